Context: an optimization exercise on an open-source flow, tuned for small area, a short achievable clock period and few clock cycles. The choices shown serve that exercise and are no tape-out recipe.
Function was checked by simulation only, so behaviour that the tests miss may differ from the original.
Order is by start time. A run may have started before the one above it ended, and the first run may already hold edits.
The series may have gaps, and a smaller design here may also do less where the tests do not look.

==> flow/constraint.sdc <==
create_clock -name core_clock -period 7.0 [get_ports {CLK}]
set_input_delay 1.4000 -clock core_clock [delete_from_list [all_inputs] [get_ports {CLK}]]
set_output_delay 1.4000 -clock core_clock [all_outputs]
set_load 0.01 [all_outputs]
==> flow/design.v <==
`timescale 1ns/1ps
package rvCorePkg;
    localparam int xLen = 32;
    typedef logic [4:0] regIdx_t;
    localparam logic [6:0] opR     = 7'h33;
    localparam logic [6:0] opImm   = 7'h13;
    localparam logic [6:0] opLoad  = 7'h03;
    localparam logic [6:0] opStore = 7'h23;
    localparam logic [31:0] nopWord = 32'h0000_0013;  
    typedef enum logic [3:0] {
        aluAdd, aluSub, aluAnd, aluOr, aluXor,
        aluSll, aluSrl, aluSra, aluSlt, aluSltu
    } aluOp_e;
    typedef union packed {
        struct packed {
            logic [6:0] funct7;
            regIdx_t    rs2;
            regIdx_t    rs1;
            logic [2:0] funct3;
            regIdx_t    rd;
            logic [6:0] opcode;
        } rFmt;
        struct packed {
            logic [11:0] imm12;
            regIdx_t     rs1;
            logic [2:0]  funct3;
            regIdx_t     rd;
            logic [6:0]  opcode;
        } iFmt;
        struct packed {
            logic [6:0] immHi;
            regIdx_t    rs2;
            regIdx_t    rs1;
            logic [2:0] funct3;
            logic [4:0] immLo;
            logic [6:0] opcode;
        } sFmt;
    } instrWord_u;
    typedef enum logic [1:0] {fromRegFile, fromMem, fromWb} fwdSel_e;
    typedef struct packed {
        logic            regWe;      
        regIdx_t         rd;
        logic            isLoad;
        logic            isStore;
        logic [xLen-1:0] aluResult;  
        logic [xLen-1:0] storeData;
    } exMemReg_t;
    typedef struct packed {
        logic            regWe;
        regIdx_t         rd;
        logic            isLoad;
        logic [xLen-1:0] aluResult;
        logic [xLen-1:0] loadData;
    } memWbReg_t;
    typedef struct packed {
        logic            we;
        logic [9:0]      addr;   
        logic [xLen-1:0] wdata;
    } ramReq_t;
endpackage
`timescale 1ns/1ps
module aluUnit (
    input  logic [rvCorePkg::xLen-1:0] a,
    input  logic [rvCorePkg::xLen-1:0] b,
    input  rvCorePkg::aluOp_e          op,
    output logic [rvCorePkg::xLen-1:0] y
);
    logic [4:0] shamt;
    logic       ltSigned;
    logic       ltUnsigned;
    assign shamt      = b[4:0];
    assign ltSigned   = $signed(a) < $signed(b);
    assign ltUnsigned = a < b;
    always_comb begin
        case (op)
            rvCorePkg::aluAdd:  y = a + b;
            rvCorePkg::aluSub:  y = a - b;
            rvCorePkg::aluAnd:  y = a & b;
            rvCorePkg::aluOr:   y = a | b;
            rvCorePkg::aluXor:  y = a ^ b;
            rvCorePkg::aluSll:  y = a << shamt;
            rvCorePkg::aluSrl:  y = a >> shamt;
            rvCorePkg::aluSra:  y = $signed(a) >>> shamt;  
            rvCorePkg::aluSlt:  y = {{(rvCorePkg::xLen-1){1'b0}}, ltSigned};
            rvCorePkg::aluSltu: y = {{(rvCorePkg::xLen-1){1'b0}}, ltUnsigned};
            default: y = '0;
        endcase
    end
endmodule
`timescale 1ns/1ps
module regFile (
    input  logic            CLK,
    input  rvCorePkg::regIdx_t         rs1,
    input  rvCorePkg::regIdx_t         rs2,
    output logic [rvCorePkg::xLen-1:0] rs1Data,
    output logic [rvCorePkg::xLen-1:0] rs2Data,
    input  logic            we,
    input  rvCorePkg::regIdx_t         rd,
    input  logic [rvCorePkg::xLen-1:0] wdata
);
    logic [rvCorePkg::xLen-1:0] regs [32];
    assign rs1Data = (rs1 == '0) ? '0 : regs[rs1];
    assign rs2Data = (rs2 == '0) ? '0 : regs[rs2];
    always_ff @(posedge CLK) begin
        if (we && rd != '0) begin
            regs[rd] <= wdata;
        end
    end
endmodule
`timescale 1ns/1ps
module hazardUnit (
    input  rvCorePkg::instrWord_u idInstr,
    input  rvCorePkg::instrWord_u exInstr,
    input  rvCorePkg::exMemReg_t  exMem,
    input  rvCorePkg::memWbReg_t  memWb,
    output logic       stall,
    output logic [1:0]            fwdA,
    output logic [1:0]            fwdB
);
    logic idUsesRs1;
    logic idUsesRs2;
    logic exIsLoad;
    function automatic logic [1:0] pickSrc(input rvCorePkg::regIdx_t rs,
                                           input rvCorePkg::exMemReg_t em,
                                           input rvCorePkg::memWbReg_t mw);
        if (rs == '0) pickSrc = rvCorePkg::fromRegFile;
        else if (em.regWe && !em.isLoad && em.rd == rs) pickSrc = rvCorePkg::fromMem;
        else if (mw.regWe && mw.rd == rs) pickSrc = rvCorePkg::fromWb;
        else pickSrc = rvCorePkg::fromRegFile;
    endfunction
    always_comb begin
        fwdA = pickSrc(exInstr.rFmt.rs1, exMem, memWb);
        fwdB = pickSrc(exInstr.rFmt.rs2, exMem, memWb);
    end
    assign exIsLoad  = exInstr.iFmt.opcode == rvCorePkg::opLoad;
    assign idUsesRs2 = idInstr.rFmt.opcode == rvCorePkg::opR || idInstr.rFmt.opcode == rvCorePkg::opStore;
    assign idUsesRs1 = idUsesRs2 || idInstr.iFmt.opcode == rvCorePkg::opImm
                       || idInstr.iFmt.opcode == rvCorePkg::opLoad;
    assign stall = exIsLoad && exInstr.iFmt.rd != '0
                   && ((idUsesRs1 && idInstr.rFmt.rs1 == exInstr.iFmt.rd)
                       || (idUsesRs2 && idInstr.rFmt.rs2 == exInstr.iFmt.rd));
endmodule
`timescale 1ns/1ps
module fetchDecode #(
    parameter int addrBits = 10
) (
    input  logic                CLK,
    input  logic                rstN,
    input  logic [rvCorePkg::xLen-1:0]     instr,
    input  logic                stall,
    output logic [addrBits-1:0] instrAddr,
    output rvCorePkg::instrWord_u          idInstr
);
    logic [addrBits-1:0] pc;  
    assign instrAddr = pc;
    always_ff @(posedge CLK) begin
        if (!rstN) begin
            pc <= '0;
        end else if (!stall) begin
            pc <= pc + 1'b1;
        end
    end
    always_ff @(posedge CLK) begin
        if (!rstN) begin
            idInstr <= rvCorePkg::nopWord;
        end else if (!stall) begin
            idInstr <= instr;
        end
    end
endmodule
`timescale 1ns/1ps
module executeStage (
    input  logic            CLK,
    input  logic            rstN,
    input  rvCorePkg::instrWord_u      idInstr,
    input  logic            stall,
    input  logic [1:0]                 fwdA,
    input  logic [1:0]                 fwdB,
    input  logic [rvCorePkg::xLen-1:0] wbData,
    input  logic [rvCorePkg::xLen-1:0] rs1Data,
    input  logic [rvCorePkg::xLen-1:0] rs2Data,
    output rvCorePkg::instrWord_u      exInstr,
    output rvCorePkg::exMemReg_t       exMem
);
    logic            isR;
    logic            isImm;
    logic            isLoad;
    logic            isStore;
    rvCorePkg::aluOp_e          aluOp;
    logic [rvCorePkg::xLen-1:0] immI;
    logic [rvCorePkg::xLen-1:0] immS;
    logic [rvCorePkg::xLen-1:0] opA;
    logic [rvCorePkg::xLen-1:0] opB;
    logic [rvCorePkg::xLen-1:0] aluY;
    rvCorePkg::exMemReg_t       exNext;
    function automatic logic [rvCorePkg::xLen-1:0] pickOperand(
            input logic [1:0] sel, input logic [rvCorePkg::xLen-1:0] rfData,
            input logic [rvCorePkg::xLen-1:0] memData, input logic [rvCorePkg::xLen-1:0] wbVal);
        case (sel)
            rvCorePkg::fromMem: pickOperand = memData;
            rvCorePkg::fromWb:  pickOperand = wbVal;
            default:            pickOperand = rfData;
        endcase
    endfunction
    always_ff @(posedge CLK) begin
        if (!rstN || stall) begin
            exInstr <= rvCorePkg::nopWord;  
        end else begin
            exInstr <= idInstr;
        end
    end
    assign isR     = exInstr.rFmt.opcode == rvCorePkg::opR;
    assign isImm   = exInstr.iFmt.opcode == rvCorePkg::opImm;
    assign isLoad  = exInstr.iFmt.opcode == rvCorePkg::opLoad;
    assign isStore = exInstr.sFmt.opcode == rvCorePkg::opStore;
    always_comb begin
        aluOp = rvCorePkg::aluAdd;  
        if (isR || isImm) begin
            case (exInstr.rFmt.funct3)
                3'h0: aluOp = (isR && exInstr.rFmt.funct7[5]) ? rvCorePkg::aluSub : rvCorePkg::aluAdd;
                3'h1: aluOp = rvCorePkg::aluSll;
                3'h2: aluOp = rvCorePkg::aluSlt;
                3'h3: aluOp = rvCorePkg::aluSltu;
                3'h4: aluOp = rvCorePkg::aluXor;
                3'h5: aluOp = exInstr.rFmt.funct7[5] ? rvCorePkg::aluSra : rvCorePkg::aluSrl;  
                3'h6: aluOp = rvCorePkg::aluOr;
                default: aluOp = rvCorePkg::aluAnd;
            endcase
        end
    end
    assign immI = {{(rvCorePkg::xLen-12){exInstr.iFmt.imm12[11]}}, exInstr.iFmt.imm12};
    assign immS = {{(rvCorePkg::xLen-12){exInstr.sFmt.immHi[6]}}, exInstr.sFmt.immHi, exInstr.sFmt.immLo};
    assign opA = pickOperand(fwdA, rs1Data, exMem.aluResult, wbData);
    assign opB = isR ? pickOperand(fwdB, rs2Data, exMem.aluResult, wbData)
                     : (isStore ? immS : immI);
    aluUnit alu (
        .a  (opA),
        .b  (opB),
        .op (aluOp),
        .y  (aluY)
    );
    always_comb begin
        exNext.regWe     = (isR || isImm || isLoad) && exInstr.rFmt.rd != '0;
        exNext.rd        = exInstr.rFmt.rd;
        exNext.isLoad    = isLoad;
        exNext.isStore   = isStore;
        exNext.aluResult = aluY;
        exNext.storeData = pickOperand(fwdB, rs2Data, exMem.aluResult, wbData);
    end
    always_ff @(posedge CLK) begin
        if (!rstN) begin
            exMem <= '0;
        end else begin
            exMem <= exNext;
        end
    end
endmodule
`timescale 1ns/1ps
module memWriteback #(
    parameter int addrBits = 10
) (
    input  logic            CLK,
    input  logic            rstN,
    input  rvCorePkg::exMemReg_t       exMem,
    input  logic [rvCorePkg::xLen-1:0] ramRdata,
    output rvCorePkg::ramReq_t         ramReq,
    output logic [rvCorePkg::xLen-1:0] gpio,
    output rvCorePkg::memWbReg_t       memWb,
    output logic [rvCorePkg::xLen-1:0] wbData
);
    logic gpioHit;
    assign gpioHit = exMem.aluResult[addrBits-1:0] == '0;
    always_comb begin
        ramReq.we                  = exMem.isStore && !gpioHit;
        ramReq.addr                = '0;
        ramReq.addr[addrBits-1:0]  = exMem.aluResult[addrBits-1:0];
        ramReq.wdata               = exMem.storeData;
    end
    always_ff @(posedge CLK) begin
        if (!rstN) begin
            gpio <= '0;
        end else if (exMem.isStore && gpioHit) begin
            gpio <= exMem.storeData;
        end
    end
    always_ff @(posedge CLK) begin
        if (!rstN) begin
            memWb <= '0;
        end else begin
            memWb.regWe     <= exMem.regWe;
            memWb.rd        <= exMem.rd;
            memWb.isLoad    <= exMem.isLoad;
            memWb.aluResult <= exMem.aluResult;
            memWb.loadData  <= ramRdata;  
        end
    end
    assign wbData = memWb.isLoad ? memWb.loadData : memWb.aluResult;
endmodule
`timescale 1ns/1ps
module rvCore #(
    parameter int addrBits = 10
) (
    input  logic                CLK,
    input  logic                rstN,
    input  logic [rvCorePkg::xLen-1:0]     instr,
    output logic [addrBits-1:0] instrAddr,
    output logic                ramWe,
    output logic [9:0]          ramAddr,    
    output logic [rvCorePkg::xLen-1:0]     ramWdata,
    input  logic [rvCorePkg::xLen-1:0]     ramRdata,
    output logic [rvCorePkg::xLen-1:0]     gpio
);
    rvCorePkg::instrWord_u      idInstr;
    rvCorePkg::instrWord_u      exInstr;
    rvCorePkg::exMemReg_t       exMem;
    rvCorePkg::memWbReg_t       memWb;
    logic            stall;
    logic [1:0]                 fwdA;
    logic [1:0]                 fwdB;
    logic [rvCorePkg::xLen-1:0] rs1Data;
    logic [rvCorePkg::xLen-1:0] rs2Data;
    logic [rvCorePkg::xLen-1:0] wbData;
    rvCorePkg::ramReq_t         ramReq;
    assign ramWe    = ramReq.we;
    assign ramAddr  = ramReq.addr;
    assign ramWdata = ramReq.wdata;
    fetchDecode #(.addrBits(addrBits)) fetch (
        .CLK(CLK), .rstN(rstN), .instr(instr), .stall(stall),
        .instrAddr(instrAddr), .idInstr(idInstr)
    );
    hazardUnit hazard (
        .idInstr(idInstr), .exInstr(exInstr), .exMem(exMem), .memWb(memWb),
        .stall(stall), .fwdA(fwdA), .fwdB(fwdB)
    );
    regFile regs (
        .CLK(CLK), .rs1(exInstr.rFmt.rs1), .rs2(exInstr.rFmt.rs2),
        .rs1Data(rs1Data), .rs2Data(rs2Data),
        .we(memWb.regWe), .rd(memWb.rd), .wdata(wbData)
    );
    executeStage execute (
        .CLK(CLK), .rstN(rstN), .idInstr(idInstr), .stall(stall),
        .fwdA(fwdA), .fwdB(fwdB), .wbData(wbData),
        .rs1Data(rs1Data), .rs2Data(rs2Data),
        .exInstr(exInstr), .exMem(exMem)
    );
    memWriteback #(.addrBits(addrBits)) memWb0 (
        .CLK(CLK), .rstN(rstN), .exMem(exMem), .ramRdata(ramRdata),
        .ramReq(ramReq), .gpio(gpio), .memWb(memWb), .wbData(wbData)
    );
endmodule
==> flow/config.mk <==
export PLATFORM = sky130hd
export DESIGN_NAME = rvCore
export DESIGN_NICKNAME = rvCore
export VERILOG_FILES = /design/flow/design.v
export SDC_FILE = /design/flow/constraint.sdc
export NUM_CORES = 4
export LEC_CHECK = 0
export CAP_MARGIN = 20
export CORE_MARGIN = 2
export CORE_UTILIZATION = 40
export SLEW_MARGIN = 20
==> flow/run.sh <==
#!/bin/bash
# synth_recipe.tcl (not shown) runs the flow's synth.tcl, then flattens the netlist and writes it again
# the make line also repeats each setting of config.mk as NAME=value (left out here)
make -C /OpenROAD-flow-scripts/flow DESIGN_CONFIG=/design/flow/config.mk WORK_HOME=/design/flow/orfs CLKGATE_MAP_FILE= SYNTH_SCRIPT=/design/flow/synth_recipe.tcl finish
==> results.sh, run 1 <==
export IMPL_cts_tree="done"
export IMPL_min_path_type="reg2reg"
export IMPL_cts_root_buf="clkbuf_16"
export IMPL_finalHoldViolations=0
export IMPL_synthesis_area_um2=65300
export IMPL_status="timing/DRC/antenna clean"
export IMPL_grt_overflow=0
export IMPL_ys_warnings_count=6
export IMPL_slew_headroom_pct=22.4
export IMPL_final_period_utilization_pct=97.2
export IMPL_register_bit_total_from_synthesis=1273
export IMPL_final_max_slew_violation_count=0
export IMPL_global_route_wire_length_before_repair_mm=363
export IMPL_final_cells=7155
export IMPL_synth_top_cells_by_count="1024 x edfxtp_1, 482 x mux4_2, 351 x mux2i_1"
export IMPL_max_freq_ghz=0.147
export IMPL_max_clock_path_buffers=3
export IMPL_synth_top_cell_area_share_pct=47.1
export IMPL_critical_path_endpoint_type="flip-flop"
export IMPL_synth_avg_cell_area_um2=14.2
export IMPL_cp_launch_type="flip-flop"
export IMPL_cts_repair_resized=0
export IMPL_clk_latency_ns=0.83
export IMPL_cts_buffers=139
export IMPL_rsz0062_at_grt="no"
export IMPL_route_detailed_vias_per_inst=6.55
export IMPL_cp_required_ns=7.65
export IMPL_wire_per_inst_um=36.7
export IMPL_fin_skew_ns=0.0469
export IMPL_floorplan_die_area_um2=167000
export IMPL_seq_total_area_yosys_pct=54.7
export IMPL_number_of_global_route_vias_before_repair=45100
export IMPL_drt_iter0_markers=6506
export IMPL_totalNegativeSetupSlack_ns=0
export IMPL_io_buffer_count=150
export IMPL_post_route_drc_count=0
export IMPL_num_io_pins=151
export IMPL_totalWireLength_mm=263
export IMPL_largest_net_degree_at_the_start_of_global_routing=83
export IMPL_die_h_um=408
export IMPL_flow_area_growth_from_synthesis_pct=15.8
export IMPL_antenna_found_initial=18
export IMPL_ys_dominant_reg_cell="edfxtp_1"
export IMPL_share_of_flip_flops_with_an_asynchronous_set_or_reset_after_synthesis_pct=0
export IMPL_chipWidth_um=408
export IMPL_cts_hold_buf=0
export IMPL_row_count=148
export IMPL_setup_viol=0
export IMPL_max_cap_violations=0
export IMPL_synth_cell_type_count=88
export IMPL_fraction_of_layout_instances_using_a_drive_strength_above_1_pct=23.6
export IMPL_synth_area_leaders="edfxtp_1 47%, mux4_2 17%, dfxtp_1 7.6%, mux2i_1 5.4%, ha_1 1.9%"
export IMPL_post_cts_setup_buffers=0
export IMPL_vias=46900
export IMPL_synth_largest_area_cell="edfxtp_1"
export IMPL_cp_data_arrival_time_ns=7.46
export IMPL_first_drt_pass_iteration_count=6
export IMPL_dp_hpwl_mm=175
export IMPL_clkSlewWorstSetupHoldPaths_ns=0.07
export IMPL_period_needed_ns=6.81
export IMPL_placeableCoreArea_um2=162000
export IMPL_detail_route_antenna_nets=0
export IMPL_clock_sink_count=1273
export IMPL_synth_most_common_cell="edfxtp_1"
export IMPL_crit_type="reg2reg"
export IMPL_cts_htree_levels=4
export IMPL_critical_path_peak_fanout=45
export IMPL_initial_utilization_pct=40.2
export IMPL_track_usage_pct=31.0
export IMPL_synthesis_instances=4598
export IMPL_share_of_the_core_filled_with_cells_pct=46.6
export IMPL_place_congestion=1.01
export IMPL_place_inst=6898
export IMPL_synth_enable_flop_cells=1024
export IMPL_num_nets_final=5030
export IMPL_tightest_slew_ns=1.16
[metal layers]
metal | GRT usage [%] | up-vias | part of all wire (%) | routed length (um)
li1 | - | 18900 | - | -
met1 | 41.1 | 24400 | 39 | 102000
met2 | 48.4 | 2982 | 46 | 120000
met3 | 6.52 | 650 | 9.8 | 25700
met4 | 15.2 | 12 | 5.6 | 14800
met5 | 0 | - | 0.037 | 97
[path summary, 6_finish.rpt]
kind,startpoint,end,slack (ns),cells past startpoint
worst max-delay path,execute.exInstr[20],execute.exMem[47],0.19,19
worst min-delay path,fetch.idInstr[1],execute.exInstr[1],0.44,1
worst max register to register,execute.exInstr[20],execute.exMem[47],0.19,19
worst min register to register,fetch.idInstr[1],execute.exInstr[1],0.44,1
[layout by cell type (no fill, tap or decap), types with 21 or more instances in the layout]
master | Yosys | final
nor2_1 | 240 | 205
o22ai_1 | 28 | 28
o211ai_1 | 25 | 25
a32oi_1 | 23 | 23
dfxtp_1 | 249 | 239
nand2b_1 | 30 | 30
a211oi_1 | 37 | 37
o221ai_1 | 33 | 33
a31oi_1 | 36 | 35
mux2_2 | 53 | 53
a21oi_1 | 159 | 159
a22oi_1 | 158 | 158
conb_1 | 1 | 32
ha_1 | 98 | 98
clkbuf_1 | 207 | 23
nand3_1 | 57 | 57
a21o_1 | 29 | 29
inv_1 | 106 | 105
clkinv_1 | 1 | 31
nor2_4 | 0 | 35
nor3_1 | 43 | 41
o21ai_0 | 109 | 107
clkbuf_16 | 0 | 142
mux4_2 | 482 | 482
xnor2_1 | 39 | 39
a22o_1 | 33 | 33
nand2_1 | 260 | 260
and3_1 | 52 | 51
and2_1 | 96 | 94
clkinv_2 | 0 | 21
buf_4 | 49 | 316
mux2i_1 | 351 | 350
edfxtp_1 | 1024 | 1024
buf_12 | 0 | 21
clkdlybuf4s50_1 | 0 | 149
a221oi_1 | 30 | 30
[per-stage QoR]
| step | setup slack, ns | hold WS (ns) | cell area [um^2] |
|---|---|---|---|
| 2_1_floorplan | 0.371 | 0.410 | 65400 |
| 3_3_place_gp | 0.357 | 0.425 | 71000 |
| 3_5_place_dp | 0.374 | 0.433 | 71000 |
| 4_1_cts | 0.346 | 0.447 | 75600 |
| 5_1_grt | 0.0625 | 0.465 | 75600 |
| 6_report | 0.194 | 0.440 | 75600 |
[kinds of logic after synthesis]
group           synth area share [%]
compound gates                  9.74
xor+xnor                       0.724
fa+ha+maj                       1.94
buf+inv                         3.38
flops                           54.7
mux                             23.0
other cells                  0.00574
simple gates                    6.54
[critical path, stage by stage (launching register included)]
cell and delay, ns:
dfxtp_4 0.39, buf_12 0.33, mux4_2 0.58, mux4_2 0.48
mux2i_1 0.45, o21ai_0 0.16, a22o_1 0.31, mux2i_1 0.48
ha_1 0.42, or3_1 0.42, or4_1 0.50, nand2b_1 0.20
o2111ai_1 0.21, xnor2_1 0.14, nor2_1 0.05, buf_4 0.15
a211oi_1 0.71, buf_4 0.25, o221a_2 0.17, a21oi_1 0.13
[flip-flops by register name, indices dropped and copies added (netlist names)]
signal / flops
fetch.pc: 10
execute.exInstr: 32
execute.exMem: 72
memWb0.gpio: 32
regs.regs: 1024
memWb0.memWb: 71
fetch.idInstr: 32
[final cells by class]
type,instances,area (um^2)
fillers,14300,86800
flip-flops and latches,1273,35800
multi-input cells,2854,27900
repair buffers,486,4280
clock buffers,175,3760
well taps,2175,2720
clock inverters,80,806
inverters,110,415
diodes,2,5.00
Testbench counts, summed over its fixed seeds: cycles 20,124.
Power of run 1 is not shown: the default activity estimate is doubtful for this run.
==> inputs of run 2 (changes only) <==
==> flow/design.v (replaced) <==
`timescale 1ns/1ps
package rvCorePkg;
    localparam int xLen = 32;
    localparam logic [6:0] opR     = 7'h33;
    localparam logic [6:0] opImm   = 7'h13;
    localparam logic [6:0] opLoad  = 7'h03;
    localparam logic [6:0] opStore = 7'h23;
endpackage
`timescale 1ns/1ps
module aluUnit (
    input  logic [31:0] a,
    input  logic [31:0] b,
    input  logic        sub,       
    input  logic        selSum,
    input  logic        selSlt,
    input  logic        selSltu,
    input  logic        selXor,
    input  logic        selOr,
    input  logic        selAnd,
    input  logic        selSll,
    input  logic        selSr,     
    input  logic        arith,     
    output logic [31:0] y
);
    logic [32:0] sum;
    logic        ltu;
    logic        lt;
    logic [4:0]  sh;
    logic [31:0] shIn;
    logic [31:0] shOut;
    logic [31:0] shRev;
    logic        fill;
    assign sum = {1'b0, a} + {1'b0, b ^ {32{sub}}} + {32'd0, sub};
    assign ltu = ~sum[32];
    assign lt  = (a[31] ^ b[31]) ? a[31] : sum[31];
    assign sh   = b[4:0];
    assign fill = arith & a[31];
    always_comb begin
        for (int i = 0; i < 32; i++) shIn[i] = selSll ? a[31-i] : a[i];
    end
    assign shOut = 32'($signed({fill, shIn}) >>> sh);
    always_comb begin
        for (int i = 0; i < 32; i++) shRev[i] = shOut[31-i];
    end
    assign y = ({32{selSum}} & sum[31:0])
             | ({32{selXor}} & (a ^ b))
             | ({32{selOr}}  & (a | b))
             | ({32{selAnd}} & (a & b))
             | ({32{selSr}}  & shOut)
             | ({32{selSll}} & shRev)
             | {31'd0, (selSlt & lt) | (selSltu & ltu)};
endmodule
`timescale 1ns/1ps
module regFile (
    input  logic        CLK,
    input  logic [4:0]  rs1,
    input  logic [4:0]  rs2,
    output logic [31:0] rs1Data,
    output logic [31:0] rs2Data,
    input  logic        we,
    input  logic [4:0]  rd,
    input  logic [31:0] wdata
);
    logic [31:0] regs [1:31];
    always_comb begin
        rs1Data = '0;
        rs2Data = '0;
        for (int i = 1; i < 32; i++) begin
            rs1Data = rs1Data | ({32{rs1 == 5'(i)}} & regs[i]);
            rs2Data = rs2Data | ({32{rs2 == 5'(i)}} & regs[i]);
        end
    end
    always_ff @(posedge CLK) begin
        for (int i = 1; i < 32; i++) begin
            if (we && rd == 5'(i)) regs[i] <= wdata;
        end
    end
endmodule
`timescale 1ns/1ps
`timescale 1ns/1ps
`timescale 1ns/1ps
`timescale 1ns/1ps
`timescale 1ns/1ps
module rvCore #(
    parameter int addrBits = 10
) (
    input  logic                CLK,
    input  logic                rstN,
    input  logic [31:0]         instr,
    output logic [addrBits-1:0] instrAddr,
    output logic                ramWe,
    output logic [9:0]          ramAddr,    
    output logic [31:0]         ramWdata,
    input  logic [31:0]         ramRdata,
    output logic [31:0]         gpio
);
    logic [addrBits-1:0] pc;
    logic                stall;
    assign instrAddr = pc;
    always_ff @(posedge CLK) begin
        if (!rstN)       pc <= '0;
        else if (!stall) pc <= pc + 1'b1;
    end
    logic [31:7] dIr;
    logic        dR, dI, dL, dS;    
    always_ff @(posedge CLK) begin
        if (!rstN) begin
            {dR, dI, dL, dS} <= '0;
        end else if (!stall) begin
            dR <= instr[6:0] == rvCorePkg::opR;
            dI <= instr[6:0] == rvCorePkg::opImm;
            dL <= instr[6:0] == rvCorePkg::opLoad;
            dS <= instr[6:0] == rvCorePkg::opStore;
        end
    end
    always_ff @(posedge CLK) begin
        if (!stall) dIr <= instr[31:7];
    end
    logic [4:0]  dRd, dRs1, dRs2;
    logic [2:0]  dF3;
    logic        dAlt;
    logic [11:0] dImmI;
    logic [9:0]  dImmS;
    logic        dUses1, dUses2, dWrites;
    assign dRd    = dIr[11:7];
    assign dF3    = dIr[14:12];
    assign dRs1   = dIr[19:15];
    assign dRs2   = dIr[24:20];
    assign dAlt   = dIr[30];
    assign dImmI  = dIr[31:20];
    assign dImmS  = {dIr[29:25], dIr[11:7]};
    assign dUses1 = dR | dI | dL | dS;
    assign dUses2 = dR | dS;
    assign dWrites = (dR | dI | dL) && dRd != 5'd0;
    logic        eWe, eLd, eSt;
    logic [4:0]  eRd;
    logic        mWe, mLd, mRamWe, mGpioWe;
    logic [4:0]  mRd;
    logic [31:0] mX;         
    logic [9:0]  mAddr;
    assign stall = eWe && eLd
                   && ((dUses1 && dRs1 == eRd) || (dUses2 && dRs2 == eRd));
    logic [31:0] rf1, rf2, mVal, dA, dB;
    assign mVal = mLd ? ramRdata : mX;
    regFile regs (
        .CLK(CLK), .rs1(dRs1), .rs2(dRs2), .rs1Data(rf1), .rs2Data(rf2),
        .we(mWe), .rd(mRd), .wdata(mVal)
    );
    always_comb begin
        dA = (mWe && mRd == dRs1) ? mVal : rf1;
        if (dI || dL)                    dB = {{20{dImmI[11]}}, dImmI};
        else if (mWe && mRd == dRs2)     dB = mVal;
        else                             dB = rf2;
    end
    logic [31:0] eA, eB;
    logic [9:0]  eImm;
    logic        eFwdA, eFwdB;
    logic        eSub, eSelSum, eSelSlt, eSelSltu, eSelXor, eSelOr, eSelAnd;
    logic        eSelSll, eSelSr, eArith;
    always_ff @(posedge CLK) begin
        if (!rstN || stall) begin
            eWe <= 1'b0;
            eLd <= 1'b0;
            eSt <= 1'b0;
        end else begin
            eWe <= dWrites;
            eLd <= dL;
            eSt <= dS;
        end
    end
    always_ff @(posedge CLK) begin
        eRd   <= dRd;
        eA    <= dA;
        eB    <= dB;
        eImm  <= dS ? dImmS : dImmI[9:0];
        eFwdA <= dUses1 && eWe && !eLd && eRd == dRs1;
        eFwdB <= dUses2 && eWe && !eLd && eRd == dRs2;
        eSub     <= (dR && dF3 == 3'd0 && dAlt) || dF3 == 3'd2 || dF3 == 3'd3;
        eSelSum  <= dF3 == 3'd0;
        eSelSll  <= dF3 == 3'd1;
        eSelSlt  <= dF3 == 3'd2;
        eSelSltu <= dF3 == 3'd3;
        eSelXor  <= dF3 == 3'd4;
        eSelSr   <= dF3 == 3'd5;
        eSelOr   <= dF3 == 3'd6;
        eSelAnd  <= dF3 == 3'd7;
        eArith   <= dAlt && dF3 == 3'd5;
    end
    logic [31:0] opA, opB, aluY;
    logic [9:0]  eAddr;
    assign opA = eFwdA ? mX : eA;
    assign opB = eFwdB ? mX : eB;
    aluUnit alu (
        .a(opA), .b(opB), .sub(eSub),
        .selSum(eSelSum), .selSlt(eSelSlt), .selSltu(eSelSltu),
        .selXor(eSelXor), .selOr(eSelOr), .selAnd(eSelAnd),
        .selSll(eSelSll), .selSr(eSelSr), .arith(eArith),
        .y(aluY)
    );
    assign eAddr = opA[9:0] + eImm;
    always_ff @(posedge CLK) begin
        if (!rstN) begin
            mWe     <= 1'b0;
            mLd     <= 1'b0;
            mRamWe  <= 1'b0;
            mGpioWe <= 1'b0;
        end else begin
            mWe     <= eWe;
            mLd     <= eLd;
            mRamWe  <= eSt && eAddr != 10'd0;
            mGpioWe <= eSt && eAddr == 10'd0;
        end
    end
    always_ff @(posedge CLK) begin
        mRd   <= eRd;
        mAddr <= eAddr;
        mX    <= eSt ? opB : aluY;
    end
    assign ramWe    = mRamWe;
    assign ramAddr  = mAddr;
    assign ramWdata = mX;
    always_ff @(posedge CLK) begin
        if (!rstN)        gpio <= '0;
        else if (mGpioWe) gpio <= mX;
    end
endmodule
==> results.sh, run 2 <==
export IMPL_status="timing/DRC/antenna clean"
export IMPL_synth_avg_cell_area_um2=12.7
export IMPL_number_of_global_route_vias_before_repair=45000
export IMPL_num_nets_final=4759
export IMPL_io_buffer_count=150
export IMPL_cts_hold_buf=0
export IMPL_final_max_slew_violation_count=0
export IMPL_max_cap_violations=0
export IMPL_cts_buffers=120
export IMPL_initial_utilization_pct=40.4
export IMPL_register_bit_total_from_synthesis=1208
export IMPL_min_path_type="reg2reg"
export IMPL_synth_cell_type_count=84
export IMPL_seq_total_area_yosys_pct=60.8
export IMPL_max_freq_ghz=0.210
export IMPL_totalWireLength_mm=280
export IMPL_layout_commonest_cell="edfxtp_1"
export IMPL_clock_sink_count=1208
export IMPL_slew_headroom_pct=11.0
export IMPL_placeableCoreArea_um2=140000
export IMPL_cts_htree_levels=3
export IMPL_place_congestion=1.01
export IMPL_grt_overflow=0
export IMPL_floorplan_die_area_um2=144000
export IMPL_ys_warnings_count=4
export IMPL_tightest_slew_ns=1.32
export IMPL_max_clock_path_buffers=3
export IMPL_post_cts_setup_buffers=0
export IMPL_rsz0062_at_grt="no"
export IMPL_largest_register="regs.regs"
export IMPL_flow_area_growth_from_synthesis_pct=15.5
export IMPL_synthesis_area_um2=56500
export IMPL_vias=48800
export IMPL_final_period_utilization_pct=68.0
export IMPL_cts_repair_resized=0
export IMPL_synth_area_leaders="edfxtp_1 54%, a22oi_1 8.2%, dfxtp_1 6.8%, a221oi_1 2.5%, nand2_1 2.3%"
export IMPL_first_drt_pass_iteration_count=14
export IMPL_row_count=137
export IMPL_flip_flop_count_of_the_largest_register_after_layout=992
export IMPL_crit_type="reg2reg"
export IMPL_chipWidth_um=380
export IMPL_totalNegativeSetupSlack_ns=0
export IMPL_largest_net_degree_at_the_start_of_global_routing=65
export IMPL_period_needed_ns=4.76
export IMPL_most_common_layout_cells="1017 x edfxtp_1, 621 x a22oi_1, 353 x nand2_1"
export IMPL_track_usage_pct=37.3
export IMPL_detail_route_antenna_nets=0
export IMPL_cts_tree="done"
export IMPL_cp_launch_type="flip-flop"
export IMPL_critical_path_endpoint_type="flip-flop"
export IMPL_dp_hpwl_mm=165
export IMPL_fin_skew_ns=0.0566
export IMPL_route_detailed_vias_per_inst=7.42
export IMPL_critical_path_peak_fanout=36
export IMPL_synth_top_cells_by_count="1017 x edfxtp_1, 621 x a22oi_1, 353 x nand2_1"
export IMPL_clkSlewWorstSetupHoldPaths_ns=0.07
export IMPL_cp_required_ns=7.62
export IMPL_synth_most_common_cell="edfxtp_1"
export IMPL_setup_viol=0
export IMPL_synth_largest_area_cell="edfxtp_1"
export IMPL_synthesis_instances=4462
export IMPL_num_io_pins=151
export IMPL_fraction_of_layout_instances_using_a_drive_strength_above_1_pct=12.7
export IMPL_synth_enable_flop_cells=1017
export IMPL_cp_data_arrival_time_ns=5.38
export IMPL_post_route_drc_count=0
export IMPL_clk_latency_ns=0.79
export IMPL_die_h_um=380
export IMPL_finalHoldViolations=0
export IMPL_synth_top_cell_area_share_pct=54.0
export IMPL_share_of_flip_flops_with_an_asynchronous_set_or_reset_after_synthesis_pct=0
export IMPL_ys_dominant_reg_cell="edfxtp_1"
export IMPL_antenna_found_initial=12
export IMPL_wire_per_inst_um=42.7
export IMPL_global_route_wire_length_before_repair_mm=376
export IMPL_cts_root_buf="clkbuf_16"
export IMPL_drt_iter0_markers=10800
run 2: changes by cell type after synthesis, moves of 58 or more:
cell and change:
mux4_2 -457, nand2_1 +93, a222oi_1 +62, nand4_1 +68, mux2i_1 -220, a22o_1 +116
and2_1 -80, a221oi_1 +130, dfxtp_1 -58, buf_2 -78, a22oi_1 +463
run 2: logic make-up after synthesis:
logic type,count (synthesis),synth area share [%]
buf+inv,415,2.87
xor+xnor,84,1.30
flops,1208,60.8
compound gates,1401,18.9
mux,237,5.34
fa+ha+maj,107,2.39
simple gates,1010,8.45
run 2: stage by stage:
stage / std cells / setup slack [ns] / hold slack, ns / utilization (%) / instance area [um^2]
3_3_place_gp: 6340 / 2.29 / 0.358 / 43.8 / 61300
6_report: 6574 / 2.24 / 0.388 / 46.7 / 65300
4_1_cts: 6567 / 2.30 / 0.384 / 46.7 / 65300
5_1_grt: 6567 / 2.09 / 0.395 / 46.7 / 65300
3_5_place_dp: 6340 / 2.35 / 0.360 / 43.8 / 61300
2_1_floorplan: 4462 / 2.82 / 0.348 / - / 56500
run 2: worst paths after layout:
check / cells after the start / startpoint / slack (ns) / endpoint
worst max-delay path: 9 / eFwdB / 2.24 / mX[25]
worst min-delay path: 0 / dIr[25] / 0.39 / eImm[5]
worst max register to register: 9 / eFwdB / 2.24 / mX[25]
worst min register to register: 0 / dIr[25] / 0.39 / eImm[5]
run 2: cell type report:
class	count	area (um^2)
multi-input cells	2839	21300
flip-flops and latches	1208	34400
diodes	7	17.5
repair buffers	322	2880
inverters	95	357
fillers	12500	74600
well taps	1876	2350
clock inverters	69	748
clock buffers	158	3300
run 2: metal layers:
| layer | track usage [%] | wire [um] | vias up |
|---|---|---|---|
| met4 | 25.4 | 24800 | 6 |
| met5 | 0.661 | 43 | - |
| li1 | - | - | 18300 |
| met1 | 45.5 | 93800 | 23700 |
| met3 | 15.6 | 47300 | 1488 |
| met2 | 53.5 | 115000 | 5364 |
run 2: critical path, stage by stage (launching register included):
cell and delay [ns]:
dfxtp_2 0.36, buf_4 0.57, mux2i_4 0.85, inv_2 0.52, mux2_1 0.44, mux2i_1 0.32
o21ba_2 0.20, a21oi_1 0.20, a2111oi_0 0.93, a22oi_1 0.15
Testbench counts for the RTL of run 2, summed over its fixed seeds: cycles 20,124.
Power of run 2 is not shown: the default activity estimate is doubtful for this run.
==> inputs of run 3 (changes only) <==
--- a/flow/config.mk
+++ b/flow/config.mk
@@ -8,4 +8,5 @@
 export CAP_MARGIN = 20
 export CORE_MARGIN = 2
 export CORE_UTILIZATION = 40
+export SETUP_SLACK_MARGIN = 4.0
 export SLEW_MARGIN = 20
==> results.sh, run 3 <==
export IMPL_totalNegativeSetupSlack_ns=0
export IMPL_drt_iter0_markers=11400
export IMPL_max_clock_path_buffers=3
export IMPL_num_io_pins=151
export IMPL_ys_warnings_count=4
export IMPL_clk_latency_ns=0.80
export IMPL_synthesis_area_um2=56500
export IMPL_max_freq_ghz=0.279
export IMPL_ys_dominant_reg_cell="edfxtp_1"
export IMPL_register_bit_total_from_synthesis=1208
export IMPL_fillerInstances=12000
export IMPL_route_detailed_vias_per_inst=7.34
export IMPL_flow_area_growth_from_synthesis_pct=25.0
export IMPL_cp_data_arrival_time_ns=4.20
export IMPL_cts_root_buf="clkbuf_16"
export IMPL_io_buffer_count=150
export IMPL_synth_enable_flop_cells=1017
export IMPL_share_of_flip_flops_with_an_asynchronous_set_or_reset_after_synthesis_pct=0
export IMPL_slew_headroom_pct=27.3
export IMPL_initial_utilization_pct=40.4
export IMPL_layout_commonest_cell="edfxtp_1"
export IMPL_final_period_utilization_pct=51.2
export IMPL_cts_hold_buf=0
export IMPL_min_path_type="reg2reg"
export IMPL_most_common_layout_cells="1017 x edfxtp_1, 618 x a22oi_1, 346 x nand2_1"
export IMPL_rsz0062_at_grt="yes"
export IMPL_wire_per_inst_um=42.1
export IMPL_synth_most_common_cell="edfxtp_1"
export IMPL_synth_avg_cell_area_um2=12.7
export IMPL_setup_viol=0
export IMPL_dp_hpwl_mm=164
export IMPL_antenna_found_initial=20
export IMPL_cts_buffers=121
export IMPL_synth_largest_area_cell="edfxtp_1"
export IMPL_critical_path_endpoint_type="flip-flop"
export IMPL_detail_route_antenna_nets=0
export IMPL_seq_total_area_yosys_pct=60.8
export IMPL_cp_required_ns=7.62
export IMPL_cts_htree_levels=3
export IMPL_status="timing/DRC/antenna clean"
export IMPL_synth_cell_type_count=84
export IMPL_fin_skew_ns=0.0752
export IMPL_chipWidth_um=380
export IMPL_final_max_slew_violation_count=0
export IMPL_tightest_slew_ns=1.09
export IMPL_num_nets_final=5066
export IMPL_period_needed_ns=3.58
export IMPL_synth_area_leaders="edfxtp_1 54%, a22oi_1 8.2%, dfxtp_1 6.8%, a221oi_1 2.5%, nand2_1 2.3%"
export IMPL_post_route_drc_count=0
export IMPL_total_non_filler_cell_area_in_the_finished_layout_um2=70600
export IMPL_clkSlewWorstSetupHoldPaths_ns=0.07
export IMPL_crit_type="reg2reg"
export IMPL_grt_overflow=0
export IMPL_synthesis_instances=4462
export IMPL_max_cap_violations=0
export IMPL_clock_sink_count=1208
export IMPL_floorplan_die_area_um2=144000
export IMPL_largest_net_degree_at_the_start_of_global_routing=65
export IMPL_fin_hold_ws_ns=0.370
export IMPL_finalHoldViolations=0
export IMPL_synth_top_cell_area_share_pct=54.0
export IMPL_vias=50500
export IMPL_row_count=137
export IMPL_cp_launch_type="flip-flop"
export IMPL_fraction_of_layout_instances_using_a_drive_strength_above_1_pct=24.1
export IMPL_die_h_um=380
export IMPL_flip_flop_count_of_the_largest_register_after_layout=992
export IMPL_global_route_wire_length_before_repair_mm=386
export IMPL_number_of_global_route_vias_before_repair=46600
export IMPL_totalWireLength_mm=290
export IMPL_synth_top_cells_by_count="1017 x edfxtp_1, 621 x a22oi_1, 353 x nand2_1"
export IMPL_cts_tree="done"
export IMPL_largest_register="regs.regs"
export IMPL_track_usage_pct=38.4
export IMPL_place_congestion=0.969
export IMPL_critical_path_peak_fanout=3
export IMPL_placeableCoreArea_um2=140000
export IMPL_first_drt_pass_iteration_count=12
export IMPL_placed_instance_area_um2=61300
run 3: cell count changes in the layout (fill, tap and decap cells not counted), sizes merged:
cell / delta
buf: +295
clkdlybuf4s50: -81
dlygate4sd2: +78
clkinv: +14
clkbuf: -13
clkinvlp: +9
inv: -5
bufbuf: +4
bufinv: +3
clkdlybuf4s15: +2
diode: +2
mux2i: +2
dlymetal6s2s: +1
nand3: +1
run 3: critical path: stages, from the launching register on:
cell and delay [ns]:
dfxtp_4 0.36, buf_6 0.12, buf_6 0.12, buf_6 0.11, o211ai_1 0.28, nand2_2 0.15
nor2_4 0.12, fa_2 0.24, nor2b_2 0.05, o31a_1 0.30, o31ai_4 0.31, a21oi_2 0.12
a2111o_1 0.52, a2111o_1 0.47, nand3_1 0.08, a22oi_1 0.07
run 3: through the flow:
| step | instances | util [%] | setup slack (ns) |
|---|---|---|---|
| after detailed placement | 6334 | 43.8 | 2.59 |
| after CTS | 6803 | 49.6 | 3.61 |
| after global placement | 6332 | 43.8 | 2.51 |
| after global routing | 6877 | 50.5 | 3.40 |
| after floorplan | 4462 | - | 3.50 |
| final | 6886 | 50.5 | 3.42 |
run 3: path summary, 6_finish.rpt:
| path | to | slack [ns] | from | cells after the start |
|---|---|---|---|---|
| setup / recovery | mX[30] | 3.42 | eFwdB | 15 |
| hold reg to reg | eImm[5] | 0.37 | dIr[25] | 0 |
| setup reg to reg | mX[30] | 3.42 | eFwdB | 15 |
| hold / removal | eImm[5] | 0.37 | dIr[25] | 0 |
run 3: layout make-up:
type	count	area [um^2]	area share, %
sequential	1208	34500	48.8
clock buffer	143	3180	4.51
tap	1876	2350	3.32
inverter	95	377	0.533
timing repair inverter	2	25.0	0.0354
multi-input combinational	2842	23200	32.8
antenna	9	22.5	0.0319
timing repair buffer	623	6050	8.56
clock inverter	88	965	1.37
run 3: repair_timing:
item                                    in CTS  in global routing
pin swaps                                  118                 58
gates cloned                                12                  1
setup buffers                              226                 73
gates resized for setup                    515                158
endpoints found under the setup margin     208                138
run 3: routing by layer:
layer,global-route usage (%),vias up,share of wire (%)
met3,17.6,1647,18
met1,46.2,24400,33
met2,55.0,5575,41
met4,25.2,20,9.1
li1,-,18900,-
met5,0,-,0.050
run 3: cell families (layout without fill, tap and decap cells):
family / after synthesis / after routing / share of synthesized area [%]
simple gates: 1010 / 1011 / 8.45
flops: 1208 / 1208 / 60.8
other cells: 0 / 9 / 0
xor+xnor: 84 / 84 / 1.30
mux: 237 / 239 / 5.34
compound gates: 1401 / 1401 / 18.9
buf+inv: 415 / 951 / 2.87
fa+ha+maj: 107 / 107 / 2.39
Power of run 3 is not shown: the default activity estimate is doubtful for this run.
==> inputs of run 4 (changes only) <==
--- a/flow/design.v
+++ b/flow/design.v
@@ -30,7 +30,31 @@
     logic [31:0] shOut;
     logic [31:0] shRev;
     logic        fill;
-    assign sum = {1'b0, a} + {1'b0, b ^ {32{sub}}} + {32'd0, sub};
+    logic [31:0] bx, gen, prop;
+    logic [31:0] gl [0:5];
+    logic [31:0] pl [0:5];
+    logic [32:0] carry;
+    assign bx   = b ^ {32{sub}};
+    assign gen  = a & bx;
+    assign prop = a ^ bx;
+    always_comb begin
+        gl[0] = gen;
+        pl[0] = prop;
+        gl[0][0] = gen[0] | (prop[0] & sub);
+        for (int l = 0; l < 5; l++) begin
+            for (int i = 0; i < 32; i++) begin
+                if (i >= (1 << l)) begin
+                    gl[l+1][i] = gl[l][i] | (pl[l][i] & gl[l][i - (1 << l)]);
+                    pl[l+1][i] = pl[l][i] & pl[l][i - (1 << l)];
+                end else begin
+                    gl[l+1][i] = gl[l][i];
+                    pl[l+1][i] = pl[l][i];
+                end
+            end
+        end
+        carry = {gl[5], sub};
+    end
+    assign sum = {carry[32], prop ^ carry[31:0]};
     assign ltu = ~sum[32];
     assign lt  = (a[31] ^ b[31]) ? a[31] : sum[31];
     assign sh   = b[4:0];
@@ -137,6 +161,7 @@
     logic        mWe, mLd, mRamWe, mGpioWe;
     logic [4:0]  mRd;
     logic [31:0] mX;         
+    logic [31:0] mFA, mFB;   
     logic [9:0]  mAddr;
     assign stall = eWe && eLd
                    && ((dUses1 && dRs1 == eRd) || (dUses2 && dRs2 == eRd));
@@ -146,15 +171,20 @@
         .CLK(CLK), .rs1(dRs1), .rs2(dRs2), .rs1Data(rf1), .rs2Data(rf2),
         .we(mWe), .rd(mRd), .wdata(mVal)
     );
-    always_comb begin
-        dA = (mWe && mRd == dRs1) ? mVal : rf1;
+    logic dFwdA, dFwdB;
+    assign dFwdA = dUses1 && eWe && !eLd && eRd == dRs1;
+    assign dFwdB = dUses2 && eWe && !eLd && eRd == dRs2;
+    always_comb begin
+        if (dFwdA)                       dA = '0;
+        else if (mWe && mRd == dRs1)     dA = mVal;
+        else                             dA = rf1;
         if (dI || dL)                    dB = {{20{dImmI[11]}}, dImmI};
+        else if (dFwdB)                  dB = '0;
         else if (mWe && mRd == dRs2)     dB = mVal;
         else                             dB = rf2;
     end
     logic [31:0] eA, eB;
     logic [9:0]  eImm;
-    logic        eFwdA, eFwdB;
     logic        eSub, eSelSum, eSelSlt, eSelSltu, eSelXor, eSelOr, eSelAnd;
     logic        eSelSll, eSelSr, eArith;
     always_ff @(posedge CLK) begin
@@ -173,8 +203,6 @@
         eA    <= dA;
         eB    <= dB;
         eImm  <= dS ? dImmS : dImmI[9:0];
-        eFwdA <= dUses1 && eWe && !eLd && eRd == dRs1;
-        eFwdB <= dUses2 && eWe && !eLd && eRd == dRs2;
         eSub     <= (dR && dF3 == 3'd0 && dAlt) || dF3 == 3'd2 || dF3 == 3'd3;
         eSelSum  <= dF3 == 3'd0;
         eSelSll  <= dF3 == 3'd1;
@@ -188,8 +216,8 @@
     end
     logic [31:0] opA, opB, aluY;
     logic [9:0]  eAddr;
-    assign opA = eFwdA ? mX : eA;
-    assign opB = eFwdB ? mX : eB;
+    assign opA = eA | mFA;
+    assign opB = eB | mFB;
     aluUnit alu (
         .a(opA), .b(opB), .sub(eSub),
         .selSum(eSelSum), .selSlt(eSelSlt), .selSltu(eSelSltu),
@@ -215,6 +243,8 @@
         mRd   <= eRd;
         mAddr <= eAddr;
         mX    <= eSt ? opB : aluY;
+        mFA   <= dFwdA ? aluY : '0;
+        mFB   <= dFwdB ? aluY : '0;
     end
     assign ramWe    = mRamWe;
     assign ramAddr  = mAddr;
==> flow/config.mk (replaced) <==
export PLATFORM = sky130hd
export DESIGN_NAME = rvCore
export DESIGN_NICKNAME = rvCore
export VERILOG_FILES = /design/flow/design.v
export SDC_FILE = /design/flow/constraint.sdc
export NUM_CORES = 4
export LEC_CHECK = 0
export ABC_AREA = 1
export CAP_MARGIN = 20
export CORE_MARGIN = 2
export CORE_UTILIZATION = 30
export PLACE_DENSITY = 0.45
export SETUP_SLACK_MARGIN = 4.5
export SLEW_MARGIN = 20
export TNS_END_PERCENT = 1
==> results.sh, run 4 <==
export IMPL_status="timing/DRC/antenna clean"
export IMPL_cts_tree="done"
export IMPL_min_path_type="reg2reg"
export IMPL_setup_viol=0
export IMPL_fraction_of_layout_instances_using_a_drive_strength_above_1_pct=15.0
export IMPL_critical_path_peak_fanout=16
export IMPL_crit_path_frequent_cell="nand2_1"
export IMPL_finalHoldViolations=0
export IMPL_synth_comb_area_leader="simple AND/OR/NAND/NOR gates"
export IMPL_final_period_utilization_pct=44.8
export IMPL_seq_total_area_yosys_pct=58.6
export IMPL_ys_dominant_reg_cell="edfxtp_1"
export IMPL_chipWidth_um=454
export IMPL_vias=58400
export IMPL_cts_htree_levels=4
export IMPL_cts_root_buf="clkbuf_16"
export IMPL_floorplan_die_area_um2=206000
export IMPL_cp_required_ns=7.73
export IMPL_crit_type="reg2reg"
export IMPL_synth_top_cells_by_count="1538 x nand2_1, 1017 x edfxtp_1, 854 x inv_1"
export IMPL_cp_data_arrival_time_ns=3.86
export IMPL_row_count=165
export IMPL_wire_per_inst_um=37.7
export IMPL_global_route_wire_length_before_repair_mm=479
export IMPL_synth_compound_area_share_pct=11.5
export IMPL_clkSlewWorstSetupHoldPaths_ns=0.06
export IMPL_crit_path_cell_trace="nand2_1 > nor2_1 > nand2_1 > buf_12 > inv_4 > buf_6 > a22oi_1 > nand4_1 > a211oi_2 > nand4_1 > nand2_1 > inv_1"
export IMPL_drt_iter0_markers=10600
export IMPL_antenna_found_initial=35
export IMPL_clk_latency_ns=0.86
export IMPL_synth_largest_area_cell="edfxtp_1"
export IMPL_largest_stage_delay_on_the_critical_path_ns=0.52
export IMPL_post_route_drc_count=0
export IMPL_largest_net_degree_at_the_start_of_global_routing=60
export IMPL_dp_hpwl_mm=226
export IMPL_most_common_layout_cells="1476 x nand2_1, 1017 x edfxtp_1, 820 x inv_1"
export IMPL_rsz0062_at_grt="yes"
export IMPL_place_congestion=0.989
export IMPL_synth_top_cell_area_share_pct=50.3
export IMPL_tightest_slew_ns=1.22
export IMPL_track_usage_pct=34.6
export IMPL_cp_launch_type="flip-flop"
export IMPL_synthesis_area_um2=60800
export IMPL_first_drt_pass_iteration_count=7
export IMPL_num_nets_final=7086
export IMPL_critical_path_endpoint_type="flip-flop"
export IMPL_final_max_slew_violation_count=0
export IMPL_post_synth_fa_ha_maj_area_fraction_pct=2.23
export IMPL_share_of_flip_flops_with_an_asynchronous_set_or_reset_after_synthesis_pct=0
export IMPL_die_h_um=454
export IMPL_register_bit_total_from_synthesis=1270
export IMPL_grt_overflow=0
export IMPL_cts_buffers=146
export IMPL_totalWireLength_mm=368
export IMPL_flow_area_growth_from_synthesis_pct=24.2
export IMPL_period_needed_ns=3.13
export IMPL_max_freq_ghz=0.319
export IMPL_slew_headroom_pct=18.4
export IMPL_max_cap_violations=0
export IMPL_synth_xor_area_share_pct=0.692
export IMPL_max_clock_path_buffers=3
export IMPL_io_buffer_count=150
export IMPL_synth_cell_type_count=58
export IMPL_post_synth_and_or_nand_nor_area_fraction_pct=19.4
export IMPL_flip_flop_count_of_the_largest_register_after_layout=992
export IMPL_yosys_mux_area_fraction_pct=0
export IMPL_clock_sink_count=1270
export IMPL_synth_avg_cell_area_um2=9.40
export IMPL_initial_utilization_pct=30.1
export IMPL_synth_enable_flop_cells=1017
export IMPL_num_io_pins=151
export IMPL_placeableCoreArea_um2=202000
export IMPL_crit_slowest_cell="edfxtp_1"
export IMPL_fin_skew_ns=0.0376
export IMPL_number_of_global_route_vias_before_repair=52800
export IMPL_ys_warnings_count=6
export IMPL_route_detailed_vias_per_inst=6.00
export IMPL_synthesis_instances=6466
export IMPL_detail_route_antenna_nets=0
export IMPL_layout_commonest_cell="nand2_1"
export IMPL_largest_register="regs.regs"
export IMPL_synth_most_common_cell="nand2_1"
export IMPL_synth_area_leaders="edfxtp_1 50%, nand2_1 9.5%, dfxtp_1 8.3%, inv_1 5.3%, nand3_1 3.3%"
export IMPL_totalNegativeSetupSlack_ns=0
## run 4: cell count changes after synthesis, sizes merged, moves of 204 or more
cell   before   now
o22ai      10   247
nor2      226   522
nand2     353  1554
nand3      76   411
inv        95   896
a22oi     621    54
o21ai     100   304
## run 4: repair_timing
item,4_1_cts,5_1_grt
pin swaps,31,72
hold buffers,0,0
setup buffers,120,69
resized for setup,480,312
cloned,9,1
setup endpoints to repair,770,668
## run 4: metrics by stage
step | util [%] | hold slack, ns | area (um^2) | setup slack [ns] | cells
floorplan | - | 0.348 | 60800 | 4.48 | 6466
global placement | 32.9 | 0.389 | 66300 | 2.51 | 9234
detailed placement | 32.9 | 0.371 | 66400 | 2.46 | 9237
CTS | 36.5 | 0.386 | 73600 | 3.94 | 9634
global route | 37.4 | 0.410 | 75400 | 3.90 | 9709
finish | 37.4 | 0.390 | 75500 | 3.87 | 9742
## run 4: worst max-delay path, delay by kind of cell, from the launching register on
kind / cells / cell delay (ns)
buf+inv: 4 / 0.65
simple gates: 6 / 1.33
flops: 1 / 0.52
compound gates: 2 / 0.39
## run 4: worst paths after layout
path	from	end	slack [ns]	cells past startpoint
setup / recovery	dIr[16]	eA[17]	3.87	12
hold reg to reg	dIr[26]	eImm[6]	0.39	0
setup reg to reg	dIr[16]	eA[17]	3.87	12
hold / removal	dIr[26]	eImm[6]	0.39	0
## run 4: cell type report
cell class	instances	area, um^2
Sequential cell	1270	35700
Timing Repair Buffer	567	5860
Inverter	904	3670
Clock inverter	81	713
Fill cell	20200	126000
Clock buffer	187	4040
Antenna cell	37	92.6
Multi-Input combinational cell	4024	22100
Tap cell	2672	3340
## run 4: kinds of logic after synthesis
group | after synthesis
adder cells (fa/ha/maj) | 107
XOR/XNOR | 48
AO/OA/AOI/OAI | 1084
flip-flops | 1270
buffers and inverters | 1174
AND/OR/NAND/NOR | 2783
## run 4: metal layers
metal	GRT usage, %	vias up	wire length (um)
met5	0	-	160
met4	24.7	22	33100
met3	11.2	1433	47800
met2	51.1	5221	155000
met1	42.5	28400	132000
li1	-	23300	-
Testbench counts for the RTL of run 4, summed over its fixed seeds: cycles 20,124.
Power of run 4 is not shown: the default activity estimate is doubtful for this run.
==> inputs of run 5 (changes only) <==
--- a/flow/design.v
+++ b/flow/design.v
@@ -77,8 +77,8 @@
 `timescale 1ns/1ps
 module regFile (
     input  logic        CLK,
-    input  logic [4:0]  rs1,
-    input  logic [4:0]  rs2,
+    input  logic [31:1] rs1Sel,    
+    input  logic [31:1] rs2Sel,
     output logic [31:0] rs1Data,
     output logic [31:0] rs2Data,
     input  logic        we,
@@ -90,8 +90,8 @@
         rs1Data = '0;
         rs2Data = '0;
         for (int i = 1; i < 32; i++) begin
-            rs1Data = rs1Data | ({32{rs1 == 5'(i)}} & regs[i]);
-            rs2Data = rs2Data | ({32{rs2 == 5'(i)}} & regs[i]);
+            rs1Data = rs1Data | ({32{rs1Sel[i]}} & regs[i]);
+            rs2Data = rs2Data | ({32{rs2Sel[i]}} & regs[i]);
         end
     end
     always_ff @(posedge CLK) begin
@@ -137,8 +137,15 @@
             dS <= instr[6:0] == rvCorePkg::opStore;
         end
     end
-    always_ff @(posedge CLK) begin
-        if (!stall) dIr <= instr[31:7];
+    logic [31:1] dSel1, dSel2;
+    always_ff @(posedge CLK) begin
+        if (!stall) begin
+            dIr <= instr[31:7];
+            for (int i = 1; i < 32; i++) begin
+                dSel1[i] <= instr[19:15] == 5'(i);
+                dSel2[i] <= instr[24:20] == 5'(i);
+            end
+        end
     end
     logic [4:0]  dRd, dRs1, dRs2;
     logic [2:0]  dF3;
@@ -168,7 +175,7 @@
     logic [31:0] rf1, rf2, mVal, dA, dB;
     assign mVal = mLd ? ramRdata : mX;
     regFile regs (
-        .CLK(CLK), .rs1(dRs1), .rs2(dRs2), .rs1Data(rf1), .rs2Data(rf2),
+        .CLK(CLK), .rs1Sel(dSel1), .rs2Sel(dSel2), .rs1Data(rf1), .rs2Data(rf2),
         .we(mWe), .rd(mRd), .wdata(mVal)
     );
     logic dFwdA, dFwdB;
--- a/flow/config.mk
+++ b/flow/config.mk
@@ -7,6 +7,8 @@
 export LEC_CHECK = 0
 export ABC_AREA = 1
 export CAP_MARGIN = 20
+export CELL_PAD_IN_SITES_DETAIL_PLACEMENT = 1
+export CELL_PAD_IN_SITES_GLOBAL_PLACEMENT = 2
 export CORE_MARGIN = 2
 export CORE_UTILIZATION = 30
 export PLACE_DENSITY = 0.45
==> results.sh, run 5 <==
export IMPL_track_usage_pct=35.4
export IMPL_num_nets_final=6711
export IMPL_num_io_pins=151
export IMPL_status="timing/DRC/antenna clean"
export IMPL_rsz0062_at_grt="yes"
export IMPL_worst_r2r_startpoint="dSel1[25]"
export IMPL_chipWidth_um=455
export IMPL_wl_met1_mm=152
export IMPL_min_path_type="reg2reg"
export IMPL_cts_root_buf="clkbuf_16"
export IMPL_fin_skew_ns=0.0525
export IMPL_most_common_layout_cells="2117 x nand2_1, 1079 x edfxtp_1, 484 x nand3_1"
export IMPL_totalNegativeSetupSlack_ns=0
export IMPL_synthesis_instances=6230
export IMPL_worst_setup_path_startpoint="dSel1[25]"
export IMPL_cp_launch_type="flip-flop"
export IMPL_route_detailed_vias_per_inst=5.83
export IMPL_clkSlewWorstSetupHoldPaths_ns=0.06
export IMPL_seq_total_area_yosys_pct=61.3
export IMPL_fraction_of_layout_instances_using_a_drive_strength_above_1_pct=12.8
export IMPL_cts_tree="done"
export IMPL_flow_area_growth_from_synthesis_pct=21.1
export IMPL_share_of_flip_flops_with_an_asynchronous_set_or_reset_after_synthesis_pct=0
export IMPL_cts_buffers=163
export IMPL_post_route_drc_count=0
export IMPL_cp_required_ns=7.58
export IMPL_register_bit_total_from_synthesis=1332
export IMPL_synthesis_area_um2=61100
export IMPL_dp_hpwl_mm=233
export IMPL_first_drt_pass_iteration_count=5
export IMPL_routed_wl_met3_mm=28.0
export IMPL_crit_type="reg2reg"
export IMPL_worst_hold_startpoint="dIr[29]"
export IMPL_totalWireLength_mm=375
export IMPL_synth_largest_area_cell="edfxtp_1"
export IMPL_placeableCoreArea_um2=202000
export IMPL_tightest_slew_ns=1.35
export IMPL_number_of_global_route_vias_before_repair=53000
export IMPL_ys_warnings_count=6
export IMPL_largest_net_degree_at_the_start_of_global_routing=72
export IMPL_largest_register="regs.regs"
export IMPL_crit_path_cell_trace="buf_4 > a22o_1 > a2111oi_0 > a31oi_2"
export IMPL_io_buffer_count=150
export IMPL_clock_sink_count=1332
export IMPL_detail_route_antenna_nets=0
export IMPL_final_period_utilization_pct=45.5
export IMPL_max_freq_ghz=0.314
export IMPL_synth_top_cell_area_share_pct=53.0
export IMPL_highest_signal_layer_in_the_routed_design="met5"
export IMPL_final_max_slew_violation_count=0
export IMPL_setup_viol=0
export IMPL_cts_hold_buf=0
export IMPL_largest_stage_delay_on_the_critical_path_ns=0.84
export IMPL_synth_area_leaders="edfxtp_1 53%, nand2_1 13%, dfxtp_1 8.3%, nand3_1 4.1%, nand4_1 2.9%"
export IMPL_cts_htree_levels=4
export IMPL_crit_slowest_cell="edfxtp_1"
export IMPL_layout_commonest_cell="nand2_1"
export IMPL_critical_path_peak_fanout=22
export IMPL_critical_path_endpoint_type="flip-flop"
export IMPL_period_needed_ns=3.19
export IMPL_drt_iter0_markers=6361
export IMPL_ys_dominant_reg_cell="edfxtp_1"
export IMPL_flip_flop_count_of_the_largest_register_after_layout=992
export IMPL_initial_utilization_pct=30.2
export IMPL_wire_per_inst_um=40.0
export IMPL_routed_wl_met2_mm=172
export IMPL_antenna_found_initial=29
export IMPL_synth_enable_flop_cells=1079
export IMPL_clk_latency_ns=0.86
export IMPL_grt_overflow=0
export IMPL_synth_top_cells_by_count="2147 x nand2_1, 1079 x edfxtp_1, 501 x nand3_1"
export IMPL_max_cap_violations=0
export IMPL_row_count=165
export IMPL_final_cells=9367
export IMPL_die_h_um=455
export IMPL_synth_cell_type_count=62
export IMPL_max_clock_path_buffers=3
export IMPL_synth_most_common_cell="nand2_1"
export IMPL_cp_data_arrival_time_ns=3.77
export IMPL_floorplan_die_area_um2=207000
export IMPL_slew_headroom_pct=9.66
export IMPL_global_route_wire_length_before_repair_mm=489
export IMPL_synth_avg_cell_area_um2=9.80
export IMPL_place_inst=8958
export IMPL_vias=54600
export IMPL_finalHoldViolations=0
export IMPL_place_congestion=0.895
run 5: worst paths after layout:
| kind | endpoint | slack, ns | cells past startpoint |
|---|---|---|---|
| worst min-delay path | eImm[9] | 0.38 | 0 |
| worst max-delay path | eA[14] | 3.81 | 4 |
| worst max register to register | eA[14] | 3.81 | 4 |
| worst min register to register | eImm[9] | 0.38 | 0 |
run 5: timing repair:
item                                     CTS  global route
gates resized for setup                  336           164
gates cloned                               7             7
pin swaps                                 23            40
endpoints found under the setup margin  1330          1671
setup buffers                             35            37
run 5: kinds of logic (layout without fill, tap and decap cells):
family | after synthesis | after routing | synth area share (%)
other | 0 | 22 | 0
xor gates and xnor gates | 50 | 50 | 0.717
buffers and inverters | 624 | 1065 | 3.93
and+or+nand+nor | 3429 | 3431 | 23.9
DFF | 1332 | 1332 | 61.3
AOI/OAI and AO/OA | 670 | 670 | 7.56
muxes | 18 | 18 | 0.295
adders and majority gates | 107 | 107 | 2.22
run 5: cell type report:
class | instances | area [um^2]
antenna | 22 | 55.1
fill | 22600 | 128000
sequential | 1332 | 37600
clock inverter | 81 | 782
timing repair buffer | 431 | 3850
multi-input combinational | 4276 | 22600
clock buffer | 219 | 4420
inverter | 325 | 1310
tap | 2672 | 3340
timing repair inverter | 9 | 56.3
run 5: metal layers:
metal / vias up / global-route usage [%]
met1: 28600 / 45.8
met4: 12 / 17.4
li1: 22600 / -
met5: - / 0
met3: 744 / 6.10
met2: 2646 / 57.1
run 5: worst max-delay path, delay by kind of cell, from the launching register on:
family          cells  cell delay [ns]
compound gates      3             1.46
flops               1             0.84
buf+inv             1             0.57
run 5: metrics by stage:
step / util, % / hold slack [ns] / instance area [um^2] / setup WS [ns]
2_1_floorplan: - / 0.348 / 61100 / 4.40
3_5_place_dp: 32.9 / 0.365 / 66600 / 2.72
5_1_grt: 36.6 / 0.381 / 74000 / 3.88
3_3_place_gp: 32.9 / 0.369 / 66600 / 2.45
4_1_cts: 36.0 / 0.379 / 72900 / 3.95
6_report: 36.6 / 0.384 / 74000 / 3.81
Testbench counts for the RTL of run 5, summed over its fixed seeds: cycles 20,124.
Power of run 5 is not shown: the default activity estimate is doubtful for this run.
==> inputs of run 6 (changes only) <==
--- a/flow/config.mk
+++ b/flow/config.mk
@@ -12,6 +12,6 @@
 export CORE_MARGIN = 2
 export CORE_UTILIZATION = 30
 export PLACE_DENSITY = 0.45
-export SETUP_SLACK_MARGIN = 4.5
+export SETUP_SLACK_MARGIN = 5.0
 export SLEW_MARGIN = 20
 export TNS_END_PERCENT = 1
==> results.sh, run 6 <==
export IMPL_place_congestion=0.889
export IMPL_critical_path_endpoint_type="flip-flop"
export IMPL_ys_dominant_reg_cell="edfxtp_1"
export IMPL_fin_skew_ns=0.0666
export IMPL_clock_sink_count=1332
export IMPL_synth_top_cells_by_count="2147 x nand2_1, 1079 x edfxtp_1, 501 x nand3_1"
export IMPL_cp_launch_type="input port"
export IMPL_flow_area_growth_from_synthesis_pct=28.5
export IMPL_crit_type="in2reg"
export IMPL_final_max_slew_violation_count=0
export IMPL_totalWireLength_mm=394
export IMPL_tightest_slew_ns=1.34
export IMPL_initial_utilization_pct=30.2
export IMPL_num_io_pins=151
export IMPL_rsz0062_at_grt="yes"
export IMPL_largest_register="regs.regs"
export IMPL_synth_enable_flop_cells=1079
export IMPL_timing_critical_path_buf_inv=3
export IMPL_cts_hold_buf=0
export IMPL_grt_overflow=0
export IMPL_vias=55500
export IMPL_crit_slowest_cell="clkinvlp_4"
export IMPL_floorplan_die_area_um2=207000
export IMPL_totalNegativeSetupSlack_ns=0
export IMPL_post_route_drc_count=0
export IMPL_detail_route_antenna_nets=0
export IMPL_cp_required_ns=7.42
export IMPL_register_bit_total_from_synthesis=1332
export IMPL_row_count=165
export IMPL_synth_avg_cell_area_um2=9.80
export IMPL_most_common_layout_cells="2091 x nand2_1, 1079 x edfxtp_1, 465 x nand3_1"
export IMPL_flip_flop_count_of_the_largest_register_after_layout=992
export IMPL_drt_iter0_markers=6608
export IMPL_seq_total_area_yosys_pct=61.3
export IMPL_synth_top_cell_area_share_pct=53.0
export IMPL_period_needed_ns=2.95
export IMPL_synth_most_common_cell="nand2_1"
export IMPL_synth_largest_area_cell="edfxtp_1"
export IMPL_max_freq_ghz=0.339
export IMPL_status="timing/DRC/antenna clean"
export IMPL_layout_setup_ws_ns=4.05
export IMPL_fin_hold_ws_ns=0.376
export IMPL_dp_hpwl_mm=235
export IMPL_largest_stage_delay_on_the_critical_path_ns=0.73
export IMPL_fraction_of_layout_instances_using_a_drive_strength_above_1_pct=18.4
export IMPL_max_clock_path_buffers=3
export IMPL_io_buffer_count=150
export IMPL_first_drt_pass_iteration_count=6
export IMPL_synth_cell_type_count=62
export IMPL_finalHoldViolations=0
export IMPL_global_route_wire_length_before_repair_mm=501
export IMPL_placeableCoreArea_um2=202000
export IMPL_crit_path_cell_trace="clkdlybuf4s50_1 > inv_1 > nand2_1 > o21ai_1 > clkinvlp_4"
export IMPL_final_period_utilization_pct=42.2
export IMPL_layout_commonest_cell="nand2_1"
export IMPL_place_ws_ns=2.78
export IMPL_worst_path_dominant_cell_family="buffers and inverters"
export IMPL_cts_htree_levels=4
export IMPL_largest_net_degree_at_the_start_of_global_routing=51
export IMPL_cts_tree="done"
export IMPL_synthesis_instances=6230
export IMPL_chipWidth_um=455
export IMPL_cts_buffers=163
export IMPL_share_of_flip_flops_with_an_asynchronous_set_or_reset_after_synthesis_pct=0
export IMPL_setup_viol=0
export IMPL_cts_root_buf="clkbuf_16"
export IMPL_critical_path_peak_fanout=16
export IMPL_wire_per_inst_um=41.1
export IMPL_synth_area_leaders="edfxtp_1 53%, nand2_1 13%, dfxtp_1 8.3%, nand3_1 4.1%, nand4_1 2.9%"
export IMPL_synthesis_area_um2=61100
export IMPL_slew_headroom_pct=9.96
export IMPL_num_nets_final=6945
export IMPL_clkSlewWorstSetupHoldPaths_ns=0.06
export IMPL_track_usage_pct=36.1
export IMPL_place_inst=8963
export IMPL_final_cells=9588
export IMPL_min_path_type="reg2reg"
export IMPL_clk_latency_ns=0.85
export IMPL_route_detailed_vias_per_inst=5.78
export IMPL_die_h_um=455
export IMPL_ys_warnings_count=6
export IMPL_number_of_global_route_vias_before_repair=54500
export IMPL_antenna_found_initial=22
export IMPL_max_cap_violations=0
export IMPL_cp_data_arrival_time_ns=3.37
## run 6: cell counts after synthesis
No cell type changed its count.
## run 6: layout make-up
type / instances / area [um^2]
multi-input combinational: 4278 / 23700
antenna: 5 / 12.5
clock inverter: 66 / 544
timing repair inverter: 11 / 72.6
timing repair buffer: 661 / 7160
sequential: 1332 / 37600
fill: 22200 / 124000
inverter: 325 / 1350
clock buffer: 238 / 4660
tap: 2672 / 3340
## run 6: stage by stage
step	util (%)	instance area (um^2)
final	38.8	78500
after global routing	38.8	78500
after CTS	37.4	75600
after detailed placement	33.0	66800
after global placement	32.9	66600
after floorplan	-	61200
## run 6: worst paths after layout
check / start / end / slack (ns) / depth (start not counted)
max: ramRdata[13] / regs.regs[9][13] / 4.05 / 5
min: dIr[29] / eImm[9] / 0.38 / 0
max reg2reg: eA[0] / mX[2] / 4.06 / 12
min reg2reg: dIr[29] / eImm[9] / 0.38 / 0
## run 6: cells by family (layout without fill, tap and decap cells)
| family | count (synthesis) | after routing | share of synthesized area, % |
|---|---|---|---|
| flops | 1332 | 1332 | 61.3 |
| fa+ha+maj | 107 | 107 | 2.22 |
| simple gates | 3429 | 3433 | 23.9 |
| mux | 18 | 18 | 0.295 |
| xor+xnor | 50 | 50 | 0.717 |
| compound gates | 670 | 670 | 7.56 |
| other cells | 0 | 5 | 0 |
| buf+inv | 624 | 1301 | 3.93 |
## run 6: repair_timing
item,CTS,global route
pin swaps,110,71
setup endpoints to repair,2258,2302
gates resized for setup,735,296
cloned,22,24
setup buffers,151,118
## run 6: metal layers
metal / wire, um / vias up / GRT usage [%]
met5: 89 / - / 0
met4: 28300 / 14 / 19.4
met3: 27100 / 807 / 5.88
met2: 187000 / 2454 / 61.3
met1: 151000 / 29100 / 43.9
li1: - / 23100 / -
Power of run 6 is not shown: the default activity estimate is doubtful for this run.
==> inputs of run 7 (changes only) <==
--- a/flow/design.v
+++ b/flow/design.v
@@ -77,8 +77,8 @@
 `timescale 1ns/1ps
 module regFile (
     input  logic        CLK,
-    input  logic [31:1] rs1Sel,    
-    input  logic [31:1] rs2Sel,
+    input  logic [4:0]  rs1,
+    input  logic [4:0]  rs2,
     output logic [31:0] rs1Data,
     output logic [31:0] rs2Data,
     input  logic        we,
@@ -90,8 +90,8 @@
         rs1Data = '0;
         rs2Data = '0;
         for (int i = 1; i < 32; i++) begin
-            rs1Data = rs1Data | ({32{rs1Sel[i]}} & regs[i]);
-            rs2Data = rs2Data | ({32{rs2Sel[i]}} & regs[i]);
+            rs1Data = rs1Data | ({32{rs1 == 5'(i)}} & regs[i]);
+            rs2Data = rs2Data | ({32{rs2 == 5'(i)}} & regs[i]);
         end
     end
     always_ff @(posedge CLK) begin
@@ -127,26 +127,11 @@
     end
     logic [31:7] dIr;
     logic        dR, dI, dL, dS;    
-    always_ff @(posedge CLK) begin
-        if (!rstN) begin
-            {dR, dI, dL, dS} <= '0;
-        end else if (!stall) begin
-            dR <= instr[6:0] == rvCorePkg::opR;
-            dI <= instr[6:0] == rvCorePkg::opImm;
-            dL <= instr[6:0] == rvCorePkg::opLoad;
-            dS <= instr[6:0] == rvCorePkg::opStore;
-        end
-    end
-    logic [31:1] dSel1, dSel2;
-    always_ff @(posedge CLK) begin
-        if (!stall) begin
-            dIr <= instr[31:7];
-            for (int i = 1; i < 32; i++) begin
-                dSel1[i] <= instr[19:15] == 5'(i);
-                dSel2[i] <= instr[24:20] == 5'(i);
-            end
-        end
-    end
+    assign dIr = instr[31:7];
+    assign dR  = instr[6:0] == rvCorePkg::opR;
+    assign dI  = instr[6:0] == rvCorePkg::opImm;
+    assign dL  = instr[6:0] == rvCorePkg::opLoad;
+    assign dS  = instr[6:0] == rvCorePkg::opStore;
     logic [4:0]  dRd, dRs1, dRs2;
     logic [2:0]  dF3;
     logic        dAlt;
@@ -175,7 +160,7 @@
     logic [31:0] rf1, rf2, mVal, dA, dB;
     assign mVal = mLd ? ramRdata : mX;
     regFile regs (
-        .CLK(CLK), .rs1Sel(dSel1), .rs2Sel(dSel2), .rs1Data(rf1), .rs2Data(rf2),
+        .CLK(CLK), .rs1(dRs1), .rs2(dRs2), .rs1Data(rf1), .rs2Data(rf2),
         .we(mWe), .rd(mRd), .wdata(mVal)
     );
     logic dFwdA, dFwdB;
--- a/flow/config.mk
+++ b/flow/config.mk
@@ -12,6 +12,6 @@
 export CORE_MARGIN = 2
 export CORE_UTILIZATION = 30
 export PLACE_DENSITY = 0.45
-export SETUP_SLACK_MARGIN = 5.0
+export SETUP_SLACK_MARGIN = 4.6
 export SLEW_MARGIN = 20
 export TNS_END_PERCENT = 1
==> results.sh, run 7 <==
export IMPL_status="timing/DRC/antenna clean"
export IMPL_row_count=164
export IMPL_most_common_layout_cells="1474 x nand2_1, 992 x edfxtp_1, 839 x inv_1"
export IMPL_flow_area_growth_from_synthesis_pct=30.3
export IMPL_tightest_slew_ns=1.28
export IMPL_clk_latency_ns=0.86
export IMPL_max_cap_violations=0
export IMPL_track_usage_pct=41.7
export IMPL_worst_r2r_startpoint="mFA[2]"
export IMPL_cp_launch_type="flip-flop"
export IMPL_initial_utilization_pct=30.1
export IMPL_ff2ff_path_depth=12
export IMPL_cts_tree="done"
export IMPL_ys_warnings_count=6
export IMPL_chipWidth_um=451
export IMPL_synthesis_area_um2=59900
export IMPL_largest_register="regs.regs"
export IMPL_synthesis_instances=6476
export IMPL_cp_data_arrival_time_ns=3.71
export IMPL_register_bit_total_from_synthesis=1241
export IMPL_synth_avg_cell_area_um2=9.26
export IMPL_cts_root_buf="clkbuf_16"
export IMPL_wire_per_inst_um=44.3
export IMPL_setup_viol=0
export IMPL_num_io_pins=151
export IMPL_crit_type="reg2reg"
export IMPL_synth_largest_area_cell="edfxtp_1"
export IMPL_die_h_um=451
export IMPL_grt_busiest_layer="met2"
export IMPL_post_synth_fa_ha_maj_area_fraction_pct=2.26
export IMPL_globalRouteMet3Util_pct=11.4
export IMPL_route_detailed_vias_per_inst=6.06
export IMPL_grt_overflow=0
export IMPL_fillerInstances=22300
export IMPL_drt_iter0_markers=9121
export IMPL_global_route_wire_length_before_repair_mm=560
export IMPL_totalWireLength_mm=439
export IMPL_synth_compound_area_share_pct=11.5
export IMPL_met1_usage_pct=50.7
export IMPL_largest_stage_delay_on_the_critical_path_ns=0.42
export IMPL_dp_hpwl_mm=278
export IMPL_yosys_mux_area_fraction_pct=0
export IMPL_share_of_flip_flops_with_an_asynchronous_set_or_reset_after_synthesis_pct=0
export IMPL_synth_top_cells_by_count="1560 x nand2_1, 992 x edfxtp_1, 893 x inv_1"
export IMPL_vias=60000
export IMPL_worst_path_dominant_cell_family="simple AND/OR/NAND/NOR gates"
export IMPL_crit_slowest_cell="or3b_4"
export IMPL_number_of_global_route_vias_before_repair=56800
export IMPL_area_of_combinational_cells_with_multiple_inputs_um2=23000
export IMPL_slew_headroom_pct=14.0
export IMPL_synth_most_common_cell="nand2_1"
export IMPL_floorplan_die_area_um2=203000
export IMPL_cp_required_ns=7.74
export IMPL_clkSlewWorstSetupHoldPaths_ns=0.05
export IMPL_synth_enable_flop_cells=992
export IMPL_post_route_drc_count=0
export IMPL_min_path_type="reg2reg"
export IMPL_timing_reg2reg_setup_slack_ns=4.03
export IMPL_flip_flop_count_of_the_largest_register_after_layout=992
export IMPL_seq_total_area_yosys_pct=58.0
export IMPL_fraction_of_layout_instances_using_a_drive_strength_above_1_pct=19.7
export IMPL_max_freq_ghz=0.336
export IMPL_final_max_slew_violation_count=0
export IMPL_first_drt_pass_iteration_count=9
export IMPL_synth_comb_area_leader="simple AND/OR/NAND/NOR gates"
export IMPL_synth_area_leaders="edfxtp_1 50%, nand2_1 9.8%, dfxtp_1 8.3%, inv_1 5.6%, nand3_1 3.5%"
export IMPL_critical_path_peak_fanout=5
export IMPL_num_nets_final=7240
export IMPL_rsz0062_at_grt="yes"
export IMPL_io_buffer_count=150
export IMPL_finalHoldViolations=0
export IMPL_crit_path_cell_trace="nor2_4 > clkinvlp_4 > buf_4 > ha_2 > a21oi_2 > buf_4 > nand2_1 > xor2_1 > or3b_4 > nor3_4 > nand3_4 > nor3_2"
export IMPL_layout_area_seq_um2=34900
export IMPL_placeableCoreArea_um2=199000
export IMPL_cp_num_cells=12
export IMPL_clock_sink_count=1241
export IMPL_ys_dominant_reg_cell="edfxtp_1"
export IMPL_synth_xor_area_share_pct=0.774
export IMPL_fin_skew_ns=0.0584
export IMPL_globalRouteMet2Util_pct=63.9
export IMPL_largest_net_degree_at_the_start_of_global_routing=45
export IMPL_timing_critical_path_buf_inv=3
export IMPL_post_synth_and_or_nand_nor_area_fraction_pct=19.6
export IMPL_detail_route_antenna_nets=0
export IMPL_synth_top_cell_area_share_pct=49.7
export IMPL_max_clock_path_buffers=3
export IMPL_r2r_end="mGpioWe"
export IMPL_period_needed_ns=2.97
export IMPL_cts_htree_levels=4
export IMPL_final_period_utilization_pct=42.5
export IMPL_worst_setup_path_startpoint="mFA[2]"
export IMPL_cts_buffers=152
export IMPL_totalNegativeSetupSlack_ns=0
export IMPL_place_congestion=0.950
export IMPL_layout_commonest_cell="nand2_1"
export IMPL_synth_cell_type_count=54
export IMPL_crit_path_frequent_cell="buf_4"
export IMPL_critical_path_endpoint_type="flip-flop"
export IMPL_antenna_found_initial=59
export IMPL_worst_setup_path_endpoint="mGpioWe"
## run 7: cell types whose count changed after synthesis, sizes merged, moves of 139 or more
cell | before | now
nand4 | 281 | 126
inv | 319 | 937
nor2 | 339 | 478
o21ai | 157 | 347
nand2 | 2150 | 1572
o22ai | 3 | 247
## run 7: through the flow
stage	setup WS, ns	area (um^2)	hold slack (ns)	utilization, %	instances
floorplan	4.16	60100	0.364	-	6476
global placement	1.39	65900	0.404	33.1	9279
detailed placement	1.46	66100	0.385	33.2	9286
CTS	3.97	76700	0.402	38.5	9792
global route	4.03	78000	0.413	39.2	9870
finish	4.03	78100	0.403	39.2	9901
## run 7: per-layer routing
metal | share of wire (%) | vias up
li1 | - | 23600
met1 | 37 | 30700
met2 | 44 | 4401
met3 | 11 | 1342
met4 | 8.6 | 32
met5 | 0.053 | -
## run 7: worst min-delay path by stage
stage,start,endpoint,slack (ns),depth (start not counted)
floorplan,eRd[0],mRd[0],0.36,0
global placement,eRd[1],mRd[1],0.40,0
detailed placement,eRd[1],mRd[1],0.39,0
CTS,eRd[1],mRd[1],0.40,0
global route,eRd[1],mRd[1],0.41,0
finish,eRd[1],mRd[1],0.40,0
## run 7: kinds of logic (layout without fill, tap and decap cells)
group,count (synthesis),in the layout
AND/OR/NAND/NOR,2782,2784
flip-flops,1241,1241
buffers and inverters,1205,1922
AO/OA/AOI/OAI,1088,1088
adder cells (fa/ha/maj),107,107
XOR/XNOR,53,53
other,0,50
## run 7: layout make-up
type,count,area share (%)
Multi-Input combinational cell,4032,29.5
Timing Repair inverter,8,0.0705
Inverter,947,5.09
Timing Repair Buffer,685,9.70
Tap cell,2656,4.25
Clock inverter,79,1.14
Clock buffer,203,5.38
Sequential cell,1241,44.7
Antenna cell,50,0.160
## run 7: worst register-to-register path: cells and delay by family (launching register included)
family | cells | cell delay [ns]
AO/OA/AOI/OAI | 1 | 0.20
flip-flops | 1 | 0.32
XOR/XNOR | 1 | 0.16
adder cells (fa/ha/maj) | 1 | 0.32
AND/OR/NAND/NOR | 6 | 1.39
buffers and inverters | 3 | 0.50
## run 7: timing repair
action                      CTS  global route
gates cloned                 19             9
setup buffers               205            49
gates resized for setup    1024           251
setup endpoints to repair  1868          1914
pin swaps                   128            68
hold buffers                  0             0
Testbench counts for the RTL of run 7, summed over its fixed seeds: cycles 20,076.
Power of run 7 is not shown: the default activity estimate is doubtful for this run.
==> inputs of run 8 (changes only) <==
--- a/flow/config.mk
+++ b/flow/config.mk
@@ -12,6 +12,6 @@
 export CORE_MARGIN = 2
 export CORE_UTILIZATION = 30
 export PLACE_DENSITY = 0.45
-export SETUP_SLACK_MARGIN = 4.6
+export SETUP_SLACK_MARGIN = 5.0
 export SLEW_MARGIN = 20
 export TNS_END_PERCENT = 1
==> results.sh, run 8 <==
export IMPL_layout_commonest_cell="nand2_1"
export IMPL_clk_latency_ns=0.85
export IMPL_synth_largest_area_cell="edfxtp_1"
export IMPL_largest_net_degree_at_the_start_of_global_routing=49
export IMPL_max_freq_ghz=0.341
export IMPL_row_count=164
export IMPL_max_clock_path_buffers=3
export IMPL_synth_area_leaders="edfxtp_1 50%, nand2_1 9.8%, dfxtp_1 8.3%, inv_1 5.6%, nand3_1 3.5%"
export IMPL_period_needed_ns=2.94
export IMPL_tightest_slew_ns=1.27
export IMPL_max_cap_violations=0
export IMPL_cts_tree="done"
export IMPL_clock_sink_count=1241
export IMPL_final_max_slew_violation_count=0
export IMPL_critical_path_peak_fanout=9
export IMPL_antenna_found_initial=57
export IMPL_synth_cell_type_count=54
export IMPL_status="timing/DRC/antenna clean"
export IMPL_post_route_drc_count=0
export IMPL_track_usage_pct=41.7
export IMPL_dp_hpwl_mm=276
export IMPL_share_of_flip_flops_with_an_asynchronous_set_or_reset_after_synthesis_pct=0
export IMPL_met1_usage_pct=50.6
export IMPL_min_path_type="reg2reg"
export IMPL_synth_most_common_cell="nand2_1"
export IMPL_chipWidth_um=451
export IMPL_cts_buffers=153
export IMPL_num_nets_final=7268
export IMPL_seq_total_area_yosys_pct=58.0
export IMPL_placeableCoreArea_um2=199000
export IMPL_wire_per_inst_um=44.0
export IMPL_cp_data_arrival_time_ns=3.65
export IMPL_totalWireLength_mm=437
export IMPL_ys_dominant_reg_cell="edfxtp_1"
export IMPL_fraction_of_layout_instances_using_a_drive_strength_above_1_pct=20.2
export IMPL_clkSlewWorstSetupHoldPaths_ns=0.06
export IMPL_number_of_global_route_vias_before_repair=56600
export IMPL_fin_hold_ws_ns=0.408
export IMPL_floorplan_die_area_um2=203000
export IMPL_route_detailed_vias_per_inst=6.03
export IMPL_layout_setup_ws_ns=4.06
export IMPL_global_route_wire_length_before_repair_mm=560
export IMPL_synthesis_area_um2=59900
export IMPL_globalRouteMet2Util_pct=63.5
export IMPL_register_bit_total_from_synthesis=1241
export IMPL_cp_launch_type="input port"
export IMPL_setup_viol=0
export IMPL_flip_flop_count_of_the_largest_register_after_layout=992
export IMPL_synth_enable_flop_cells=992
export IMPL_layout_area_seq_um2=34900
export IMPL_area_of_combinational_cells_with_multiple_inputs_um2=23100
export IMPL_rsz0062_at_grt="yes"
export IMPL_place_congestion=0.952
export IMPL_cts_htree_levels=4
export IMPL_totalNegativeSetupSlack_ns=0
export IMPL_most_common_layout_cells="1467 x nand2_1, 992 x edfxtp_1, 834 x inv_1"
export IMPL_synthesis_instances=6476
export IMPL_num_io_pins=151
export IMPL_largest_register="regs.regs"
export IMPL_cts_hold_buf=0
export IMPL_flow_area_growth_from_synthesis_pct=31.1
export IMPL_synth_top_cells_by_count="1560 x nand2_1, 992 x edfxtp_1, 893 x inv_1"
export IMPL_drt_iter0_markers=9269
export IMPL_synth_avg_cell_area_um2=9.26
export IMPL_detail_route_antenna_nets=0
export IMPL_fin_skew_ns=0.0263
export IMPL_vias=59900
export IMPL_synth_top_cell_area_share_pct=49.7
export IMPL_slew_headroom_pct=15.1
export IMPL_critical_path_endpoint_type="flip-flop"
export IMPL_io_buffer_count=150
export IMPL_final_period_utilization_pct=42.0
export IMPL_grt_busiest_layer="met2"
export IMPL_globalRouteMet3Util_pct=11.9
export IMPL_die_h_um=451
export IMPL_fillerInstances=22200
export IMPL_crit_type="in2reg"
export IMPL_finalHoldViolations=0
export IMPL_ys_warnings_count=6
export IMPL_first_drt_pass_iteration_count=7
export IMPL_initial_utilization_pct=30.1
export IMPL_place_ws_ns=1.92
export IMPL_cts_root_buf="clkbuf_16"
export IMPL_grt_overflow=0
export IMPL_cp_required_ns=7.72
-- run 8: changes by cell type in the layout (fill, tap and decap cells not counted), moves of 9 or more --
cell | previous run | this run
clkdlybuf4s15_2 | 2 | 20
ha_1 | 73 | 82
buf_4 | 331 | 355
dlygate4sd2_1 | 62 | 44
nand2_2 | 58 | 70
clkbuf_2 | 9 | 0
-- run 8: stage by stage --
step	area, um^2	util, %	instances
after floorplan	60100	-	6476
after global placement	65900	33.1	9265
after detailed placement	66000	33.1	9272
after CTS	76400	38.3	9782
after global routing	78500	39.4	9903
final	78600	39.4	9935
-- run 8: repair_timing --
item / in CTS / in global routing
setup endpoints to repair: 2204 / 2251
setup buffers: 206 / 88
gates cloned: 22 / 6
gates resized for setup: 1043 / 281
pin swaps: 105 / 48
-- run 8: cell families after synthesis --
group,synth area share [%]
buf+inv,7.80
simple gates,19.6
compound gates,11.5
xor+xnor,0.774
fa+ha+maj,2.26
flops,58.0
-- run 8: routing by layer --
metal / wire (um) / up-vias
li1: - / 23700
met1: 162000 / 30600
met2: 191000 / 4312
met3: 46600 / 1346
met4: 37700 / 40
met5: 340 / -
-- run 8: final timing paths --
| kind | from | end | slack, ns | depth (start not counted) |
|---|---|---|---|---|
| setup / recovery | instr[23] | eB[3] | 4.06 | 13 |
| hold / removal | eRd[2] | mRd[2] | 0.41 | 0 |
| setup reg to reg | mRd[0] | regs.regs[29][9] | 4.07 | 5 |
| hold reg to reg | eRd[2] | mRd[2] | 0.41 | 0 |
-- run 8: cell type report --
type,count,share of cell area [%]
repair inverters,13,0.129
repair buffers,708,9.94
diodes,57,0.182
inverters,947,5.12
multi-input cells,4031,29.4
flip-flops and latches,1241,44.5
clock inverters,75,1.14
clock buffers,207,5.40
well taps,2656,4.23
-- run 8: worst max-delay path: stages --
cell	delay, ns
buf_6	0.15
inv_1	0.10
nand2_1	0.13
nor2_1	0.12
nand2_2	0.13
inv_4	0.16
buf_6	0.26
nand2_1	0.11
o2111ai_1	0.17
nor4_2	0.32
nand3_2	0.33
nand2_1	0.15
nand2_1	0.06
Power of run 8 is not shown: the default activity estimate is doubtful for this run.
==> inputs of run 9 (changes only) <==
--- a/flow/design.v
+++ b/flow/design.v
@@ -77,8 +77,8 @@
 `timescale 1ns/1ps
 module regFile (
     input  logic        CLK,
-    input  logic [4:0]  rs1,
-    input  logic [4:0]  rs2,
+    input  logic [31:1] rs1Sel,    
+    input  logic [31:1] rs2Sel,
     output logic [31:0] rs1Data,
     output logic [31:0] rs2Data,
     input  logic        we,
@@ -90,8 +90,8 @@
         rs1Data = '0;
         rs2Data = '0;
         for (int i = 1; i < 32; i++) begin
-            rs1Data = rs1Data | ({32{rs1 == 5'(i)}} & regs[i]);
-            rs2Data = rs2Data | ({32{rs2 == 5'(i)}} & regs[i]);
+            rs1Data = rs1Data | ({32{rs1Sel[i]}} & regs[i]);
+            rs2Data = rs2Data | ({32{rs2Sel[i]}} & regs[i]);
         end
     end
     always_ff @(posedge CLK) begin
@@ -127,11 +127,26 @@
     end
     logic [31:7] dIr;
     logic        dR, dI, dL, dS;    
-    assign dIr = instr[31:7];
-    assign dR  = instr[6:0] == rvCorePkg::opR;
-    assign dI  = instr[6:0] == rvCorePkg::opImm;
-    assign dL  = instr[6:0] == rvCorePkg::opLoad;
-    assign dS  = instr[6:0] == rvCorePkg::opStore;
+    always_ff @(posedge CLK) begin
+        if (!rstN) begin
+            {dR, dI, dL, dS} <= '0;
+        end else if (!stall) begin
+            dR <= instr[6:0] == rvCorePkg::opR;
+            dI <= instr[6:0] == rvCorePkg::opImm;
+            dL <= instr[6:0] == rvCorePkg::opLoad;
+            dS <= instr[6:0] == rvCorePkg::opStore;
+        end
+    end
+    logic [31:1] dSel1, dSel2;
+    always_ff @(posedge CLK) begin
+        if (!stall) begin
+            dIr <= instr[31:7];
+            for (int i = 1; i < 32; i++) begin
+                dSel1[i] <= instr[19:15] == 5'(i);
+                dSel2[i] <= instr[24:20] == 5'(i);
+            end
+        end
+    end
     logic [4:0]  dRd, dRs1, dRs2;
     logic [2:0]  dF3;
     logic        dAlt;
@@ -160,7 +175,7 @@
     logic [31:0] rf1, rf2, mVal, dA, dB;
     assign mVal = mLd ? ramRdata : mX;
     regFile regs (
-        .CLK(CLK), .rs1(dRs1), .rs2(dRs2), .rs1Data(rf1), .rs2Data(rf2),
+        .CLK(CLK), .rs1Sel(dSel1), .rs2Sel(dSel2), .rs1Data(rf1), .rs2Data(rf2),
         .we(mWe), .rd(mRd), .wdata(mVal)
     );
     logic dFwdA, dFwdB;
==> flow/flow/run.sh (new file) <==
#!/bin/bash
# The standard layout (standard.sh, all ORFS steps from synthesis to finish)
# with one change: buffer_ports gives every input and output port a buf_2
# buffer instead of the delay cell (clkdlybuf4s50) it picks by default.
# ORFS writes each step's full log under orfs/logs/; make's own output goes
# to standard_make.log here.
set -euo pipefail
export BUFFER_PORTS_ARGS="-buffer_cell sky130_fd_sc_hd__buf_2"
bash standard.sh > standard_make.log 2>&1
==> flow/standard.sh (new file) <==
#!/bin/bash
# synth_recipe.tcl (not shown) runs the flow's synth.tcl, then flattens the netlist and writes it again
# the make line also repeats each setting of config.mk as NAME=value (left out here)
make -C /OpenROAD-flow-scripts/flow DESIGN_CONFIG=/design/flow/config.mk WORK_HOME=/design/flow/orfs CLKGATE_MAP_FILE= SYNTH_SCRIPT=/design/flow/synth_recipe.tcl "${@:-finish}"
removed: flow/run.sh
==> results.sh, run 9 <==
export IMPL_first_drt_pass_iteration_count=5
export IMPL_chipWidth_um=455
export IMPL_num_nets_final=6815
export IMPL_max_clock_path_buffers=3
export IMPL_io_buffer_count=150
export IMPL_fraction_of_layout_instances_using_a_drive_strength_above_1_pct=18.3
export IMPL_tightest_slew_ns=1.16
export IMPL_cp_required_ns=7.49
export IMPL_synthesis_instances=6230
export IMPL_clock_sink_count=1332
export IMPL_share_of_the_core_filled_with_cells_pct=37.6
export IMPL_seq_total_area_yosys_pct=61.3
export IMPL_num_io_pins=151
export IMPL_number_of_global_route_vias_before_repair=53400
export IMPL_ff2ff_path_depth=5
export IMPL_clkSlewWorstSetupHoldPaths_ns=0.06
export IMPL_timing_reg2reg_setup_slack_ns=4.03
export IMPL_die_h_um=455
export IMPL_placeableCoreArea_um2=202000
export IMPL_post_route_drc_count=0
export IMPL_critical_path_endpoint_type="flip-flop"
export IMPL_worst_r2r_startpoint="dSel1[29]"
export IMPL_fillerInstances=22500
export IMPL_max_cap_violations=0
export IMPL_track_usage_pct=34.6
export IMPL_share_of_flip_flops_with_an_asynchronous_set_or_reset_after_synthesis_pct=0
export IMPL_drt_iter0_markers=5697
export IMPL_yosys_mux_area_fraction_pct=0.295
export IMPL_dp_hpwl_mm=228
export IMPL_synth_top_cell_area_share_pct=53.0
export IMPL_post_synth_and_or_nand_nor_area_fraction_pct=23.9
export IMPL_totalWireLength_mm=371
export IMPL_slew_headroom_pct=22.8
export IMPL_cts_tree="done"
export IMPL_route_detailed_vias_per_inst=5.70
export IMPL_synthesis_area_um2=61100
export IMPL_synth_top_cells_by_count="2147 x nand2_1, 1079 x edfxtp_1, 501 x nand3_1"
export IMPL_synth_compound_area_share_pct=7.56
export IMPL_synth_xor_area_share_pct=0.717
export IMPL_place_inst=8962
export IMPL_place_congestion=0.902
export IMPL_holdPathStages=0
export IMPL_wire_per_inst_um=39.2
export IMPL_synth_most_common_cell="nand2_1"
export IMPL_ys_dominant_reg_cell="edfxtp_1"
export IMPL_largest_net_degree_at_the_start_of_global_routing=77
export IMPL_synth_enable_flop_cells=1079
export IMPL_antenna_found_initial=32
export IMPL_crit_type="reg2reg"
export IMPL_global_route_wire_length_before_repair_mm=482
export IMPL_layout_commonest_cell="nand2_1"
export IMPL_fin_skew_ns=0.0516
export IMPL_cts_buffers=164
export IMPL_final_period_utilization_pct=42.4
export IMPL_synth_area_leaders="edfxtp_1 53%, nand2_1 13%, dfxtp_1 8.3%, nand3_1 4.1%, nand4_1 2.9%"
export IMPL_vias=54000
export IMPL_r2r_end="eA[22]"
export IMPL_grt_overflow=0
export IMPL_cts_root_buf="clkbuf_16"
export IMPL_final_cells=9467
export IMPL_detail_route_antenna_nets=0
export IMPL_totalNegativeSetupSlack_ns=0
export IMPL_finalHoldViolations=0
export IMPL_layout_setup_ws_ns=4.03
export IMPL_synth_cell_type_count=62
export IMPL_cp_data_arrival_time_ns=3.45
export IMPL_max_freq_ghz=0.337
export IMPL_rsz0062_at_grt="yes"
export IMPL_worst_setup_path_endpoint="eA[22]"
export IMPL_initial_utilization_pct=30.2
export IMPL_ys_warnings_count=6
export IMPL_critical_path_peak_fanout=19
export IMPL_worst_setup_path_startpoint="dSel1[29]"
export IMPL_register_bit_total_from_synthesis=1332
export IMPL_synth_avg_cell_area_um2=9.80
export IMPL_largest_register="regs.regs"
export IMPL_clk_latency_ns=0.84
export IMPL_flow_area_growth_from_synthesis_pct=24.7
export IMPL_synth_largest_area_cell="edfxtp_1"
export IMPL_row_count=165
export IMPL_setup_viol=0
export IMPL_final_max_slew_violation_count=0
export IMPL_place_ws_ns=3.08
export IMPL_status="timing/DRC/antenna clean"
export IMPL_min_path_type="reg2reg"
export IMPL_most_common_layout_cells="2082 x nand2_1, 1079 x edfxtp_1, 468 x nand3_1"
export IMPL_floorplan_die_area_um2=207000
export IMPL_flip_flop_count_of_the_largest_register_after_layout=992
export IMPL_post_synth_fa_ha_maj_area_fraction_pct=2.22
export IMPL_cp_launch_type="flip-flop"
export IMPL_synth_comb_area_leader="simple AND/OR/NAND/NOR gates"
export IMPL_cts_htree_levels=4
export IMPL_period_needed_ns=2.97
-- run 9: critical path, cell delays in order (launching register included) --
cell	delay, ns
edfxtp_1	0.70
buf_4	0.45
a21oi_1	0.22
nand4_1	0.11
nor4_1	0.56
a41oi_2	0.56
-- run 9: final cells by class --
cell class                 instances  area [um^2]  share of cell area (%)
clock inverter                    90          875                    1.15
multi-input combinational       4278        23500                    30.8
clock buffer                     218         4560                    5.99
antenna                           11         27.5                  0.0361
sequential                      1332        37600                    49.4
timing repair buffer             534         4900                    6.44
inverter                         325         1330                    1.75
tap                             2672         3340                    4.39
timing repair inverter             7         63.8                  0.0838
-- run 9: metal layers --
layer	GRT usage [%]	vias up	part of all wire (%)
met3	5.38	746	5.9
met1	42.6	28300	40
met2	57.7	2087	47
met4	19.9	14	7.0
met5	0	-	0.022
li1	-	22800	-
-- run 9: logic make-up after synthesis --
logic type / count (synthesis)
compound gates: 670
xor+xnor: 50
fa+ha+maj: 107
mux: 18
buf+inv: 624
flops: 1332
simple gates: 3429
-- run 9: per-stage QoR --
| stage | instance area [um^2] | hold slack, ns |
|---|---|---|
| finish | 76200 | 0.397 |
| global placement | 66000 | 0.374 |
| floorplan | 61200 | 0.348 |
| CTS | 74300 | 0.398 |
| global route | 76200 | 0.398 |
| detailed placement | 66000 | 0.381 |
-- run 9: timing repair --
item	4_1_cts	5_1_grt
gates cloned	15	13
pin swaps	87	47
setup endpoints to repair	2145	2141
resized for setup	505	237
setup buffers	94	64
hold buffers	0	0
-- run 9: worst min-delay path by stage --
stage / startpoint / to / slack [ns]
6_report: dIr[29] / eImm[9] / 0.40
4_1_cts: dIr[29] / eImm[9] / 0.40
3_5_place_dp: dIr[26] / eImm[6] / 0.38
5_1_grt: dIr[25] / eImm[5] / 0.40
3_3_place_gp: dIr[29] / eImm[9] / 0.37
2_1_floorplan: dIr[25] / eImm[5] / 0.35
Testbench counts for the RTL of run 9, summed over its fixed seeds: cycles 20,124.
Power of run 9 is not shown: the default activity estimate is doubtful for this run.
==> inputs of run 10 (changes only) <==
--- a/flow/design.v
+++ b/flow/design.v
@@ -138,13 +138,16 @@
         end
     end
     logic [31:1] dSel1, dSel2;
-    always_ff @(posedge CLK) begin
-        if (!stall) begin
-            dIr <= instr[31:7];
-            for (int i = 1; i < 32; i++) begin
-                dSel1[i] <= instr[19:15] == 5'(i);
-                dSel2[i] <= instr[24:20] == 5'(i);
-            end
+    logic [4:0] nRs1, nRs2;
+    assign nRs1 = stall ? dIr[19:15] : instr[19:15];
+    assign nRs2 = stall ? dIr[24:20] : instr[24:20];
+    always_ff @(posedge CLK) begin
+        if (!stall) dIr <= instr[31:7];
+    end
+    always_ff @(posedge CLK) begin
+        for (int i = 1; i < 32; i++) begin
+            dSel1[i] <= nRs1 == 5'(i);
+            dSel2[i] <= nRs2 == 5'(i);
         end
     end
     logic [4:0]  dRd, dRs1, dRs2;
--- a/flow/config.mk
+++ b/flow/config.mk
@@ -14,4 +14,4 @@
 export PLACE_DENSITY = 0.45
 export SETUP_SLACK_MARGIN = 5.0
 export SLEW_MARGIN = 20
-export TNS_END_PERCENT = 1
+export TNS_END_PERCENT = 0
==> results.sh, run 10 <==
export IMPL_cp_launch_type="flip-flop"
export IMPL_num_io_pins=151
export IMPL_max_cap_violations=0
export IMPL_clkSlewWorstSetupHoldPaths_ns=0.07
export IMPL_largest_register="regs.regs"
export IMPL_cp_data_arrival_time_ns=3.68
export IMPL_cts_buffers=163
export IMPL_first_drt_pass_iteration_count=6
export IMPL_slew_headroom_pct=18.6
export IMPL_cts_root_buf="clkbuf_16"
export IMPL_worst_setup_path_endpoint="eA[3]"
export IMPL_dp_hpwl_mm=234
export IMPL_period_needed_ns=3.01
export IMPL_row_count=165
export IMPL_fraction_of_layout_instances_using_a_drive_strength_above_1_pct=15.4
export IMPL_min_path_type="reg2reg"
export IMPL_cts_hold_buf=0
export IMPL_die_h_um=454
export IMPL_synth_area_leaders="edfxtp_1 50%, nand2_1 12%, dfxtp_1 10%, nand3_1 3.5%, a22o_1 3.0%"
export IMPL_synth_enable_flop_cells=1017
export IMPL_io_buffer_count=150
export IMPL_detail_route_antenna_nets=0
export IMPL_worst_r2r_startpoint="dSel1[29]"
export IMPL_track_usage_pct=35.9
export IMPL_num_nets_final=6537
export IMPL_synth_top_cell_area_share_pct=50.3
export IMPL_flow_area_growth_from_synthesis_pct=19.2
export IMPL_ys_warnings_count=6
export IMPL_synth_top_cells_by_count="1896 x nand2_1, 1017 x edfxtp_1, 425 x nand3_1"
export IMPL_share_of_flip_flops_with_an_asynchronous_set_or_reset_after_synthesis_pct=0
export IMPL_floorplan_die_area_um2=206000
export IMPL_chipWidth_um=454
export IMPL_drt_iter0_markers=5986
export IMPL_route_detailed_vias_per_inst=5.88
export IMPL_clock_sink_count=1332
export IMPL_clk_latency_ns=0.86
export IMPL_synth_most_common_cell="nand2_1"
export IMPL_worst_setup_path_startpoint="dSel1[29]"
export IMPL_final_cells=9186
export IMPL_cts_tree="done"
export IMPL_vias=54000
export IMPL_finalHoldViolations=0
export IMPL_register_bit_total_from_synthesis=1332
export IMPL_global_route_wire_length_before_repair_mm=496
export IMPL_initial_utilization_pct=30.1
export IMPL_totalWireLength_mm=378
export IMPL_max_clock_path_buffers=3
export IMPL_holdPathStages=0
export IMPL_timing_reg2reg_setup_slack_ns=3.99
export IMPL_place_inst=8807
export IMPL_tightest_slew_ns=1.22
export IMPL_antenna_found_initial=30
export IMPL_max_freq_ghz=0.332
export IMPL_synth_avg_cell_area_um2=9.92
export IMPL_grt_overflow=0
export IMPL_synthesis_area_um2=60700
export IMPL_most_common_layout_cells="1865 x nand2_1, 1017 x edfxtp_1, 411 x nand3_1"
export IMPL_post_route_drc_count=0
export IMPL_flip_flop_count_of_the_largest_register_after_layout=992
export IMPL_rsz0062_at_grt="yes"
export IMPL_status="timing/DRC/antenna clean"
export IMPL_critical_path_endpoint_type="flip-flop"
export IMPL_number_of_global_route_vias_before_repair=53400
export IMPL_synth_cell_type_count=60
export IMPL_crit_type="reg2reg"
export IMPL_wire_per_inst_um=41.2
export IMPL_fin_skew_ns=0.0485
export IMPL_totalNegativeSetupSlack_ns=0
export IMPL_ff2ff_path_depth=8
export IMPL_cts_htree_levels=4
export IMPL_synthesis_instances=6123
export IMPL_critical_path_peak_fanout=19
export IMPL_r2r_end="eA[3]"
export IMPL_cp_required_ns=7.66
export IMPL_setup_viol=0
export IMPL_place_congestion=0.898
export IMPL_layout_commonest_cell="nand2_1"
export IMPL_placeableCoreArea_um2=202000
export IMPL_seq_total_area_yosys_pct=60.7
export IMPL_final_max_slew_violation_count=0
export IMPL_synth_largest_area_cell="edfxtp_1"
export IMPL_largest_net_degree_at_the_start_of_global_routing=65
export IMPL_final_period_utilization_pct=43.0
export IMPL_ys_dominant_reg_cell="edfxtp_1"
## run 10: changes by cell type after synthesis, moves of 32 or more
cell and delta:
a21oi_1 -40, a221oi_1 +79, a22o_1 +100, dfxtp_1 +62, edfxtp_1 -62, inv_1 +47, nand2_1 -251, nand3_1 -76
nand4_1 -32, nor2_1 +82
## run 10: timing repair
| item | 4_1_cts | 5_1_grt |
|---|---|---|
| pin swaps | 42 | 16 |
| setup buffers | 43 | 15 |
| cloned | 4 | 1 |
| endpoints found under the setup margin | 2267 | 2271 |
| resized for setup | 285 | 79 |
## run 10: area by class of cell
type | count | area (um^2)
Inverter | 382 | 1470
Antenna cell | 11 | 27.5
Timing Repair inverter | 1 | 11.3
Sequential cell | 1332 | 37000
Timing Repair Buffer | 377 | 2840
Tap cell | 2672 | 3340
Clock inverter | 67 | 592
Multi-Input combinational cell | 4107 | 22500
Fill cell | 22500 | 129000
Clock buffer | 237 | 4590
## run 10: worst min-delay path by stage
stage / slack [ns] / to / from
final: 0.40 / eRd[2] / dIr[9]
after detailed placement: 0.39 / eRd[2] / dIr[9]
after global placement: 0.40 / eRd[2] / dIr[9]
after CTS: 0.40 / eRd[2] / dIr[9]
after global routing: 0.42 / mRd[4] / eRd[4]
after floorplan: 0.35 / eImm[5] / dIr[25]
## run 10: cells by family (layout without fill, tap and decap cells)
group                    after synthesis  in the layout  share of synthesized area (%)
XOR/XNOR                              49             49                          0.707
adder cells (fa/ha/maj)              107            107                           2.23
AND/OR/NAND/NOR                     3125           3126                           21.8
buffers and inverters                685           1064                           4.33
AO/OA/AOI/OAI                        825            825                           10.3
flip-flops                          1332           1332                           60.7
other                                  0             11                              0
## run 10: through the flow
stage,instance area (um^2),utilization [%],hold WS [ns],setup WS (ns)
4_1_cts,71900,35.7,0.402,4.13
6_report,72400,35.9,0.400,3.99
3_3_place_gp,65200,32.3,0.396,2.74
5_1_grt,72400,35.9,0.417,4.00
3_5_place_dp,65300,32.4,0.392,2.75
2_1_floorplan,60800,-,0.348,4.48
## run 10: critical path, cell delays in order (launching register included)
cell and delay, ns:
dfxtp_4 0.70, buf_4 0.69, nand2_1 0.17, nand2_1 0.12
a221o_1 0.11, nor3_1 0.06, nand4_1 0.22, nor2_1 0.10
a211oi_2 0.59
## run 10: metal layers
layer | wire length, um | vias up | global-route usage (%)
met5 | 11 | - | 0
met1 | 154000 | 28400 | 45.9
met4 | 22100 | 2 | 17.9
li1 | - | 22300 | -
met2 | 178000 | 2598 | 59.1
met3 | 24600 | 737 | 5.17
Testbench counts for the RTL of run 10, summed over its fixed seeds: cycles 20,124.
Power of run 10 is not shown: the default activity estimate is doubtful for this run.
==> inputs of run 11 (changes only) <==
--- a/flow/design.v
+++ b/flow/design.v
@@ -77,8 +77,8 @@
 `timescale 1ns/1ps
 module regFile (
     input  logic        CLK,
-    input  logic [31:1] rs1Sel,    
-    input  logic [31:1] rs2Sel,
+    input  logic [4:0]  rs1,
+    input  logic [4:0]  rs2,
     output logic [31:0] rs1Data,
     output logic [31:0] rs2Data,
     input  logic        we,
@@ -90,8 +90,8 @@
         rs1Data = '0;
         rs2Data = '0;
         for (int i = 1; i < 32; i++) begin
-            rs1Data = rs1Data | ({32{rs1Sel[i]}} & regs[i]);
-            rs2Data = rs2Data | ({32{rs2Sel[i]}} & regs[i]);
+            rs1Data = rs1Data | ({32{rs1 == 5'(i)}} & regs[i]);
+            rs2Data = rs2Data | ({32{rs2 == 5'(i)}} & regs[i]);
         end
     end
     always_ff @(posedge CLK) begin
@@ -127,29 +127,11 @@
     end
     logic [31:7] dIr;
     logic        dR, dI, dL, dS;    
-    always_ff @(posedge CLK) begin
-        if (!rstN) begin
-            {dR, dI, dL, dS} <= '0;
-        end else if (!stall) begin
-            dR <= instr[6:0] == rvCorePkg::opR;
-            dI <= instr[6:0] == rvCorePkg::opImm;
-            dL <= instr[6:0] == rvCorePkg::opLoad;
-            dS <= instr[6:0] == rvCorePkg::opStore;
-        end
-    end
-    logic [31:1] dSel1, dSel2;
-    logic [4:0] nRs1, nRs2;
-    assign nRs1 = stall ? dIr[19:15] : instr[19:15];
-    assign nRs2 = stall ? dIr[24:20] : instr[24:20];
-    always_ff @(posedge CLK) begin
-        if (!stall) dIr <= instr[31:7];
-    end
-    always_ff @(posedge CLK) begin
-        for (int i = 1; i < 32; i++) begin
-            dSel1[i] <= nRs1 == 5'(i);
-            dSel2[i] <= nRs2 == 5'(i);
-        end
-    end
+    assign dIr = instr[31:7];
+    assign dR  = instr[6:0] == rvCorePkg::opR;
+    assign dI  = instr[6:0] == rvCorePkg::opImm;
+    assign dL  = instr[6:0] == rvCorePkg::opLoad;
+    assign dS  = instr[6:0] == rvCorePkg::opStore;
     logic [4:0]  dRd, dRs1, dRs2;
     logic [2:0]  dF3;
     logic        dAlt;
@@ -178,7 +160,7 @@
     logic [31:0] rf1, rf2, mVal, dA, dB;
     assign mVal = mLd ? ramRdata : mX;
     regFile regs (
-        .CLK(CLK), .rs1Sel(dSel1), .rs2Sel(dSel2), .rs1Data(rf1), .rs2Data(rf2),
+        .CLK(CLK), .rs1(dRs1), .rs2(dRs2), .rs1Data(rf1), .rs2Data(rf2),
         .we(mWe), .rd(mRd), .wdata(mVal)
     );
     logic dFwdA, dFwdB;
==> results.sh, run 11 <==
export IMPL_status="timing/DRC/antenna clean"
export IMPL_fin_skew_ns=0.0393
export IMPL_holdPathStages=0
export IMPL_num_io_pins=151
export IMPL_grt_busiest_layer="met2"
export IMPL_wire_per_inst_um=44.4
export IMPL_cts_hold_buf=0
export IMPL_synth_top_cells_by_count="1560 x nand2_1, 992 x edfxtp_1, 893 x inv_1"
export IMPL_most_common_layout_cells="1489 x nand2_1, 992 x edfxtp_1, 850 x inv_1"
export IMPL_clock_sink_count=1241
export IMPL_max_clock_path_buffers=3
export IMPL_worst_r2r_startpoint="mRd[1]"
export IMPL_cts_tree="done"
export IMPL_num_nets_final=7109
export IMPL_finalHoldViolations=0
export IMPL_cp_data_arrival_time_ns=3.76
export IMPL_globalRouteMet3Util_pct=10.2
export IMPL_synth_avg_cell_area_um2=9.26
export IMPL_ys_dominant_reg_cell="edfxtp_1"
export IMPL_floorplan_die_area_um2=203000
export IMPL_min_path_type="reg2reg"
export IMPL_synth_enable_flop_cells=992
export IMPL_clk_latency_ns=0.85
export IMPL_setup_viol=0
export IMPL_largest_net_degree_at_the_start_of_global_routing=43
export IMPL_slew_headroom_pct=14.3
export IMPL_placeableCoreArea_um2=199000
export IMPL_post_synth_fa_ha_maj_area_fraction_pct=2.26
export IMPL_tightest_slew_ns=1.29
export IMPL_share_of_flip_flops_with_an_asynchronous_set_or_reset_after_synthesis_pct=0
export IMPL_synth_cell_type_count=54
export IMPL_synth_area_leaders="edfxtp_1 50%, nand2_1 9.8%, dfxtp_1 8.3%, inv_1 5.6%, nand3_1 3.5%"
export IMPL_number_of_global_route_vias_before_repair=56000
export IMPL_yosys_mux_area_fraction_pct=0
export IMPL_ff2ff_path_depth=5
export IMPL_io_buffer_count=150
export IMPL_final_max_slew_violation_count=0
export IMPL_global_route_wire_length_before_repair_mm=555
export IMPL_row_count=164
export IMPL_route_detailed_vias_per_inst=5.98
export IMPL_initial_utilization_pct=30.1
export IMPL_hold_path_end="mRd[1]"
export IMPL_critical_path_endpoint_type="flip-flop"
export IMPL_synth_comb_area_leader="simple AND/OR/NAND/NOR gates"
export IMPL_r2r_end="regs.regs[2][21]"
export IMPL_synth_most_common_cell="nand2_1"
export IMPL_flow_area_growth_from_synthesis_pct=25.4
export IMPL_synth_xor_area_share_pct=0.774
export IMPL_track_usage_pct=41.4
export IMPL_ys_warnings_count=6
export IMPL_chipWidth_um=451
export IMPL_antenna_found_initial=49
export IMPL_grt_overflow=0
export IMPL_clkSlewWorstSetupHoldPaths_ns=0.06
export IMPL_first_drt_pass_iteration_count=7
export IMPL_critical_path_peak_fanout=15
export IMPL_post_synth_and_or_nand_nor_area_fraction_pct=19.6
export IMPL_met1_usage_pct=51.0
export IMPL_synth_largest_area_cell="edfxtp_1"
export IMPL_vias=58400
export IMPL_cp_required_ns=7.75
export IMPL_register_bit_total_from_synthesis=1241
export IMPL_max_cap_violations=0
export IMPL_worst_hold_startpoint="eRd[1]"
export IMPL_max_freq_ghz=0.332
export IMPL_totalNegativeSetupSlack_ns=0
export IMPL_cts_buffers=152
export IMPL_synthesis_area_um2=59900
export IMPL_die_h_um=451
export IMPL_period_needed_ns=3.02
export IMPL_flip_flop_count_of_the_largest_register_after_layout=992
export IMPL_cts_root_buf="clkbuf_16"
export IMPL_place_congestion=0.948
export IMPL_cp_launch_type="input port"
export IMPL_synth_compound_area_share_pct=11.5
export IMPL_rsz0062_at_grt="yes"
export IMPL_post_route_drc_count=0
export IMPL_layout_commonest_cell="nand2_1"
export IMPL_synthesis_instances=6476
export IMPL_drt_iter0_markers=8807
export IMPL_final_period_utilization_pct=43.1
export IMPL_seq_total_area_yosys_pct=58.0
export IMPL_crit_type="in2reg"
export IMPL_fraction_of_layout_instances_using_a_drive_strength_above_1_pct=18.6
export IMPL_detail_route_antenna_nets=0
export IMPL_timing_reg2reg_setup_slack_ns=3.99
export IMPL_cts_htree_levels=4
export IMPL_totalWireLength_mm=433
export IMPL_largest_register="regs.regs"
export IMPL_synth_top_cell_area_share_pct=49.7
export IMPL_globalRouteMet2Util_pct=63.5
export IMPL_dp_hpwl_mm=286
[run 11: logic make-up (layout without fill, tap and decap cells)]
family	after synthesis	after routing
and+or+nand+nor	2782	2783
DFF	1241	1241
buffers and inverters	1205	1787
AOI/OAI and AO/OA	1088	1088
adders and majority gates	107	107
xor gates and xnor gates	53	53
other	0	43
[run 11: worst max-delay path by stage]
stage                          from           end  slack [ns]  cells past startpoint
final                     instr[18]         eA[9]        3.98                     10
after CTS                    mX[22]  ramWdata[22]        4.08                      1
after global placement    instr[24]        eB[10]        1.70                     11
after floorplan            instr[1]        eB[26]        4.15                     12
after detailed placement  instr[24]        eB[10]        1.84                     11
after global routing           eSub        mFA[0]        4.03                     20
[run 11: through the flow]
stage               setup slack [ns]  instances  utilization [%]  instance area, um^2  hold WS, ns
floorplan                       4.15       6476                -                60000        0.364
global placement                1.70       9266             32.7                65100        0.408
detailed placement              1.84       9277             32.8                65300        0.389
CTS                             4.08       9659             36.9                73500        0.407
global route                    4.03       9746             37.7                75100        0.421
finish                          3.98       9758             37.7                75200        0.413
[run 11: repair_timing]
item | CTS | global route
pin swaps | 69 | 65
resized for setup | 578 | 270
setup buffers | 97 | 49
cloned | 8 | 4
endpoints found under the setup margin | 2189 | 2163
[run 11: routing by layer]
layer	vias to the layer above	wire, um
li1	23300	-
met3	1188	43800
met4	26	37600
met5	-	160
met1	29800	162000
met2	4045	190000
[run 11: area by class of cell]
| type | count | area (um^2) |
|---|---|---|
| tap | 2656 | 3320 |
| timing repair inverter | 3 | 15.0 |
| antenna | 43 | 108 |
| clock inverter | 75 | 758 |
| clock buffer | 202 | 4240 |
| multi-input combinational | 4031 | 22800 |
| inverter | 947 | 3810 |
| sequential | 1241 | 34900 |
| timing repair buffer | 560 | 5250 |
| fill | 22400 | 124000 |
[run 11: worst max-delay path, cell delays in order]
cell and delay [ns]:
clkbuf_4 0.18, nand2_2 0.14, inv_1 0.08, nand3_1 0.14, buf_4 0.58, o21ai_0 0.21
nor4_2 0.48, nand3_4 0.28, nand3_1 0.14, inv_1 0.04
Testbench counts for the RTL of run 11, summed over its fixed seeds: cycles 20,076.
Power of run 11 is not shown: the default activity estimate is doubtful for this run.
==> inputs of run 12 (changes only) <==
--- a/flow/design.v
+++ b/flow/design.v
@@ -77,8 +77,8 @@
 `timescale 1ns/1ps
 module regFile (
     input  logic        CLK,
-    input  logic [4:0]  rs1,
-    input  logic [4:0]  rs2,
+    input  logic [31:1] rs1Sel,    
+    input  logic [31:1] rs2Sel,
     output logic [31:0] rs1Data,
     output logic [31:0] rs2Data,
     input  logic        we,
@@ -90,8 +90,8 @@
         rs1Data = '0;
         rs2Data = '0;
         for (int i = 1; i < 32; i++) begin
-            rs1Data = rs1Data | ({32{rs1 == 5'(i)}} & regs[i]);
-            rs2Data = rs2Data | ({32{rs2 == 5'(i)}} & regs[i]);
+            rs1Data = rs1Data | ({32{rs1Sel[i]}} & regs[i]);
+            rs2Data = rs2Data | ({32{rs2Sel[i]}} & regs[i]);
         end
     end
     always_ff @(posedge CLK) begin
@@ -127,11 +127,29 @@
     end
     logic [31:7] dIr;
     logic        dR, dI, dL, dS;    
-    assign dIr = instr[31:7];
-    assign dR  = instr[6:0] == rvCorePkg::opR;
-    assign dI  = instr[6:0] == rvCorePkg::opImm;
-    assign dL  = instr[6:0] == rvCorePkg::opLoad;
-    assign dS  = instr[6:0] == rvCorePkg::opStore;
+    always_ff @(posedge CLK) begin
+        if (!rstN) begin
+            {dR, dI, dL, dS} <= '0;
+        end else if (!stall) begin
+            dR <= instr[6:0] == rvCorePkg::opR;
+            dI <= instr[6:0] == rvCorePkg::opImm;
+            dL <= instr[6:0] == rvCorePkg::opLoad;
+            dS <= instr[6:0] == rvCorePkg::opStore;
+        end
+    end
+    logic [31:1] dSel1, dSel2;
+    logic [4:0] nRs1, nRs2;
+    assign nRs1 = stall ? dIr[19:15] : instr[19:15];
+    assign nRs2 = stall ? dIr[24:20] : instr[24:20];
+    always_ff @(posedge CLK) begin
+        if (!stall) dIr <= instr[31:7];
+    end
+    always_ff @(posedge CLK) begin
+        for (int i = 1; i < 32; i++) begin
+            dSel1[i] <= nRs1 == 5'(i);
+            dSel2[i] <= nRs2 == 5'(i);
+        end
+    end
     logic [4:0]  dRd, dRs1, dRs2;
     logic [2:0]  dF3;
     logic        dAlt;
@@ -160,7 +178,7 @@
     logic [31:0] rf1, rf2, mVal, dA, dB;
     assign mVal = mLd ? ramRdata : mX;
     regFile regs (
-        .CLK(CLK), .rs1(dRs1), .rs2(dRs2), .rs1Data(rf1), .rs2Data(rf2),
+        .CLK(CLK), .rs1Sel(dSel1), .rs2Sel(dSel2), .rs1Data(rf1), .rs2Data(rf2),
         .we(mWe), .rd(mRd), .wdata(mVal)
     );
     logic dFwdA, dFwdB;
--- a/flow/config.mk
+++ b/flow/config.mk
@@ -11,6 +11,8 @@
 export CELL_PAD_IN_SITES_GLOBAL_PLACEMENT = 2
 export CORE_MARGIN = 2
 export CORE_UTILIZATION = 30
+export CTS_CLUSTER_DIAMETER = 80
+export CTS_CLUSTER_SIZE = 20
 export PLACE_DENSITY = 0.45
 export SETUP_SLACK_MARGIN = 5.0
 export SLEW_MARGIN = 20
==> results.sh, run 12 <==
export IMPL_max_clock_path_buffers=3
export IMPL_ys_warnings_count=6
export IMPL_post_route_drc_count=0
export IMPL_cts_hold_buf=0
export IMPL_clk_latency_ns=0.81
export IMPL_detail_route_antenna_nets=0
export IMPL_synth_avg_cell_area_um2=9.92
export IMPL_placeableCoreArea_um2=202000
export IMPL_most_common_layout_cells="1848 x nand2_1, 1017 x edfxtp_1, 400 x nand3_1"
export IMPL_synth_largest_area_cell="edfxtp_1"
export IMPL_cts_buffers=112
export IMPL_dp_hpwl_mm=234
export IMPL_status="timing/DRC/antenna clean"
export IMPL_num_nets_final=6516
export IMPL_antenna_found_initial=27
export IMPL_fin_skew_ns=0.0637
export IMPL_crit_type="reg2reg"
export IMPL_highest_signal_layer_in_the_routed_design="met5"
export IMPL_chipWidth_um=454
export IMPL_clkSlewWorstSetupHoldPaths_ns=0.09
export IMPL_place_inst=8807
export IMPL_total_non_filler_cell_area_in_the_finished_layout_um2=72200
export IMPL_setup_viol=0
export IMPL_largest_register="regs.regs"
export IMPL_flow_area_growth_from_synthesis_pct=18.8
export IMPL_share_of_flip_flops_with_an_asynchronous_set_or_reset_after_synthesis_pct=0
export IMPL_critical_path_peak_fanout=18
export IMPL_grt_overflow=0
export IMPL_wire_per_inst_um=41.5
export IMPL_seq_total_area_yosys_pct=60.7
export IMPL_final_period_utilization_pct=42.7
export IMPL_num_io_pins=151
export IMPL_final_cells=9122
export IMPL_ys_dominant_reg_cell="edfxtp_1"
export IMPL_initial_utilization_pct=30.1
export IMPL_row_count=165
export IMPL_share_of_the_core_filled_with_cells_pct=35.8
export IMPL_finalHoldViolations=0
export IMPL_synth_top_cell_area_share_pct=50.3
export IMPL_synth_cell_type_count=60
export IMPL_route_detailed_vias_per_inst=5.90
export IMPL_global_route_wire_length_before_repair_mm=497
export IMPL_routed_wl_met2_mm=178
export IMPL_final_max_slew_violation_count=0
export IMPL_totalNegativeSetupSlack_ns=0
export IMPL_max_cap_violations=0
export IMPL_synth_enable_flop_cells=1017
export IMPL_fraction_of_layout_instances_using_a_drive_strength_above_1_pct=17.0
export IMPL_synth_area_leaders="edfxtp_1 50%, nand2_1 12%, dfxtp_1 10%, nand3_1 3.5%, a22o_1 3.0%"
export IMPL_number_of_global_route_vias_before_repair=53300
export IMPL_largest_net_degree_at_the_start_of_global_routing=65
export IMPL_first_drt_pass_iteration_count=5
export IMPL_routed_wl_met3_mm=23.2
export IMPL_critical_path_endpoint_type="flip-flop"
export IMPL_clock_sink_count=1332
export IMPL_track_usage_pct=35.9
export IMPL_tightest_slew_ns=1.22
export IMPL_cp_required_ns=7.69
export IMPL_synthesis_area_um2=60700
export IMPL_drt_iter0_markers=6033
export IMPL_max_freq_ghz=0.334
export IMPL_min_path_type="reg2reg"
export IMPL_synth_most_common_cell="nand2_1"
export IMPL_layout_commonest_cell="nand2_1"
export IMPL_cts_root_buf="clkbuf_16"
export IMPL_period_needed_ns=2.99
export IMPL_synthesis_instances=6123
export IMPL_totalWireLength_mm=379
export IMPL_cp_data_arrival_time_ns=3.68
export IMPL_place_congestion=0.898
export IMPL_vias=53800
export IMPL_placed_instance_area_um2=65300
export IMPL_cts_tree="done"
export IMPL_slew_headroom_pct=18.9
export IMPL_wl_met1_mm=155
export IMPL_flip_flop_count_of_the_largest_register_after_layout=992
export IMPL_io_buffer_count=150
export IMPL_synth_top_cells_by_count="1896 x nand2_1, 1017 x edfxtp_1, 425 x nand3_1"
export IMPL_cts_htree_levels=3
export IMPL_die_h_um=454
export IMPL_rsz0062_at_grt="yes"
export IMPL_floorplan_die_area_um2=206000
export IMPL_register_bit_total_from_synthesis=1332
export IMPL_cp_launch_type="flip-flop"
run 12: logic make-up after synthesis:
logic type | count (synthesis) | share of synthesized area [%]
AO/OA/AOI/OAI | 825 | 10.3
buffers and inverters | 685 | 4.33
adder cells (fa/ha/maj) | 107 | 2.23
AND/OR/NAND/NOR | 3125 | 21.8
flip-flops | 1332 | 60.7
XOR/XNOR | 49 | 0.707
run 12: critical path: stages, from the launching register on:
cell and delay [ns]:
dfxtp_2 0.60, buf_4 0.47, nand2_1 0.16, nand4_1 0.09, a21oi_1 0.17, nand4_1 0.17, nor4_1 0.41, nand4_1 0.44
o211ai_1 0.22, nand2_1 0.09
run 12: worst paths after layout:
path | to | startpoint | slack (ns) | depth (start not counted)
max | eB[14] | dSel2[15] | 4.01 | 9
min | eRd[2] | dIr[9] | 0.40 | 0
max reg2reg | eB[14] | dSel2[15] | 4.01 | 9
min reg2reg | eRd[2] | dIr[9] | 0.40 | 0
run 12: through the flow:
| stage | hold slack (ns) | setup slack [ns] |
|---|---|---|
| 6_report | 0.403 | 4.01 |
| 2_1_floorplan | 0.348 | 4.48 |
| 3_5_place_dp | 0.392 | 2.75 |
| 4_1_cts | 0.408 | 4.19 |
| 3_3_place_gp | 0.396 | 2.74 |
| 5_1_grt | 0.416 | 4.08 |
run 12: cell type report:
cell class | count | area [um^2]
flip-flops and latches | 1332 | 37000
inverters | 382 | 1490
repair buffers | 402 | 3130
well taps | 2672 | 3340
clock inverters | 89 | 1040
repair inverters | 5 | 65.1
multi-input cells | 4108 | 23100
clock buffers | 124 | 2930
fillers | 22400 | 130000
diodes | 8 | 20.0
run 12: metal layers:
metal / up-vias / GRT usage (%)
met1: 28400 / 46.1
li1: 22200 / -
met2: 2471 / 59.3
met5: - / 0
met4: 2 / 17.6
met3: 701 / 4.99
run 12: what timing repair did:
item	CTS	global route
endpoints found under the setup margin	2237	2279
gates cloned	8	3
pin swaps	82	37
gates resized for setup	418	108
setup buffers	71	12
Testbench counts for the RTL of run 12, summed over its fixed seeds: cycles 20,124.
Power of run 12 is not shown: the default activity estimate is doubtful for this run.
==> inputs of run 13 (changes only) <==
--- a/flow/config.mk
+++ b/flow/config.mk
@@ -16,4 +16,4 @@
 export PLACE_DENSITY = 0.45
 export SETUP_SLACK_MARGIN = 5.0
 export SLEW_MARGIN = 20
-export TNS_END_PERCENT = 0
+export TNS_END_PERCENT = 1
==> results.sh, run 13 <==
export IMPL_num_io_pins=151
export IMPL_post_route_drc_count=0
export IMPL_synth_comb_area_leader="simple AND/OR/NAND/NOR gates"
export IMPL_grt_busiest_layer="met2"
export IMPL_share_of_flip_flops_with_an_asynchronous_set_or_reset_after_synthesis_pct=0
export IMPL_cts_tree="done"
export IMPL_cts_buffers=111
export IMPL_flip_flop_count_of_the_largest_register_after_layout=992
export IMPL_flow_area_growth_from_synthesis_pct=20.7
export IMPL_max_cap_violations=0
export IMPL_synth_largest_area_cell="edfxtp_1"
export IMPL_min_path_type="reg2reg"
export IMPL_die_h_um=454
export IMPL_synth_xor_area_share_pct=0.707
export IMPL_grt_overflow=0
export IMPL_synth_cell_type_count=60
export IMPL_synth_top_cells_by_count="1896 x nand2_1, 1017 x edfxtp_1, 425 x nand3_1"
export IMPL_largest_register="regs.regs"
export IMPL_track_usage_pct=35.7
export IMPL_holdPathStages=0
export IMPL_ys_dominant_reg_cell="edfxtp_1"
export IMPL_drt_iter0_markers=6305
export IMPL_clkSlewWorstSetupHoldPaths_ns=0.09
export IMPL_clock_sink_count=1332
export IMPL_first_drt_pass_iteration_count=5
export IMPL_ys_warnings_count=6
export IMPL_totalNegativeSetupSlack_ns=0
export IMPL_synth_most_common_cell="nand2_1"
export IMPL_fin_hold_ws_ns=0.410
export IMPL_final_max_slew_violation_count=0
export IMPL_seq_total_area_yosys_pct=60.7
export IMPL_number_of_global_route_vias_before_repair=53000
export IMPL_placeableCoreArea_um2=202000
export IMPL_yosys_mux_area_fraction_pct=0
export IMPL_critical_path_endpoint_type="flip-flop"
export IMPL_setup_viol=0
export IMPL_post_synth_fa_ha_maj_area_fraction_pct=2.23
export IMPL_cp_data_arrival_time_ns=3.61
export IMPL_final_period_utilization_pct=42.6
export IMPL_period_needed_ns=2.98
export IMPL_register_bit_total_from_synthesis=1332
export IMPL_vias=53900
export IMPL_fillerInstances=22300
export IMPL_chipWidth_um=454
export IMPL_worst_hold_startpoint="dIr[25]"
export IMPL_worst_setup_path_startpoint="dSel1[3]"
export IMPL_totalWireLength_mm=378
export IMPL_floorplan_die_area_um2=206000
export IMPL_synth_top_cell_area_share_pct=50.3
export IMPL_cts_root_buf="clkbuf_16"
export IMPL_worst_r2r_startpoint="dSel1[3]"
export IMPL_met1_usage_pct=45.8
export IMPL_cp_launch_type="flip-flop"
export IMPL_row_count=165
export IMPL_synthesis_instances=6123
export IMPL_fin_skew_ns=0.0665
export IMPL_global_route_wire_length_before_repair_mm=494
export IMPL_dp_hpwl_mm=230
export IMPL_io_buffer_count=150
export IMPL_max_freq_ghz=0.335
export IMPL_timing_reg2reg_setup_slack_ns=4.02
export IMPL_place_congestion=0.895
export IMPL_wire_per_inst_um=41.1
export IMPL_hold_path_end="eImm[5]"
export IMPL_initial_utilization_pct=30.1
export IMPL_post_synth_and_or_nand_nor_area_fraction_pct=21.8
export IMPL_slew_headroom_pct=20.7
export IMPL_route_detailed_vias_per_inst=5.87
export IMPL_r2r_end="eA[3]"
export IMPL_cts_htree_levels=3
export IMPL_rsz0062_at_grt="yes"
export IMPL_crit_type="reg2reg"
export IMPL_synth_compound_area_share_pct=10.3
export IMPL_globalRouteMet3Util_pct=5.49
export IMPL_synth_avg_cell_area_um2=9.92
export IMPL_tightest_slew_ns=1.19
export IMPL_num_nets_final=6584
export IMPL_fraction_of_layout_instances_using_a_drive_strength_above_1_pct=18.8
export IMPL_clk_latency_ns=0.83
export IMPL_finalHoldViolations=0
export IMPL_most_common_layout_cells="1818 x nand2_1, 1017 x edfxtp_1, 390 x nand3_1"
export IMPL_detail_route_antenna_nets=0
export IMPL_layout_commonest_cell="nand2_1"
export IMPL_max_clock_path_buffers=3
export IMPL_cp_required_ns=7.63
export IMPL_critical_path_peak_fanout=21
export IMPL_largest_net_degree_at_the_start_of_global_routing=65
export IMPL_synth_enable_flop_cells=1017
export IMPL_status="timing/DRC/antenna clean"
export IMPL_antenna_found_initial=32
export IMPL_synth_area_leaders="edfxtp_1 50%, nand2_1 12%, dfxtp_1 10%, nand3_1 3.5%, a22o_1 3.0%"
export IMPL_synthesis_area_um2=60700
export IMPL_globalRouteMet2Util_pct=59.3
export IMPL_ff2ff_path_depth=8
==> run 13: cell counts after synthesis <==
No cell type changed its count.
==> run 13: critical path: stages (launching register included) <==
cell      delay (ns)
dfxtp_2         0.76
buf_6           0.51
a22o_1          0.26
inv_1           0.05
nand4_1         0.09
nor2_1          0.09
nand4_1         0.29
nor2_1          0.13
a211oi_2        0.57
==> run 13: layer usage <==
layer | vias to the layer above | share of wire [%]
li1 | 22300 | -
met4 | 8 | 5.6
met5 | - | 0.016
met1 | 28300 | 40
met2 | 2630 | 47
met3 | 685 | 7.1
==> run 13: cell families after synthesis <==
| group | count (synthesis) |
|---|---|
| fa+ha+maj | 107 |
| buf+inv | 685 |
| xor+xnor | 49 |
| compound gates | 825 |
| flops | 1332 |
| simple gates | 3125 |
==> run 13: how the worst max path moves through the flow <==
| stage | endpoint | slack [ns] | cells after the start |
|---|---|---|---|
| floorplan | regs.regs[18][0] | 4.48 | 3 |
| global placement | mX[17] | 3.02 | 14 |
| detailed placement | mX[17] | 3.03 | 14 |
| CTS | ramWdata[6] | 4.18 | 1 |
| global route | mX[25] | 4.11 | 17 |
| finish | eA[3] | 4.02 | 8 |
==> run 13: area by class of cell <==
type / instances / area [um^2] / area share [%]
antenna: 5 / 12.5 / 0.0171
clock buffer: 128 / 2880 / 3.93
clock inverter: 80 / 1060 / 1.45
inverter: 382 / 1540 / 2.09
multi-input combinational: 4110 / 23700 / 32.3
sequential: 1332 / 37000 / 50.5
tap: 2672 / 3340 / 4.56
timing repair buffer: 462 / 3670 / 5.00
timing repair inverter: 12 / 120 / 0.164
==> run 13: stage by stage <==
stage          util (%)  instance area (um^2)  setup slack, ns  std cells
3_3_place_gp       32.4                 65400             3.02       8815
3_5_place_dp       32.4                 65400             3.03       8815
6_report           36.3                 73300             4.02       9183
4_1_cts            35.8                 72300             4.18       9128
2_1_floorplan         -                 60800             4.48       6123
5_1_grt            36.3                 73300             4.11       9180
==> run 13: timing repair <==
| item | in CTS | in global routing |
|---|---|---|
| hold buffers | 0 | 0 |
| resized for setup | 555 | 120 |
| setup buffers | 89 | 43 |
| cloned | 16 | 5 |
| pin swaps | 110 | 69 |
| endpoints found under the setup margin | 2175 | 2239 |
Power of run 13 is not shown: the default activity estimate is doubtful for this run.
==> inputs of run 14 (changes only) <==
--- a/flow/design.v
+++ b/flow/design.v
@@ -137,18 +137,8 @@
             dS <= instr[6:0] == rvCorePkg::opStore;
         end
     end
-    logic [31:1] dSel1, dSel2;
-    logic [4:0] nRs1, nRs2;
-    assign nRs1 = stall ? dIr[19:15] : instr[19:15];
-    assign nRs2 = stall ? dIr[24:20] : instr[24:20];
     always_ff @(posedge CLK) begin
         if (!stall) dIr <= instr[31:7];
-    end
-    always_ff @(posedge CLK) begin
-        for (int i = 1; i < 32; i++) begin
-            dSel1[i] <= nRs1 == 5'(i);
-            dSel2[i] <= nRs2 == 5'(i);
-        end
     end
     logic [4:0]  dRd, dRs1, dRs2;
     logic [2:0]  dF3;
@@ -175,24 +165,42 @@
     logic [9:0]  mAddr;
     assign stall = eWe && eLd
                    && ((dUses1 && dRs1 == eRd) || (dUses2 && dRs2 == eRd));
+    logic [4:0] nRs1, nRs2;
+    logic       nUses1, nUses2, nFwdE1, nFwdE2, nFwdM1, nFwdM2;
+    logic [6:0] nOpcode;
+    assign nRs1    = stall ? dRs1 : instr[19:15];
+    assign nRs2    = stall ? dRs2 : instr[24:20];
+    assign nOpcode = instr[6:0];
+    assign nUses1  = stall ? dUses1
+                           : (nOpcode == rvCorePkg::opR || nOpcode == rvCorePkg::opImm
+                              || nOpcode == rvCorePkg::opLoad || nOpcode == rvCorePkg::opStore);
+    assign nUses2  = stall ? dUses2
+                           : (nOpcode == rvCorePkg::opR || nOpcode == rvCorePkg::opStore);
+    assign nFwdE1 = !stall && nUses1 && dWrites && !dL && dRd == nRs1;
+    assign nFwdE2 = !stall && nUses2 && dWrites && !dL && dRd == nRs2;
+    assign nFwdM1 = !nFwdE1 && nUses1 && eWe && eRd == nRs1;
+    assign nFwdM2 = !nFwdE2 && nUses2 && eWe && eRd == nRs2;
+    logic [31:1] dSel1, dSel2;   
+    logic        dFwdA, dFwdB;   
+    logic        dFwdM1, dFwdM2;  
+    always_ff @(posedge CLK) begin
+        for (int i = 1; i < 32; i++) begin
+            dSel1[i] <= nUses1 && !nFwdE1 && !nFwdM1 && nRs1 == 5'(i);
+            dSel2[i] <= nUses2 && !nFwdE2 && !nFwdM2 && nRs2 == 5'(i);
+        end
+        dFwdA  <= nFwdE1;
+        dFwdB  <= nFwdE2;
+        dFwdM1 <= nFwdM1;
+        dFwdM2 <= nFwdM2;
+    end
     logic [31:0] rf1, rf2, mVal, dA, dB;
     assign mVal = mLd ? ramRdata : mX;
     regFile regs (
         .CLK(CLK), .rs1Sel(dSel1), .rs2Sel(dSel2), .rs1Data(rf1), .rs2Data(rf2),
         .we(mWe), .rd(mRd), .wdata(mVal)
     );
-    logic dFwdA, dFwdB;
-    assign dFwdA = dUses1 && eWe && !eLd && eRd == dRs1;
-    assign dFwdB = dUses2 && eWe && !eLd && eRd == dRs2;
-    always_comb begin
-        if (dFwdA)                       dA = '0;
-        else if (mWe && mRd == dRs1)     dA = mVal;
-        else                             dA = rf1;
-        if (dI || dL)                    dB = {{20{dImmI[11]}}, dImmI};
-        else if (dFwdB)                  dB = '0;
-        else if (mWe && mRd == dRs2)     dB = mVal;
-        else                             dB = rf2;
-    end
+    assign dA = rf1 | ({32{dFwdM1}} & mVal);
+    assign dB = rf2 | ({32{dFwdM2}} & mVal) | ({32{dI | dL}} & {{20{dImmI[11]}}, dImmI});
     logic [31:0] eA, eB;
     logic [9:0]  eImm;
     logic        eSub, eSelSum, eSelSlt, eSelSltu, eSelXor, eSelOr, eSelAnd;
--- a/flow/config.mk
+++ b/flow/config.mk
@@ -16,4 +16,4 @@
 export PLACE_DENSITY = 0.45
 export SETUP_SLACK_MARGIN = 5.0
 export SLEW_MARGIN = 20
-export TNS_END_PERCENT = 1
+export TNS_END_PERCENT = 0
==> results.sh, run 14 <==
export IMPL_status="timing/DRC/antenna clean"
export IMPL_wire_per_inst_um=38.6
export IMPL_route_detailed_vias_per_inst=5.72
export IMPL_place_ws_ns=3.00
export IMPL_cts_htree_levels=3
export IMPL_synth_compound_area_share_pct=9.31
export IMPL_synth_cell_type_count=54
export IMPL_flip_flop_count_of_the_largest_register_after_layout=992
export IMPL_drt_iter0_markers=6066
export IMPL_place_congestion=0.904
export IMPL_io_buffer_count=150
export IMPL_synth_xor_area_share_pct=0.606
export IMPL_slew_headroom_pct=24.1
export IMPL_ys_dominant_reg_cell="edfxtp_1"
export IMPL_critical_path_endpoint_type="flip-flop"
export IMPL_largest_register="regs.regs"
export IMPL_cp_required_ns=7.45
export IMPL_final_max_slew_violation_count=0
export IMPL_global_route_wire_length_before_repair_mm=473
export IMPL_floorplan_die_area_um2=206000
export IMPL_track_usage_pct=34.1
export IMPL_finalHoldViolations=0
export IMPL_synthesis_area_um2=60700
export IMPL_crit_type="reg2reg"
export IMPL_tightest_slew_ns=1.14
export IMPL_min_path_type="reg2reg"
export IMPL_seq_total_area_yosys_pct=60.8
export IMPL_totalWireLength_mm=361
export IMPL_critical_path_peak_fanout=10
export IMPL_cts_tree="done"
export IMPL_synth_comb_area_leader="simple AND/OR/NAND/NOR gates"
export IMPL_most_common_layout_cells="1929 x nand2_1, 1017 x edfxtp_1, 436 x nand3_1"
export IMPL_clkSlewWorstSetupHoldPaths_ns=0.08
export IMPL_period_needed_ns=2.93
export IMPL_ys_warnings_count=6
export IMPL_synth_largest_area_cell="edfxtp_1"
export IMPL_flow_area_growth_from_synthesis_pct=20.8
export IMPL_timing_critical_path_buf_inv=2
export IMPL_synth_top_cells_by_count="1990 x nand2_1, 1017 x edfxtp_1, 472 x nand3_1"
export IMPL_num_nets_final=6708
export IMPL_antenna_found_initial=28
export IMPL_synth_avg_cell_area_um2=9.74
export IMPL_cp_launch_type="flip-flop"
export IMPL_synth_most_common_cell="nand2_1"
export IMPL_fin_skew_ns=0.0514
export IMPL_cp_data_arrival_time_ns=3.38
export IMPL_register_bit_total_from_synthesis=1336
export IMPL_largest_net_degree_at_the_start_of_global_routing=50
export IMPL_crit_path_cell_trace="inv_2 > nor2_4 > buf_4 > a21oi_1 > nand4_1 > nor2_1 > nand4_1"
export IMPL_row_count=165
export IMPL_first_drt_pass_iteration_count=5
export IMPL_largest_stage_delay_on_the_critical_path_ns=0.62
export IMPL_cts_hold_buf=0
export IMPL_max_clock_path_buffers=3
export IMPL_vias=53400
export IMPL_worst_path_dominant_cell_family="simple AND/OR/NAND/NOR gates"
export IMPL_number_of_global_route_vias_before_repair=52100
export IMPL_placeableCoreArea_um2=202000
export IMPL_detail_route_antenna_nets=0
export IMPL_post_synth_and_or_nand_nor_area_fraction_pct=22.5
export IMPL_chipWidth_um=454
export IMPL_dp_hpwl_mm=238
export IMPL_grt_overflow=0
export IMPL_setup_viol=0
export IMPL_clk_latency_ns=0.81
export IMPL_synthesis_instances=6228
export IMPL_die_h_um=454
export IMPL_num_io_pins=151
export IMPL_cts_buffers=112
export IMPL_layout_commonest_cell="nand2_1"
export IMPL_rsz0062_at_grt="yes"
export IMPL_post_synth_fa_ha_maj_area_fraction_pct=2.23
export IMPL_crit_slowest_cell="nand4_1"
export IMPL_max_cap_violations=0
export IMPL_clock_sink_count=1336
export IMPL_crit_path_frequent_cell="nand4_1"
export IMPL_cts_root_buf="clkbuf_16"
export IMPL_initial_utilization_pct=30.1
export IMPL_layout_setup_ws_ns=4.07
export IMPL_synth_area_leaders="edfxtp_1 50%, nand2_1 12%, dfxtp_1 11%, nand3_1 3.9%, nand4_1 2.6%"
export IMPL_synth_top_cell_area_share_pct=50.3
export IMPL_final_period_utilization_pct=41.9
export IMPL_totalNegativeSetupSlack_ns=0
export IMPL_post_route_drc_count=0
export IMPL_share_of_flip_flops_with_an_asynchronous_set_or_reset_after_synthesis_pct=0
export IMPL_synth_enable_flop_cells=1017
export IMPL_fraction_of_layout_instances_using_a_drive_strength_above_1_pct=18.5
export IMPL_max_freq_ghz=0.341
export IMPL_yosys_mux_area_fraction_pct=0.0495
## run 14: cell count changes in the layout (fill, tap and decap cells not counted), sizes merged, moves of 40 or more
cell	before	now
o21ai	165	205
a22o	211	138
nor2	430	360
nand2	1904	2007
a21oi	103	184
a221oi	205	135
inv	384	438
nand3	425	478
## run 14: what timing repair did
| action | in CTS | in global routing |
|---|---|---|
| gates cloned | 10 | 9 |
| pin swaps | 47 | 93 |
| setup buffers | 61 | 53 |
| resized for setup | 326 | 296 |
| setup endpoints to repair | 1827 | 1732 |
## run 14: cell families after synthesis
kind of cell	Yosys count
muxes	3
and+or+nand+nor	3203
DFF	1336
adders and majority gates	107
AOI/OAI and AO/OA	827
buffers and inverters	710
xor gates and xnor gates	42
## run 14: metrics by stage
step	cells	utilization (%)	hold WS [ns]	instance area, um^2
6_report	9335	36.3	0.422	73300
5_1_grt	9306	36.3	0.430	73200
4_1_cts	9243	35.4	0.420	71500
3_5_place_dp	8960	32.6	0.439	65700
3_3_place_gp	8957	32.5	0.447	65700
2_1_floorplan	6228	-	0.349	60700
## run 14: per-layer routing
layer | up-vias | wire length [um] | global-route usage [%]
met1 | 28000 | 148000 | 44.0
met4 | 14 | 18000 | 14.6
li1 | 22500 | - | -
met2 | 2238 | 168000 | 56.4
met3 | 615 | 26200 | 5.76
met5 | - | 99 | 0
## run 14: path summary, 6_finish.rpt
kind	from	cells past startpoint	end	slack [ns]
worst max-delay path	dIr[31]	7	eB[24]	4.07
worst max register to register	dIr[31]	7	eB[24]	4.07
worst min-delay path	eRd[1]	0	mRd[1]	0.42
worst min register to register	eRd[1]	0	mRd[1]	0.42
## run 14: layout make-up
type	instances	area, um^2
clock buffers	119	2890
multi-input cells	4185	23300
repair buffers	480	3800
inverters	413	1630
clock inverters	93	1140
repair inverters	7	35.0
flip-flops and latches	1336	37100
fillers	22500	128000
well taps	2672	3340
diodes	30	75.1
Testbench counts for the RTL of run 14, summed over its fixed seeds: cycles 20,124.
Power of run 14 is not shown: the default activity estimate is doubtful for this run.
==> inputs of run 15 (changes only) <==
==> flow/design.v: back to that of run 10 <==
--- a/flow/config.mk
+++ b/flow/config.mk
@@ -10,7 +10,7 @@
 export CELL_PAD_IN_SITES_DETAIL_PLACEMENT = 1
 export CELL_PAD_IN_SITES_GLOBAL_PLACEMENT = 2
 export CORE_MARGIN = 2
-export CORE_UTILIZATION = 30
+export CORE_UTILIZATION = 45
 export CTS_CLUSTER_DIAMETER = 80
 export CTS_CLUSTER_SIZE = 20
 export PLACE_DENSITY = 0.45
==> results.sh, run 15 <==
export IMPL_status="timing/DRC/antenna clean"
export IMPL_share_of_flip_flops_with_an_asynchronous_set_or_reset_after_synthesis_pct=0
export IMPL_io_buffer_count=150
export IMPL_synth_top_cells_by_count="1896 x nand2_1, 1017 x edfxtp_1, 425 x nand3_1"
export IMPL_hold_path_end="eImm[9]"
export IMPL_floorplan_die_area_um2=138000
export IMPL_period_needed_ns=2.92
export IMPL_number_of_global_route_vias_before_repair=53700
export IMPL_worst_r2r_startpoint="dSel2[19]"
export IMPL_clkSlewWorstSetupHoldPaths_ns=0.09
export IMPL_dp_hpwl_mm=190
export IMPL_synth_cell_type_count=60
export IMPL_register_bit_total_from_synthesis=1332
export IMPL_fraction_of_layout_instances_using_a_drive_strength_above_1_pct=15.6
export IMPL_synthesis_instances=6123
export IMPL_ys_dominant_reg_cell="edfxtp_1"
export IMPL_initial_utilization_pct=45.4
export IMPL_holdPathStages=0
export IMPL_flip_flop_count_of_the_largest_register_after_layout=992
export IMPL_max_cap_violations=0
export IMPL_timing_reg2reg_setup_slack_ns=4.08
export IMPL_finalHoldViolations=0
export IMPL_die_h_um=371
export IMPL_synth_area_leaders="edfxtp_1 50%, nand2_1 12%, dfxtp_1 10%, nand3_1 3.5%, a22o_1 3.0%"
export IMPL_totalWireLength_mm=324
export IMPL_placeableCoreArea_um2=134000
export IMPL_first_drt_pass_iteration_count=8
export IMPL_critical_path_endpoint_type="flip-flop"
export IMPL_cp_required_ns=7.61
export IMPL_drt_iter0_markers=9546
export IMPL_synthesis_area_um2=60700
export IMPL_post_route_drc_count=0
export IMPL_crit_type="reg2reg"
export IMPL_route_detailed_vias_per_inst=6.85
export IMPL_min_path_type="reg2reg"
export IMPL_chipWidth_um=371
export IMPL_fin_skew_ns=0.0452
export IMPL_detail_route_antenna_nets=0
export IMPL_largest_register="regs.regs"
export IMPL_cts_htree_levels=3
export IMPL_cts_hold_buf=0
export IMPL_placed_instance_area_um2=64100
export IMPL_place_congestion=0.965
export IMPL_synth_most_common_cell="nand2_1"
export IMPL_final_period_utilization_pct=41.7
export IMPL_worst_hold_startpoint="dIr[29]"
export IMPL_row_count=134
export IMPL_flow_area_growth_from_synthesis_pct=14.5
export IMPL_vias=56000
export IMPL_r2r_end="eB[9]"
export IMPL_seq_total_area_yosys_pct=60.7
export IMPL_most_common_layout_cells="1849 x nand2_1, 1017 x edfxtp_1, 407 x nand3_1"
export IMPL_grt_overflow=0
export IMPL_max_clock_path_buffers=3
export IMPL_rsz0062_at_grt="yes"
export IMPL_slew_headroom_pct=14.1
export IMPL_setup_viol=0
export IMPL_synth_largest_area_cell="edfxtp_1"
export IMPL_critical_path_peak_fanout=32
export IMPL_cp_data_arrival_time_ns=3.53
export IMPL_tightest_slew_ns=1.28
export IMPL_cts_root_buf="clkbuf_16"
export IMPL_cp_launch_type="flip-flop"
export IMPL_wire_per_inst_um=39.6
export IMPL_synth_enable_flop_cells=1017
export IMPL_total_non_filler_cell_area_in_the_finished_layout_um2=69500
export IMPL_num_nets_final=6500
export IMPL_final_max_slew_violation_count=0
export IMPL_cts_buffers=86
export IMPL_layout_commonest_cell="nand2_1"
export IMPL_track_usage_pct=45.9
export IMPL_fillerInstances=14600
export IMPL_global_route_wire_length_before_repair_mm=435
export IMPL_clock_sink_count=1332
export IMPL_totalNegativeSetupSlack_ns=0
export IMPL_ff2ff_path_depth=6
export IMPL_clk_latency_ns=0.76
export IMPL_cts_tree="done"
export IMPL_max_freq_ghz=0.342
export IMPL_largest_net_degree_at_the_start_of_global_routing=61
export IMPL_synth_top_cell_area_share_pct=50.3
export IMPL_antenna_found_initial=18
export IMPL_ys_warnings_count=6
export IMPL_synth_avg_cell_area_um2=9.92
export IMPL_num_io_pins=151
-- run 15: cell count changes after synthesis, moves of 22 or more --
cell	delta
inv_1	-42
nor3_1	+33
nand3_1	-47
o21ai_0	-64
nand2_1	-94
o2111ai_1	-22
a21oi_1	-81
a211oi_1	+30
a221o_1	+28
a2111oi_0	-32
a22o_1	+73
nor2_1	+57
a221oi_1	+70
-- run 15: repair_timing --
| item | CTS | global route |
|---|---|---|
| pin swaps | 65 | 36 |
| gates resized for setup | 377 | 113 |
| cloned | 13 | 2 |
| setup buffers | 70 | 21 |
| setup endpoints to repair | 2342 | 2294 |
-- run 15: logic make-up after synthesis --
logic type	share of synthesized area, %
DFF	60.7
buffers and inverters	4.33
xor gates and xnor gates	0.707
and+or+nand+nor	21.8
AOI/OAI and AO/OA	10.3
adders and majority gates	2.23
-- run 15: how the worst max path moves through the flow --
stage / start / end / slack [ns] / depth (start not counted)
2_1_floorplan: mWe / regs.regs[18][0] / 4.48 / 3
3_3_place_gp: mFB[1] / mX[11] / 3.23 / 16
3_5_place_dp: mFB[1] / mX[11] / 3.26 / 16
4_1_cts: mX[20] / ramWdata[20] / 4.28 / 1
5_1_grt: eSub / mX[3] / 4.10 / 15
6_report: dSel2[19] / eB[9] / 4.08 / 6
-- run 15: cell type report --
type                            count  area (um^2)  area share [%]
Clock inverter                     33          484           0.696
Sequential cell                  1332        37100            53.3
Multi-Input combinational cell   4106        22700            32.7
Inverter                          382         1500            2.16
Timing Repair Buffer              408         3050            4.38
Clock buffer                      129         2360            3.40
Antenna cell                       13         32.5          0.0468
Timing Repair inverter             11         96.3           0.139
Tap cell                         1768         2210            3.18
-- run 15: layer usage --
layer  track usage [%]  wire length, um  up-vias
met5                 0               81        -
met4              26.7            23300       12
met3              14.1            46300     1118
met2              65.4           132000     4667
met1              61.8           122000    28200
li1                  -                -    22100
-- run 15: worst max-delay path, stage by stage (launching register included) --
cell and delay [ns]:
dfxtp_2 0.32, buf_4 0.41, a22o_1 0.38, a2111oi_0 0.78, nand4_1 0.54, nand3_1 0.27, nand2_1 0.07
-- run 15: stage by stage --
step | setup WS [ns] | utilization [%] | hold slack [ns] | std cells
2_1_floorplan | 4.48 | - | 0.348 | 6123
3_5_place_dp | 3.26 | 48.0 | 0.361 | 7900
4_1_cts | 4.28 | 51.5 | 0.386 | 8145
3_3_place_gp | 3.23 | 48.0 | 0.356 | 7900
5_1_grt | 4.10 | 52.0 | 0.404 | 8171
6_report | 4.08 | 52.0 | 0.385 | 8182
Testbench counts for the RTL of run 15, summed over its fixed seeds: cycles 20,124.
Power of run 15 is not shown: the default activity estimate is doubtful for this run.
==> inputs of run 16 (changes only) <==
--- a/flow/config.mk
+++ b/flow/config.mk
@@ -10,7 +10,7 @@
 export CELL_PAD_IN_SITES_DETAIL_PLACEMENT = 1
 export CELL_PAD_IN_SITES_GLOBAL_PLACEMENT = 2
 export CORE_MARGIN = 2
-export CORE_UTILIZATION = 45
+export CORE_UTILIZATION = 50
 export CTS_CLUSTER_DIAMETER = 80
 export CTS_CLUSTER_SIZE = 20
 export PLACE_DENSITY = 0.45
==> results.sh, run 16 <==
export IMPL_cp_launch_type="flip-flop"
export IMPL_most_common_layout_cells="1849 x nand2_1, 1017 x edfxtp_1, 409 x nand3_1"
export IMPL_seq_total_area_yosys_pct=60.7
export IMPL_yosys_mux_area_fraction_pct=0
export IMPL_first_drt_pass_iteration_count=8
export IMPL_cts_hold_buf=0
export IMPL_highest_signal_layer_in_the_routed_design="met5"
export IMPL_rsz0062_at_grt="yes"
export IMPL_worst_hold_startpoint="dIr[26]"
export IMPL_status="timing/DRC/antenna clean"
export IMPL_initial_utilization_pct=50.5
export IMPL_post_route_drc_count=0
export IMPL_wire_per_inst_um=38.9
export IMPL_post_synth_and_or_nand_nor_area_fraction_pct=21.8
export IMPL_dp_hpwl_mm=178
export IMPL_critical_path_peak_fanout=26
export IMPL_fillerInstances=13100
export IMPL_synthesis_instances=6123
export IMPL_largest_net_degree_at_the_start_of_global_routing=57
export IMPL_critical_path_endpoint_type="flip-flop"
export IMPL_worst_r2r_startpoint="dSel2[25]"
export IMPL_layout_setup_ws_ns=4.07
export IMPL_route_detailed_vias_per_inst=7.10
export IMPL_flow_area_growth_from_synthesis_pct=13.8
export IMPL_synth_xor_area_share_pct=0.707
export IMPL_row_count=127
export IMPL_crit_slowest_cell="nand4_1"
export IMPL_register_bit_total_from_synthesis=1332
export IMPL_cts_buffers=82
export IMPL_grt_overflow=0
export IMPL_final_max_slew_violation_count=0
export IMPL_final_period_utilization_pct=41.8
export IMPL_ys_warnings_count=6
export IMPL_worst_setup_path_startpoint="dSel2[25]"
export IMPL_routed_wl_met3_mm=51.1
export IMPL_num_nets_final=6480
export IMPL_detail_route_antenna_nets=0
export IMPL_period_needed_ns=2.93
export IMPL_antenna_found_initial=12
export IMPL_placeableCoreArea_um2=120000
export IMPL_largest_register="regs.regs"
export IMPL_max_clock_path_buffers=3
export IMPL_synth_largest_area_cell="edfxtp_1"
export IMPL_num_io_pins=151
export IMPL_fraction_of_layout_instances_using_a_drive_strength_above_1_pct=14.9
export IMPL_chipWidth_um=353
export IMPL_cp_required_ns=7.61
export IMPL_slew_headroom_pct=15.9
export IMPL_totalNegativeSetupSlack_ns=0
export IMPL_layout_commonest_cell="nand2_1"
export IMPL_synth_top_cell_area_share_pct=50.3
export IMPL_synth_comb_area_leader="simple AND/OR/NAND/NOR gates"
export IMPL_totalWireLength_mm=311
export IMPL_vias=56700
export IMPL_place_congestion=0.980
export IMPL_ys_dominant_reg_cell="edfxtp_1"
export IMPL_cts_root_buf="clkbuf_16"
export IMPL_synth_enable_flop_cells=1017
export IMPL_fin_skew_ns=0.0465
export IMPL_clock_sink_count=1332
export IMPL_cts_htree_levels=3
export IMPL_min_path_type="reg2reg"
export IMPL_synthesis_area_um2=60700
export IMPL_setup_viol=0
export IMPL_finalHoldViolations=0
export IMPL_synth_area_leaders="edfxtp_1 50%, nand2_1 12%, dfxtp_1 10%, nand3_1 3.5%, a22o_1 3.0%"
export IMPL_share_of_the_core_filled_with_cells_pct=57.5
export IMPL_global_route_wire_length_before_repair_mm=424
export IMPL_r2r_end="eB[4]"
export IMPL_die_h_um=353
export IMPL_track_usage_pct=48.7
export IMPL_post_synth_fa_ha_maj_area_fraction_pct=2.23
export IMPL_io_buffer_count=150
export IMPL_largest_stage_delay_on_the_critical_path_ns=0.81
export IMPL_synth_cell_type_count=60
export IMPL_number_of_global_route_vias_before_repair=55100
export IMPL_flip_flop_count_of_the_largest_register_after_layout=992
export IMPL_place_ws_ns=3.25
export IMPL_tightest_slew_ns=1.26
export IMPL_drt_iter0_markers=10700
export IMPL_share_of_flip_flops_with_an_asynchronous_set_or_reset_after_synthesis_pct=0
export IMPL_worst_setup_path_endpoint="eB[4]"
export IMPL_max_cap_violations=0
export IMPL_synth_compound_area_share_pct=10.3
export IMPL_timing_reg2reg_setup_slack_ns=4.07
export IMPL_wl_met1_mm=109
export IMPL_cp_data_arrival_time_ns=3.54
export IMPL_ff2ff_path_depth=7
export IMPL_max_freq_ghz=0.342
export IMPL_synth_most_common_cell="nand2_1"
export IMPL_crit_type="reg2reg"
export IMPL_synth_top_cells_by_count="1896 x nand2_1, 1017 x edfxtp_1, 425 x nand3_1"
export IMPL_routed_wl_met2_mm=125
export IMPL_synth_avg_cell_area_um2=9.92
export IMPL_clkSlewWorstSetupHoldPaths_ns=0.08
export IMPL_crit_path_cell_trace="buf_4 > nand2_1 > nand3_1 > nor4_2 > nand4_1 > nand3_1 > nand2_1"
export IMPL_cts_tree="done"
export IMPL_floorplan_die_area_um2=124000
export IMPL_clk_latency_ns=0.75
## run 16: cell count changes in the layout (fill, tap and decap cells not counted), sizes merged, moves of 3 or more
cell	delta
diode	-7
bufbuf	+3
buf	-15
clkbuf	+3
clkinvlp	-4
clkinv	-10
## run 16: how the worst min path moves through the flow
stage               to  cells after the start
2_1_floorplan  eImm[5]                      0
3_3_place_gp   eImm[9]                      0
3_5_place_dp   eImm[6]                      0
4_1_cts        eImm[6]                      0
5_1_grt         mRd[0]                      0
6_report       eImm[6]                      0
## run 16: per-stage QoR
step                std cells  instance area [um^2]  hold WS, ns
CTS                      7971                 68700        0.382
floorplan                6123                 60800        0.348
global placement         7725                 63700        0.355
detailed placement       7725                 63700        0.364
finish                   7993                 69100        0.382
global route             7989                 69100        0.403
## run 16: cell families (layout without fill, tap and decap cells)
group	count (synthesis)	after routing
other cells	0	6
fa+ha+maj	107	107
xor+xnor	49	49
compound gates	825	825
flops	1332	1332
simple gates	3125	3125
buf+inv	685	937
## run 16: timing repair
action / CTS / global route
setup endpoints to repair: 2363 / 2335
gates cloned: 13 / 1
gates resized for setup: 421 / 58
hold endpoints to repair: 0 / 0
pin swaps: 75 / 26
setup buffers: 81 / 13
## run 16: layer usage
metal	track usage (%)	up-vias
met5	0.231	-
met4	31.2	18
met3	18.2	1386
met2	67.8	5315
met1	63.6	28000
li1	-	22000
## run 16: final cells by class
class | instances | area [um^2] | share of cell area, %
well taps | 1612 | 2020 | 2.92
multi-input cells | 4106 | 22800 | 33.0
clock buffers | 133 | 2290 | 3.31
repair buffers | 395 | 3020 | 4.37
diodes | 6 | 15.0 | 0.0217
repair inverters | 8 | 71.3 | 0.103
clock inverters | 19 | 330 | 0.478
flip-flops and latches | 1332 | 37100 | 53.7
inverters | 382 | 1490 | 2.16
## run 16: critical path: cells and delay by family (launching register included)
| family | cells | cell delay, ns |
|---|---|---|
| buffers and inverters | 1 | 0.41 |
| DFF | 1 | 0.44 |
| and+or+nand+nor | 6 | 1.93 |
Power of run 16 is not shown: the default activity estimate is doubtful for this run.
==> inputs of run 17 (changes only) <==
==> flow/design.v: back to that of run 14 <==
==> results.sh, run 17 <==
export IMPL_drt_iter0_markers=8361
export IMPL_route_detailed_vias_per_inst=6.82
export IMPL_most_common_layout_cells="1942 x nand2_1, 1017 x edfxtp_1, 438 x nand3_1"
export IMPL_final_max_slew_violation_count=0
export IMPL_clock_sink_count=1336
export IMPL_synth_most_common_cell="nand2_1"
export IMPL_chipWidth_um=352
export IMPL_synth_largest_area_cell="edfxtp_1"
export IMPL_clk_latency_ns=0.76
export IMPL_crit_type="reg2reg"
export IMPL_clkSlewWorstSetupHoldPaths_ns=0.09
export IMPL_critical_path_endpoint_type="flip-flop"
export IMPL_cp_data_arrival_time_ns=3.27
export IMPL_seq_total_area_yosys_pct=60.8
export IMPL_fraction_of_layout_instances_using_a_drive_strength_above_1_pct=15.2
export IMPL_floorplan_die_area_um2=124000
export IMPL_fin_skew_ns=0.0465
export IMPL_track_usage_pct=46.9
export IMPL_post_route_drc_count=0
export IMPL_period_needed_ns=2.89
export IMPL_max_clock_path_buffers=3
export IMPL_largest_register="regs.regs"
export IMPL_synth_area_leaders="edfxtp_1 50%, nand2_1 12%, dfxtp_1 11%, nand3_1 3.9%, nand4_1 2.6%"
export IMPL_initial_utilization_pct=50.5
export IMPL_cts_htree_levels=3
export IMPL_largest_net_degree_at_the_start_of_global_routing=63
export IMPL_synth_top_cells_by_count="1990 x nand2_1, 1017 x edfxtp_1, 472 x nand3_1"
export IMPL_placeableCoreArea_um2=120000
export IMPL_detail_route_antenna_nets=0
export IMPL_vias=55200
export IMPL_wire_per_inst_um=37.1
export IMPL_finalHoldViolations=0
export IMPL_share_of_flip_flops_with_an_asynchronous_set_or_reset_after_synthesis_pct=0
export IMPL_ys_warnings_count=6
export IMPL_row_count=127
export IMPL_io_buffer_count=150
export IMPL_cp_required_ns=7.38
export IMPL_slew_headroom_pct=22.3
export IMPL_ys_dominant_reg_cell="edfxtp_1"
export IMPL_max_freq_ghz=0.346
export IMPL_place_congestion=0.977
export IMPL_synth_avg_cell_area_um2=9.74
export IMPL_flow_area_growth_from_synthesis_pct=14.2
export IMPL_setup_viol=0
export IMPL_final_period_utilization_pct=41.3
export IMPL_num_io_pins=151
export IMPL_register_bit_total_from_synthesis=1336
export IMPL_cts_buffers=83
export IMPL_tightest_slew_ns=1.16
export IMPL_dp_hpwl_mm=185
export IMPL_cts_root_buf="clkbuf_16"
export IMPL_flip_flop_count_of_the_largest_register_after_layout=992
export IMPL_synth_cell_type_count=54
export IMPL_synthesis_area_um2=60700
export IMPL_grt_overflow=0
export IMPL_cp_launch_type="flip-flop"
export IMPL_synth_top_cell_area_share_pct=50.3
export IMPL_antenna_found_initial=15
export IMPL_status="timing/DRC/antenna clean"
export IMPL_layout_commonest_cell="nand2_1"
export IMPL_die_h_um=352
export IMPL_totalWireLength_mm=300
export IMPL_first_drt_pass_iteration_count=6
export IMPL_min_path_type="reg2reg"
export IMPL_cts_tree="done"
export IMPL_totalNegativeSetupSlack_ns=0
export IMPL_max_cap_violations=0
export IMPL_critical_path_peak_fanout=17
export IMPL_synthesis_instances=6228
export IMPL_num_nets_final=6584
export IMPL_rsz0062_at_grt="yes"
export IMPL_global_route_wire_length_before_repair_mm=407
export IMPL_synth_enable_flop_cells=1017
export IMPL_number_of_global_route_vias_before_repair=54300
export IMPL_cts_hold_buf=0
[run 17: cell types whose count changed in the layout (fill, tap and decap cells not counted), moves of 34 or more]
cell	change
dfxtp_2	+41
a22o_1	-73
nand2_1	+93
a21oi_1	+90
a221oi_1	-71
inv_1	+38
nor2_1	-65
dfxtp_4	-34
[run 17: area by class of cell]
| type | count | area [um^2] |
|---|---|---|
| timing repair inverter | 10 | 76.3 |
| clock buffer | 131 | 2310 |
| inverter | 413 | 1620 |
| tap | 1612 | 2020 |
| multi-input combinational | 4183 | 22900 |
| fill | 13200 | 50800 |
| sequential | 1336 | 37100 |
| antenna | 5 | 12.5 |
| clock inverter | 21 | 319 |
| timing repair buffer | 384 | 2940 |
[run 17: what timing repair did]
item / 4_1_cts / 5_1_grt
gates resized for setup: 276 / 241
endpoints found under the setup margin: 1718 / 1736
gates cloned: 16 / 6
setup buffers: 42 / 33
pin swaps: 46 / 70
[run 17: path summary, 6_finish.rpt]
check / depth (start not counted) / slack (ns) / endpoint / start
max: 5 / 4.11 / regs.regs[29][14] / mRd[0]
min: 0 / 0.43 / mRd[1] / eRd[1]
max reg2reg: 5 / 4.11 / regs.regs[29][14] / mRd[0]
min reg2reg: 0 / 0.43 / mRd[1] / eRd[1]
[run 17: cell families (layout without fill, tap and decap cells)]
family	count (synthesis)	after routing	synth area share, %
and+or+nand+nor	3203	3204	22.5
DFF	1336	1336	60.8
AOI/OAI and AO/OA	827	827	9.31
buffers and inverters	710	959	4.48
adders and majority gates	107	107	2.23
xor gates and xnor gates	42	42	0.606
muxes	3	3	0.0495
other	0	5	0
[run 17: metrics by stage]
stage	setup WS, ns	hold slack [ns]	instance area [um^2]	instances	utilization, %
CTS	4.20	0.436	67900	8051	56.6
detailed placement	3.01	0.451	63800	7841	53.1
global placement	3.10	0.449	63800	7841	53.1
floorplan	4.41	0.349	60700	6228	-
global route	4.06	0.433	69300	8091	57.7
finish	4.11	0.426	69300	8095	57.7
[run 17: metal layers]
| metal | part of all wire (%) | GRT usage (%) | vias to the layer above |
|---|---|---|---|
| li1 | - | - | 22200 |
| met1 | 33 | 55.1 | 27200 |
| met2 | 43 | 71.1 | 4350 |
| met3 | 14 | 15.8 | 1441 |
| met4 | 9.7 | 35.7 | 10 |
| met5 | 0.021 | 1.27 | - |
[run 17: worst max-delay path, cell delays in order (launching register included)]
cell and delay (ns):
dfxtp_1 0.42, inv_1 0.06, nor2_1 0.30, nand2_1 0.23, nor2_4 0.91, buf_4 0.58
Testbench counts for the RTL of run 17, summed over its fixed seeds: cycles 20,124.
Power of run 17 is not shown: the default activity estimate is doubtful for this run.
==> inputs of run 18 (changes only) <==
--- a/flow/config.mk
+++ b/flow/config.mk
@@ -10,7 +10,7 @@
 export CELL_PAD_IN_SITES_DETAIL_PLACEMENT = 1
 export CELL_PAD_IN_SITES_GLOBAL_PLACEMENT = 2
 export CORE_MARGIN = 2
-export CORE_UTILIZATION = 50
+export CORE_UTILIZATION = 45
 export CTS_CLUSTER_DIAMETER = 80
 export CTS_CLUSTER_SIZE = 20
 export PLACE_DENSITY = 0.45
==> results.sh, run 18 <==
export IMPL_status="timing/DRC/antenna clean"
export IMPL_grt_overflow=0
export IMPL_max_cap_violations=0
export IMPL_cts_htree_levels=3
export IMPL_final_cells=8242
export IMPL_totalNegativeSetupSlack_ns=0
export IMPL_fin_skew_ns=0.0576
export IMPL_wire_per_inst_um=37.1
export IMPL_synth_top_cell_area_share_pct=50.3
export IMPL_placeableCoreArea_um2=134000
export IMPL_seq_total_area_yosys_pct=60.8
export IMPL_final_period_utilization_pct=43.6
export IMPL_ys_dominant_reg_cell="edfxtp_1"
export IMPL_chipWidth_um=371
export IMPL_tightest_slew_ns=1.13
export IMPL_first_drt_pass_iteration_count=6
export IMPL_synth_largest_area_cell="edfxtp_1"
export IMPL_track_usage_pct=43.6
export IMPL_crit_path_cell_trace="buf_4 > nand2_1 > nand3_1 > a2111oi_1 > nand4_1"
export IMPL_place_congestion=0.995
export IMPL_synthesis_area_um2=60700
export IMPL_most_common_layout_cells="1954 x nand2_1, 1017 x edfxtp_1, 446 x nand3_1"
export IMPL_cts_buffers=85
export IMPL_row_count=134
export IMPL_placed_instance_area_um2=64000
export IMPL_critical_path_peak_fanout=18
export IMPL_clkSlewWorstSetupHoldPaths_ns=0.09
export IMPL_setup_viol=0
export IMPL_crit_type="reg2reg"
export IMPL_antenna_found_initial=20
export IMPL_route_detailed_vias_per_inst=6.61
export IMPL_cts_root_buf="clkbuf_16"
export IMPL_clock_sink_count=1336
export IMPL_global_route_wire_length_before_repair_mm=415
export IMPL_max_freq_ghz=0.327
export IMPL_fillerInstances=14700
export IMPL_post_route_drc_count=0
export IMPL_drt_iter0_markers=7615
export IMPL_detail_route_antenna_nets=0
export IMPL_cp_launch_type="flip-flop"
export IMPL_floorplan_die_area_um2=138000
export IMPL_synth_avg_cell_area_um2=9.74
export IMPL_totalWireLength_mm=306
export IMPL_synth_cell_type_count=54
export IMPL_register_bit_total_from_synthesis=1336
export IMPL_largest_register="regs.regs"
export IMPL_flip_flop_count_of_the_largest_register_after_layout=992
export IMPL_cp_required_ns=7.38
export IMPL_synth_enable_flop_cells=1017
export IMPL_flow_area_growth_from_synthesis_pct=13.6
export IMPL_share_of_flip_flops_with_an_asynchronous_set_or_reset_after_synthesis_pct=0
export IMPL_largest_stage_delay_on_the_critical_path_ns=0.75
export IMPL_fraction_of_layout_instances_using_a_drive_strength_above_1_pct=14.5
export IMPL_slew_headroom_pct=24.9
export IMPL_cts_tree="done"
export IMPL_area_of_combinational_cells_with_multiple_inputs_um2=22500
export IMPL_finalHoldViolations=0
export IMPL_io_buffer_count=150
export IMPL_die_h_um=371
export IMPL_period_needed_ns=3.06
export IMPL_synth_area_leaders="edfxtp_1 50%, nand2_1 12%, dfxtp_1 11%, nand3_1 3.9%, nand4_1 2.6%"
export IMPL_ys_warnings_count=6
export IMPL_cp_data_arrival_time_ns=3.43
export IMPL_vias=54400
export IMPL_layout_commonest_cell="nand2_1"
export IMPL_initial_utilization_pct=45.4
export IMPL_synth_top_cells_by_count="1990 x nand2_1, 1017 x edfxtp_1, 472 x nand3_1"
export IMPL_min_path_type="reg2reg"
export IMPL_largest_net_degree_at_the_start_of_global_routing=50
export IMPL_critical_path_endpoint_type="flip-flop"
export IMPL_dp_hpwl_mm=187
export IMPL_crit_slowest_cell="a2111oi_1"
export IMPL_final_max_slew_violation_count=0
export IMPL_layout_area_seq_um2=37100
export IMPL_synthesis_instances=6228
export IMPL_cts_hold_buf=0
export IMPL_synth_most_common_cell="nand2_1"
export IMPL_num_io_pins=151
export IMPL_place_inst=7998
export IMPL_num_nets_final=6568
export IMPL_number_of_global_route_vias_before_repair=53000
export IMPL_total_non_filler_cell_area_in_the_finished_layout_um2=68900
export IMPL_clk_latency_ns=0.76
export IMPL_rsz0062_at_grt="yes"
export IMPL_max_clock_path_buffers=3
## run 18: per-stage QoR
| step | setup WS [ns] | hold slack, ns | util [%] |
|---|---|---|---|
| after floorplan | 4.41 | 0.349 | - |
| after global placement | 3.01 | 0.460 | 47.9 |
| after detailed placement | 2.98 | 0.459 | 47.9 |
| after CTS | 4.17 | 0.442 | 51.0 |
| after global routing | 4.06 | 0.431 | 51.6 |
| final | 3.94 | 0.422 | 51.6 |
## run 18: final cells by class
type	instances	share of cell area, %
inverters	413	2.32
clock buffers	130	3.44
flip-flops and latches	1336	53.8
multi-input cells	4185	32.7
well taps	1768	3.21
repair inverters	7	0.0671
repair buffers	367	3.94
diodes	8	0.0290
clock inverters	28	0.492
## run 18: per-layer routing
layer / up-vias / global-route usage [%] / wire length [um]
li1: 22200 / - / -
met1: 27300 / 53.9 / 109000
met2: 3865 / 67.0 / 135000
met3: 1049 / 12.6 / 38400
met4: 12 / 28.1 / 23700
met5: - / 0 / 92
## run 18: critical path: cells and delay by family (launching register included)
kind,cells,cell delay [ns]
DFF,1,0.64
buffers and inverters,1,0.44
and+or+nand+nor,3,0.84
AOI/OAI and AO/OA,1,0.75
## run 18: repair_timing
action | in CTS | in global routing
pin swaps | 40 | 31
setup buffers | 35 | 24
gates cloned | 14 | 4
resized for setup | 287 | 140
setup endpoints to repair | 1807 | 1769
## run 18: kinds of logic (layout without fill, tap and decap cells)
kind of cell,count (synthesis),count (layout),synth area share (%)
flops,1336,1336,60.8
xor+xnor,42,42,0.606
mux,3,3,0.0495
fa+ha+maj,107,107,2.23
other cells,0,8,0
compound gates,827,827,9.31
buf+inv,710,945,4.48
simple gates,3203,3206,22.5
## run 18: worst paths after layout
kind / end / start / cells past startpoint / slack (ns)
max: eB[12] / dSel2[22] / 5 / 3.94
min: mRd[1] / eRd[1] / 0 / 0.42
min reg2reg: mRd[1] / eRd[1] / 0 / 0.42
max reg2reg: eB[12] / dSel2[22] / 5 / 3.94
Power of run 18 is not shown: the default activity estimate is doubtful for this run.
==> inputs of run 19 (changes only) <==
--- a/flow/config.mk
+++ b/flow/config.mk
@@ -10,7 +10,7 @@
 export CELL_PAD_IN_SITES_DETAIL_PLACEMENT = 1
 export CELL_PAD_IN_SITES_GLOBAL_PLACEMENT = 2
 export CORE_MARGIN = 2
-export CORE_UTILIZATION = 45
+export CORE_UTILIZATION = 55
 export CTS_CLUSTER_DIAMETER = 80
 export CTS_CLUSTER_SIZE = 20
 export PLACE_DENSITY = 0.45
==> results.sh, run 19 <==
export IMPL_min_path_type="reg2reg"
export IMPL_crit_slowest_cell="nand4_1"
export IMPL_number_of_global_route_vias_before_repair=56100
export IMPL_register_bit_total_from_synthesis=1336
export IMPL_largest_stage_delay_on_the_critical_path_ns=0.70
export IMPL_track_usage_pct=52.3
export IMPL_wire_per_inst_um=37.7
export IMPL_synth_enable_flop_cells=1017
export IMPL_grt_overflow=0
export IMPL_placeableCoreArea_um2=109000
export IMPL_critical_path_endpoint_type="flip-flop"
export IMPL_initial_utilization_pct=55.6
export IMPL_final_max_slew_violation_count=0
export IMPL_crit_type="reg2reg"
export IMPL_route_detailed_vias_per_inst=7.15
export IMPL_flow_area_growth_from_synthesis_pct=13.0
export IMPL_die_h_um=336
export IMPL_first_drt_pass_iteration_count=6
export IMPL_tightest_slew_ns=1.19
export IMPL_share_of_the_core_filled_with_cells_pct=62.8
export IMPL_clkSlewWorstSetupHoldPaths_ns=0.09
export IMPL_cts_tree="done"
export IMPL_fin_hold_ws_ns=0.402
export IMPL_place_congestion=1.02
export IMPL_drt_iter0_markers=9564
export IMPL_seq_total_area_yosys_pct=60.8
export IMPL_max_freq_ghz=0.331
export IMPL_detail_route_antenna_nets=0
export IMPL_synth_top_cells_by_count="1990 x nand2_1, 1017 x edfxtp_1, 472 x nand3_1"
export IMPL_synth_area_leaders="edfxtp_1 50%, nand2_1 12%, dfxtp_1 11%, nand3_1 3.9%, nand4_1 2.6%"
export IMPL_num_nets_final=6572
export IMPL_share_of_flip_flops_with_an_asynchronous_set_or_reset_after_synthesis_pct=0
export IMPL_cp_launch_type="flip-flop"
export IMPL_setup_viol=0
export IMPL_clk_latency_ns=0.73
export IMPL_post_synth_and_or_nand_nor_area_fraction_pct=22.5
export IMPL_synth_cell_type_count=54
export IMPL_cts_buffers=81
export IMPL_yosys_mux_area_fraction_pct=0.0495
export IMPL_max_cap_violations=0
export IMPL_totalNegativeSetupSlack_ns=0
export IMPL_synth_compound_area_share_pct=9.31
export IMPL_rsz0062_at_grt="yes"
export IMPL_num_io_pins=151
export IMPL_cts_hold_buf=0
export IMPL_ys_warnings_count=6
export IMPL_crit_path_cell_trace="buf_4 > a22o_1 > a2111oi_0 > nand4_1"
export IMPL_layout_commonest_cell="nand2_1"
export IMPL_cts_root_buf="clkbuf_16"
export IMPL_vias=56900
export IMPL_io_buffer_count=150
export IMPL_synth_xor_area_share_pct=0.606
export IMPL_slew_headroom_pct=20.6
export IMPL_critical_path_peak_fanout=17
export IMPL_synthesis_area_um2=60700
export IMPL_synth_comb_area_leader="simple AND/OR/NAND/NOR gates"
export IMPL_largest_register="regs.regs"
export IMPL_clock_sink_count=1336
export IMPL_synth_most_common_cell="nand2_1"
export IMPL_dp_hpwl_mm=181
export IMPL_cp_data_arrival_time_ns=3.40
export IMPL_most_common_layout_cells="1956 x nand2_1, 1017 x edfxtp_1, 449 x nand3_1"
export IMPL_cts_htree_levels=3
export IMPL_post_synth_fa_ha_maj_area_fraction_pct=2.23
export IMPL_synthesis_instances=6228
export IMPL_fraction_of_layout_instances_using_a_drive_strength_above_1_pct=14.1
export IMPL_cp_required_ns=7.38
export IMPL_post_route_drc_count=0
export IMPL_status="timing/DRC/antenna clean"
export IMPL_timing_critical_path_buf_inv=1
export IMPL_chipWidth_um=336
export IMPL_antenna_found_initial=18
export IMPL_worst_path_dominant_cell_family="compound AO/OA/AOI/OAI gates"
export IMPL_max_clock_path_buffers=3
export IMPL_finalHoldViolations=0
export IMPL_row_count=121
export IMPL_flip_flop_count_of_the_largest_register_after_layout=992
export IMPL_fin_skew_ns=0.0476
export IMPL_totalWireLength_mm=300
export IMPL_largest_net_degree_at_the_start_of_global_routing=64
export IMPL_ys_dominant_reg_cell="edfxtp_1"
export IMPL_final_period_utilization_pct=43.1
export IMPL_floorplan_die_area_um2=113000
export IMPL_period_needed_ns=3.02
export IMPL_synth_avg_cell_area_um2=9.74
export IMPL_global_route_wire_length_before_repair_mm=410
export IMPL_synth_largest_area_cell="edfxtp_1"
export IMPL_synth_top_cell_area_share_pct=50.3
==> run 19: cell counts after synthesis <==
Identical to the previous run, type by type.
==> run 19: worst reg2reg max path: cells and delay by family (launching register included) <==
family / cells / cell delay [ns]
compound gates: 2 / 0.89
buf+inv: 1 / 0.48
flops: 1 / 0.62
simple gates: 1 / 0.70
==> run 19: area by class of cell <==
| class | count | area, um^2 |
|---|---|---|
| clock buffer | 133 | 2270 |
| timing repair inverter | 5 | 71.3 |
| tap | 1476 | 1850 |
| multi-input combinational | 4183 | 22600 |
| timing repair buffer | 379 | 2850 |
| fill | 11700 | 40600 |
| antenna | 19 | 47.5 |
| inverter | 413 | 1590 |
| sequential | 1336 | 37100 |
| clock inverter | 13 | 198 |
==> run 19: worst paths after layout <==
| kind | endpoint | startpoint | depth (start not counted) | slack, ns |
|---|---|---|---|---|
| max | eB[12] | dSel2[24] | 4 | 3.98 |
| min | mRd[0] | eRd[0] | 0 | 0.40 |
| max reg2reg | eB[12] | dSel2[24] | 4 | 3.98 |
| min reg2reg | mRd[0] | eRd[0] | 0 | 0.40 |
==> run 19: through the flow <==
stage / cell area [um^2] / instances / worst slack (ns)
3_3_place_gp: 63600 / 7700 / 3.20
3_5_place_dp: 63600 / 7700 / 3.14
5_1_grt: 68500 / 7938 / 4.04
6_report: 68600 / 7957 / 3.98
4_1_cts: 67900 / 7916 / 4.23
2_1_floorplan: 60700 / 6228 / 4.41
==> run 19: routing by layer <==
layer	up-vias	global-route usage (%)	wire length (um)
li1	22200	-	-
met1	27400	59.7	94900
met2	5404	75.4	124000
met3	1874	22.5	47800
met4	14	44.8	32700
met5	-	0	95
==> run 19: kinds of logic (layout without fill, tap and decap cells) <==
kind of cell | count (synthesis) | count (layout)
fa+ha+maj | 107 | 107
buf+inv | 710 | 943
compound gates | 827 | 827
other cells | 0 | 19
simple gates | 3203 | 3204
mux | 3 | 3
xor+xnor | 42 | 42
flops | 1336 | 1336
==> run 19: repair_timing <==
item / CTS / global route
setup buffers: 57 / 19
pin swaps: 60 / 52
gates cloned: 13 / 2
setup endpoints to repair: 1703 / 1793
gates resized for setup: 330 / 91
Power of run 19 is not shown: the default activity estimate is doubtful for this run.
==> inputs of run 20 (changes only) <==
==> flow/design.v: back to that of run 10 <==
==> results.sh, run 20 <==
export IMPL_cp_data_arrival_time_ns=3.75
export IMPL_num_io_pins=151
export IMPL_ys_dominant_reg_cell="edfxtp_1"
export IMPL_synth_largest_area_cell="edfxtp_1"
export IMPL_post_route_drc_count=0
export IMPL_crit_slowest_cell="dfxtp_2"
export IMPL_share_of_flip_flops_with_an_asynchronous_set_or_reset_after_synthesis_pct=0
export IMPL_crit_path_cell_trace="buf_4 > nand2_1 > nand2_1 > a221oi_1 > nand4_1 > nor2_1 > nand4_1 > nor2_1 > a211oi_2"
export IMPL_initial_utilization_pct=55.6
export IMPL_max_cap_violations=0
export IMPL_synth_cell_type_count=60
export IMPL_drt_iter0_markers=11300
export IMPL_clk_latency_ns=0.73
export IMPL_status="timing/DRC/antenna clean"
export IMPL_global_route_wire_length_before_repair_mm=422
export IMPL_synth_enable_flop_cells=1017
export IMPL_largest_stage_delay_on_the_critical_path_ns=0.65
export IMPL_critical_path_peak_fanout=19
export IMPL_detail_route_antenna_nets=0
export IMPL_worst_hold_startpoint="dIr[26]"
export IMPL_worst_r2r_startpoint="dSel1[5]"
export IMPL_globalRouteMet2Util_pct=72.7
export IMPL_io_buffer_count=150
export IMPL_cts_tree="done"
export IMPL_largest_net_degree_at_the_start_of_global_routing=63
export IMPL_placeableCoreArea_um2=109000
export IMPL_synth_area_leaders="edfxtp_1 50%, nand2_1 12%, dfxtp_1 10%, nand3_1 3.5%, a22o_1 3.0%"
export IMPL_setup_viol=0
export IMPL_synth_top_cell_area_share_pct=50.3
export IMPL_place_congestion=1.02
export IMPL_cts_htree_levels=3
export IMPL_layout_commonest_cell="nand2_1"
export IMPL_worst_setup_path_startpoint="dSel1[5]"
export IMPL_antenna_found_initial=19
export IMPL_grt_busiest_layer="met2"
export IMPL_slew_headroom_pct=22.7
export IMPL_chipWidth_um=336
export IMPL_fin_hold_ws_ns=0.390
export IMPL_synth_top_cells_by_count="1896 x nand2_1, 1017 x edfxtp_1, 425 x nand3_1"
export IMPL_wire_per_inst_um=39.7
export IMPL_globalRouteMet3Util_pct=23.5
export IMPL_area_of_combinational_cells_with_multiple_inputs_um2=22300
export IMPL_dp_hpwl_mm=176
export IMPL_first_drt_pass_iteration_count=10
export IMPL_share_of_the_core_filled_with_cells_pct=61.9
export IMPL_final_max_slew_violation_count=0
export IMPL_cts_root_buf="clkbuf_16"
export IMPL_met1_usage_pct=67.8
export IMPL_final_period_utilization_pct=45.4
export IMPL_fraction_of_layout_instances_using_a_drive_strength_above_1_pct=12.7
export IMPL_totalNegativeSetupSlack_ns=0
export IMPL_seq_total_area_yosys_pct=60.7
export IMPL_max_freq_ghz=0.315
export IMPL_flip_flop_count_of_the_largest_register_after_layout=992
export IMPL_number_of_global_route_vias_before_repair=56300
export IMPL_die_h_um=336
export IMPL_cts_buffers=81
export IMPL_min_path_type="reg2reg"
export IMPL_final_cells=7812
export IMPL_layout_area_seq_um2=37100
export IMPL_ys_warnings_count=6
export IMPL_synthesis_area_um2=60700
export IMPL_max_clock_path_buffers=3
export IMPL_synth_avg_cell_area_um2=9.92
export IMPL_period_needed_ns=3.18
export IMPL_synth_most_common_cell="nand2_1"
export IMPL_clock_sink_count=1332
export IMPL_most_common_layout_cells="1876 x nand2_1, 1017 x edfxtp_1, 417 x nand3_1"
export IMPL_floorplan_die_area_um2=113000
export IMPL_place_inst=7582
export IMPL_num_nets_final=6424
export IMPL_row_count=121
export IMPL_fillerInstances=11700
export IMPL_track_usage_pct=53.9
export IMPL_vias=57800
export IMPL_finalHoldViolations=0
export IMPL_synthesis_instances=6123
export IMPL_fin_skew_ns=0.0378
export IMPL_grt_overflow=0
export IMPL_cp_launch_type="flip-flop"
export IMPL_route_detailed_vias_per_inst=7.40
export IMPL_cp_required_ns=7.57
export IMPL_totalWireLength_mm=310
export IMPL_largest_register="regs.regs"
export IMPL_flow_area_growth_from_synthesis_pct=11.3
export IMPL_crit_type="reg2reg"
export IMPL_register_bit_total_from_synthesis=1332
export IMPL_rsz0062_at_grt="yes"
export IMPL_tightest_slew_ns=1.16
export IMPL_clkSlewWorstSetupHoldPaths_ns=0.09
export IMPL_critical_path_endpoint_type="flip-flop"
## run 20: cell count changes after synthesis, sizes merged, moves of 21 or more
cell and change:
a2111oi -32, a211oi +37, a21oi -81, a221o +28, a221oi +70, a22o +73, inv -38, nand2 -104
nand3 -53, nor2 +70, nor3 +34, o2111ai -22, o211ai -21, o21ai -40
## run 20: through the flow
stage	instance area (um^2)	setup WS [ns]
floorplan	60800	4.48
global placement	63500	3.36
detailed placement	63500	3.21
CTS	67400	4.25
global route	67600	3.98
finish	67600	3.82
## run 20: path summary, 6_finish.rpt
| check | end | slack [ns] | cells past startpoint |
|---|---|---|---|
| setup / recovery | eA[9] | 3.82 | 9 |
| hold / removal | eImm[6] | 0.39 | 0 |
| setup reg to reg | eA[9] | 3.82 | 9 |
| hold reg to reg | eImm[6] | 0.39 | 0 |
## run 20: critical path, delay by kind of cell, from the launching register on
kind            cells  cell delay, ns
buf+inv             1            0.48
flops               1            0.65
compound gates      2            0.45
simple gates        6            1.42
## run 20: kinds of logic after synthesis
group                      share of synthesized area (%)
and+or+nand+nor                                     21.8
DFF                                                 60.7
AOI/OAI and AO/OA                                   10.3
buffers and inverters                               4.33
adders and majority gates                           2.23
xor gates and xnor gates                           0.707
## run 20: repair_timing
item,CTS,global route
endpoints found under the hold margin,0,0
setup buffers,47,9
pin swaps,34,14
cloned,6,0
setup endpoints to repair,2321,2331
hold buffers,0,0
resized for setup,263,35
## run 20: routing by layer
metal,vias up,wire length [um]
met3,1906,55900
met5,-,200
met1,27800,102000
met2,6139,121000
met4,22,31200
li1,21900,-
## run 20: final cells by class
cell class / instances / share of cell area, %
sequential: 1332 / 54.8
multi-input combinational: 4107 / 32.9
timing repair buffer: 347 / 3.65
clock buffer: 135 / 3.36
tap: 1476 / 2.73
inverter: 382 / 2.16
clock inverter: 13 / 0.291
antenna: 20 / 0.0740
Testbench counts for the RTL of run 20, summed over its fixed seeds: cycles 20,124.
Power of run 20 is not shown: the default activity estimate is doubtful for this run.
==> inputs of run 21 (changes only) <==
--- a/flow/config.mk
+++ b/flow/config.mk
@@ -10,10 +10,10 @@
 export CELL_PAD_IN_SITES_DETAIL_PLACEMENT = 1
 export CELL_PAD_IN_SITES_GLOBAL_PLACEMENT = 2
 export CORE_MARGIN = 2
-export CORE_UTILIZATION = 55
+export CORE_UTILIZATION = 50
 export CTS_CLUSTER_DIAMETER = 80
 export CTS_CLUSTER_SIZE = 20
 export PLACE_DENSITY = 0.45
 export SETUP_SLACK_MARGIN = 5.0
 export SLEW_MARGIN = 20
-export TNS_END_PERCENT = 0
+export TNS_END_PERCENT = 1
==> results.sh, run 21 <==
export IMPL_status="timing/DRC/antenna clean"
export IMPL_synth_comb_area_leader="simple AND/OR/NAND/NOR gates"
export IMPL_synthesis_area_um2=60700
export IMPL_cts_buffers=80
export IMPL_first_drt_pass_iteration_count=7
export IMPL_max_freq_ghz=0.329
export IMPL_fin_skew_ns=0.0383
export IMPL_dp_hpwl_mm=176
export IMPL_rsz0062_at_grt="yes"
export IMPL_finalHoldViolations=0
export IMPL_largest_stage_delay_on_the_critical_path_ns=0.95
export IMPL_routed_wl_met3_mm=48.0
export IMPL_ys_warnings_count=6
export IMPL_synth_cell_type_count=60
export IMPL_flow_area_growth_from_synthesis_pct=13.0
export IMPL_number_of_global_route_vias_before_repair=54500
export IMPL_synth_compound_area_share_pct=10.3
export IMPL_clock_sink_count=1332
export IMPL_chipWidth_um=353
export IMPL_place_congestion=0.968
export IMPL_synth_avg_cell_area_um2=9.92
export IMPL_totalNegativeSetupSlack_ns=0
export IMPL_global_route_wire_length_before_repair_mm=420
export IMPL_post_route_drc_count=0
export IMPL_area_of_combinational_cells_with_multiple_inputs_um2=22600
export IMPL_layout_area_seq_um2=37100
export IMPL_yosys_mux_area_fraction_pct=0
export IMPL_totalWireLength_mm=310
export IMPL_largest_net_degree_at_the_start_of_global_routing=61
export IMPL_routed_wl_met2_mm=125
export IMPL_period_needed_ns=3.04
export IMPL_detail_route_antenna_nets=0
export IMPL_final_max_slew_violation_count=0
export IMPL_grt_overflow=0
export IMPL_cts_tree="done"
export IMPL_layout_commonest_cell="nand2_1"
export IMPL_antenna_found_initial=10
export IMPL_synth_xor_area_share_pct=0.707
export IMPL_cts_htree_levels=3
export IMPL_synth_area_leaders="edfxtp_1 50%, nand2_1 12%, dfxtp_1 10%, nand3_1 3.5%, a22o_1 3.0%"
export IMPL_highest_signal_layer_in_the_routed_design="met5"
export IMPL_most_common_layout_cells="1858 x nand2_1, 1017 x edfxtp_1, 412 x nand3_1"
export IMPL_drt_iter0_markers=10300
export IMPL_synth_top_cell_area_share_pct=50.3
export IMPL_synth_most_common_cell="nand2_1"
export IMPL_crit_type="reg2reg"
export IMPL_min_path_type="reg2reg"
export IMPL_critical_path_endpoint_type="flip-flop"
export IMPL_vias=56100
export IMPL_synth_largest_area_cell="edfxtp_1"
export IMPL_floorplan_die_area_um2=124000
export IMPL_clkSlewWorstSetupHoldPaths_ns=0.08
export IMPL_clk_latency_ns=0.73
export IMPL_ys_dominant_reg_cell="edfxtp_1"
export IMPL_die_h_um=353
export IMPL_row_count=127
export IMPL_num_nets_final=6461
export IMPL_synthesis_instances=6123
export IMPL_num_io_pins=151
export IMPL_placeableCoreArea_um2=120000
export IMPL_register_bit_total_from_synthesis=1332
export IMPL_fillerInstances=13200
export IMPL_fraction_of_layout_instances_using_a_drive_strength_above_1_pct=14.1
export IMPL_cts_root_buf="clkbuf_16"
export IMPL_tightest_slew_ns=1.22
export IMPL_share_of_flip_flops_with_an_asynchronous_set_or_reset_after_synthesis_pct=0
export IMPL_cp_required_ns=7.58
export IMPL_final_period_utilization_pct=43.5
export IMPL_track_usage_pct=48.2
export IMPL_timing_reg2reg_setup_slack_ns=3.96
export IMPL_cp_data_arrival_time_ns=3.62
export IMPL_synth_top_cells_by_count="1896 x nand2_1, 1017 x edfxtp_1, 425 x nand3_1"
export IMPL_cp_launch_type="flip-flop"
export IMPL_crit_slowest_cell="dfxtp_2"
export IMPL_synth_enable_flop_cells=1017
export IMPL_wire_per_inst_um=38.9
export IMPL_max_cap_violations=0
export IMPL_setup_viol=0
export IMPL_worst_setup_path_endpoint="eA[0]"
export IMPL_post_synth_and_or_nand_nor_area_fraction_pct=21.8
export IMPL_wl_met1_mm=110
export IMPL_seq_total_area_yosys_pct=60.7
export IMPL_critical_path_peak_fanout=21
export IMPL_crit_path_cell_trace="buf_4 > a22o_1 > a221oi_1 > nand4_1 > nor2_1 > a211oi_1"
export IMPL_slew_headroom_pct=18.4
export IMPL_max_clock_path_buffers=3
export IMPL_largest_register="regs.regs"
export IMPL_ff2ff_path_depth=6
export IMPL_io_buffer_count=150
export IMPL_flip_flop_count_of_the_largest_register_after_layout=992
export IMPL_worst_setup_path_startpoint="dSel1[4]"
export IMPL_route_detailed_vias_per_inst=7.04
export IMPL_r2r_end="eA[0]"
export IMPL_post_synth_fa_ha_maj_area_fraction_pct=2.23
export IMPL_worst_r2r_startpoint="dSel1[4]"
export IMPL_initial_utilization_pct=50.5
-- run 21: changes by cell type in the layout (fill, tap and decap cells not counted), moves of 6 or more --
cell	change
diode_2	-15
a21oi_2	+6
nor2_1	-7
clkinvlp_4	+8
dfxtp_2	-13
nand2_1	-18
inv_1	-9
nor2_4	+9
buf_12	+10
dfxtp_4	+11
ha_4	+6
buf_6	+8
nand2_2	+13
buf_4	+11
-- run 21: how the worst min path moves through the flow --
stage	start	endpoint	slack (ns)	cells after the start
2_1_floorplan	dIr[25]	eImm[5]	0.35	0
3_3_place_gp	dIr[27]	eImm[7]	0.36	0
3_5_place_dp	dIr[29]	eImm[9]	0.37	0
4_1_cts	dIr[27]	eImm[7]	0.39	0
5_1_grt	dIr[27]	eImm[7]	0.39	0
6_report	dIr[27]	eImm[7]	0.39	0
-- run 21: critical path: cells and delay by family, from the launching register on --
family / cells / cell delay [ns]
flip-flops: 1 / 0.95
buffers and inverters: 1 / 0.67
AO/OA/AOI/OAI: 3 / 0.67
AND/OR/NAND/NOR: 2 / 0.60
-- run 21: area by class of cell --
| cell class | instances | area share [%] |
|---|---|---|
| antenna | 5 | 0.0182 |
| clock inverter | 19 | 0.425 |
| multi-input combinational | 4110 | 33.0 |
| sequential | 1332 | 54.0 |
| clock buffer | 128 | 3.21 |
| tap | 1612 | 2.94 |
| inverter | 382 | 2.16 |
| timing repair inverter | 3 | 0.0292 |
| timing repair buffer | 379 | 4.20 |
-- run 21: cells by family (layout without fill, tap and decap cells) --
group           count (synthesis)  after routing
compound gates                825            825
other cells                     0              5
buf+inv                       685            911
fa+ha+maj                     107            107
xor+xnor                       49             49
simple gates                 3125           3129
flops                        1332           1332
-- run 21: timing repair --
item,4_1_cts,5_1_grt
gates cloned,10,2
hold buffers,0,0
endpoints found under the setup margin,2338,2342
setup buffers,57,32
gates resized for setup,304,117
pin swaps,62,26
-- run 21: per-stage QoR --
step           hold slack (ns)  util [%]  cell area [um^2]  setup WS, ns  cells
3_3_place_gp             0.356      53.0             63700          2.78   7717
2_1_floorplan            0.348         -             60800          4.48   6123
4_1_cts                  0.388      56.5             67800          4.26   7931
5_1_grt                  0.392      57.1             68600          4.05   7968
6_report                 0.385      57.1             68600          3.96   7970
3_5_place_dp             0.368      53.0             63700          2.71   7717
-- run 21: routing by layer --
| metal | GRT usage (%) | vias up |
|---|---|---|
| li1 | - | 22000 |
| met1 | 63.7 | 27600 |
| met2 | 67.7 | 5197 |
| met3 | 14.9 | 1382 |
| met4 | 33.0 | 7 |
| met5 | 0 | - |
Power of run 21 is not shown: the default activity estimate is doubtful for this run.

afterwards: timing with drivers on the ports:
The flow's constraints put no driver on any port. The routed layouts listed below were extracted and timed again, unchanged, in two steps.
Step 1: set_driving_cell puts a clkbuf_16 on CLK and a buf_2 on each other input, an assumption about the parent block.
Step 2 adds t to the input delays and takes it off the output delays; t is the mean of the earliest and latest rising clock arrival at the registers after step 1. Input paths then give back, and output paths get back, about the clock's delay inside the block.
a / b / c = no drivers / after step 1 / after step 2; a / b = the first two.
| run | t, ns | setup WS [ns] | hold slack, ns | worst register clock-pin slew, ns | cell pins on the clock port's net |
|---|---|---|---|---|---|
| run 1 | 0.891 | 0.194 / 0.194 / 0.194 | 0.440 / 0.440 / 0.440 | 0.07 / 0.07 | 1 |
| run 2 | 0.849 | 2.241 / 2.241 / 2.241 | 0.388 / 0.388 / 0.388 | 0.07 / 0.07 | 1 |
| run 3 | 0.848 | 3.418 / 3.418 / 3.300 | 0.370 / 0.370 / 0.370 | 0.07 / 0.07 | 1 |
| run 4 | 0.942 | 3.866 / 3.866 / 3.341 | 0.390 / 0.390 / 0.390 | 0.07 / 0.07 | 1 |
| run 5 | 0.919 | 3.813 / 3.813 / 3.086 | 0.384 / 0.384 / 0.384 | 0.07 / 0.07 | 1 |
| run 6 | 0.916 | 4.049 / 4.036 / 3.164 | 0.376 / 0.376 / 0.376 | 0.07 / 0.07 | 1 |
| run 7 | 0.917 | 4.026 / 3.984 / 3.078 | 0.403 / 0.403 / 0.403 | 0.07 / 0.07 | 1 |
| run 8 | 0.924 | 4.063 / 4.018 / 3.169 | 0.408 / 0.408 / 0.408 | 0.07 / 0.07 | 1 |
| run 9 | 0.901 | 4.035 / 4.035 / 3.422 | 0.397 / 0.397 / 0.397 | 0.07 / 0.07 | 1 |
| run 10 | 0.926 | 3.988 / 3.988 / 3.370 | 0.400 / 0.400 / 0.400 | 0.07 / 0.07 | 1 |
| run 11 | 0.916 | 3.984 / 3.991 / 3.083 | 0.413 / 0.413 / 0.413 | 0.07 / 0.07 | 1 |
| run 12 | 0.873 | 4.008 / 4.008 / 3.431 | 0.403 / 0.403 / 0.403 | 0.09 / 0.09 | 1 |
| run 13 | 0.886 | 4.017 / 4.017 / 3.479 | 0.410 / 0.410 / 0.410 | 0.09 / 0.09 | 1 |
| run 14 | 0.875 | 4.069 / 4.069 / 3.417 | 0.422 / 0.422 / 0.422 | 0.09 / 0.09 | 1 |
| run 15 | 0.816 | 4.080 / 4.080 / 3.455 | 0.385 / 0.385 / 0.385 | 0.09 / 0.09 | 1 |
| run 16 | 0.805 | 4.072 / 4.072 / 3.624 | 0.382 / 0.382 / 0.382 | 0.10 / 0.10 | 1 |
| run 17 | 0.821 | 4.111 / 4.111 / 3.378 | 0.426 / 0.426 / 0.426 | 0.09 / 0.09 | 1 |
| run 18 | 0.819 | 3.945 / 3.945 / 3.355 | 0.422 / 0.422 / 0.422 | 0.09 / 0.09 | 1 |
| run 19 | 0.782 | 3.981 / 3.981 / 3.439 | 0.402 / 0.402 / 0.402 | 0.10 / 0.10 | 1 |
| run 20 | 0.794 | 3.821 / 3.821 / 3.648 | 0.390 / 0.390 / 0.390 | 0.10 / 0.10 | 1 |
| run 21 | 0.794 | 3.958 / 3.958 / 3.607 | 0.385 / 0.385 / 0.385 | 0.09 / 0.09 | 1 |
After both steps setup and hold are still met in every run listed. The setup slack of run 7, which loses most, moves by -0.042 ns with the drivers and by -0.948 ns with both steps.
